This is an optimization exercise on Yosys and OpenROAD, whose aim is small area, a short achievable clock period and few clock cycles per item, not a production implementation.
RTL that was checked went through simulation tests only; none was proved equivalent to the original.
Runs are listed by start time; runs that overlapped did not see each other's results, and the first one shown may already differ from the original design.
Some runs may be left out. An edit can pass the tests and still lose a function that they never use.
No functional check of the RTL was part of runs 3 and 4.

[flow/config.mk]
export PLATFORM = sky130hd
export DESIGN_NAME = deconvolution
export DESIGN_NICKNAME = deconvolution
export VERILOG_FILES = /design/flow/design.v
export SDC_FILE = /design/flow/constraint.sdc
export NUM_CORES = 4
export LEC_CHECK = 0
export CAP_MARGIN = 20
export CORE_MARGIN = 2
export CORE_UTILIZATION = 40
export SLEW_MARGIN = 20
[flow/constraint.sdc]
create_clock -name core_clock -period 12.0 [get_ports {clk}]
set_input_delay 2.4000 -clock core_clock [delete_from_list [all_inputs] [get_ports {clk}]]
set_output_delay 2.4000 -clock core_clock [all_outputs]
set_load 0.01 [all_outputs]
[flow/design.v]
module deconvolution #(
  parameter int M = 6,
  parameter int N = 8
) (
  input  logic                 clk,
  input  logic                 rst,
  input  logic                 b_we,
  input  logic [$clog2(N)-1:0] b_addr,
  input  logic signed [15:0]   b_wdata,
  input  logic                 start,
  input  logic                 y_valid,
  output logic                 y_ready,
  input  logic signed [31:0]   y_data,
  output logic                 a_valid,
  input  logic                 a_ready,
  output logic signed [15:0]   a_data,
  output logic                 busy,
  output logic                 done,
  output logic                 div_err,
  output logic                 sat,
  output logic                 rem_err
);
  localparam int AW = $clog2(N);
  localparam int IW = $clog2(M + N) + 1;
  localparam logic [AW-1:0] K_ONE   = AW'(1);
  localparam logic [AW-1:0] K_LAST  = AW'(N - 1);
  localparam logic [IW-1:0] I_ONE   = IW'(1);
  localparam logic [IW-1:0] I_M     = IW'(M);
  localparam logic [IW-1:0] I_LASTA = IW'(M - 1);
  localparam logic [IW-1:0] I_LASTY = IW'(M + N - 2);
  typedef enum logic [2:0] {IDLE, LOAD, MAC, DIV, OUT, CHECK, FIN} state_t;
  state_t             r_state, w_next;
  logic signed [15:0] r_b [0:N-1];
  logic signed [15:0] r_hist [0:N-2];
  logic signed [47:0] r_acc;
  logic [AW-1:0]      r_k;
  logic [IW-1:0]      r_idx;
  logic [47:0]        r_rem;
  logic [47:0]        r_quo;
  logic [15:0]        r_dvs;
  logic               r_neg;
  logic [5:0]         r_dcnt;
  logic signed [15:0] r_a;
  logic               r_done, r_div_err, r_sat;
  logic               r_rem_err;
  logic signed [15:0] w_b0;
  logic               w_mac_last, w_div_last, w_rem_phase, w_sat_hit;
  logic signed [31:0] w_prod;
  logic signed [47:0] w_acc_nxt;
  logic [47:0]        w_acc_mag;
  logic [48:0]        w_shl, w_sub;
  logic [47:0]        w_rem_nxt, w_quo_nxt;
  logic signed [15:0] w_a_sat;
  assign w_b0        = (b_we && b_addr == '0) ? b_wdata : r_b[0];
  assign w_mac_last  = (r_k == K_LAST);
  assign w_div_last  = (r_dcnt == 6'd47);
  assign w_rem_phase = (r_idx >= I_M);
  assign w_prod    = r_b[r_k] * r_hist[r_k - K_ONE];
  assign w_acc_nxt = r_acc - {{16{w_prod[31]}}, w_prod};
  assign w_acc_mag = w_acc_nxt[47] ? -w_acc_nxt : w_acc_nxt;
  assign w_shl     = {r_rem, r_quo[47]};
  assign w_sub     = w_shl - {33'd0, r_dvs};
  assign w_rem_nxt = w_sub[48] ? w_shl[47:0] : w_sub[47:0];
  assign w_quo_nxt = {r_quo[46:0], ~w_sub[48]};
  always_comb begin
    w_sat_hit = 1'b0;
    w_a_sat   = '0;
    if (r_neg) begin
      if (w_quo_nxt > 48'd32768) begin
        w_a_sat   = 16'sh8000;
        w_sat_hit = 1'b1;
      end else begin
        w_a_sat = -$signed(w_quo_nxt[15:0]);
      end
    end else if (w_quo_nxt > 48'd32767) begin
      w_a_sat   = 16'sh7fff;
      w_sat_hit = 1'b1;
    end else begin
      w_a_sat = $signed(w_quo_nxt[15:0]);
    end
  end
  always_ff @(posedge clk or negedge rst) begin
    if (!rst) r_state <= IDLE;
    else      r_state <= w_next;
  end
  always_comb begin
    w_next  = r_state;
    y_ready = 1'b0;
    a_valid = 1'b0;
    busy    = 1'b1;
    case (r_state)
      IDLE: begin
        busy = 1'b0;
        if (start) w_next = (w_b0 == 16'sd0) ? FIN : LOAD;
      end
      LOAD: begin
        y_ready = 1'b1;
        if (y_valid) w_next = MAC;
      end
      MAC:  if (w_mac_last) w_next = w_rem_phase ? CHECK : DIV;
      DIV:  if (w_div_last) w_next = OUT;
      OUT: begin
        a_valid = 1'b1;
        if (a_ready) w_next = (r_idx < I_LASTY) ? LOAD : FIN;
      end
      CHECK:   w_next = (r_idx < I_LASTY) ? LOAD : FIN;
      FIN:     w_next = IDLE;
      default: w_next = IDLE;
    endcase
  end
  always_ff @(posedge clk or negedge rst) begin
    if (!rst) begin
      for (int i = 0; i < N; i++)     r_b[i]    <= '0;
      for (int i = 0; i < N - 1; i++) r_hist[i] <= '0;
      r_acc     <= '0;
      r_k       <= '0;
      r_idx     <= '0;
      r_rem     <= '0;
      r_quo     <= '0;
      r_dvs     <= '0;
      r_neg     <= 1'b0;
      r_dcnt    <= '0;
      r_a       <= '0;
      r_done    <= 1'b0;
      r_div_err <= 1'b0;
      r_sat     <= 1'b0;
      r_rem_err <= 1'b0;
    end else begin
      r_done <= (r_state == FIN);
      case (r_state)
        IDLE: begin
          if (b_we) r_b[b_addr] <= b_wdata;
          if (start) begin
            for (int i = 0; i < N - 1; i++) r_hist[i] <= '0;
            r_idx     <= '0;
            r_sat     <= 1'b0;
            r_div_err <= (w_b0 == 16'sd0);
            r_rem_err <= 1'b0;
          end
        end
        LOAD: begin
          if (y_valid) begin
            r_acc <= {{16{y_data[31]}}, y_data};
            r_k   <= K_ONE;
          end
        end
        MAC: begin
          r_acc <= w_acc_nxt;
          r_k   <= r_k + K_ONE;
          if (w_mac_last) begin
            r_rem  <= '0;
            r_quo  <= w_acc_mag;
            r_dvs  <= r_b[0][15] ? -r_b[0] : r_b[0];
            r_neg  <= w_acc_nxt[47] ^ r_b[0][15];
            r_dcnt <= '0;
          end
        end
        DIV: begin
          r_rem  <= w_rem_nxt;
          r_quo  <= w_quo_nxt;
          r_dcnt <= r_dcnt + 6'd1;
          if (w_div_last) begin
            r_a <= w_a_sat;
            if (w_sat_hit) r_sat <= 1'b1;
          end
        end
        OUT: begin
          if (a_ready) begin
            for (int i = N - 2; i > 0; i--) r_hist[i] <= r_hist[i-1];
            r_hist[0] <= r_a;
            r_idx     <= r_idx + I_ONE;
          end
        end
        CHECK: begin
          if (r_acc != '0) r_rem_err <= 1'b1;
          for (int i = N - 2; i > 0; i--) r_hist[i] <= r_hist[i-1];
          r_hist[0] <= '0;
          r_idx     <= r_idx + I_ONE;
        end
        default: ;
      endcase
    end
  end
  assign a_data  = r_a;
  assign done    = r_done;
  assign div_err = r_div_err;
  assign sat     = r_sat;
  assign rem_err = r_rem_err;
endmodule
[flow/run.sh]
#!/bin/bash
# synth_recipe.tcl (not shown) runs the flow's synth.tcl, then flattens the netlist and writes it again
# the make line also repeats each setting of config.mk as NAME=value (left out here)
make -C /OpenROAD-flow-scripts/flow DESIGN_CONFIG=/design/flow/config.mk WORK_HOME=/design/flow/orfs CLKGATE_MAP_FILE= SYNTH_SCRIPT=/design/flow/synth_recipe.tcl finish
==> results by group, run 1 <==
Logic synthesis
  – Synth Cell Area: 34300 um2
  – Count leader, synth: dfrtp_1
  – Syn Nets: 4133
  – Synth area leader: dfrtp_1
  – Yosys warns: 3
  – Seq/Total Area, Yosys: a little under a third
  – Ys async rst share: 100%
  – Synth top cells by count: 438 x dfrtp_1, 398 x inv_1, 360 x nand2_1
  – EDFF count, synth: 0
  – Area contributors post-synth: dfrtp_1 32%, fa_1 15%, ha_1 5.2%
  – Synthesis-stage register bit count: 438
  – Syn Area/Cell: between 9 and 10 um2
  – Distinct cells, synth: 86
  – Most used flip-flop cell after synthesis: dfrtp_1
  – Yosys top cell area share: 32.0%
  – Synthesized instance count: roughly 3700

Route
  – Highest layer used for signal routing: met4
  – Routed Antenna Nets: 0
  – Vias: 27461
  – M1 wire length: approximately 47 mm
  – Met3 WL: 5.66 mm
  – Vias per std cell: 5.61
  – Final WL: between 100 and 150 mm
  – TritonRoute pass-1 iters: 6
  – Met2 wire len: around 46 mm
  – Wire per inst: between 20 and 25 um
  – Detailed Route Iter0 Violations: 2463
  – DRC Markers: 0

Placement
  – Port buffer count: 79
  – Placer Congestion: 0.941
  – Cells after DPL: 4804
  – Final HPWL DP: about 76 mm

STA
  – Hold slack: ~0.49 ns
  – Worst-Margin Slew: approximately 1.1 ns
  – Clock Skew: between 0.06 and 0.07 ns
  – Final Slew Violations: 0
  – Final min period: 11.41 ns
  – Final setup fails: 0
  – Final hold vios: 0
  – Max Clk Rate: just under 90 MHz
  – Total Neg Setup Slack: 0 ns
  – Final worst path period share: a little over nine tenths
  – Slew Limit Headroom: 23.9%

Critical path
  – CP bufs+invs: 9
  – CP Max Fanout: 25
  – Critical path's largest stage delay: 0.55 ns
  – Slowest CP cell: fa_1
  – Worst Path Required: 12.48 ns
  – CP dominant cell by count: fa_1
  – Critical path's top delay family: adder cells
  – CP Class: flop to flop
  – Worst setup EP type: flop
  – Worst path arrival time: ~12 ns
  – Crit start category: flop

Floorplan
  – Row cnt: 107
  – I/O pin total: 80
  – Vert. Die Dim: ~300 um
  – Starting Density: 40.3%
  – Core area: about 85000 um2
  – Die Wd: ~300 um
  – Die ar.: 88000 um2

Layout
  – Fraction of layout cells with a size suffix above 1: between 10% and 20%
  – Largest Register: r_b
  – Reg area: 11000 um2
  – Fin nets: 4179
  – Number of flip-flops in the largest register: 128
  – P&R area growth vs syn: 12.7%
  – Footprint of the multi-input gates: ~21000 um2
  – Final Util: 45.4%
  – Final cell count without fillers: 4897
  – Top Registers: r_b (128), r_hist (112)
  – Fillers: slightly above 8000
  – Diode count: 0

Clock network
  – CTS clock-pin slew for the worst setup and hold paths: ~0.060 ns
  – Htree depth: 2
  – CTS max path bufs: 3
  – Num CTS Buffers: 50
  – Clk Latency, worst-skew pair: 0.64 ns
  – CTS root buffer: clkbuf_16
  – Clk sinks: 438
  – CTS tree: built

Worst hold path
  – Tightest Hold Check Type: flop to flop

GRT
  – Initial antenna violation count: 0
  – Largest net degree at the start of global routing: 179
  – Vias in the first global route: 27442
  – First-pass GRT wire length: 161 mm
  – GRT overflow: 0
  – GRT Util Overall: 23.0%

Status
  – Outcome: no timing/DRC/antenna violations

Run
  – Max Cap Viol: 0
[what timing repair did]
item | 4_1_cts | 5_1_grt
gates resized for setup | 0 | 63
hold buffers | 0 | 0
endpoints found under the setup margin | 0 | 51
setup buffers | 0 | 2
hold endpoints to repair | 0 | 0
[kinds of logic (layout without fill, tap and decap cells)]
kind of cell	count (synthesis)	count (layout)	synth area share, %
muxes	156	156	5.08
buffers and inverters	597	680	6.58
DFF	438	438	32.0
AOI/OAI and AO/OA	818	818	16.3
and+or+nand+nor	1069	1069	14.6
adders and majority gates	407	407	20.7
xor gates and xnor gates	184	185	4.80
[per-layer routing]
layer	global-route usage, %	vias to the layer above
met4	7.22	0
li1	-	12726
met3	3.03	174
met2	36.1	811
met5	0	-
met1	32.9	13750
[metrics by stage]
stage	setup WS, ns	instance area (um2)
floorplan	1.07	34300
global placement	0.270	36700
detailed placement	0.160	36700
CTS	0.112	38300
global route	-0.0103	38600
finish	0.593	38600
[placed cells by master (no fill, tap or decap), types with 55 or more instances in the layout]
| cell type | n |
|---|---|
| mux2_2 | 144 |
| o21ai_0 | 197 |
| a22oi_1 | 72 |
| nand2_1 | 357 |
| nand3_1 | 108 |
| buf_4 | 103 |
| fa_1 | 265 |
| inv_1 | 397 |
| a22o_1 | 101 |
| xnor2_1 | 93 |
| nor2_1 | 273 |
| ha_1 | 135 |
| xor2_1 | 84 |
| a21oi_1 | 132 |
| nor3_1 | 55 |
| clkdlybuf4s50_1 | 78 |
| dfrtp_1 | 437 |
[final timing paths]
kind	start	end	slack (ns)	depth (start not counted)
worst max-delay path	r_k[1]	r_quo[39]	0.59	45
worst min register to register	r_hist[0][15]	r_hist[1][15]	0.49	1
worst min-delay path	r_hist[0][15]	r_hist[1][15]	0.49	1
min in group asynchronous	rst	r_rem[46]	1.71	1
worst max register to register	r_k[1]	r_quo[39]	0.59	45
max in group asynchronous	rst	r_k[2]	7.95	3
[cell type report]
type | instances | share of cell area (%)
clock inverters | 8 | 0.282
clock buffers | 82 | 3.97
repair buffers | 190 | 4.39
flip-flops and latches | 438 | 28.4
inverters | 400 | 3.90
well taps | 1144 | 3.71
multi-input cells | 2635 | 55.4
Testbench counts, summed over its fixed seeds: cycles 78,376, frames 192.
Power of run 1 is left out: the tool's default activity adds up to more than one toggle a clock period on the data nets, which glitch-free logic cannot reach.
==> run 2, diff against run 1 <==
==> flow/design.v (replaced) <==
module deconvolution #(
  parameter int M = 6,
  parameter int N = 8
) (
  input  logic                 clk,
  input  logic                 rst,
  input  logic                 b_we,
  input  logic [$clog2(N)-1:0] b_addr,
  input  logic signed [15:0]   b_wdata,
  input  logic                 start,
  input  logic                 y_valid,
  output logic                 y_ready,
  input  logic signed [31:0]   y_data,
  output logic                 a_valid,
  input  logic                 a_ready,
  output logic signed [15:0]   a_data,
  output logic                 busy,
  output logic                 done,
  output logic                 div_err,
  output logic                 sat,
  output logic                 rem_err
);
  localparam int AW = 35;           
  localparam int S1 = 3;            
  localparam int SN = 4;            
  localparam int DIV_CYC = 1 + (15 - S1 + SN - 1) / SN;
  logic signed [15:0] r_b [0:7];
  logic [16:0]        r_a [0:5];    
  logic               r_busy, r_done, r_div_err, r_sat, r_rem_err;
  logic               r_dz;         
  logic [3:0]         f_n;          
  logic [2:0]         f_k;          
  logic               x_valid, x_first, x_last, x_head, x_n12;
  logic signed [16:0] b_op;
  logic [15:0]        a_op;
  logic signed [31:0] y_reg;
  logic signed [AW-1:0] acc;
  logic               d_start, c_chk, c_n12, r_tail_done;
  logic [15:0]        dvs;          
  logic [2:0]         d_cyc;        
  logic [14:0]        d_p, d_ql;
  logic               d_ovf, d_exact, d_neg;
  logic [2:0]         n_a;          
  logic [2:0]         n_out;        
  function automatic logic [29:0] dstep(input logic [29:0] pq, input logic [15:0] dv);
    logic [15:0] x;
    logic [16:0] t;
    x = {pq[29:15], pq[14]};
    t = {1'b0, x} - {1'b0, dv};
    if (!t[16]) dstep = {t[14:0], pq[13:0], 1'b1};
    else        dstep = {x[14:0], pq[13:0], 1'b0};
  endfunction
  logic [AW-2:0] w_mag;
  logic          w_ovf, w_exact, w_neg;
  logic [29:0]   w_pq1, w_pqn;
  logic          w_dfin;
  logic [15:0]   w_amag;
  logic [16:0]   w_anew;
  always_comb begin
    w_mag   = acc[AW-1] ? -acc[AW-2:0] : acc[AW-2:0];
    w_ovf   = (w_mag[AW-2:15] >= {3'd0, dvs});
    w_exact = (w_mag[AW-2:15] == {3'd0, dvs}) && ({1'b0, w_mag[14:0]} < dvs);
    w_neg   = acc[AW-1] ^ r_b[0][15];
    w_pq1   = w_mag[29:0];
    for (int i = 0; i < S1; i++) w_pq1 = dstep(w_pq1, dvs);
    w_pqn   = {d_p, d_ql};
    for (int i = 0; i < SN; i++) w_pqn = dstep(w_pqn, dvs);
  end
  assign w_dfin = (d_cyc == 3'(DIV_CYC - 1));
  assign w_amag = d_ovf ? (d_neg ? 16'h8000 : 16'h7fff) : {1'b0, w_pqn[14:0]};
  assign w_anew = {d_neg, w_amag};
  logic [2:0] w_kmax_n1, w_kmin, w_j;
  logic [3:0] w_n1;
  logic       w_f_has, w_f_first, w_f_last, w_f_ok, w_f_go, w_byp;
  logic [16:0] w_asel;
  logic signed [15:0] w_bsel;
  always_comb begin
    w_f_has   = r_busy && (f_n != 4'd13);
    w_kmin    = (f_n < 4'd6) ? ((f_n == 4'd0) ? 3'd0 : 3'd1) : 3'(f_n - 4'd5);
    w_f_first = (f_n < 4'd7) ? (f_k == 3'(f_n)) : (f_k == 3'd7);
    w_f_last  = (f_k == w_kmin);
    w_j       = 3'(f_n - {1'b0, f_k});
    w_byp     = w_dfin && (w_j == n_a);
    w_f_ok    = (f_n == 4'd0) || (w_j < n_a) || w_byp;
    w_f_go    = w_f_has && w_f_ok && (!w_f_first || y_valid);
    w_n1      = f_n + 4'd1;
    w_kmax_n1 = (w_n1 < 4'd7) ? w_n1[2:0] : 3'd7;
    w_asel    = w_byp ? w_anew : r_a[w_j];
    w_bsel    = r_b[f_k];
  end
  assign y_ready = r_busy && (f_n != 4'd13) && w_f_first && w_f_ok;
  logic [16:0] w_aout;
  logic        w_a_hs, w_fin;
  assign a_valid = r_busy && (n_out < n_a);
  assign w_aout  = r_a[n_out];
  assign a_data  = a_valid ? (w_aout[16] ? -w_aout[15:0] : w_aout[15:0]) : 16'sd0;
  assign w_a_hs  = a_valid && a_ready;
  assign w_fin   = r_busy && (r_dz || ((c_n12 || r_tail_done) &&
                              (n_out == 3'd6 || (n_out == 3'd5 && w_a_hs))));
  assign busy    = r_busy;
  assign done    = r_done;
  assign div_err = r_div_err;
  assign sat     = r_sat;
  assign rem_err = r_rem_err;
  logic signed [15:0] w_b0;
  assign w_b0 = (b_we && b_addr == 3'd0) ? b_wdata : r_b[0];
  always_ff @(posedge clk or negedge rst) begin
    if (!rst) begin
      for (int i = 0; i < 8; i++) r_b[i] <= '0;
      r_busy      <= 1'b0;
      r_done      <= 1'b0;
      r_div_err   <= 1'b0;
      r_sat       <= 1'b0;
      r_rem_err   <= 1'b0;
      r_dz        <= 1'b0;
      f_n         <= 4'd13;
      f_k         <= '0;
      x_valid     <= 1'b0;
      x_first     <= 1'b0;
      x_last      <= 1'b0;
      x_head      <= 1'b0;
      x_n12       <= 1'b0;
      d_start     <= 1'b0;
      c_chk       <= 1'b0;
      c_n12       <= 1'b0;
      r_tail_done <= 1'b0;
      d_cyc       <= '0;
      n_a         <= '0;
      n_out       <= '0;
    end else begin
      r_done <= 1'b0;
      if (!r_busy) begin
        if (b_we) r_b[b_addr] <= b_wdata;
        if (start) begin
          r_busy      <= 1'b1;
          r_dz        <= (w_b0 == 16'sd0);
          r_div_err   <= (w_b0 == 16'sd0);
          r_sat       <= 1'b0;
          r_rem_err   <= 1'b0;
          f_n         <= (w_b0 == 16'sd0) ? 4'd13 : 4'd0;
          f_k         <= '0;
          r_tail_done <= 1'b0;
          n_a         <= '0;
          n_out       <= '0;
        end
        x_valid <= 1'b0;
        d_start <= 1'b0;
        c_chk   <= 1'b0;
        c_n12   <= 1'b0;
        d_cyc   <= '0;
      end else begin
        x_valid <= w_f_go;
        if (w_f_go) begin
          x_first <= w_f_first;
          x_last  <= w_f_last;
          x_head  <= (f_n < 4'd6);
          x_n12   <= (f_n == 4'd12);
          if (w_f_last) begin
            f_n <= w_n1;
            f_k <= w_kmax_n1;
          end else begin
            f_k <= f_k - 3'd1;
          end
        end
        d_start <= x_valid && x_last && x_head;
        c_chk   <= x_valid && x_last && !x_head;
        c_n12   <= x_valid && x_last && x_n12;
        if (c_chk && acc != '0) r_rem_err <= 1'b1;
        if (c_n12) r_tail_done <= 1'b1;
        if (d_start)     d_cyc <= 3'd1;
        else if (w_dfin) d_cyc <= 3'd0;
        else if (d_cyc != 3'd0) d_cyc <= d_cyc + 3'd1;
        if (w_dfin) begin
          n_a <= n_a + 3'd1;
          if (d_ovf && !(d_neg && d_exact)) r_sat <= 1'b1;
        end
        if (w_a_hs) n_out <= n_out + 3'd1;
        if (w_fin) begin
          r_busy <= 1'b0;
          r_done <= 1'b1;
          f_n    <= 4'd13;
        end
      end
    end
  end
  always_ff @(posedge clk) begin
    if (!r_busy && start) dvs <= w_b0[15] ? 16'(-w_b0) : 16'(w_b0);
    if (w_f_go) begin
      if (f_n == 4'd0) begin
        a_op <= '0;
        b_op <= '0;
      end else begin
        a_op <= w_asel[15:0];
        b_op <= w_asel[16] ? 17'(w_bsel) : -(17'(w_bsel));
      end
      if (w_f_first) y_reg <= y_data;
    end
    if (x_valid)
      acc <= (x_first ? AW'(y_reg) : acc) + AW'(b_op * $signed({1'b0, a_op}));
    if (d_start) begin
      d_p     <= w_pq1[29:15];
      d_ql    <= w_pq1[14:0];
      d_ovf   <= w_ovf;
      d_exact <= w_exact;
      d_neg   <= w_neg;
    end else if (d_cyc != 3'd0) begin
      d_p  <= w_pqn[29:15];
      d_ql <= w_pqn[14:0];
    end
    if (w_dfin) r_a[n_a] <= w_anew;
  end
endmodule
==> run 2 against run 1 <==
Compared with the run above:
- still clean
- synthesized cell count shrank 1.2%
- critical path depth shrank 11
- clock skew shrank 0.037 ns
- non-clock buffer count shrank 33
- hold slack lost 0.074 ns
- sequential cell count shrank 29
- global-route usage shrank 0.91 points
- largest cell class unchanged
==> results by group, run 2 <==
Status
  – Outcome: no timing/DRC/antenna violations

Critical path
  – CP Class: flop to flop
  – Worst R2R Start: dvs[0]
  – Worst setup EP type: flop
  – Worst Path Required: 12.41 ns
  – Worst setup startpoint: dvs[0]
  – Critical path's largest stage delay: 0.75 ns
  – Reg2Reg Setup Slack: 1.27 ns
  – CP Max Fanout: 26
  – RR Endpoint: d_p[14]
  – Crit start category: flop
  – FF-to-FF path depth: 34
  – Slowest CP cell: a21oi_1
  – Worst path arrival time: 11.15 ns

GRT
  – GRT overflow: 0
  – GRT Util Overall: between 20% and 30%
  – Vias in the first global route: between 20000 and 30000
  – Initial antenna violation count: 5
  – Largest net degree at the start of global routing: ~100
  – First-pass GRT wire length: 166 mm

Floorplan
  – Vert. Die Dim: ~310 um
  – I/O pin total: 80
  – Row cnt: 112
  – Core area: 93600 um2
  – Die ar.: slightly below 100000 um2
  – Die Wd: 312 um
  – Starting Density: between 40% and 50%

Clock network
  – Num CTS Buffers: 49
  – CTS tree: built
  – CTS clock-pin slew for the worst setup and hold paths: around 0.06 ns
  – Post-CTS sizing: 0
  – Clk sinks: 409
  – CTS root buffer: clkbuf_16
  – Setup repair bufs after CTS: 0
  – Hold Buf Count CTS: 0
  – CTS max path bufs: 3
  – Htree depth: 2
  – Clk Latency, worst-skew pair: 0.61 ns

Logic synthesis
  – Synth top cells by count: 444 x inv_1, 337 x fa_1, 258 x ha_1
  – Syn Nets: 4277
  – Count leader, synth: inv_1
  – Syn Area/Cell: 10.5 um2
  – Synthesized instance count: between 3000 and 4000
  – Synth area leader: edfxtp_1
  – Area contributors post-synth: edfxtp_1 20%, fa_1 18%, dfrtp_1 10%
  – Distinct cells, synth: 92
  – Seq/Total Area, Yosys: 30.3%
  – Yosys top cell area share: 19.9%
  – Most used flip-flop cell after synthesis: edfxtp_1
  – EDFF count, synth: 251
  – Synth Cell Area: 37900 um2
  – Ys async rst share: 38.6%
  – Yosys warns: 2
  – Synthesis-stage register bit count: around 410

Placement
  – Placer Congestion: approximately 0.93
  – Cells after DPL: 4886
  – Final HPWL DP: 80.4 mm
  – Port buffer count: 79

STA
  – Final worst path period share: 89.4%
  – Worst-Margin Slew: 1.15 ns
  – Final Slew Violations: 0
  – Max Clk Rate: about 93 MHz
  – Clock Skew: 0.0303 ns
  – Slew Limit Headroom: about a quarter
  – Total Neg Setup Slack: 0 ns
  – Final setup fails: 0
  – Final min period: approximately 11 ns
  – RSZ-0062 raised after global routing: no
  – Final hold vios: 0

Route
  – Routed Antenna Nets: 0
  – TritonRoute pass-1 iters: 6
  – Wire per inst: 21.6 um
  – Vias: 27737
  – Final WL: 108 mm
  – DRC Markers: 0
  – Detailed Route Iter0 Violations: around 2400
  – Vias per std cell: around 5.6

Worst hold path
  – Hold Path End: c_chk
  – Tightest Hold Check Type: flop to flop
  – Hold Path Stages: 1
  – HP Start: x_head

Layout
  – Most frequent cells in the layout: 444 x inv_1, 337 x fa_1, 257 x nand2_1, 257 x ha_1, 251 x edfxtp_1
  – Top Registers: r_b (128), r_a (102), acc (35)
  – Number of flip-flops in the largest register: 128
  – Diode count: 0
  – Largest Register: r_b
  – Fraction of layout cells with a size suffix above 1: 12.0%
  – Commonest non-fill, non-tap cell in the layout: inv_1
  – Fin nets: 4335
  – Final cell count without fillers: 4978
  – P&R area growth vs syn: 10.9%

Run
  – Max Cap Viol: 0
-- run 2: cell types whose count changed in the layout (fill, tap and decap cells not counted), moves of 60 or more --
| cell | delta |
|---|---|
| dfrtp_1 | -285 |
| ha_1 | +122 |
| mux2i_1 | +81 |
| a22o_1 | -89 |
| o21ai_0 | -82 |
| nand3_1 | -60 |
| edfxtp_1 | +251 |
| fa_1 | +72 |
| and2_1 | +115 |
| nand2_1 | -100 |
-- run 2: layout make-up --
type / count / area [um2]
clock buffers: 76 / 1470
repair buffers: 157 / 1390
clock inverters: 16 / 218
well taps: 1254 / 1570
multi-input cells: 2621 / 24200
fillers: 8968 / 51600
flip-flops and latches: 409 / 11500
inverters: 445 / 1670
-- run 2: cells by family after synthesis --
| kind of cell | synth area share (%) |
|---|---|
| buf+inv | 5.94 |
| xor+xnor | 4.39 |
| flops | 30.3 |
| simple gates | 11.5 |
| fa+ha+maj | 26.3 |
| compound gates | 11.1 |
| mux | 10.4 |
-- run 2: per-stage QoR --
step | area [um2] | utilization, % | hold WS [ns] | setup WS (ns)
final | 42000 | 44.9 | 0.412 | 1.27
after global routing | 42000 | 44.9 | 0.457 | 0.694
after CTS | 42000 | 44.9 | 0.416 | 1.28
after detailed placement | 40300 | 43.1 | 0.429 | 1.28
after global placement | 40300 | 43.0 | 0.431 | 1.54
after floorplan | 37900 | - | 0.403 | 2.37
-- run 2: critical path, delay by kind of cell (launching register included) --
kind                     cells  cell delay, ns
AND/OR/NAND/NOR              4            1.30
adder cells (fa/ha/maj)      5            1.90
buffers and inverters        1            0.35
multiplexers                 2            0.65
flip-flops                   1            0.56
AO/OA/AOI/OAI               22            5.74
-- run 2: how the worst max path moves through the flow --
stage / endpoint / cells after the start
after global routing: d_p[14] / 34
after floorplan: d_p[6] / 38
final: d_p[14] / 34
after CTS: d_p[14] / 35
after detailed placement: d_p[14] / 35
after global placement: d_p[14] / 35
-- run 2: per-layer routing --
layer / share of wire (%) / GRT usage (%)
met5: 0.025 / 0
met4: 2.7 / 5.90
met3: 5.4 / 2.41
met2: 47 / 35.5
met1: 45 / 31.7
Testbench counts for the RTL of run 2, summed over its fixed seeds: cycles 10,984, frames 192.
Power of run 2 is left out for the same reason.
==> run 3, diff against run 2 <==
==> flow/design.v (replaced) <==
module deconvolution #(
  parameter int M = 6,
  parameter int N = 8
) (
  input  logic                 clk,
  input  logic                 rst,
  input  logic                 b_we,
  input  logic [$clog2(N)-1:0] b_addr,
  input  logic signed [15:0]   b_wdata,
  input  logic                 start,
  input  logic                 y_valid,
  output logic                 y_ready,
  input  logic signed [31:0]   y_data,
  output logic                 a_valid,
  input  logic                 a_ready,
  output logic signed [15:0]   a_data,
  output logic                 busy,
  output logic                 done,
  output logic                 div_err,
  output logic                 sat,
  output logic                 rem_err
);
  localparam int AW = 35;           
  logic signed [15:0] r_b [0:7];
  logic signed [15:0] r_a [0:5];
  logic               r_busy, r_done, r_div_err, r_sat, r_rem_err;
  logic               r_dz;         
  logic [3:0]         f_n;          
  logic [2:0]         f_k;          
  logic [2:0]         f_j;          
  logic signed [15:0] a_op, b_op;
  logic signed [31:0] y_reg;
  logic               x_valid, x_first, x_last, x_head, x_n12;
  logic signed [AW-1:0] acc;
  logic               c_chk, c_n12, r_tail_done;
  logic [15:0]        dvs;          
  logic [16:0]        dvs3;         
  logic [2:0]         d_cyc;        
  logic [17:0]        d_p;
  logic [15:0]        d_ql;
  logic               d_ovf, d_neg;
  logic [2:0]         n_a;          
  logic [2:0]         n_out;        
  logic [AW-1:0]        w_pp [0:7];
  logic [AW-1:0]        w_k;
  logic signed [AW-1:0] w_base, w_sum;
  logic [AW-2:0]        w_mag;
  always_comb begin
    logic [16:0] ae;
    ae  = {a_op, 1'b0};
    w_k = '0;
    for (int i = 0; i < 8; i++) begin
      logic [2:0]  g;
      logic [17:0] m, s;
      logic        one, two, neg;
      g   = ae[2*i +: 3];
      one = g[0] ^ g[1];
      two = (g[2] & ~g[1] & ~g[0]) | (~g[2] & g[1] & g[0]);
      neg = ~g[2];
      m   = ({18{one}} & {{2{b_op[15]}}, b_op}) | ({18{two}} & {b_op[15], b_op, 1'b0});
      s   = m ^ {18{neg}};
      w_pp[i] = AW'({~s[17], s[16:0]}) << (2*i);
      w_k     = w_k + (AW'(neg) << (2*i)) - (AW'(1) << (17 + 2*i));
    end
  end
  assign w_base = x_first ? AW'(y_reg) : acc;
  assign w_sum  = w_base + w_pp[0] + w_pp[1] + w_pp[2] + w_pp[3] + w_pp[4] + w_pp[5] +
                  w_pp[6] + w_pp[7] + w_k;
  assign w_mag  = w_sum[AW-1] ? 34'(-w_sum) : w_sum[AW-2:0];
  function automatic logic [30:0] dstep(input logic [30:0] pq, input logic [15:0] dv,
                                        input logic [16:0] dv3);
    logic [16:0] v;
    logic [17:0] t1, t2, t3;
    logic [14:0] p;
    logic [1:0]  q;
    v  = {pq[30:16], pq[15:14]};
    t1 = {1'b0, v} - {2'b0, dv};
    t2 = {1'b0, v} - {1'b0, dv, 1'b0};
    t3 = {1'b0, v} - {1'b0, dv3};
    if (!t3[17])      begin q = 2'd3; p = t3[14:0]; end
    else if (!t2[17]) begin q = 2'd2; p = t2[14:0]; end
    else if (!t1[17]) begin q = 2'd1; p = t1[14:0]; end
    else              begin q = 2'd0; p = v[14:0];  end
    dstep = {p, pq[13:0], q};
  endfunction
  logic        w_ovf, w_dfin, w_qbig, w_asat, w_lo0;
  logic [30:0] w_pq;
  logic [11:0] w_qhi, w_qhi_n;
  logic [3:0]  w_qlo, w_qlo_n;
  logic signed [15:0] w_aval;
  assign w_ovf  = (d_p >= {2'd0, dvs});
  assign w_pq   = dstep(dstep({d_p[14:0], d_ql}, dvs, dvs3), dvs, dvs3);
  assign w_dfin = (d_cyc == 3'd4);
  assign w_qhi   = d_ql[11:0];
  assign w_qhi_n = -w_qhi;
  assign w_qlo   = w_pq[3:0];
  assign w_qlo_n = -w_qlo;
  assign w_lo0   = (w_qlo == 4'd0);
  assign w_qbig  = w_qhi[11] && (!d_neg || w_qhi[10:0] != 11'd0 || !w_lo0);
  assign w_asat  = d_ovf || w_qbig;
  assign w_aval  = w_asat ? (d_neg ? 16'sh8000 : 16'sh7fff) :
                   d_neg  ? {(w_lo0 ? w_qhi_n : ~w_qhi), w_qlo_n} : {w_qhi, w_qlo};
  logic [2:0]  w_kmax_n1, w_kmin;
  logic [3:0]  w_n1;
  logic        w_f_first, w_f_last, w_f_ok, w_f_go, w_byp;
  always_comb begin
    w_kmin    = (f_n < 4'd6) ? ((f_n == 4'd0) ? 3'd0 : 3'd1) : 3'(f_n - 4'd5);
    w_f_first = (f_n < 4'd7) ? (f_k == 3'(f_n)) : (f_k == 3'd7);
    w_f_last  = (f_k == w_kmin);
    w_byp     = w_dfin && (f_j == n_a);
    w_f_ok    = (f_n == 4'd0) || (f_j < n_a) || w_byp;
    w_f_go    = r_busy && (f_n != 4'd13) && w_f_ok && (!w_f_first || y_valid);
    w_n1      = f_n + 4'd1;
    w_kmax_n1 = (w_n1 < 4'd7) ? w_n1[2:0] : 3'd7;
  end
  assign y_ready = r_busy && (f_n != 4'd13) && w_f_first && w_f_ok;
  logic w_a_hs, w_fin;
  assign a_valid = r_busy && (n_out < n_a);
  assign a_data  = a_valid ? r_a[n_out] : 16'sd0;
  assign w_a_hs  = a_valid && a_ready;
  assign w_fin   = r_busy && (r_dz || ((c_n12 || r_tail_done) &&
                              (n_out == 3'd6 || (n_out == 3'd5 && w_a_hs))));
  assign busy    = r_busy;
  assign done    = r_done;
  assign div_err = r_div_err;
  assign sat     = r_sat;
  assign rem_err = r_rem_err;
  logic signed [15:0] w_b0;
  logic [15:0]        w_b0m;
  assign w_b0  = (b_we && b_addr == 3'd0) ? b_wdata : r_b[0];
  assign w_b0m = w_b0[15] ? 16'(-w_b0) : 16'(w_b0);
  always_ff @(posedge clk or negedge rst) begin
    if (!rst) begin
      for (int i = 0; i < 8; i++) r_b[i] <= '0;
      r_busy      <= 1'b0;
      r_done      <= 1'b0;
      r_div_err   <= 1'b0;
      r_sat       <= 1'b0;
      r_rem_err   <= 1'b0;
      r_dz        <= 1'b0;
      f_n         <= 4'd13;
      f_k         <= '0;
      f_j         <= '0;
      x_valid     <= 1'b0;
      x_first     <= 1'b0;
      x_last      <= 1'b0;
      x_head      <= 1'b0;
      x_n12       <= 1'b0;
      c_chk       <= 1'b0;
      c_n12       <= 1'b0;
      r_tail_done <= 1'b0;
      d_cyc       <= '0;
      n_a         <= '0;
      n_out       <= '0;
    end else begin
      r_done <= 1'b0;
      if (!r_busy) begin
        if (b_we) r_b[b_addr] <= b_wdata;
        if (start) begin
          r_busy      <= 1'b1;
          r_dz        <= (w_b0 == 16'sd0);
          r_div_err   <= (w_b0 == 16'sd0);
          r_sat       <= 1'b0;
          r_rem_err   <= 1'b0;
          f_n         <= (w_b0 == 16'sd0) ? 4'd13 : 4'd0;
          f_k         <= '0;
          f_j         <= '0;
          r_tail_done <= 1'b0;
          n_a         <= '0;
          n_out       <= '0;
        end
        x_valid <= 1'b0;
        c_chk   <= 1'b0;
        c_n12   <= 1'b0;
        d_cyc   <= '0;
      end else begin
        x_valid <= w_f_go;
        if (w_f_go) begin
          x_first <= w_f_first;
          x_last  <= w_f_last;
          x_head  <= (f_n < 4'd6);
          x_n12   <= (f_n == 4'd12);
          if (w_f_last) begin
            f_n <= w_n1;
            f_k <= w_kmax_n1;
            f_j <= (w_n1 < 4'd7) ? 3'd0 : 3'(w_n1 - 4'd7);
          end else begin
            f_k <= f_k - 3'd1;
            f_j <= f_j + 3'd1;
          end
        end
        c_chk <= x_valid && x_last && !x_head;
        c_n12 <= x_valid && x_last && x_n12;
        if (c_chk && acc != '0) r_rem_err <= 1'b1;
        if (c_n12) r_tail_done <= 1'b1;
        if (x_valid && x_last && x_head) d_cyc <= 3'd1;
        else if (w_dfin)                  d_cyc <= 3'd0;
        else if (d_cyc != 3'd0)           d_cyc <= d_cyc + 3'd1;
        if (w_dfin) begin
          n_a <= n_a + 3'd1;
          if (w_asat) r_sat <= 1'b1;
        end
        if (w_a_hs) n_out <= n_out + 3'd1;
        if (w_fin) begin
          r_busy <= 1'b0;
          r_done <= 1'b1;
          f_n    <= 4'd13;
        end
      end
    end
  end
  always_ff @(posedge clk) begin
    if (!r_busy && start) begin
      dvs  <= w_b0m;
      dvs3 <= {1'b0, w_b0m} + {w_b0m, 1'b0};
    end
    if (w_f_go) begin
      a_op <= (f_n == 4'd0) ? 16'sd0 : (w_byp ? w_aval : r_a[f_j]);
      b_op <= r_b[f_k];
      if (w_f_first) y_reg <= y_data;
    end
    if (x_valid) acc <= w_sum;
    if (x_valid && x_last && x_head) begin
      d_p   <= w_mag[33:16];
      d_ql  <= w_mag[15:0];
      d_neg <= w_sum[AW-1] ^ r_b[0][15];
    end else if (d_cyc != 3'd0) begin
      if (d_cyc == 3'd1) d_ovf <= w_ovf;
      d_p  <= {3'd0, w_pq[30:16]};
      d_ql <= w_pq[15:0];
    end
    if (w_dfin) r_a[n_a] <= w_aval;
  end
endmodule
==> run 3 against run 2 <==
Compared with the run above:
- still clean
- first-iteration DRC count increased by 13%
- non-clock buffer count down 3
- setup slack better by 1.4 ns
- critical path depth fell by 9
- sequential cell count rose by 14
- final cell count grew 4.5%
- synthesized cell count rose by 10%
- via count rose by 10%
- cell area fell by 2.5%
- hold slack better by 0.068 ns
- fmax rose by 16%
- critical endpoint is now d_p[8]
==> results by group, run 3 <==
Critical path
  – CP Class: flop to flop
  – Slowest CP cell: nor2_2
  – Crit start category: flop
  – Reg2Reg Setup Slack: 2.71 ns
  – CP Max Fanout: 51
  – RR Endpoint: d_p[8]
  – Critical path's largest stage delay: 0.77 ns
  – Worst Path Required: 12.39 ns
  – Worst R2R Start: a_op[3]
  – Worst path arrival time: a little under 10 ns
  – FF-to-FF path depth: 25
  – Worst setup EP type: flop
  – CP dominant cell by count: fa_1

Logic synthesis
  – Synth top cells by count: 313 x nand2_1, 290 x nor2_1, 273 x ha_1
  – Yosys top cell area share: about a fifth
  – Synthesized instance count: around 4000
  – Count leader, synth: nand2_1
  – Synthesis-stage register bit count: 423
  – Synth Cell Area: 37300 um2
  – Ys async rst share: 37.8%
  – Seq/Total Area, Yosys: 31.9%
  – Most used flip-flop cell after synthesis: edfxtp_1
  – Syn Nets: between 4000 and 5000
  – Syn Area/Cell: 9.35 um2
  – Distinct cells, synth: 95
  – Area contributors post-synth: edfxtp_1 21%, dfrtp_1 11%, ha_1 9.2%
  – EDFF count, synth: 263
  – Synth area leader: edfxtp_1
  – Yosys warns: 3

Floorplan
  – Starting Density: 40.1%
  – Vert. Die Dim: 309 um
  – Die ar.: 95700 um2
  – Die Wd: 309 um
  – Row cnt: 112
  – I/O pin total: 80
  – Core area: 92900 um2

Clock network
  – Htree depth: 2
  – CTS max path bufs: 3
  – Num CTS Buffers: 50
  – CTS clock-pin slew for the worst setup and hold paths: 0.07 ns
  – Clk sinks: 423
  – CTS root buffer: clkbuf_16
  – Setup repair bufs after CTS: 0
  – CTS tree: built
  – Hold Buf Count CTS: 0
  – Post-CTS sizing: 0
  – Clk Latency, worst-skew pair: 0.63 ns

GRT
  – GRT Util Overall: 23.1%
  – Vias in the first global route: 29265
  – Initial antenna violation count: 3
  – GRT overflow: 0
  – Largest net degree at the start of global routing: between 100 and 150
  – First-pass GRT wire length: 173 mm

Worst hold path
  – Hold Path Stages: 2
  – Hold Path End: x_n12
  – Tightest Hold Check Type: flop to flop
  – HP Start: x_n12

STA
  – Clock Skew: 0.0384 ns
  – Final min period: 9.29 ns
  – Final setup fails: 0
  – Slew Limit Headroom: 28.5%
  – RSZ-0062 raised after global routing: no
  – Final hold vios: 0
  – Worst-Margin Slew: approximately 1.1 ns
  – Final worst path period share: 77.4%
  – Final Slew Violations: 0
  – Max Clk Rate: 108 MHz
  – Total Neg Setup Slack: 0 ns

Layout
  – Most frequent cells in the layout: 313 x nand2_1, 288 x nor2_1, 273 x ha_1
  – Top Registers: r_b (128), r_a (96), acc (35)
  – Largest Register: r_b
  – Fraction of layout cells with a size suffix above 1: a little over a tenth
  – Commonest non-fill, non-tap cell in the layout: nand2_1
  – Fin nets: 4367
  – Number of flip-flops in the largest register: 128
  – Diode count: 0
  – P&R area growth vs syn: 9.74%

Route
  – Vias: 30514
  – TritonRoute pass-1 iters: 7
  – Routed Antenna Nets: 0
  – Final WL: 111 mm
  – Detailed Route Iter0 Violations: 2701
  – DRC Markers: 0
  – Vias per std cell: 5.86
  – Wire per inst: 21.3 um

Run
  – Max Cap Viol: 0

Placement
  – Placer Congestion: 0.930
  – Final HPWL DP: 81.0 mm
  – Port buffer count: 79

Status
  – Outcome: no timing/DRC/antenna violations
[run 3: routing by layer]
layer	vias to the layer above	share of wire, %	track usage [%]
met5	-	0.020	0
met4	4	2.7	6.31
met2	1016	47	37.7
li1	14472	-	-
met1	14866	45	32.4
met3	156	6.2	2.73
[run 3: through the flow]
stage | hold slack, ns | worst slack, ns | util, % | area (um2) | cells
6_report | 0.480 | 2.71 | 44.1 | 40900 | 5204
3_5_place_dp | 0.470 | 2.56 | 42.2 | 39200 | 5110
4_1_cts | 0.478 | 2.47 | 44.0 | 40900 | 5202
3_3_place_gp | 0.462 | 2.55 | 42.2 | 39200 | 5110
2_1_floorplan | 0.425 | 4.59 | - | 37300 | 3988
5_1_grt | 0.488 | 2.14 | 44.1 | 40900 | 5204
[run 3: worst max-delay path by stage]
stage          startpoint      end  slack (ns)  cells past startpoint
3_3_place_gp      a_op[3]   d_p[8]        2.55                     25
3_5_place_dp      a_op[3]   d_p[8]        2.56                     25
2_1_floorplan     a_op[7]  d_p[17]        4.59                     24
5_1_grt           a_op[3]   d_p[8]        2.14                     25
4_1_cts           a_op[3]   d_p[8]        2.47                     25
6_report          a_op[3]   d_p[8]        2.71                     25
[run 3: layout make-up]
cell class / count / area (um2)
timing repair buffer: 154 / 1380
fill: 8952 / 52000
tap: 1254 / 1570
clock inverter: 29 / 339
inverter: 262 / 983
multi-input combinational: 3019 / 23400
clock buffer: 63 / 1390
sequential: 423 / 11900
[run 3: worst max-delay path, delay by kind of cell (launching register included)]
family	cells	cell delay (ns)
adder cells (fa/ha/maj)	6	2.63
AND/OR/NAND/NOR	5	2.25
buffers and inverters	5	1.93
AO/OA/AOI/OAI	9	1.87
flip-flops	1	0.32
[run 3: logic make-up (layout without fill, tap and decap cells)]
family / after synthesis / count (layout) / synth area share [%]
AOI/OAI and AO/OA: 1091 / 1091 / 18.9
xor gates and xnor gates: 149 / 149 / 3.50
adders and majority gates: 459 / 459 / 17.6
buffers and inverters: 546 / 508 / 5.54
DFF: 423 / 423 / 31.9
muxes: 291 / 291 / 9.51
and+or+nand+nor: 1029 / 1029 / 13.0
Power of run 3 is left out for the same reason.
==> run 4, diff against run 3 <==
--- a/flow/design.v
+++ b/flow/design.v
@@ -21,24 +21,29 @@
   output logic                 rem_err
 );
   localparam int AW = 35;           
-  logic signed [15:0] r_b [0:7];
-  logic signed [15:0] r_a [0:5];
+  logic signed [15:0] r_b [0:7];    
+  logic [7:0]         r_bv;         
+  logic               r_b0s;        
+  logic [15:0]        r_a [0:5];    
+  logic [5:0]         r_af;
   logic               r_busy, r_done, r_div_err, r_sat, r_rem_err;
   logic               r_dz;         
   logic [3:0]         f_n;          
   logic [2:0]         f_k;          
   logic [2:0]         f_j;          
   logic signed [15:0] a_op, b_op;
+  logic               a_flip;       
   logic signed [31:0] y_reg;
   logic               x_valid, x_first, x_last, x_head, x_n12;
   logic signed [AW-1:0] acc;
   logic               c_chk, c_n12, r_tail_done;
   logic [15:0]        dvs;          
+  logic [14:0]        dvm1;         
   logic [16:0]        dvs3;         
   logic [2:0]         d_cyc;        
   logic [17:0]        d_p;
   logic [15:0]        d_ql;
-  logic               d_ovf, d_neg;
+  logic               d_ovf, d_neg, d_sr;
   logic [2:0]         n_a;          
   logic [2:0]         n_out;        
   logic [AW-1:0]        w_pp [0:7];
@@ -56,7 +61,7 @@
       g   = ae[2*i +: 3];
       one = g[0] ^ g[1];
       two = (g[2] & ~g[1] & ~g[0]) | (~g[2] & g[1] & g[0]);
-      neg = ~g[2];
+      neg = g[2] ^ ~a_flip;
       m   = ({18{one}} & {{2{b_op[15]}}, b_op}) | ({18{two}} & {b_op[15], b_op, 1'b0});
       s   = m ^ {18{neg}};
       w_pp[i] = AW'({~s[17], s[16:0]}) << (2*i);
@@ -66,7 +71,7 @@
   assign w_base = x_first ? AW'(y_reg) : acc;
   assign w_sum  = w_base + w_pp[0] + w_pp[1] + w_pp[2] + w_pp[3] + w_pp[4] + w_pp[5] +
                   w_pp[6] + w_pp[7] + w_k;
-  assign w_mag  = w_sum[AW-1] ? 34'(-w_sum) : w_sum[AW-2:0];
+  assign w_mag  = w_sum[AW-2:0] ^ {(AW-1){w_sum[AW-1]}};
   function automatic logic [30:0] dstep(input logic [30:0] pq, input logic [15:0] dv,
                                         input logic [16:0] dv3);
     logic [16:0] v;
@@ -83,23 +88,21 @@
     else              begin q = 2'd0; p = v[14:0];  end
     dstep = {p, pq[13:0], q};
   endfunction
-  logic        w_ovf, w_dfin, w_qbig, w_asat, w_lo0;
+  logic        w_ovf, w_dfin, w_c, w_big, w_q32k, w_asat, w_const;
   logic [30:0] w_pq;
-  logic [11:0] w_qhi, w_qhi_n;
-  logic [3:0]  w_qlo, w_qlo_n;
-  logic signed [15:0] w_aval;
+  logic [15:0] w_qm, w_aval;
+  logic        w_aflip;
   assign w_ovf  = (d_p >= {2'd0, dvs});
   assign w_pq   = dstep(dstep({d_p[14:0], d_ql}, dvs, dvs3), dvs, dvs3);
   assign w_dfin = (d_cyc == 3'd4);
-  assign w_qhi   = d_ql[11:0];
-  assign w_qhi_n = -w_qhi;
-  assign w_qlo   = w_pq[3:0];
-  assign w_qlo_n = -w_qlo;
-  assign w_lo0   = (w_qlo == 4'd0);
-  assign w_qbig  = w_qhi[11] && (!d_neg || w_qhi[10:0] != 11'd0 || !w_lo0);
-  assign w_asat  = d_ovf || w_qbig;
-  assign w_aval  = w_asat ? (d_neg ? 16'sh8000 : 16'sh7fff) :
-                   d_neg  ? {(w_lo0 ? w_qhi_n : ~w_qhi), w_qlo_n} : {w_qhi, w_qlo};
+  assign w_qm    = w_pq[15:0];
+  assign w_c     = d_sr && (w_pq[30:16] == dvm1);
+  assign w_big   = w_qm[15] || (w_c && w_qm == 16'h7fff);                     
+  assign w_q32k  = (!w_c && w_qm == 16'h8000) || (w_c && w_qm == 16'h7fff);    
+  assign w_const = d_ovf || w_big;
+  assign w_asat  = d_ovf || (w_big && !(d_neg && w_q32k));
+  assign w_aval  = w_const ? (d_neg ? 16'h8000 : 16'h7fff) : (w_c ? ~w_qm : w_qm);
+  assign w_aflip = !w_const && (w_c ? !d_neg : d_neg);
   logic [2:0]  w_kmax_n1, w_kmin;
   logic [3:0]  w_n1;
   logic        w_f_first, w_f_last, w_f_ok, w_f_go, w_byp;
@@ -116,7 +119,7 @@
   assign y_ready = r_busy && (f_n != 4'd13) && w_f_first && w_f_ok;
   logic w_a_hs, w_fin;
   assign a_valid = r_busy && (n_out < n_a);
-  assign a_data  = a_valid ? r_a[n_out] : 16'sd0;
+  assign a_data  = !a_valid ? 16'sd0 : r_af[n_out] ? -$signed(r_a[n_out]) : $signed(r_a[n_out]);
   assign w_a_hs  = a_valid && a_ready;
   assign w_fin   = r_busy && (r_dz || ((c_n12 || r_tail_done) &&
                               (n_out == 3'd6 || (n_out == 3'd5 && w_a_hs))));
@@ -127,11 +130,11 @@
   assign rem_err = r_rem_err;
   logic signed [15:0] w_b0;
   logic [15:0]        w_b0m;
-  assign w_b0  = (b_we && b_addr == 3'd0) ? b_wdata : r_b[0];
+  assign w_b0  = (b_we && b_addr == 3'd0) ? b_wdata : (r_bv[0] ? r_b[0] : 16'sd0);
   assign w_b0m = w_b0[15] ? 16'(-w_b0) : 16'(w_b0);
   always_ff @(posedge clk or negedge rst) begin
     if (!rst) begin
-      for (int i = 0; i < 8; i++) r_b[i] <= '0;
+      r_bv        <= '0;
       r_busy      <= 1'b0;
       r_done      <= 1'b0;
       r_div_err   <= 1'b0;
@@ -155,7 +158,7 @@
     end else begin
       r_done <= 1'b0;
       if (!r_busy) begin
-        if (b_we) r_b[b_addr] <= b_wdata;
+        if (b_we) r_bv[b_addr] <= 1'b1;
         if (start) begin
           r_busy      <= 1'b1;
           r_dz        <= (w_b0 == 16'sd0);
@@ -210,25 +213,31 @@
     end
   end
   always_ff @(posedge clk) begin
+    if (!r_busy && b_we) r_b[b_addr] <= b_wdata;
     if (!r_busy && start) begin
+      r_b0s <= w_b0[15];
       dvs  <= w_b0m;
+      dvm1 <= 15'(w_b0m - 16'd1);
       dvs3 <= {1'b0, w_b0m} + {w_b0m, 1'b0};
     end
-    if (w_f_go) begin
-      a_op <= (f_n == 4'd0) ? 16'sd0 : (w_byp ? w_aval : r_a[f_j]);
-      b_op <= r_b[f_k];
-      if (w_f_first) y_reg <= y_data;
-    end
+    a_op   <= (f_n == 4'd0) ? 16'sd0 : (w_byp ? w_aval : r_a[f_j]);
+    a_flip <= w_byp ? w_aflip : r_af[f_j];
+    b_op  <= r_bv[f_k] ? r_b[f_k] : 16'sd0;
+    y_reg <= y_data;
     if (x_valid) acc <= w_sum;
     if (x_valid && x_last && x_head) begin
       d_p   <= w_mag[33:16];
       d_ql  <= w_mag[15:0];
-      d_neg <= w_sum[AW-1] ^ r_b[0][15];
+      d_neg <= w_sum[AW-1] ^ r_b0s;
+      d_sr  <= w_sum[AW-1];
     end else if (d_cyc != 3'd0) begin
       if (d_cyc == 3'd1) d_ovf <= w_ovf;
       d_p  <= {3'd0, w_pq[30:16]};
       d_ql <= w_pq[15:0];
     end
-    if (w_dfin) r_a[n_a] <= w_aval;
+    if (w_dfin) begin
+      r_a[n_a]  <= w_aval;
+      r_af[n_a] <= w_aflip;
+    end
   end
 endmodule
--- a/flow/config.mk
+++ b/flow/config.mk
@@ -7,5 +7,6 @@
 export LEC_CHECK = 0
 export CAP_MARGIN = 20
 export CORE_MARGIN = 2
-export CORE_UTILIZATION = 40
+export CORE_UTILIZATION = 60
+export SETUP_SLACK_MARGIN = 4.5
 export SLEW_MARGIN = 20
==> run 4 against run 3 <==
Compared with the run above:
- non-clock buffer count is 98 higher
- sequential cell count increased by 32
- area after synthesis is 5.7% higher
==> results by group, run 4 <==
Layout
  – Commonest non-fill, non-tap cell in the layout: edfxtp_1
  – P&R area growth vs syn: 13.6%
  – Final Util: between 60% and 70%
  – Fillers: about 4900
  – Number of flip-flops in the largest register: 128
  – Fin nets: 4613
  – Top Registers: r_b (128), r_a (96), acc (35)
  – Largest Register: r_b
  – Fraction of layout cells with a size suffix above 1: 14.6%
  – Most frequent cells in the layout: 350 x edfxtp_1, 288 x a21oi_1, 284 x inv_1

GRT
  – Vias in the first global route: around 32000
  – Initial antenna violation count: 7
  – Largest net degree at the start of global routing: 82
  – GRT Util Overall: 37.1%
  – GRT overflow: 0
  – First-pass GRT wire length: between 150 and 200 mm

Critical path
  – Reg2Reg Setup Slack: 4.64 ns
  – CP Max Fanout: 21
  – Critical path's largest stage delay: 0.50 ns
  – Worst R2R Start: dvs[11]
  – Worst setup startpoint: dvs[11]
  – Stages on worst setup path: 26
  – CP dominant cell by count: buf_4
  – CP bufs+invs: 8
  – FF-to-FF path depth: 26
  – Critical path's top delay family: simple AND/OR/NAND/NOR gates
  – Worst path arrival time: between 7 and 8 ns
  – Crit path to: r_a[5][2]
  – RR Endpoint: r_a[5][2]
  – CP Class: flop to flop
  – Crit start category: flop
  – Slowest CP cell: o41a_1
  – Worst setup EP type: flop
  – Worst Path Required: 12.34 ns

Route
  – Final WL: 129 mm
  – DRC Markers: 0
  – TritonRoute pass-1 iters: 6
  – Detailed Route Iter0 Violations: 4055
  – Wire per inst: 25.7 um
  – Vias: 33730
  – Routed Antenna Nets: 0
  – Vias per std cell: 6.70

Logic synthesis
  – Ys async rst share: 8.79%
  – Synth area leader: edfxtp_1
  – Count leader, synth: edfxtp_1
  – Yosys top cell area share: 26.7%
  – Distinct cells, synth: 99
  – Area contributors post-synth: edfxtp_1 27%, ha_1 9.2%, fa_1 6.4%
  – Synth top cells by count: 350 x edfxtp_1, 315 x a21oi_1, 298 x inv_1
  – EDFF count, synth: 350
  – Most used flip-flop cell after synthesis: edfxtp_1
  – Syn Area/Cell: 9.60 um2
  – Yosys warns: 2
  – Synthesized instance count: 4109
  – Synthesis-stage register bit count: between 400 and 500
  – Syn Nets: 4582
  – Synth Cell Area: 39400 um2
  – Seq/Total Area, Yosys: 32.5%

Clock network
  – Clk sinks: roughly 460
  – CTS clock-pin slew for the worst setup and hold paths: 0.06 ns
  – CTS root buffer: clkbuf_16
  – Htree depth: 2
  – Num CTS Buffers: 50
  – CTS tree: built
  – Hold Buf Count CTS: 0
  – Clk Latency, worst-skew pair: 0.62 ns
  – CTS max path bufs: 3

STA
  – Max Clk Rate: 136 MHz
  – Slew Limit Headroom: 16.4%
  – Clock Skew: 0.0344 ns
  – Total Neg Setup Slack: 0 ns
  – Final setup fails: 0
  – Final min period: 7.36 ns
  – Worst-Margin Slew: 1.24 ns
  – RSZ-0062 raised after global routing: yes
  – Final Slew Violations: 0
  – Final worst path period share: 61.3%
  – Final hold vios: 0
  – Setup WS post-layout: about 4.6 ns

Floorplan
  – I/O pin total: 80
  – Core area: between 60000 and 70000 um2
  – Vert. Die Dim: 260 um
  – Die ar.: 67800 um2
  – Starting Density: 61.0%
  – Row cnt: 93
  – Die Wd: 260 um

Placement
  – Placer Congestion: approximately 0.99
  – Final HPWL DP: slightly above 90 mm
  – Setup WS pre-CTS: ~2.8 ns
  – Port buffer count: 79

Status
  – Outcome: no timing/DRC/antenna violations

Worst hold path
  – Tightest Hold Check Type: flop to flop
  – HP Start: r_bv[6]

Run
  – Max Cap Viol: 0
## run 4: cell count changes in the layout (fill, tap and decap cells not counted), sizes merged, moves of 56 or more
cell,change
mux2,-141
dfrtp,-120
a21oi,+56
xnor2,+129
xor2,+70
edfxtp,+87
dfxtp,+65
buf,+88
## run 4: metal layers
layer	vias up	part of all wire [%]	global-route usage, %
met4	10	4.0	13.5
li1	14933	-	-
met2	1938	46	59.3
met5	-	0.048	0
met1	16522	40	50.6
met3	327	10	7.21
## run 4: area by class of cell
cell class,instances,area [um2],share of cell area (%)
inverter,298,1150,2.56
antenna,1,2.50,0.00558
clock inverter,26,312,0.695
timing repair buffer,252,2530,5.64
multi-input combinational,3083,25500,56.9
clock buffer,68,1410,3.15
sequential,455,12900,28.7
tap,855,1070,2.39
## run 4: through the flow
stage          cells  area, um2  hold WS (ns)
2_1_floorplan   4109      39400         0.423
3_3_place_gp    4834      40800         0.437
3_5_place_dp    4834      40800         0.442
4_1_cts         4971      43600         0.460
5_1_grt         5038      44800         0.483
6_report        5038      44800         0.461
## run 4: worst min-delay path by stage
| stage | endpoint | slack [ns] | cells after the start |
|---|---|---|---|
| after floorplan | r_bv[2] | 0.42 | 1 |
| after global placement | r_bv[1] | 0.44 | 1 |
| after detailed placement | r_bv[2] | 0.44 | 1 |
| after CTS | r_bv[5] | 0.46 | 1 |
| after global routing | c_chk | 0.48 | 1 |
| final | r_bv[6] | 0.46 | 1 |
## run 4: cells by family (layout without fill, tap and decap cells)
group / after synthesis / in the layout / share of synthesized area, %
compound gates: 1074 / 1074 / 17.4
simple gates: 972 / 973 / 11.9
flops: 455 / 455 / 32.5
xor+xnor: 349 / 349 / 7.79
mux: 207 / 207 / 7.56
fa+ha+maj: 480 / 480 / 17.2
other cells: 0 / 1 / 0
buf+inv: 572 / 644 / 5.56
## run 4: repair_timing
action / 4_1_cts / 5_1_grt
pin swaps: 12 / 36
gates cloned: 4 / 9
setup endpoints to repair: 172 / 160
setup buffers: 39 / 57
endpoints found under the hold margin: 0 / 0
resized for setup: 146 / 141
Power of run 4 is left out for the same reason.
==> run 5, diff against run 4 <==
--- a/flow/design.v
+++ b/flow/design.v
@@ -24,26 +24,23 @@
   logic signed [15:0] r_b [0:7];    
   logic [7:0]         r_bv;         
   logic               r_b0s;        
-  logic [15:0]        r_a [0:5];    
-  logic [5:0]         r_af;
+  logic signed [15:0] r_a [0:5];
   logic               r_busy, r_done, r_div_err, r_sat, r_rem_err;
   logic               r_dz;         
   logic [3:0]         f_n;          
   logic [2:0]         f_k;          
   logic [2:0]         f_j;          
   logic signed [15:0] a_op, b_op;
-  logic               a_flip;       
   logic signed [31:0] y_reg;
   logic               x_valid, x_first, x_last, x_head, x_n12;
   logic signed [AW-1:0] acc;
   logic               c_chk, c_n12, r_tail_done;
   logic [15:0]        dvs;          
-  logic [14:0]        dvm1;         
   logic [16:0]        dvs3;         
   logic [2:0]         d_cyc;        
   logic [17:0]        d_p;
   logic [15:0]        d_ql;
-  logic               d_ovf, d_neg, d_sr;
+  logic               d_ovf, d_neg;
   logic [2:0]         n_a;          
   logic [2:0]         n_out;        
   logic [AW-1:0]        w_pp [0:7];
@@ -61,7 +58,7 @@
       g   = ae[2*i +: 3];
       one = g[0] ^ g[1];
       two = (g[2] & ~g[1] & ~g[0]) | (~g[2] & g[1] & g[0]);
-      neg = g[2] ^ ~a_flip;
+      neg = ~g[2];
       m   = ({18{one}} & {{2{b_op[15]}}, b_op}) | ({18{two}} & {b_op[15], b_op, 1'b0});
       s   = m ^ {18{neg}};
       w_pp[i] = AW'({~s[17], s[16:0]}) << (2*i);
@@ -71,7 +68,7 @@
   assign w_base = x_first ? AW'(y_reg) : acc;
   assign w_sum  = w_base + w_pp[0] + w_pp[1] + w_pp[2] + w_pp[3] + w_pp[4] + w_pp[5] +
                   w_pp[6] + w_pp[7] + w_k;
-  assign w_mag  = w_sum[AW-2:0] ^ {(AW-1){w_sum[AW-1]}};
+  assign w_mag  = w_sum[AW-1] ? 34'(-w_sum) : w_sum[AW-2:0];
   function automatic logic [30:0] dstep(input logic [30:0] pq, input logic [15:0] dv,
                                         input logic [16:0] dv3);
     logic [16:0] v;
@@ -88,21 +85,23 @@
     else              begin q = 2'd0; p = v[14:0];  end
     dstep = {p, pq[13:0], q};
   endfunction
-  logic        w_ovf, w_dfin, w_c, w_big, w_q32k, w_asat, w_const;
+  logic        w_ovf, w_dfin, w_qbig, w_asat, w_lo0;
   logic [30:0] w_pq;
-  logic [15:0] w_qm, w_aval;
-  logic        w_aflip;
+  logic [11:0] w_qhi, w_qhi_n;
+  logic [3:0]  w_qlo, w_qlo_n;
+  logic signed [15:0] w_aval;
   assign w_ovf  = (d_p >= {2'd0, dvs});
   assign w_pq   = dstep(dstep({d_p[14:0], d_ql}, dvs, dvs3), dvs, dvs3);
   assign w_dfin = (d_cyc == 3'd4);
-  assign w_qm    = w_pq[15:0];
-  assign w_c     = d_sr && (w_pq[30:16] == dvm1);
-  assign w_big   = w_qm[15] || (w_c && w_qm == 16'h7fff);                     
-  assign w_q32k  = (!w_c && w_qm == 16'h8000) || (w_c && w_qm == 16'h7fff);    
-  assign w_const = d_ovf || w_big;
-  assign w_asat  = d_ovf || (w_big && !(d_neg && w_q32k));
-  assign w_aval  = w_const ? (d_neg ? 16'h8000 : 16'h7fff) : (w_c ? ~w_qm : w_qm);
-  assign w_aflip = !w_const && (w_c ? !d_neg : d_neg);
+  assign w_qhi   = d_ql[11:0];
+  assign w_qhi_n = -w_qhi;
+  assign w_qlo   = w_pq[3:0];
+  assign w_qlo_n = -w_qlo;
+  assign w_lo0   = (w_qlo == 4'd0);
+  assign w_qbig  = w_qhi[11] && (!d_neg || w_qhi[10:0] != 11'd0 || !w_lo0);
+  assign w_asat  = d_ovf || w_qbig;
+  assign w_aval  = w_asat ? (d_neg ? 16'sh8000 : 16'sh7fff) :
+                   d_neg  ? {(w_lo0 ? w_qhi_n : ~w_qhi), w_qlo_n} : {w_qhi, w_qlo};
   logic [2:0]  w_kmax_n1, w_kmin;
   logic [3:0]  w_n1;
   logic        w_f_first, w_f_last, w_f_ok, w_f_go, w_byp;
@@ -119,7 +118,7 @@
   assign y_ready = r_busy && (f_n != 4'd13) && w_f_first && w_f_ok;
   logic w_a_hs, w_fin;
   assign a_valid = r_busy && (n_out < n_a);
-  assign a_data  = !a_valid ? 16'sd0 : r_af[n_out] ? -$signed(r_a[n_out]) : $signed(r_a[n_out]);
+  assign a_data  = a_valid ? r_a[n_out] : 16'sd0;
   assign w_a_hs  = a_valid && a_ready;
   assign w_fin   = r_busy && (r_dz || ((c_n12 || r_tail_done) &&
                               (n_out == 3'd6 || (n_out == 3'd5 && w_a_hs))));
@@ -217,11 +216,9 @@
     if (!r_busy && start) begin
       r_b0s <= w_b0[15];
       dvs  <= w_b0m;
-      dvm1 <= 15'(w_b0m - 16'd1);
       dvs3 <= {1'b0, w_b0m} + {w_b0m, 1'b0};
     end
-    a_op   <= (f_n == 4'd0) ? 16'sd0 : (w_byp ? w_aval : r_a[f_j]);
-    a_flip <= w_byp ? w_aflip : r_af[f_j];
+    a_op  <= (f_n == 4'd0) ? 16'sd0 : (w_byp ? w_aval : r_a[f_j]);
     b_op  <= r_bv[f_k] ? r_b[f_k] : 16'sd0;
     y_reg <= y_data;
     if (x_valid) acc <= w_sum;
@@ -229,15 +226,11 @@
       d_p   <= w_mag[33:16];
       d_ql  <= w_mag[15:0];
       d_neg <= w_sum[AW-1] ^ r_b0s;
-      d_sr  <= w_sum[AW-1];
     end else if (d_cyc != 3'd0) begin
       if (d_cyc == 3'd1) d_ovf <= w_ovf;
       d_p  <= {3'd0, w_pq[30:16]};
       d_ql <= w_pq[15:0];
     end
-    if (w_dfin) begin
-      r_a[n_a]  <= w_aval;
-      r_af[n_a] <= w_aflip;
-    end
+    if (w_dfin) r_a[n_a] <= w_aval;
   end
 endmodule
==> run 5 against run 4 <==
Compared with the run above:
- die area decreased by 12%
- setup slack improved by 0.022 ns
- clock-buffer cell count is 7 lower
- wire length fell by 19%
- area after synthesis shrank 12%
- synthesized cell count fell by 14%
- fmax rose by 0.29%
- sequential share of layout area up 2.7 points
- final cell count fell by 13%
- critical path depth is 1 higher
==> results by group, run 5 <==
Route
  – Detailed Route Iter0 Violations: 2823
  – Final WL: 104 mm
  – Wire per inst: 23.9 um
  – Routed Antenna Nets: 0
  – Vias per std cell: 6.54
  – DRC Markers: 0
  – TritonRoute pass-1 iters: 12
  – Vias: roughly 29000

GRT
  – GRT overflow: 0
  – Initial antenna violation count: 4
  – First-pass GRT wire length: around 160 mm
  – Largest net degree at the start of global routing: 68
  – GRT Util Overall: 34.9%
  – Vias in the first global route: 27806

Layout
  – Fraction of layout cells with a size suffix above 1: around 12%
  – Most frequent cells in the layout: 328 x edfxtp_1, 312 x nand2_1, 269 x ha_1
  – P&R area growth vs syn: 11.7%
  – Fin nets: 4010
  – Top Registers: r_b (128), r_a (96), acc (35)
  – Commonest non-fill, non-tap cell in the layout: edfxtp_1
  – Number of flip-flops in the largest register: around 130
  – Largest Register: r_b

Worst hold path
  – Hold Path End: r_bv[2]
  – Tightest Hold Check Type: flop to flop
  – HP Start: r_bv[2]
  – Hold Path Stages: 1

Critical path
  – Stages on worst setup path: 27
  – Worst setup EP type: flop
  – Critical path's largest stage delay: between 0.4 and 0.5 ns
  – CP bufs+invs: 4
  – CP Max Fanout: 11
  – Worst path arrival time: around 8 ns
  – Critical path's top delay family: compound AO/OA/AOI/OAI gates
  – CP Class: flop to flop
  – FF-to-FF path depth: 27
  – Slowest CP cell: a221o_2
  – RR Endpoint: a_op[10]
  – Crit start category: flop
  – Worst R2R Start: dvs[10]
  – Reg2Reg Setup Slack: 4.67 ns
  – Worst Path Required: 12.46 ns

Floorplan
  – I/O pin total: 80
  – Vert. Die Dim: approximately 240 um
  – Starting Density: between 60% and 70%
  – Core area: 57500 um2
  – Row cnt: 88
  – Die ar.: 59800 um2
  – Die Wd: 245 um

Clock network
  – Num CTS Buffers: 47
  – Hold Buf Count CTS: 0
  – Clk Latency, worst-skew pair: 0.63 ns
  – CTS tree: built
  – CTS clock-pin slew for the worst setup and hold paths: ~0.060 ns
  – CTS root buffer: clkbuf_16
  – CTS max path bufs: 3
  – Clk sinks: 432
  – Htree depth: 2

STA
  – Final hold vios: 0
  – Final setup fails: 0
  – Clock Skew: 0.0294 ns
  – Slew Limit Headroom: 23.5%
  – Final worst path period share: 61.1%
  – Hold slack: roughly 0.45 ns
  – Final Slew Violations: 0
  – RSZ-0062 raised after global routing: yes
  – Worst-Margin Slew: about 1.1 ns
  – Total Neg Setup Slack: 0 ns
  – Max Clk Rate: ~140 MHz
  – Final min period: 7.33 ns

Logic synthesis
  – Synth top cells by count: 328 x edfxtp_1, 320 x nand2_1, 273 x ha_1
  – Synthesis-stage register bit count: 432
  – Syn Nets: 4011
  – Ys async rst share: 9.26%
  – Most used flip-flop cell after synthesis: edfxtp_1
  – Synth area leader: edfxtp_1
  – Synthesized instance count: 3554
  – EDFF count, synth: 328
  – Synth Cell Area: ~35000 um2
  – Distinct cells, synth: 87
  – Yosys top cell area share: 28.4%
  – Yosys warns: 2
  – Seq/Total Area, Yosys: 34.9%
  – Area contributors post-synth: edfxtp_1 28%, ha_1 9.8%, fa_1 7.3%
  – Syn Area/Cell: approximately 9.8 um2
  – Count leader, synth: edfxtp_1

Status
  – Outcome: no timing/DRC/antenna violations

Placement
  – Placer Congestion: 0.950
  – Final HPWL DP: 76.1 mm
  – Port buffer count: 79

Run
  – Max Cap Viol: 0
==> run 5: timing repair <==
item | 4_1_cts | 5_1_grt
endpoints found under the setup margin | 150 | 136
gates resized for setup | 70 | 95
setup buffers | 12 | 15
gates cloned | 0 | 1
pin swaps | 3 | 10
==> run 5: cells by family (layout without fill, tap and decap cells) <==
group           after synthesis  after routing  share of synthesized area [%]
compound gates              968            968                           18.2
simple gates                926            927                           12.4
buf+inv                     466            503                           5.05
flops                       432            432                           34.9
fa+ha+maj                   425            425                           17.9
xor+xnor                    174            174                           4.39
mux                         163            163                           7.14
other cells                   0              4                              0
==> run 5: metal layers <==
layer | vias to the layer above | global-route usage (%) | wire length, um
li1 | 13062 | - | -
met1 | 13821 | 47.9 | 42500
met2 | 1372 | 56.0 | 49000
met3 | 249 | 4.61 | 8100
met4 | 0 | 14.4 | 4770
met5 | - | 0 | 0
==> run 5: layout make-up <==
class | instances | area (um2)
Multi-Input combinational cell | 2657 | 21400
Clock buffer | 61 | 1330
Timing Repair Buffer | 170 | 1570
Inverter | 245 | 933
Fill cell | 4515 | 18700
Sequential cell | 432 | 12200
Antenna cell | 4 | 10.0
Clock inverter | 27 | 400
Tap cell | 765 | 957
==> run 5: per-stage QoR <==
stage               utilization, %  area [um2]  worst slack, ns  instances
floorplan                        -       34700             4.59       3554
global placement              63.0       36200             3.57       4241
detailed placement            63.0       36200             3.36       4241
CTS                           66.5       38200             4.49       4341
global route                  67.5       38800             4.41       4360
finish                        67.5       38800             4.67       4361
==> run 5: worst max path at each step <==
| stage | start | to |
|---|---|---|
| after floorplan | a_op[1] | d_p[17] |
| after global placement | a_op[5] | d_p[17] |
| after detailed placement | a_op[5] | d_p[13] |
| after CTS | a_op[11] | d_p[17] |
| after global routing | d_ql[15] | a_op[10] |
| final | dvs[10] | a_op[10] |
Testbench counts for the RTL of run 5, summed over its fixed seeds: cycles 10,984, frames 192.
Power of run 5 is left out for the same reason.
==> run 6, diff against run 5 <==
--- a/flow/config.mk
+++ b/flow/config.mk
@@ -7,6 +7,6 @@
 export LEC_CHECK = 0
 export CAP_MARGIN = 20
 export CORE_MARGIN = 2
-export CORE_UTILIZATION = 60
-export SETUP_SLACK_MARGIN = 4.5
+export CORE_UTILIZATION = 70
+export SETUP_SLACK_MARGIN = 5
 export SLEW_MARGIN = 20
==> run 6 against run 5 <==
Compared with the run above:
- non-clock buffer count up 71
- highest routed layer is now met5
- wire length grew 12%
- cell area increased by 3.9%
- critical path type unchanged
- critical endpoint is now r_a[5][12]
- fmax increased by 4.9%
- still clean on timing, DRC and antenna
- sequential cell count is the same
- clock-buffer cell count rose by 2
- synthesized cell count unchanged
- die area shrank 14%
==> results by group, run 6 <==
Status
  – Outcome: no timing/DRC/antenna violations

Critical path
  – Reg2Reg Setup Slack: 5.01 ns
  – Stages on worst setup path: 26
  – Worst setup startpoint: d_p[8]
  – CP Class: flop to flop
  – Slowest CP cell: edfxtp_1
  – Worst Path Required: 12.33 ns
  – CP bufs+invs: 4
  – FF-to-FF path depth: 26
  – Worst R2R Start: d_p[8]
  – Critical path's top delay family: compound AO/OA/AOI/OAI gates
  – Worst setup EP type: flop
  – Crit path to: r_a[5][12]
  – Critical path's largest stage delay: 0.56 ns
  – Crit start category: flop
  – CP Max Fanout: 16
  – RR Endpoint: r_a[5][12]
  – Worst path arrival time: 7.33 ns

Clock network
  – CTS clock-pin slew for the worst setup and hold paths: 0.06 ns
  – CTS tree: built
  – Htree depth: 2
  – CTS max path bufs: 3
  – Clk Latency, worst-skew pair: around 0.63 ns
  – Clk sinks: 432
  – CTS root buffer: clkbuf_16
  – Num CTS Buffers: 45

GRT
  – First-pass GRT wire length: 169 mm
  – Initial antenna violation count: 2
  – Vias in the first global route: about 30000
  – GRT Util Overall: a little over two fifths
  – GRT overflow: 0
  – Largest net degree at the start of global routing: 41

Placement
  – Final HPWL DP: 76.4 mm
  – Port buffer count: between 70 and 80
  – Placer Congestion: 1.05

Logic synthesis
  – Area contributors post-synth: edfxtp_1 28%, ha_1 9.8%, fa_1 7.3%
  – Yosys warns: 2
  – Count leader, synth: edfxtp_1
  – Synthesis-stage register bit count: between 400 and 500
  – Synth Cell Area: 34700 um2
  – Most used flip-flop cell after synthesis: edfxtp_1
  – Yosys top cell area share: 28.4%
  – Seq/Total Area, Yosys: 34.9%
  – Ys async rst share: 9.26%
  – Synthesized instance count: 3554
  – Distinct cells, synth: 87
  – Synth area leader: edfxtp_1
  – Synth top cells by count: 328 x edfxtp_1, 320 x nand2_1, 273 x ha_1
  – EDFF count, synth: 328
  – Syn Area/Cell: 9.77 um2
  – Syn Nets: 4011

Layout
  – Final Util: 82.3%
  – Largest Register: r_b
  – Fraction of layout cells with a size suffix above 1: 16.6%
  – Fin nets: 4082
  – Fillers: 2776
  – Top Registers: r_b (128), r_a (96), acc (35)
  – Most frequent cells in the layout: 328 x edfxtp_1, 311 x nand2_1, 253 x ha_1
  – P&R area growth vs syn: 16.0%
  – Commonest non-fill, non-tap cell in the layout: edfxtp_1
  – Number of flip-flops in the largest register: 128

STA
  – Worst-Margin Slew: around 1.1 ns
  – Final Slew Violations: 0
  – Final worst path period share: 58.3%
  – Final setup fails: 0
  – Max Clk Rate: 143 MHz
  – Slew Limit Headroom: 23.8%
  – Final hold vios: 0
  – RSZ-0062 raised after global routing: yes
  – Final min period: 6.99 ns
  – Clock Skew: 0.0350 ns
  – Total Neg Setup Slack: 0 ns

Worst hold path
  – Tightest Hold Check Type: flop to flop

Floorplan
  – Die Wd: 227 um
  – Starting Density: 70.9%
  – I/O pin total: 80
  – Die ar.: between 50000 and 60000 um2
  – Row cnt: 81
  – Core area: 49000 um2
  – Vert. Die Dim: 227 um

Route
  – Vias: approximately 31000
  – Vias per std cell: ~7.2
  – DRC Markers: 0
  – Final WL: around 120 mm
  – TritonRoute pass-1 iters: 9
  – Detailed Route Iter0 Violations: approximately 4600
  – Wire per inst: 27.0 um
  – Routed Antenna Nets: 0

Run
  – Max Cap Viol: 0
## run 6: cell counts after synthesis
Identical to the previous run, type by type.
## run 6: metal layers
layer  global-route usage, %  vias up  part of all wire [%]
met5                       0        -                 0.014
met1                    54.5    14912                    34
met2                    68.7     2497                    45
met4                    26.1        2                   7.9
li1                        -    13213                     -
met3                    8.45      672                    12
## run 6: worst min-delay path by stage
stage	endpoint	startpoint	cells past startpoint	slack [ns]
detailed placement	r_bv[6]	r_bv[6]	1	0.44
global route	r_bv[4]	r_bv[4]	1	0.48
finish	c_chk	x_head	1	0.46
global placement	r_bv[2]	r_bv[2]	1	0.43
floorplan	c_chk	x_head	1	0.42
CTS	c_chk	x_head	1	0.47
## run 6: kinds of logic after synthesis
| logic type | after synthesis | share of synthesized area (%) |
|---|---|---|
| compound gates | 968 | 18.2 |
| simple gates | 926 | 12.4 |
| buf+inv | 466 | 5.05 |
| flops | 432 | 34.9 |
| fa+ha+maj | 425 | 17.9 |
| xor+xnor | 174 | 4.39 |
| mux | 163 | 7.14 |
## run 6: repair_timing
item                                    in CTS  in global routing
gates resized for setup                    192                226
setup buffers                               40                 50
pin swaps                                   21                 52
hold buffers                                 0                  0
gates cloned                                 8                  8
endpoints found under the setup margin     162                154
endpoints found under the hold margin        0                  0
## run 6: through the flow
step | instance area [um2] | worst slack [ns] | hold slack [ns] | std cells
after floorplan | 34700 | 5.01 | 0.419 | 3554
after global placement | 36000 | 3.76 | 0.434 | 4136
after detailed placement | 36000 | 3.56 | 0.444 | 4136
after CTS | 38800 | 5.01 | 0.466 | 4267
after global routing | 40300 | 4.75 | 0.476 | 4325
final | 40300 | 5.01 | 0.464 | 4326
## run 6: area by class of cell
type                            instances  area (um2)  share of cell area (%)
Inverter                              245         936                    2.32
Timing Repair inverter                  1        7.51                  0.0186
Multi-Input combinational cell       2659       22300                    55.3
Antenna cell                            1        2.50                 0.00621
Sequential cell                       432       12200                    30.3
Clock buffer                           63        1270                    3.16
Timing Repair Buffer                  241        2500                    6.22
Tap cell                              664         831                    2.06
Clock inverter                         20         236                   0.587
Power of run 6 is left out for the same reason.
==> run 7, diff against run 6 <==
--- a/flow/config.mk
+++ b/flow/config.mk
@@ -5,6 +5,7 @@
 export SDC_FILE = /design/flow/constraint.sdc
 export NUM_CORES = 4
 export LEC_CHECK = 0
+export ABC_AREA = 1
 export CAP_MARGIN = 20
 export CORE_MARGIN = 2
 export CORE_UTILIZATION = 70
==> run 7 against run 6 <==
Compared with the run above:
- still clean
- final cell count up 17%
- clock-buffer cell count stayed put
- hold slack gained 0.010 ns
- die area increased by 0.13%
==> results by group, run 7 <==
Status
  – Outcome: no timing/DRC/antenna violations

Layout
  – P&R area growth vs syn: 10.4%
  – Fraction of layout cells with a size suffix above 1: 6.20%
  – Largest Register: r_b
  – Commonest non-fill, non-tap cell in the layout: nand2_1
  – Number of flip-flops in the largest register: 128
  – Fillers: 3458
  – Most frequent cells in the layout: 942 x nand2_1, 540 x inv_1, 390 x nor2_1
  – Final Util: 78.4%
  – Final cell count without fillers: 5070
  – Fin nets: 4825
  – Top Registers: r_b (128), r_a (96), acc (35)
  – Diode count: 0

Critical path
  – Worst setup EP type: flop
  – CP dominant cell by count: nand2_1
  – CP Class: flop to flop
  – Reg2Reg Setup Slack: around 5.3 ns
  – Crit start category: flop
  – CP bufs+invs: 3
  – RR Endpoint: r_a[0][2]
  – Slowest CP cell: edfxtp_1
  – Worst Path Required: around 12 ns
  – CP Max Fanout: 19
  – Critical path's top delay family: compound AO/OA/AOI/OAI gates
  – Critical path's largest stage delay: 0.53 ns
  – Worst R2R Start: dvs3[0]
  – FF-to-FF path depth: 33
  – Worst path arrival time: 6.98 ns

Route
  – Wire per inst: 20.5 um
  – Detailed Route Iter0 Violations: 4012
  – TritonRoute pass-1 iters: 8
  – Vias: 31286
  – Routed Antenna Nets: 0
  – Final WL: between 100 and 150 mm
  – M1 wire length: 40.6 mm
  – DRC Markers: 0
  – Met2 wire len: around 45 mm
  – Met3 WL: roughly 12 mm
  – Highest layer used for signal routing: met4
  – Vias per std cell: a little over 6

GRT
  – Vias in the first global route: about 29000
  – Largest net degree at the start of global routing: 88
  – GRT Util Overall: 40.2%
  – GRT overflow: 0
  – First-pass GRT wire length: 158 mm
  – Initial antenna violation count: 0

Clock network
  – CTS root buffer: clkbuf_16
  – CTS tree: built
  – CTS max path bufs: 3
  – Hold Buf Count CTS: 0
  – Clk Latency, worst-skew pair: ~0.61 ns
  – Clk sinks: 432
  – Num CTS Buffers: 46
  – CTS clock-pin slew for the worst setup and hold paths: 0.06 ns
  – Htree depth: 2

Logic synthesis
  – Seq/Total Area, Yosys: 34.9%
  – Yosys warns: 2
  – Area contributors post-synth: edfxtp_1 28%, nand2_1 10%, ha_1 9.8%
  – Most used flip-flop cell after synthesis: edfxtp_1
  – Synth Cell Area: 34800 um2
  – EDFF count, synth: between 300 and 400
  – Synthesized instance count: 4301
  – Syn Area/Cell: 8.08 um2
  – Yosys top cell area share: around 28%
  – Synth area leader: edfxtp_1
  – Count leader, synth: nand2_1
  – Ys async rst share: a little under a tenth
  – Syn Nets: 4758
  – Distinct cells, synth: 63
  – Synthesis-stage register bit count: 432
  – Synth top cells by count: 951 x nand2_1, 548 x inv_1, 399 x nor2_1

Placement
  – Placer Congestion: 0.988
  – Cells after DPL: 4929
  – Port buffer count: around 80
  – Final HPWL DP: 74.9 mm

STA
  – Total Neg Setup Slack: 0 ns
  – Final setup fails: 0
  – Final Slew Violations: 0
  – Hold slack: 0.474 ns
  – RSZ-0062 raised after global routing: yes
  – Final hold vios: 0
  – Final min period: between 6 and 7 ns
  – Slew Limit Headroom: 34.3%
  – Worst-Margin Slew: 0.985 ns
  – Final worst path period share: 56.0%
  – Max Clk Rate: ~150 MHz
  – Clock Skew: 0.0371 ns

Floorplan
  – Vert. Die Dim: about 230 um
  – I/O pin total: 80
  – Core area: 49000 um2
  – Starting Density: 71.0%
  – Die ar.: ~51000 um2
  – Row cnt: 81
  – Die Wd: 227 um

Run
  – Max Cap Viol: 0

Worst hold path
  – Hold Path Stages: 1
  – Hold Path End: c_chk
  – HP Start: x_head
  – Tightest Hold Check Type: flop to flop
## run 7: cell types whose count changed after synthesis, moves of 52 or more
cell and change:
a21o_1 -52, a22oi_1 -61, clkbuf_1 -68, inv_1 +306, mux2i_1 -63, mux4_2 -66
nand2_1 +631, nand3_1 +88, nor2_1 +158, o21ai_0 +73, o22ai_1 +117, xnor2_1 -70
xor2_1 +171
## run 7: timing repair
action,in CTS,in global routing
gates resized for setup,30,59
setup endpoints to repair,148,148
gates cloned,0,2
pin swaps,0,8
setup buffers,2,51
## run 7: per-layer routing
| layer | vias up | global-route usage, % |
|---|---|---|
| li1 | 14512 | - |
| met1 | 14456 | 54.6 |
| met2 | 1935 | 60.7 |
| met3 | 383 | 8.54 |
| met4 | 0 | 21.1 |
| met5 | - | 0 |
## run 7: kinds of logic after synthesis
group / Yosys count / share of synthesized area (%)
fa+ha+maj: 400 / 17.1
buf+inv: 715 / 7.83
simple gates: 1663 / 19.6
mux: 16 / 0.461
compound gates: 799 / 13.1
xor+xnor: 276 / 6.97
flops: 432 / 34.9
## run 7: area by class of cell
| class | count | area (um2) | area share (%) |
|---|---|---|---|
| Clock buffer | 63 | 1320 | 3.43 |
| Clock inverter | 23 | 264 | 0.688 |
| Inverter | 567 | 2180 | 5.68 |
| Multi-Input combinational cell | 3156 | 20200 | 52.6 |
| Sequential cell | 432 | 12200 | 31.7 |
| Tap cell | 664 | 831 | 2.16 |
| Timing Repair Buffer | 165 | 1440 | 3.76 |
## run 7: worst max path at each step
stage | startpoint | endpoint | slack [ns] | cells after the start
4_1_cts | a_op[13] | d_p[8] | 5.01 | 32
6_report | dvs3[0] | r_a[0][2] | 5.28 | 33
3_3_place_gp | a_op[3] | d_ql[6] | 4.30 | 29
2_1_floorplan | a_op[5] | d_p[5] | 5.58 | 33
5_1_grt | b_op[2] | d_p[9] | 4.94 | 33
3_5_place_dp | a_op[3] | d_ql[6] | 4.15 | 29
## run 7: metrics by stage
stage	area, um2	worst slack (ns)
6_report	38400	5.28
5_1_grt	38400	4.94
4_1_cts	37800	5.01
3_5_place_dp	36100	4.15
3_3_place_gp	36100	4.30
2_1_floorplan	34800	5.58
Power of run 7 is left out for the same reason.
==> run 8, diff against run 7 <==
--- a/flow/design.v
+++ b/flow/design.v
@@ -30,7 +30,8 @@
   logic [3:0]         f_n;          
   logic [2:0]         f_k;          
   logic [2:0]         f_j;          
-  logic signed [15:0] a_op, b_op;
+  logic signed [15:0] b_op;
+  logic [7:0]         bo_one, bo_two, bo_neg;    
   logic signed [31:0] y_reg;
   logic               x_valid, x_first, x_last, x_head, x_n12;
   logic signed [AW-1:0] acc;
@@ -48,21 +49,13 @@
   logic signed [AW-1:0] w_base, w_sum;
   logic [AW-2:0]        w_mag;
   always_comb begin
-    logic [16:0] ae;
-    ae  = {a_op, 1'b0};
     w_k = '0;
     for (int i = 0; i < 8; i++) begin
-      logic [2:0]  g;
       logic [17:0] m, s;
-      logic        one, two, neg;
-      g   = ae[2*i +: 3];
-      one = g[0] ^ g[1];
-      two = (g[2] & ~g[1] & ~g[0]) | (~g[2] & g[1] & g[0]);
-      neg = ~g[2];
-      m   = ({18{one}} & {{2{b_op[15]}}, b_op}) | ({18{two}} & {b_op[15], b_op, 1'b0});
-      s   = m ^ {18{neg}};
+      m = ({18{bo_one[i]}} & {{2{b_op[15]}}, b_op}) | ({18{bo_two[i]}} & {b_op[15], b_op, 1'b0});
+      s = m ^ {18{bo_neg[i]}};
       w_pp[i] = AW'({~s[17], s[16:0]}) << (2*i);
-      w_k     = w_k + (AW'(neg) << (2*i)) - (AW'(1) << (17 + 2*i));
+      w_k     = w_k + (AW'(bo_neg[i]) << (2*i)) - (AW'(1) << (17 + 2*i));
     end
   end
   assign w_base = x_first ? AW'(y_reg) : acc;
@@ -115,6 +108,8 @@
     w_n1      = f_n + 4'd1;
     w_kmax_n1 = (w_n1 < 4'd7) ? w_n1[2:0] : 3'd7;
   end
+  logic [16:0] w_ae;
+  assign w_ae = {((f_n == 4'd0) ? 16'sd0 : (w_byp ? w_aval : r_a[f_j])), 1'b0};
   assign y_ready = r_busy && (f_n != 4'd13) && w_f_first && w_f_ok;
   logic w_a_hs, w_fin;
   assign a_valid = r_busy && (n_out < n_a);
@@ -213,12 +208,16 @@
   end
   always_ff @(posedge clk) begin
     if (!r_busy && b_we) r_b[b_addr] <= b_wdata;
+    if (r_busy && f_n == 4'd0) dvs3 <= {1'b0, dvs} + {dvs, 1'b0};
     if (!r_busy && start) begin
       r_b0s <= w_b0[15];
       dvs  <= w_b0m;
-      dvs3 <= {1'b0, w_b0m} + {w_b0m, 1'b0};
-    end
-    a_op  <= (f_n == 4'd0) ? 16'sd0 : (w_byp ? w_aval : r_a[f_j]);
+    end
+    for (int i = 0; i < 8; i++) begin
+      bo_one[i] <= w_ae[2*i] ^ w_ae[2*i+1];
+      bo_two[i] <= (w_ae[2*i+2] & ~w_ae[2*i+1] & ~w_ae[2*i]) | (~w_ae[2*i+2] & w_ae[2*i+1] & w_ae[2*i]);
+      bo_neg[i] <= ~w_ae[2*i+2];
+    end
     b_op  <= r_bv[f_k] ? r_b[f_k] : 16'sd0;
     y_reg <= y_data;
     if (x_valid) acc <= w_sum;
==> run 8 against run 7 <==
Compared with the run above:
- non-clock buffer count rose by 8
- cell area grew 0.12%
- still clean on timing, DRC and antenna
- global-route usage decreased by 0.80 points
- hold slack worse by 0.012 ns
==> results by group, run 8 <==
Clock network
  – Hold Buf Count CTS: 0
  – CTS root buffer: clkbuf_16
  – CTS tree: built
  – Num CTS Buffers: 48
  – Htree depth: 2
  – CTS clock-pin slew for the worst setup and hold paths: ~0.070 ns
  – Clk Latency, worst-skew pair: 0.62 ns
  – Clk sinks: 441
  – CTS max path bufs: 3

Placement
  – Port buffer count: 79
  – Final HPWL DP: 74.5 mm
  – Setup WS pre-CTS: 4.73 ns
  – Placer Congestion: 1.05
  – Cells after DPL: 4823
  – Dpl cell area: 36000 um2

STA
  – Final setup fails: 0
  – Final worst path period share: 56.7%
  – Worst-Margin Slew: 1.10 ns
  – Clock Skew: 0.0608 ns
  – Final hold vios: 0
  – Slew Limit Headroom: 26.7%
  – Setup WS post-layout: 5.20 ns
  – Total Neg Setup Slack: 0 ns
  – Max Clk Rate: around 150 MHz
  – Final min period: 6.80 ns
  – Final Slew Violations: 0
  – RSZ-0062 raised after global routing: no

Floorplan
  – Vert. Die Dim: 227 um
  – Row cnt: around 80
  – Core area: 49100 um2
  – Starting Density: a little under three quarters
  – Die Wd: 227 um
  – I/O pin total: 80
  – Die ar.: 51500 um2

Route
  – DRC Markers: 0
  – Detailed Route Iter0 Violations: 4451
  – TritonRoute pass-1 iters: 8
  – M1 wire length: 41.0 mm
  – Met3 WL: around 13 mm
  – Wire per inst: 20.9 um
  – Met2 wire len: around 46 mm
  – Vias: approximately 31000
  – Highest layer used for signal routing: met4
  – Final WL: 104 mm
  – Vias per std cell: 6.23
  – Routed Antenna Nets: 0

Layout
  – Largest Register: r_b
  – Commonest non-fill, non-tap cell in the layout: nand2_1
  – Top Registers: r_b (128), r_a (96), acc (35)
  – Final Instance Area: 38400 um2
  – Fin nets: 4735
  – P&R area growth vs syn: 10.4%
  – Final cell count without fillers: 4981
  – Fraction of layout cells with a size suffix above 1: 7.11%
  – Number of flip-flops in the largest register: 128
  – Most frequent cells in the layout: 809 x nand2_1, 545 x inv_1, 329 x edfxtp_1

Critical path
  – CP Max Fanout: 9
  – Critical path's top delay family: adder cells
  – FF-to-FF path depth: 29
  – Worst R2R Start: b_op[5]
  – Worst Path Required: 12.46 ns
  – Crit start category: flop
  – Reg2Reg Setup Slack: about 5.2 ns
  – Worst path arrival time: 7.26 ns
  – Worst setup EP type: flop
  – RR Endpoint: d_p[10]
  – CP bufs+invs: 6
  – Critical path's largest stage delay: 0.58 ns
  – CP dominant cell by count: nand2_1
  – Slowest CP cell: fa_1
  – CP Class: flop to flop

Logic synthesis
  – Synthesized instance count: 4199
  – Synth Cell Area: between 30000 and 40000 um2
  – Distinct cells, synth: between 60 and 70
  – Area contributors post-synth: edfxtp_1 28%, ha_1 9.9%, nand2_1 8.7%
  – Count leader, synth: nand2_1
  – Synth area leader: edfxtp_1
  – Yosys warns: 2
  – Seq/Total Area, Yosys: 35.4%
  – Synthesis-stage register bit count: 441
  – Syn Area/Cell: 8.29 um2
  – Ys async rst share: a little over 9%
  – Most used flip-flop cell after synthesis: edfxtp_1
  – Syn Nets: ~4700
  – Yosys top cell area share: 28.4%
  – EDFF count, synth: approximately 330
  – Synth top cells by count: 810 x nand2_1, 564 x inv_1, 329 x edfxtp_1

Status
  – Outcome: no timing/DRC/antenna violations

Worst hold path
  – Hold Path Stages: 2
  – Hold Path End: r_bv[4]
  – Tightest Hold Check Type: flop to flop
  – HP Start: r_bv[4]

GRT
  – First-pass GRT wire length: 156 mm
  – Initial antenna violation count: 0
  – Largest net degree at the start of global routing: 89
  – Vias in the first global route: 28408
  – GRT overflow: 0
  – GRT Util Overall: approximately two fifths

Run
  – Max Cap Viol: 0
## run 8: worst max path at each step
stage | from | to | slack [ns] | depth (start not counted)
after floorplan | bo_neg[2] | d_p[9] | 5.99 | 28
after global placement | bo_neg[1] | d_p[8] | 4.89 | 25
after detailed placement | bo_neg[1] | d_ql[4] | 4.73 | 25
after CTS | b_op[7] | d_ql[4] | 4.99 | 27
after global routing | bo_one[4] | d_p[10] | 4.89 | 29
final | b_op[5] | d_p[10] | 5.20 | 29
## run 8: logic make-up after synthesis
| group | Yosys count | share of synthesized area, % |
|---|---|---|
| flip-flops | 441 | 35.4 |
| multiplexers | 3 | 0.0863 |
| XOR/XNOR | 286 | 7.33 |
| AO/OA/AOI/OAI | 911 | 14.7 |
| AND/OR/NAND/NOR | 1417 | 17.2 |
| adder cells (fa/ha/maj) | 402 | 17.2 |
| buffers and inverters | 739 | 8.12 |
## run 8: cell type report
type	count	area (um2)
Clock buffer	74	1500
Timing Repair inverter	1	5.00
Antenna cell	1	2.50
Sequential cell	441	12300
Tap cell	664	831
Multi-Input combinational cell	3019	19700
Clock inverter	16	164
Fill cell	3425	10600
Timing Repair Buffer	173	1530
Inverter	592	2310
## run 8: worst reg2reg max path, delay by kind of cell (launching register included)
family | cells | cell delay [ns]
AO/OA/AOI/OAI | 1 | 0.18
XOR/XNOR | 3 | 0.79
adder cells (fa/ha/maj) | 6 | 3.00
buffers and inverters | 6 | 0.77
flip-flops | 1 | 0.41
AND/OR/NAND/NOR | 13 | 1.50
## run 8: timing repair
item / CTS / global route
gates cloned: 0 / 1
resized for setup: 7 / 46
setup buffers: 0 / 66
pin swaps: 0 / 1
setup endpoints to repair: 82 / 153
## run 8: metal layers
layer | vias to the layer above | global-route usage (%)
met2 | 2079 | 60.6
met3 | 355 | 7.42
li1 | 14287 | -
met1 | 14312 | 55.7
met5 | - | 0
met4 | 0 | 15.0
## run 8: metrics by stage
step                      hold slack (ns)  utilization, %
after floorplan                     0.426               -
after global placement              0.438            73.5
after detailed placement            0.452            73.5
after CTS                           0.462            76.9
after global routing                0.492            78.3
final                               0.462            78.3
Testbench counts for the RTL of run 8, summed over its fixed seeds: cycles 10,984, frames 192.
Power of run 8 is left out for the same reason.
==> run 9, diff against run 8 <==
--- a/flow/design.v
+++ b/flow/design.v
@@ -172,8 +172,8 @@
         d_cyc   <= '0;
       end else begin
         x_valid <= w_f_go;
+        x_first <= w_f_go && w_f_first;
         if (w_f_go) begin
-          x_first <= w_f_first;
           x_last  <= w_f_last;
           x_head  <= (f_n < 4'd6);
           x_n12   <= (f_n == 4'd12);
@@ -214,22 +214,23 @@
       dvs  <= w_b0m;
     end
     for (int i = 0; i < 8; i++) begin
-      bo_one[i] <= w_ae[2*i] ^ w_ae[2*i+1];
-      bo_two[i] <= (w_ae[2*i+2] & ~w_ae[2*i+1] & ~w_ae[2*i]) | (~w_ae[2*i+2] & w_ae[2*i+1] & w_ae[2*i]);
+      bo_one[i] <= w_f_go & (w_ae[2*i] ^ w_ae[2*i+1]);
+      bo_two[i] <= w_f_go & ((w_ae[2*i+2] & ~w_ae[2*i+1] & ~w_ae[2*i]) |
+                             (~w_ae[2*i+2] & w_ae[2*i+1] & w_ae[2*i]));
       bo_neg[i] <= ~w_ae[2*i+2];
     end
     b_op  <= r_bv[f_k] ? r_b[f_k] : 16'sd0;
     y_reg <= y_data;
-    if (x_valid) acc <= w_sum;
+    acc <= w_sum;
     if (x_valid && x_last && x_head) begin
       d_p   <= w_mag[33:16];
       d_ql  <= w_mag[15:0];
       d_neg <= w_sum[AW-1] ^ r_b0s;
-    end else if (d_cyc != 3'd0) begin
-      if (d_cyc == 3'd1) d_ovf <= w_ovf;
+    end else begin
       d_p  <= {3'd0, w_pq[30:16]};
       d_ql <= w_pq[15:0];
     end
+    if (d_cyc == 3'd1) d_ovf <= w_ovf;
     if (w_dfin) r_a[n_a] <= w_aval;
   end
 endmodule
==> run 9 against run 8 <==
Compared with the run above:
- sequential share of layout area decreased by 1.0 points
- utilization about the same
- wire length decreased by 1.5%
- register-to-register slack improved by 0.04 ns
- hold slack got worse by 0.0032 ns
- synthesized cell count decreased by 1.1%
- sequential cell count unchanged
- clock skew decreased by 0.038 ns
- final cell count decreased by 2.2%
- critical path type is now flop to output pin
- critical endpoint is now a_data[1]
==> results by group, run 9 <==
Critical path
  – Worst path arrival time: 4.42 ns
  – RR Endpoint: d_p[14]
  – CP Class: flop to output pin
  – Reg2Reg Setup Slack: ~5.2 ns
  – Worst Path Required: approximately 9.6 ns
  – FF-to-FF path depth: 30
  – Worst R2R Start: b_op[4]
  – Crit start category: flop
  – Worst setup EP type: output pin
  – CP Max Fanout: 20

Placement
  – Final HPWL DP: 73.2 mm
  – Setup WS pre-CTS: 4.66 ns
  – Port buffer count: 79
  – Placer Congestion: 1.06

Clock network
  – CTS max path bufs: 3
  – Hold Buf Count CTS: 0
  – Htree depth: 2
  – Num CTS Buffers: between 40 and 50
  – CTS clock-pin slew for the worst setup and hold paths: around 0.06 ns
  – Clk sinks: ~440
  – CTS tree: built
  – Clk Latency, worst-skew pair: 0.61 ns
  – CTS root buffer: clkbuf_16

Logic synthesis
  – Distinct cells, synth: between 70 and 80
  – Count leader, synth: nand2_1
  – Synth Cell Area: between 30000 and 40000 um2
  – Synth top cells by count: 768 x nand2_1, 544 x inv_1, 308 x a21oi_1
  – Most used flip-flop cell after synthesis: edfxtp_1
  – Ys async rst share: 9.07%
  – Synth area leader: edfxtp_1
  – Syn Nets: 4610
  – Synthesized instance count: 4151
  – EDFF count, synth: 260
  – Area contributors post-synth: edfxtp_1 23%, ha_1 10%, nand2_1 8.5%
  – Synthesis-stage register bit count: 441
  – Yosys top cell area share: 23.0%
  – Syn Area/Cell: 8.19 um2
  – Yosys warns: 2
  – Seq/Total Area, Yosys: 34.2%

Floorplan
  – I/O pin total: 80
  – Vert. Die Dim: about 220 um
  – Row cnt: 80
  – Die Wd: 224 um
  – Core area: 47800 um2
  – Die ar.: 50400 um2
  – Starting Density: 71.1%

STA
  – Worst-Margin Slew: 1.01 ns
  – Final setup fails: 0
  – Max Clk Rate: 147 MHz
  – Total Neg Setup Slack: 0 ns
  – Setup WS post-layout: 5.18 ns
  – Final min period: 6.82 ns
  – Hold slack: 0.458 ns
  – Final Slew Violations: 0
  – Clock Skew: 0.0227 ns
  – RSZ-0062 raised after global routing: yes
  – Final hold vios: 0
  – Final worst path period share: 56.8%
  – Slew Limit Headroom: 32.7%

Run
  – Max Cap Viol: 0

Layout
  – Diode count: 0
  – Fin nets: 4674
  – Fillers: 3451
  – Most frequent cells in the layout: 767 x nand2_1, 529 x inv_1, 306 x a21oi_1
  – P&R area growth vs syn: 10.2%
  – Fraction of layout cells with a size suffix above 1: 6.65%
  – Largest Register: r_b
  – Top Registers: r_b (128), r_a (96), acc (35)
  – Number of flip-flops in the largest register: 128
  – Commonest non-fill, non-tap cell in the layout: nand2_1

GRT
  – Initial antenna violation count: 1
  – GRT overflow: 0
  – First-pass GRT wire length: 155 mm
  – Largest net degree at the start of global routing: between 80 and 90
  – GRT Util Overall: approximately 40%
  – Vias in the first global route: about 29000

Worst hold path
  – HP Start: r_bv[1]
  – Hold Path Stages: 2
  – Tightest Hold Check Type: flop to flop
  – Hold Path End: r_bv[1]

Route
  – Final WL: 102 mm
  – Vias per std cell: 6.25
  – Routed Antenna Nets: 0
  – Vias: 30459
  – TritonRoute pass-1 iters: 6
  – DRC Markers: 0
  – Wire per inst: 21.0 um
  – Detailed Route Iter0 Violations: 3942

Status
  – Outcome: no timing/DRC/antenna violations
-- run 9: layer usage --
metal,up-vias,routed length [um],GRT usage (%)
met1,14151,40900,54.1
met3,323,11800,7.97
li1,14056,-,-
met2,1929,45400,62.5
met5,-,0,0
met4,0,4280,15.9
-- run 9: cell families (layout without fill, tap and decap cells) --
| logic type | after synthesis | in the layout | synth area share, % |
|---|---|---|---|
| muxes | 4 | 4 | 0.118 |
| adders and majority gates | 402 | 402 | 17.6 |
| DFF | 441 | 441 | 34.2 |
| xor gates and xnor gates | 285 | 285 | 7.58 |
| and+or+nand+nor | 1354 | 1355 | 16.8 |
| buffers and inverters | 730 | 833 | 8.24 |
| AOI/OAI and AO/OA | 935 | 935 | 15.5 |
-- run 9: metrics by stage --
step	area (um2)	std cells	util, %
2_1_floorplan	34000	4151	-
3_3_place_gp	35200	4723	73.5
3_5_place_dp	35200	4723	73.5
4_1_cts	36900	4814	77.1
5_1_grt	37500	4870	78.3
6_report	37500	4870	78.3
-- run 9: cell type report --
type | instances | area [um2] | share of cell area [%]
clock buffer | 71 | 1420 | 3.80
clock inverter | 20 | 280 | 0.748
inverter | 581 | 2250 | 6.01
multi-input combinational | 2981 | 19700 | 52.5
sequential | 441 | 11600 | 31.1
tap | 615 | 769 | 2.05
timing repair buffer | 161 | 1410 | 3.77
-- run 9: how the worst max path moves through the flow --
stage / from / endpoint / slack (ns) / depth (start not counted)
after floorplan: bo_neg[2] / d_p[7] / 6.00 / 30
after global placement: x_first / d_ql[5] / 4.75 / 28
after detailed placement: x_first / d_ql[5] / 4.66 / 28
after CTS: dvs[1] / bo_one[7] / 5.02 / 39
after global routing: dvs[3] / bo_one[7] / 4.95 / 38
final: n_out[2] / a_data[1] / 5.18 / 6
-- run 9: what timing repair did --
action	CTS	global route
setup endpoints to repair	115	153
cloned	0	1
pin swaps	0	4
setup buffers	0	55
gates resized for setup	6	42
-- run 9: critical path: stages (launching register included) --
cell and delay [ns]:
dfrtp_1 0.89, ha_1 0.37, a21boi_0 0.12, nor3_1 0.58, inv_1 0.58, a311oi_1 0.61
clkdlybuf4s50_1 0.66
Testbench counts for the RTL of run 9, summed over its fixed seeds: cycles 10,984, frames 192.
Power of run 9 is left out for the same reason.
==> run 10, diff against run 9 <==
--- a/flow/design.v
+++ b/flow/design.v
@@ -35,7 +35,7 @@
   logic signed [31:0] y_reg;
   logic               x_valid, x_first, x_last, x_head, x_n12;
   logic signed [AW-1:0] acc;
-  logic               c_chk, c_n12, r_tail_done;
+  logic               w_chk, w_n12, r_tail_done;
   logic [15:0]        dvs;          
   logic [16:0]        dvs3;         
   logic [2:0]         d_cyc;        
@@ -115,7 +115,9 @@
   assign a_valid = r_busy && (n_out < n_a);
   assign a_data  = a_valid ? r_a[n_out] : 16'sd0;
   assign w_a_hs  = a_valid && a_ready;
-  assign w_fin   = r_busy && (r_dz || ((c_n12 || r_tail_done) &&
+  assign w_chk   = x_valid && x_last && !x_head;
+  assign w_n12   = x_valid && x_last && x_n12;
+  assign w_fin   = r_busy && (r_dz || ((w_n12 || r_tail_done) &&
                               (n_out == 3'd6 || (n_out == 3'd5 && w_a_hs))));
   assign busy    = r_busy;
   assign done    = r_done;
@@ -143,8 +145,6 @@
       x_last      <= 1'b0;
       x_head      <= 1'b0;
       x_n12       <= 1'b0;
-      c_chk       <= 1'b0;
-      c_n12       <= 1'b0;
       r_tail_done <= 1'b0;
       d_cyc       <= '0;
       n_a         <= '0;
@@ -167,8 +167,6 @@
           n_out       <= '0;
         end
         x_valid <= 1'b0;
-        c_chk   <= 1'b0;
-        c_n12   <= 1'b0;
         d_cyc   <= '0;
       end else begin
         x_valid <= w_f_go;
@@ -186,10 +184,8 @@
             f_j <= f_j + 3'd1;
           end
         end
-        c_chk <= x_valid && x_last && !x_head;
-        c_n12 <= x_valid && x_last && x_n12;
-        if (c_chk && acc != '0) r_rem_err <= 1'b1;
-        if (c_n12) r_tail_done <= 1'b1;
+        if (w_chk && w_sum != '0) r_rem_err <= 1'b1;
+        if (w_n12) r_tail_done <= 1'b1;
         if (x_valid && x_last && x_head) d_cyc <= 3'd1;
         else if (w_dfin)                  d_cyc <= 3'd0;
         else if (d_cyc != 3'd0)           d_cyc <= d_cyc + 3'd1;
==> run 10 against run 9 <==
Compared with the run above:
- area after synthesis rose by 0.12%
- fmax fell by 0.49%
- non-clock buffer count rose by 18
- still clean on timing, DRC and antenna
- register-to-register slack improved by 0.07 ns
- utilization rose by 0.33 points
- sequential cell count fell by 2
- cell area rose by 0.42%
- first-iteration DRC count fell by 2.1%
==> results by group, run 10 <==
Layout
  – Top Registers: r_b (128), r_a (96), acc (35)
  – Diode count: 0
  – Fillers: about 3400
  – Number of flip-flops in the largest register: 128
  – Largest Register: r_b
  – Fraction of layout cells with a size suffix above 1: under 10%
  – P&R area growth vs syn: 10.5%
  – Commonest non-fill, non-tap cell in the layout: nand2_1
  – Most frequent cells in the layout: 768 x nand2_1, 549 x inv_1, 315 x o21ai_0
  – Fin nets: 4692

Floorplan
  – Row cnt: 80
  – Core area: 47800 um2
  – Vert. Die Dim: roughly 220 um
  – Die ar.: roughly 50000 um2
  – Die Wd: 225 um
  – I/O pin total: 80
  – Starting Density: 71.2%

Status
  – Outcome: no timing/DRC/antenna violations

Logic synthesis
  – Synthesis-stage register bit count: 439
  – Synthesized instance count: 4150
  – Ys async rst share: 8.66%
  – Syn Nets: about 4600
  – Synth top cells by count: 770 x nand2_1, 571 x inv_1, 320 x o21ai_0
  – Synth Cell Area: roughly 34000 um2
  – Yosys warns: 2
  – Yosys top cell area share: 22.9%
  – Area contributors post-synth: edfxtp_1 23%, ha_1 10%, nand2_1 8.5%
  – EDFF count, synth: 260
  – Count leader, synth: nand2_1
  – Syn Area/Cell: 8.21 um2
  – Most used flip-flop cell after synthesis: edfxtp_1
  – Synth area leader: edfxtp_1
  – Seq/Total Area, Yosys: 34.0%
  – Distinct cells, synth: roughly 70

Route
  – TritonRoute pass-1 iters: 7
  – Vias: 29931
  – Final WL: 98.8 mm
  – DRC Markers: 0
  – Detailed Route Iter0 Violations: 3858
  – Wire per inst: 20.2 um
  – Vias per std cell: about 6.1
  – Routed Antenna Nets: 0

Placement
  – Final HPWL DP: 71.4 mm
  – Placer Congestion: 1.02
  – Port buffer count: 79

STA
  – Final hold vios: 0
  – Final worst path period share: roughly 57%
  – Hold slack: 0.461 ns
  – RSZ-0062 raised after global routing: no
  – Slew Limit Headroom: 24.1%
  – Final min period: roughly 7 ns
  – Max Clk Rate: 146 MHz
  – Clock Skew: 0.0798 ns
  – Total Neg Setup Slack: 0 ns
  – Worst-Margin Slew: between 1 and 1.5 ns
  – Final Slew Violations: 0
  – Final setup fails: 0

Clock network
  – Clk Latency, worst-skew pair: 0.64 ns
  – CTS tree: built
  – Clk sinks: 439
  – Hold Buf Count CTS: 0
  – CTS clock-pin slew for the worst setup and hold paths: about 0.06 ns
  – Num CTS Buffers: 48
  – Htree depth: 2
  – CTS root buffer: clkbuf_16
  – CTS max path bufs: 3

GRT
  – Largest net degree at the start of global routing: 83
  – GRT overflow: 0
  – Initial antenna violation count: 0
  – GRT Util Overall: 38.3%
  – First-pass GRT wire length: approximately 150 mm
  – Vias in the first global route: 27932

Run
  – Max Cap Viol: 0

Critical path
  – Worst path arrival time: about 4.5 ns
  – Crit start category: flop
  – Worst Path Required: about 9.6 ns
  – CP Class: flop to output pin
  – Worst setup EP type: output pin
  – CP Max Fanout: 23

Worst hold path
  – Tightest Hold Check Type: flop to flop
==> run 10: cell types whose count changed in the layout (fill, tap and decap cells not counted), sizes merged, moves of 7 or more <==
| cell | delta |
|---|---|
| inv | +8 |
| o21ai | +14 |
| buf | +18 |
| nor2 | +13 |
| clkbuf | -7 |
| nand2 | +7 |
| nor4 | -9 |
| a21boi | +7 |
| nand3 | -30 |
| clkinvlp | +8 |
==> run 10: cell type report <==
type	instances	area (um2)	area share (%)
sequential	439	11600	30.8
timing repair inverter	2	12.5	0.0333
tap	615	769	2.04
clock inverter	26	367	0.974
multi-input combinational	2972	19700	52.3
inverter	591	2320	6.17
timing repair buffer	179	1570	4.16
clock buffer	64	1320	3.51
==> run 10: final timing paths <==
check                           startpoint         to  slack, ns  cells past startpoint
worst max-delay path              n_out[1]  a_data[9]       5.15                      9
worst min-delay path               r_bv[4]    r_bv[4]       0.46                      2
worst max register to register    b_op[15]     d_p[9]       5.31                     28
worst min register to register     r_bv[4]    r_bv[4]       0.46                      2
max in group asynchronous              rst   d_cyc[1]       9.59                      1
min in group asynchronous              rst     n_a[2]       1.88                      1
==> run 10: cell families (layout without fill, tap and decap cells) <==
family / Yosys count / after routing / synth area share [%]
AO/OA/AOI/OAI: 937 / 937 / 15.4
AND/OR/NAND/NOR: 1333 / 1333 / 16.5
multiplexers: 8 / 8 / 0.235
adder cells (fa/ha/maj): 402 / 402 / 17.6
buffers and inverters: 739 / 862 / 8.36
XOR/XNOR: 292 / 292 / 7.90
flip-flops: 439 / 439 / 34.0
==> run 10: per-stage QoR <==
stage / utilization (%) / area (um2) / std cells / setup slack (ns)
floorplan: - / 34100 / 4150 / 5.98
global placement: 73.5 / 35200 / 4723 / 4.52
detailed placement: 73.5 / 35200 / 4723 / 4.46
CTS: 77.1 / 36900 / 4813 / 5.01
global route: 78.6 / 37600 / 4888 / 4.94
finish: 78.6 / 37600 / 4888 / 5.15
==> run 10: critical path: stages (launching register included) <==
cell             delay (ns)
dfrtp_1                1.09
ha_1                   0.39
o21ai_0                0.08
inv_1                  0.06
o21ai_0                0.17
nand2_1                0.08
nor2_1                 0.32
inv_1                  0.45
a211oi_1               0.55
clkdlybuf4s50_1        0.64
==> run 10: layer usage <==
layer | global-route usage, % | vias up | wire length [um]
met5 | 0 | - | 0
met4 | 15.8 | 0 | 4280
met3 | 7.85 | 313 | 10900
met2 | 59.9 | 1782 | 44100
met1 | 52.5 | 13813 | 39600
li1 | - | 14023 | -
==> run 10: timing repair <==
action / 4_1_cts / 5_1_grt
endpoints found under the setup margin: 89 / 152
gates cloned: 0 / 2
setup buffers: 0 / 73
resized for setup: 8 / 51
Testbench counts for the RTL of run 10, summed over its fixed seeds: cycles 10,792, frames 192.
Power of run 10 is left out for the same reason.
==> run 11, diff against run 10 <==
--- a/flow/design.v
+++ b/flow/design.v
@@ -21,7 +21,7 @@
   output logic                 rem_err
 );
   localparam int AW = 35;           
-  logic signed [15:0] r_b [0:7];    
+  logic signed [15:0] r_b [1:7];    
   logic [7:0]         r_bv;         
   logic               r_b0s;        
   logic signed [15:0] r_a [0:5];
@@ -124,10 +124,10 @@
   assign div_err = r_div_err;
   assign sat     = r_sat;
   assign rem_err = r_rem_err;
-  logic signed [15:0] w_b0;
-  logic [15:0]        w_b0m;
-  assign w_b0  = (b_we && b_addr == 3'd0) ? b_wdata : (r_bv[0] ? r_b[0] : 16'sd0);
-  assign w_b0m = w_b0[15] ? 16'(-w_b0) : 16'(w_b0);
+  logic        w_b0z;
+  logic [15:0] w_bwm;
+  assign w_b0z = (b_we && b_addr == 3'd0) ? (b_wdata == 16'sd0) : (!r_bv[0] || dvs == 16'd0);
+  assign w_bwm = b_wdata[15] ? 16'(-b_wdata) : 16'(b_wdata);
   always_ff @(posedge clk or negedge rst) begin
     if (!rst) begin
       r_bv        <= '0;
@@ -155,11 +155,11 @@
         if (b_we) r_bv[b_addr] <= 1'b1;
         if (start) begin
           r_busy      <= 1'b1;
-          r_dz        <= (w_b0 == 16'sd0);
-          r_div_err   <= (w_b0 == 16'sd0);
+          r_dz        <= w_b0z;
+          r_div_err   <= w_b0z;
           r_sat       <= 1'b0;
           r_rem_err   <= 1'b0;
-          f_n         <= (w_b0 == 16'sd0) ? 4'd13 : 4'd0;
+          f_n         <= w_b0z ? 4'd13 : 4'd0;
           f_k         <= '0;
           f_j         <= '0;
           r_tail_done <= 1'b0;
@@ -203,19 +203,19 @@
     end
   end
   always_ff @(posedge clk) begin
-    if (!r_busy && b_we) r_b[b_addr] <= b_wdata;
+    if (!r_busy && b_we && b_addr != 3'd0) r_b[b_addr] <= b_wdata;
+    if (!r_busy && b_we && b_addr == 3'd0) begin
+      r_b0s <= b_wdata[15];
+      dvs   <= w_bwm;
+    end
     if (r_busy && f_n == 4'd0) dvs3 <= {1'b0, dvs} + {dvs, 1'b0};
-    if (!r_busy && start) begin
-      r_b0s <= w_b0[15];
-      dvs  <= w_b0m;
-    end
     for (int i = 0; i < 8; i++) begin
       bo_one[i] <= w_f_go & (w_ae[2*i] ^ w_ae[2*i+1]);
       bo_two[i] <= w_f_go & ((w_ae[2*i+2] & ~w_ae[2*i+1] & ~w_ae[2*i]) |
                              (~w_ae[2*i+2] & w_ae[2*i+1] & w_ae[2*i]));
       bo_neg[i] <= ~w_ae[2*i+2];
     end
-    b_op  <= r_bv[f_k] ? r_b[f_k] : 16'sd0;
+    b_op  <= (f_k != 3'd0 && r_bv[f_k]) ? r_b[f_k] : 16'sd0;
     y_reg <= y_data;
     acc <= w_sum;
     if (x_valid && x_last && x_head) begin
--- a/flow/config.mk
+++ b/flow/config.mk
@@ -9,5 +9,7 @@
 export CAP_MARGIN = 20
 export CORE_MARGIN = 2
 export CORE_UTILIZATION = 70
+export CTS_CLUSTER_DIAMETER = 100
+export CTS_CLUSTER_SIZE = 24
 export SETUP_SLACK_MARGIN = 5
 export SLEW_MARGIN = 20
==> run 11 against run 10 <==
Compared with the run above:
- non-clock buffer count down 1
- setup slack better by 0.017 ns
- via count grew 0.19%
- synthesized cell count shrank 3.3%
- sequential share of layout area is 0.22 points higher
- highest routed layer unchanged
==> results by group, run 11 <==
Layout
  – Reg area: approximately 11000 um2
  – Largest Register: r_b
  – Footprint of the multi-input gates: 19500 um2
  – Most frequent cells in the layout: 771 x nand2_1, 475 x inv_1, 305 x a21oi_1
  – Fraction of layout cells with a size suffix above 1: ~6.7%
  – Diode count: 0
  – Number of flip-flops in the largest register: 112
  – Top Registers: r_b (112), r_a (96), acc (35)
  – Fillers: roughly 3200
  – Fin nets: 4543
  – P&R area growth vs syn: 8.53%
  – Commonest non-fill, non-tap cell in the layout: nand2_1

Logic synthesis
  – Syn Nets: 4482
  – Syn Area/Cell: 8.22 um2
  – Seq/Total Area, Yosys: 33.7%
  – Adder-cell area share of the yosys netlist: roughly 18%
  – Distinct cells, synth: 69
  – Yosys top cell area share: 22.2%
  – Synth Cell Area: 33000 um2
  – Largest family of logic cells by synthesized area: adder cells
  – Area contributors post-synth: edfxtp_1 22%, ha_1 11%, nand2_1 8.8%
  – Post-synthesis xor/xnor area fraction: 8.04%
  – Yosys warns: 2
  – Synth area leader: edfxtp_1
  – Most used flip-flop cell after synthesis: edfxtp_1
  – Simple logic cell fraction of the synthesized area: 16.8%
  – Ys async rst share: about 9.0%
  – Count leader, synth: nand2_1
  – Synthesis-stage register bit count: 423
  – Synth top cells by count: 774 x nand2_1, 498 x inv_1, 306 x a21oi_1
  – Synthesized instance count: ~4000
  – EDFF count, synth: 244
  – Mux cell area share after synthesis: 0.273%
  – Compound-Gate Fraction of Synth Area: between 15 and 20%

Floorplan
  – I/O pin total: 80
  – Die ar.: about 50000 um2
  – Row cnt: around 80
  – Die Wd: 221 um
  – Starting Density: 70.9%
  – Vert. Die Dim: 221 um
  – Core area: roughly 47000 um2

Route
  – Vias: 29987
  – DRC Markers: 0
  – TritonRoute pass-1 iters: 6
  – Wire per inst: 21.5 um
  – Vias per std cell: ~6.4
  – Routed Antenna Nets: 0
  – Final WL: 101 mm
  – Detailed Route Iter0 Violations: roughly 4500

STA
  – RSZ-0062 raised after global routing: no
  – Slew Limit Headroom: 20.5%
  – Final min period: between 6 and 7 ns
  – Final Slew Violations: 0
  – Final worst path period share: 56.9%
  – Final hold vios: 0
  – Worst-Margin Slew: about 1.2 ns
  – Max Clk Rate: 146 MHz
  – Final setup fails: 0
  – Clock Skew: around 0.032 ns
  – Total Neg Setup Slack: 0 ns

Worst hold path
  – Tightest Hold Check Type: flop to flop
  – Hold Path Stages: 2

Status
  – Outcome: no timing/DRC/antenna violations

Placement
  – Port buffer count: 79
  – Final HPWL DP: 74.5 mm
  – Placer Congestion: 1.00

GRT
  – GRT Util Overall: 39.7%
  – Initial antenna violation count: 0
  – Largest net degree at the start of global routing: 72
  – First-pass GRT wire length: 155 mm
  – GRT overflow: 0
  – Vias in the first global route: 28889

Critical path
  – Worst Path Required: 12.47 ns
  – Worst setup EP type: flop
  – CP Class: flop to flop
  – CP Max Fanout: 13
  – Worst path arrival time: 7.30 ns
  – Crit start category: flop
  – FF-to-FF path depth: 24

Clock network
  – CTS clock-pin slew for the worst setup and hold paths: 0.09 ns
  – Clk Latency, worst-skew pair: 0.61 ns
  – Hold Buf Count CTS: 0
  – Num CTS Buffers: 24
  – CTS tree: built
  – Clk sinks: 423
  – CTS max path bufs: 3
  – CTS root buffer: clkbuf_16
  – Htree depth: 1

Run
  – Max Cap Viol: 0
run 11: cell types whose count changed after synthesis, sizes merged, moves of 4 or more:
cell	before	now
buf	45	41
a31oi	17	11
edfxtp	260	244
nor3	53	44
o22ai	144	129
o21ai	344	315
a21boi	15	8
nand2	794	790
nand4	38	34
xor2	247	239
inv	585	512
xnor2	45	57
ha	275	284
nand3	121	128
run 11: worst max-delay path, cell delays in order (launching register included):
cell and delay [ns]:
dfxtp_2 0.67, clkinvlp_4 0.36, xor2_1 0.25, fa_1 0.51, inv_1 0.05, fa_1 0.53
fa_1 0.44, fa_1 0.56, inv_1 0.08, fa_1 0.54, inv_1 0.04, ha_1 0.36
a21oi_1 0.23, o21ai_0 0.17, a21oi_1 0.20, nand2_1 0.14, nand2_1 0.08, nand2_1 0.08
xor2_1 0.20, nor2_1 0.20, nand3_1 0.15, nor3_2 0.26, nand3_1 0.16, o21ai_2 0.29
o21ai_0 0.12
run 11: logic make-up (layout without fill, tap and decap cells):
kind of cell / after synthesis / count (layout)
AND/OR/NAND/NOR: 1327 / 1327
AO/OA/AOI/OAI: 884 / 884
buffers and inverters: 664 / 743
flip-flops: 423 / 423
adder cells (fa/ha/maj): 411 / 411
XOR/XNOR: 296 / 296
multiplexers: 9 / 9
run 11: path summary, 6_finish.rpt:
check	start	endpoint	slack (ns)
max	bo_neg[5]	r_rem_err	5.17
min in group asynchronous	rst	r_sat	1.90
max reg2reg	bo_neg[5]	r_rem_err	5.17
min reg2reg	r_bv[6]	r_bv[6]	0.47
min	r_bv[6]	r_bv[6]	0.47
max in group asynchronous	rst	f_k[2]	9.49
run 11: metrics by stage:
step	std cells	util, %	cell area (um2)	setup slack [ns]	hold slack [ns]
global placement	4571	73.3	34100	4.30	0.432
finish	4700	76.9	35800	5.17	0.472
CTS	4624	75.2	35000	5.06	0.479
floorplan	4014	-	33000	5.97	0.416
global route	4700	76.9	35800	4.92	0.495
detailed placement	4571	73.3	34100	4.15	0.456
run 11: layout make-up:
| class | count | area share [%] |
|---|---|---|
| Clock buffer | 35 | 1.79 |
| Timing Repair inverter | 2 | 0.0349 |
| Multi-Input combinational cell | 2927 | 54.5 |
| Timing Repair Buffer | 178 | 4.38 |
| Inverter | 519 | 5.74 |
| Tap cell | 607 | 2.12 |
| Clock inverter | 9 | 0.363 |
| Sequential cell | 423 | 31.1 |
run 11: metal layers:
metal | vias to the layer above | part of all wire, % | track usage (%) | routed length, um
li1 | 13530 | - | - | -
met1 | 13925 | 38 | 52.8 | 38500
met2 | 2126 | 45 | 62.9 | 45500
met3 | 406 | 12 | 9.31 | 12500
met4 | 0 | 4.7 | 16.1 | 4740
met5 | - | 0 | 0 | 0
run 11: what timing repair did:
| action | CTS | global route |
|---|---|---|
| setup buffers | 9 | 74 |
| pin swaps | 0 | 2 |
| gates cloned | 0 | 2 |
| setup endpoints to repair | 139 | 142 |
| resized for setup | 15 | 51 |
Testbench counts for the RTL of run 11, summed over its fixed seeds: cycles 10,792, frames 192.
Power of run 11 is left out for the same reason.
==> run 12, diff against run 11 <==
--- a/flow/config.mk
+++ b/flow/config.mk
@@ -9,7 +9,5 @@
 export CAP_MARGIN = 20
 export CORE_MARGIN = 2
 export CORE_UTILIZATION = 70
-export CTS_CLUSTER_DIAMETER = 100
-export CTS_CLUSTER_SIZE = 24
 export SETUP_SLACK_MARGIN = 5
 export SLEW_MARGIN = 20
==> run 12 against run 11 <==
Compared with the run above:
- sequential cell count did not move
- die area did not move
- synthesized cell count did not move
- clock-buffer cell count rose by 18
- register-to-register slack improved by 0.03 ns
- cell area rose by 2.0%
- sequential share of layout area fell by 0.61 points
- wire length rose by 3.1%
- hold slack got worse by 0.0064 ns
- setup slack got worse by 0.013 ns
- clock skew rose by 0.016 ns
- global-route usage rose by 1.2 points
- critical path type is now flop to output pin
- critical endpoint is now a_data[0]
- highest routed layer unchanged
==> results by group, run 12 <==
Logic synthesis
  – Ys async rst share: 8.98%
  – Yosys warns: 2
  – Synthesized instance count: 4014
  – Synthesis-stage register bit count: approximately 420
  – Syn Area/Cell: 8.22 um2
  – Yosys top cell area share: 22.2%
  – Synth area leader: edfxtp_1
  – Count leader, synth: nand2_1
  – Synth Cell Area: around 33000 um2
  – Area contributors post-synth: edfxtp_1 22%, ha_1 11%, nand2_1 8.8%
  – Distinct cells, synth: between 60 and 70
  – EDFF count, synth: 244
  – Seq/Total Area, Yosys: 33.7%
  – Syn Nets: around 4500
  – Most used flip-flop cell after synthesis: edfxtp_1
  – Synth top cells by count: 774 x nand2_1, 498 x inv_1, 306 x a21oi_1

Placement
  – Cells after DPL: 4571
  – Dpl cell area: 34100 um2
  – Port buffer count: just under 80
  – Final HPWL DP: approximately 75 mm
  – Placer Congestion: between 1 and 1.5

STA
  – Final setup fails: 0
  – Worst-Margin Slew: 1.17 ns
  – Total Neg Setup Slack: 0 ns
  – Final min period: 6.85 ns
  – Slew Limit Headroom: 22.0%
  – Max Clk Rate: 146 MHz
  – Final hold vios: 0
  – Final worst path period share: between 50 and 60%
  – Clock Skew: between 0.04 and 0.05 ns
  – RSZ-0062 raised after global routing: yes
  – Final Slew Violations: 0

Layout
  – Diode count: 0
  – Commonest non-fill, non-tap cell in the layout: nand2_1
  – Final cell count without fillers: between 4000 and 5000
  – Fraction of layout cells with a size suffix above 1: roughly 7.6%
  – Most frequent cells in the layout: 771 x nand2_1, 478 x inv_1, 305 x a21oi_1
  – Number of flip-flops in the largest register: around 110
  – Fillers: 3079
  – Reg area: 11100 um2
  – Final Util: 78.4%
  – Final Instance Area: 36500 um2
  – Largest Register: r_b
  – Top Registers: r_b (112), r_a (96), acc (35)
  – Fin nets: about 4600
  – P&R area growth vs syn: 10.7%
  – Footprint of the multi-input gates: 19500 um2

Clock network
  – Clk sinks: 423
  – Num CTS Buffers: 47
  – Htree depth: 2
  – CTS clock-pin slew for the worst setup and hold paths: ~0.06 ns
  – CTS max path bufs: 3
  – CTS root buffer: clkbuf_16
  – CTS tree: built
  – Clk Latency, worst-skew pair: 0.63 ns

Route
  – TritonRoute pass-1 iters: 11
  – Routed Antenna Nets: 0
  – Vias per std cell: 6.43
  – Detailed Route Iter0 Violations: 4540
  – Wire per inst: 22.0 um
  – Vias: just over 30000
  – Final WL: ~100 mm
  – DRC Markers: 0

Critical path
  – FF-to-FF path depth: 26
  – Worst setup EP type: output pin
  – Worst R2R Start: b_op[4]
  – Worst path arrival time: 4.45 ns
  – CP Max Fanout: 23
  – RR Endpoint: r_rem_err
  – Crit start category: flop
  – Worst Path Required: 9.60 ns
  – Worst setup startpoint: n_out[1]
  – CP Class: flop to output pin
  – Reg2Reg Setup Slack: 5.20 ns

GRT
  – Initial antenna violation count: 0
  – GRT overflow: 0
  – Largest net degree at the start of global routing: 72
  – GRT Util Overall: 40.9%
  – Vias in the first global route: roughly 29000
  – First-pass GRT wire length: 159 mm

Floorplan
  – Die ar.: 48900 um2
  – Vert. Die Dim: 221 um
  – I/O pin total: 80
  – Row cnt: between 70 and 80
  – Core area: between 40000 and 50000 um2
  – Starting Density: 70.9%
  – Die Wd: 221 um

Status
  – Outcome: no timing/DRC/antenna violations

Worst hold path
  – Hold Path Stages: 2
  – Tightest Hold Check Type: flop to flop
  – HP Start: r_bv[6]
  – Hold Path End: r_bv[6]

Run
  – Max Cap Viol: 0
run 12: cell counts after synthesis:
No cell type changed its count.
run 12: timing repair:
| item | CTS | global route |
|---|---|---|
| setup endpoints to repair | 138 | 146 |
| pin swaps | 0 | 2 |
| gates resized for setup | 14 | 49 |
| cloned | 0 | 4 |
| hold buffers | 0 | 0 |
| setup buffers | 7 | 77 |
run 12: cell families (layout without fill, tap and decap cells):
group	Yosys count	count (layout)	synth area share, %
AOI/OAI and AO/OA	884	884	15.0
adders and majority gates	411	411	18.5
muxes	9	9	0.273
DFF	423	423	33.7
and+or+nand+nor	1327	1327	16.8
buffers and inverters	664	788	7.74
xor gates and xnor gates	296	296	8.04
run 12: critical path: stages, from the launching register on:
cell and delay, ns:
dfrtp_1 1.04, ha_1 0.38, o21ai_0 0.07, inv_1 0.06
o21ai_0 0.17, nand2_1 0.08, nor2_1 0.31, inv_1 0.45
a311oi_1 0.59, clkdlybuf4s50_1 0.68
run 12: worst max path at each step:
stage / endpoint / slack [ns]
finish: a_data[0] / 5.15
detailed placement: r_a[2][9] / 4.15
CTS: d_ql[5] / 5.02
global route: bo_two[7] / 4.92
floorplan: r_rem_err / 5.97
global placement: r_a[4][9] / 4.30
run 12: metrics by stage:
stage | hold WS (ns) | worst slack, ns
after detailed placement | 0.456 | 4.15
after CTS | 0.472 | 5.02
after global placement | 0.432 | 4.30
final | 0.466 | 5.15
after global routing | 0.487 | 4.92
after floorplan | 0.416 | 5.97
run 12: area by class of cell:
class | count | area share [%]
Timing Repair Buffer | 179 | 4.28
Clock buffer | 53 | 3.34
Sequential cell | 423 | 30.4
Inverter | 519 | 5.60
Timing Repair inverter | 4 | 0.0685
Clock inverter | 33 | 0.744
Tap cell | 607 | 2.08
Multi-Input combinational cell | 2927 | 53.5
run 12: routing by layer:
| metal | vias to the layer above | track usage [%] | part of all wire [%] |
|---|---|---|---|
| li1 | 13611 | - | - |
| met1 | 14165 | 53.5 | 37 |
| met4 | 0 | 17.9 | 4.9 |
| met3 | 457 | 10.6 | 13 |
| met5 | - | 0 | 0 |
| met2 | 2255 | 64.4 | 45 |
Power of run 12 is left out for the same reason.
==> run 13, diff against run 12 <==
--- a/flow/config.mk
+++ b/flow/config.mk
@@ -9,5 +9,8 @@
 export CAP_MARGIN = 20
 export CORE_MARGIN = 2
 export CORE_UTILIZATION = 70
+export CTS_CLUSTER_DIAMETER = 100
+export CTS_CLUSTER_SIZE = 24
 export SETUP_SLACK_MARGIN = 5
 export SLEW_MARGIN = 20
+export TNS_END_PERCENT = 20
==> run 13 against run 12 <==
Compared with the run above:
- still clean
- final cell count shrank 0.99%
- via count shrank 1.5%
- die area is the same
- register-to-register slack is essentially flat
- first-iteration DRC count shrank 7.0%
- non-clock buffer count shrank 4
- area after synthesis is the same
- utilization shrank 1.6 points
==> results by group, run 13 <==
Logic synthesis
  – Yosys top cell area share: roughly 22%
  – Synthesized instance count: 4014
  – Syn Nets: 4482
  – Ys async rst share: 8.98%
  – Synthesis-stage register bit count: 423
  – EDFF count, synth: 244
  – Syn Area/Cell: 8.22 um2
  – Seq/Total Area, Yosys: 33.7%
  – Synth top cells by count: 774 x nand2_1, 498 x inv_1, 306 x a21oi_1
  – Count leader, synth: nand2_1
  – Most used flip-flop cell after synthesis: edfxtp_1
  – Yosys warns: 2
  – Area contributors post-synth: edfxtp_1 22%, ha_1 11%, nand2_1 8.8%
  – Synth area leader: edfxtp_1
  – Synth Cell Area: 33000 um2
  – Distinct cells, synth: 69

GRT
  – Largest net degree at the start of global routing: 72
  – GRT Util Overall: 39.7%
  – GRT busiest layer: met2
  – GR Util met1: 52.9%
  – GRT overflow: 0
  – Initial antenna violation count: 0
  – Vias in the first global route: 28850
  – Met2 Use GR: 62.9%
  – First-pass GRT wire length: 155 mm
  – GRT met3 Usage: 9.15%

STA
  – Final setup fails: 0
  – Worst-Margin Slew: about 1.2 ns
  – Final min period: between 6 and 7 ns
  – Max Clk Rate: 147 MHz
  – Final Slew Violations: 0
  – Total Neg Setup Slack: 0 ns
  – Slew Limit Headroom: 19.7%
  – Final hold vios: 0
  – RSZ-0062 raised after global routing: yes
  – Clock Skew: 0.0213 ns
  – Final worst path period share: 56.5%

Layout
  – Top Registers: r_b (112), r_a (96), acc (35)
  – Fraction of layout cells with a size suffix above 1: 6.65%
  – Reg area: between 10000 and 15000 um2
  – Fin nets: 4541
  – Number of flip-flops in the largest register: 112
  – Most frequent cells in the layout: 771 x nand2_1, 477 x inv_1, 305 x a21oi_1
  – Largest Register: r_b
  – Commonest non-fill, non-tap cell in the layout: nand2_1
  – Diode count: 0
  – Final Instance Area: 35800 um2
  – Final cell count without fillers: 4698
  – Footprint of the multi-input gates: 19500 um2
  – Fillers: about 3200
  – P&R area growth vs syn: 8.42%
  – Final Util: 76.8%

Floorplan
  – Die ar.: 48900 um2
  – Core area: roughly 47000 um2
  – Row cnt: 79
  – I/O pin total: 80
  – Die Wd: ~220 um
  – Starting Density: 70.9%
  – Vert. Die Dim: 221 um

Route
  – Routed Antenna Nets: 0
  – Vias per std cell: 6.39
  – Detailed Route Iter0 Violations: 4221
  – Final WL: 102 mm
  – Vias: 30031
  – TritonRoute pass-1 iters: 7
  – Wire per inst: 21.7 um
  – DRC Markers: 0

Critical path
  – CP Max Fanout: 15
  – CP Class: flop to flop
  – Crit start category: flop
  – Worst Path Required: 12.47 ns
  – Critical path's top delay family: adder cells
  – Slowest CP cell: fa_1
  – Critical path's largest stage delay: 0.54 ns
  – Worst path arrival time: 7.25 ns
  – CP bufs+invs: 5
  – Worst setup EP type: flop

Run
  – Max Cap Viol: 0

Clock network
  – CTS clock-pin slew for the worst setup and hold paths: 0.09 ns
  – Clk sinks: 423
  – CTS tree: built
  – Num CTS Buffers: 24
  – CTS root buffer: clkbuf_16
  – Clk Latency, worst-skew pair: 0.61 ns
  – Htree depth: 1
  – CTS max path bufs: 3

Status
  – Outcome: no timing/DRC/antenna violations

Placement
  – Final HPWL DP: 74.5 mm
  – Cells after DPL: 4571
  – Port buffer count: 79
  – Placer Congestion: 1.00
  – Dpl cell area: approximately 34000 um2

Worst hold path
  – Tightest Hold Check Type: flop to flop
## run 13: cell count changes in the layout (fill, tap and decap cells not counted), moves of 4 or more
cell / delta
clkinv_2: -11
clkbuf_1: +7
clkbuf_16: -23
buf_4: -4
clkinv_1: -10
## run 13: final cells by class
class                           count  area share [%]
Timing Repair Buffer              175            4.28
Clock inverter                      9           0.364
Multi-Input combinational cell   2927            54.6
Timing Repair inverter              3          0.0490
Inverter                          519            5.72
Clock buffer                       35            1.79
Sequential cell                   423            31.1
Tap cell                          607            2.12
## run 13: tightest hold or removal path: cells and delay by family, from the launching register on
family,cells,cell delay (ns)
compound gates,1,0.06
buf+inv,1,0.04
flops,1,0.34
## run 13: repair_timing
| action | CTS | global route |
|---|---|---|
| pin swaps | 0 | 2 |
| gates cloned | 0 | 3 |
| endpoints found under the setup margin | 139 | 144 |
| setup buffers | 7 | 73 |
| hold buffers | 0 | 0 |
| resized for setup | 15 | 50 |
## run 13: cell families after synthesis
group,Yosys count,share of synthesized area (%)
AOI/OAI and AO/OA,884,15.0
muxes,9,0.273
DFF,423,33.7
xor gates and xnor gates,296,8.04
buffers and inverters,664,7.74
and+or+nand+nor,1327,16.8
adders and majority gates,411,18.5
## run 13: path summary, 6_finish.rpt
| check | from | to | slack (ns) | depth (start not counted) |
|---|---|---|---|---|
| max in group asynchronous | rst | f_k[2] | 9.49 | 1 |
| worst max register to register | bo_one[6] | r_rem_err | 5.21 | 27 |
| worst min-delay path | r_bv[6] | r_bv[6] | 0.47 | 2 |
| min in group asynchronous | rst | r_dz | 1.90 | 1 |
| worst min register to register | r_bv[6] | r_bv[6] | 0.47 | 2 |
| worst max-delay path | bo_one[6] | r_rem_err | 5.21 | 27 |
## run 13: metal layers
metal / vias up / part of all wire [%]
met5: - / 0
met4: 0 / 4.9
met1: 14014 / 38
met3: 426 / 12
li1: 13530 / -
met2: 2061 / 45
## run 13: through the flow
| step | hold slack [ns] | setup WS [ns] |
|---|---|---|
| 5_1_grt | 0.495 | 4.92 |
| 6_report | 0.473 | 5.21 |
| 3_5_place_dp | 0.456 | 4.15 |
| 3_3_place_gp | 0.432 | 4.30 |
| 4_1_cts | 0.479 | 4.99 |
| 2_1_floorplan | 0.416 | 5.97 |
Power of run 13 is left out for the same reason.
==> run 14, diff against run 13 <==
--- a/flow/config.mk
+++ b/flow/config.mk
@@ -9,8 +9,7 @@
 export CAP_MARGIN = 20
 export CORE_MARGIN = 2
 export CORE_UTILIZATION = 70
-export CTS_CLUSTER_DIAMETER = 100
-export CTS_CLUSTER_SIZE = 24
+export CTS_CLUSTER_DIAMETER = 110
+export CTS_CLUSTER_SIZE = 28
 export SETUP_SLACK_MARGIN = 5
 export SLEW_MARGIN = 20
-export TNS_END_PERCENT = 20
==> run 14 against run 13 <==
Compared with the run above:
- non-clock buffer count rose by 11
- utilization up 0.070 points
- hold slack improved by 0.0036 ns
- via count about the same
- die area is the same
- largest cell class unchanged
- highest routed layer unchanged
==> results by group, run 14 <==
Status
  – Outcome: no timing/DRC/antenna violations

Logic synthesis
  – Yosys top cell area share: 22.2%
  – Yosys warns: 2
  – Distinct cells, synth: 69
  – Seq/Total Area, Yosys: 33.7%
  – Synth Cell Area: 33000 um2
  – Ys async rst share: 8.98%
  – Synthesized instance count: 4014
  – Synth top cells by count: 774 x nand2_1, 498 x inv_1, 306 x a21oi_1
  – Synthesis-stage register bit count: approximately 420
  – Count leader, synth: nand2_1
  – Syn Nets: 4482
  – EDFF count, synth: 244
  – Area contributors post-synth: edfxtp_1 22%, ha_1 11%, nand2_1 8.8%
  – Syn Area/Cell: 8.22 um2
  – Synth area leader: edfxtp_1
  – Most used flip-flop cell after synthesis: edfxtp_1

Critical path
  – Worst path arrival time: 4.42 ns
  – RR Endpoint: r_rem_err
  – Critical path's largest stage delay: 1.03 ns
  – FF-to-FF path depth: 26
  – Worst setup EP type: output pin
  – Slowest CP cell: dfrtp_1
  – CP Max Fanout: 23
  – Worst R2R Start: b_op[4]
  – Stages on worst setup path: 9
  – CP Class: flop to output pin
  – CP bufs+invs: 3
  – Crit path to: a_data[0]
  – CP Cell Sequence: ha_1 > o21ai_0 > inv_1 > o21ai_0 > nand2_1 > nor2_1 > inv_1 > a311oi_1 > clkdlybuf4s50_1
  – Crit start category: flop
  – Critical path's top delay family: buffers and inverters
  – Reg2Reg Setup Slack: 5.19 ns
  – Worst setup startpoint: n_out[1]
  – Worst Path Required: 9.60 ns

Floorplan
  – Die ar.: 48900 um2
  – I/O pin total: 80
  – Die Wd: about 220 um
  – Vert. Die Dim: 221 um
  – Starting Density: 70.9%
  – Core area: 46600 um2
  – Row cnt: 79

Route
  – Vias: between 30000 and 40000
  – DRC Markers: 0
  – Final WL: 102 mm
  – Wire per inst: 21.7 um
  – Vias per std cell: 6.39
  – Routed Antenna Nets: 0
  – Detailed Route Iter0 Violations: 4471
  – TritonRoute pass-1 iters: 8

Clock network
  – Clk sinks: 423
  – CTS clock-pin slew for the worst setup and hold paths: 0.10 ns
  – CTS tree: built
  – Clk Latency, worst-skew pair: 0.60 ns
  – Hold Buf Count CTS: 0
  – Htree depth: 1
  – CTS max path bufs: 3
  – Num CTS Buffers: 20
  – CTS root buffer: clkbuf_16

STA
  – Clock Skew: just under 0.06 ns
  – Final worst path period share: 56.8%
  – RSZ-0062 raised after global routing: no
  – Max Clk Rate: 147 MHz
  – Final setup fails: 0
  – Final min period: 6.82 ns
  – Final hold vios: 0
  – Total Neg Setup Slack: 0 ns
  – Final Slew Violations: 0
  – Worst-Margin Slew: ~1.2 ns
  – Slew Limit Headroom: 23.1%
  – Hold slack: ~0.48 ns

GRT
  – Largest net degree at the start of global routing: 72
  – First-pass GRT wire length: 155 mm
  – GRT overflow: 0
  – Vias in the first global route: 28659
  – GRT Util Overall: 39.7%
  – Initial antenna violation count: 0

Placement
  – Port buffer count: 79
  – Placer Congestion: 1.00
  – Final HPWL DP: approximately 75 mm
  – Dpl cell area: 34100 um2

Layout
  – Most frequent cells in the layout: 769 x nand2_1, 476 x inv_1, 305 x a21oi_1
  – P&R area growth vs syn: 8.51%
  – Final Instance Area: approximately 36000 um2
  – Fin nets: around 4500
  – Diode count: 0
  – Commonest non-fill, non-tap cell in the layout: nand2_1
  – Number of flip-flops in the largest register: 112
  – Fraction of layout cells with a size suffix above 1: 7.01%
  – Top Registers: r_b (112), r_a (96), acc (35)
  – Largest Register: r_b

Worst hold path
  – Tightest Hold Check Type: flop to flop

Run
  – Max Cap Viol: 0
[run 14: cell counts after synthesis]
Identical to the previous run, type by type.
[run 14: timing repair]
item | 4_1_cts | 5_1_grt
resized for setup | 16 | 62
setup buffers | 6 | 85
endpoints found under the setup margin | 140 | 146
cloned | 0 | 4
pin swaps | 0 | 5
hold endpoints to repair | 0 | 0
[run 14: layer usage]
metal | up-vias | track usage (%) | wire [um]
met1 | 14050 | 53.4 | 38900
met5 | - | 0 | 0
met2 | 2060 | 62.8 | 45900
li1 | 13539 | - | -
met3 | 389 | 8.70 | 12600
met4 | 0 | 15.7 | 4740
[run 14: stage by stage]
stage                     setup slack (ns)  util, %  std cells
final                                 5.18     76.9       4702
after global routing                  4.90     76.9       4702
after CTS                             5.01     74.9       4613
after detailed placement              4.15     73.3       4571
after global placement                4.30     73.3       4571
after floorplan                       5.97        -       4014
[run 14: cell families after synthesis]
family / Yosys count / synth area share (%)
AO/OA/AOI/OAI: 884 / 15.0
adder cells (fa/ha/maj): 411 / 18.5
AND/OR/NAND/NOR: 1327 / 16.8
flip-flops: 423 / 33.7
multiplexers: 9 / 0.273
buffers and inverters: 664 / 7.74
XOR/XNOR: 296 / 8.04
[run 14: final cells by class]
cell class,instances,area [um2]
repair buffers,186,1620
flip-flops and latches,423,11100
repair inverters,3,15.0
clock inverters,7,114
multi-input cells,2928,19600
clock buffers,29,534
fillers,3229,10800
inverters,519,2050
well taps,607,759
[run 14: how the worst min path moves through the flow]
stage | endpoint | slack (ns) | from | depth (start not counted)
6_report | r_bv[6] | 0.48 | r_bv[6] | 2
5_1_grt | r_bv[3] | 0.50 | r_bv[3] | 1
4_1_cts | r_bv[6] | 0.48 | r_bv[6] | 2
3_5_place_dp | r_bv[6] | 0.46 | r_bv[6] | 2
3_3_place_gp | r_bv[4] | 0.43 | r_bv[4] | 2
2_1_floorplan | r_bv[4] | 0.42 | r_bv[4] | 2
[run 14: worst register-to-register path: cells and delay by family (launching register included)]
kind            cells  cell delay (ns)
xor+xnor            2             0.42
fa+ha+maj           6             2.82
compound gates      6             1.21
simple gates        7             1.05
buf+inv             5             0.71
flops               1             0.44
Power of run 14 is left out for the same reason.

==> what the ideal ports hide <==
The flow's constraints put no driver on any port. The routed layouts listed below were extracted and timed again, unchanged, in two steps.
Step 1: set_driving_cell puts a clkbuf_16 on clk and a buf_2 on each other input, an assumption about the parent block.
Step 2 times the ports against the registers' clock, not the clock port: input delays grow and output delays shrink by t, the midpoint of the rising clock arrivals with the driver on.
Slacks: no drivers / after step 1 / after step 2; pairs: no drivers / after step 1.
| run | shift t [ns] | slack for setup (ns) | pins driven straight from the clock port |
|---|---|---|---|
| run 1 | 0.663 | 0.593 / 0.593 / 0.593 | 1 |
| run 2 | 0.670 | 1.266 / 1.266 / 1.266 | 1 |
| run 3 | 0.682 | 2.708 / 2.708 / 2.708 | 1 |
| run 4 | 0.665 | 4.644 / 4.644 / 4.305 | 1 |
| run 5 | 0.678 | 4.665 / 4.665 / 4.244 | 1 |
| run 6 | 0.680 | 5.007 / 5.007 / 4.494 | 1 |
| run 7 | 0.649 | 5.275 / 5.275 / 4.783 | 1 |
| run 8 | 0.651 | 5.200 / 5.200 / 5.200 | 1 |
| run 9 | 0.661 | 5.183 / 5.121 / 5.238 | 1 |
| run 10 | 0.661 | 5.149 / 5.088 / 5.313 | 1 |
| run 11 | 0.657 | 5.167 / 5.125 / 5.167 | 1 |
| run 12 | 0.672 | 5.154 / 5.091 / 5.197 | 1 |
| run 13 | 0.659 | 5.214 / 5.180 / 5.214 | 1 |
| run 14 | 0.633 | 5.184 / 5.123 / 5.191 | 1 |
After both steps setup and hold are still met in every run listed. For run 6, which loses most, drivers alone change the setup slack by 0.000 ns; drivers and shift together by -0.513 ns.
